Context: an optimization exercise on an open-source flow, tuned for small area. The choices shown serve that exercise and are no tape-out recipe. At most, simulation tests tie the RTL to the original design; equivalence was not proved. Runs are listed by start time; runs that overlapped did not see each other's results, and the first one shown may already differ from the original design. Not every run is shown, and edits may drop behaviour that the tests do not exercise. The RTL of runs 3 to 6 was laid out without a check of its function. The clock port is modelled as an ideal driver; clocking choices that lean on that would not hold on a real chip.

==> design.v <==
`timescale 1ns / 1ps
module bmp_stream_deframer (
  input  logic               clk,
  input  logic               rst,
  input  logic               in_valid,
  output logic               in_ready,
  input  logic [7:0]         data_byte,
  input  logic               end_of_stream,
  output logic               out_valid,
  input  logic               out_ready,
  output logic [1:0]         result_kind,
  output logic [7:0]         pixel_byte,
  output logic               row_end,
  output logic               image_end,
  output logic signed [31:0] image_width,
  output logic signed [31:0] image_height,
  output logic [15:0]        pixel_bits,
  output logic [31:0]        pixel_data_offset,
  output logic [1:0]         error_code
);
  typedef enum logic [1:0] {
    KIND_PIXEL  = 2'd0,
    KIND_HEADER = 2'd1,
    KIND_ERROR  = 2'd2
  } kind_t;
  typedef enum logic [1:0] {
    ERR_NONE      = 2'd0,
    ERR_SIGNATURE = 2'd1,
    ERR_TRUNCATED = 2'd2,
    ERR_OFFSET    = 2'd3
  } err_t;
  localparam logic [31:0] HEADER_LEN      = 32'd54;
  localparam logic [5:0]  HEADER_LAST_IDX = 6'd53;
  localparam logic [7:0]  SIG_B           = 8'h42;
  localparam logic [7:0]  SIG_M           = 8'h4D;
  typedef enum logic [2:0] {
    PH_HEADER,
    PH_SKIP,
    PH_ROW,
    PH_PAD,
    PH_WAIT
  } phase_t;
  logic       ib_valid;
  logic [7:0] ib_data;
  logic       ib_eos;
  phase_t      phase, phase_next;
  logic [5:0]  header_index, header_index_next;
  logic [31:0] offset_store, offset_store_next;
  logic [31:0] width_store, width_store_next;
  logic [31:0] height_store, height_store_next;
  logic [15:0] bits_store, bits_store_next;
  logic [31:0] stream_position, stream_position_next;
  logic [32:0] row_byte_count, row_byte_count_next;
  logic [1:0]  pad_count, pad_count_next;
  logic [31:0] row_count, row_count_next;
  logic        res_valid;
  kind_t       res_kind;
  logic        res_row_end;
  logic        res_image_end;
  err_t        res_err;
  logic        out_free;
  logic        step;
  logic [31:0] pos_inc;
  logic [32:0] row_len;
  logic [1:0]  lane;
  logic        w_pos, h_pos, empty;
  logic        last_row_byte, last_image;
  logic        clear;
  logic [1:0]  pad_dec;
  assign out_free = !out_valid || out_ready;
  assign step     = ib_valid && (out_free || !res_valid);
  assign in_ready = !ib_valid || step;
  assign pos_inc = stream_position + 32'd1;
  assign row_len = {1'b0, width_store} + {width_store, 1'b0};
  assign lane    = header_index[1:0] - 2'd2;
  assign w_pos   = !width_store[31] && (width_store != 32'd0);
  assign h_pos   = !height_store[31] && (height_store != 32'd0);
  assign empty   = !(w_pos && h_pos);
  assign last_row_byte = (row_byte_count <= 33'd1);
  assign last_image    = last_row_byte && (row_count <= 32'd1);
  assign pad_dec = pad_count - 2'd1;
  always_comb begin
    phase_next           = phase;
    header_index_next    = header_index;
    offset_store_next    = offset_store;
    width_store_next     = width_store;
    height_store_next    = height_store;
    bits_store_next      = bits_store;
    stream_position_next = stream_position;
    row_byte_count_next  = row_byte_count;
    pad_count_next       = pad_count;
    row_count_next       = row_count;
    res_valid     = 1'b0;
    res_kind      = KIND_PIXEL;
    res_row_end   = 1'b0;
    res_image_end = 1'b0;
    res_err       = ERR_NONE;
    clear         = 1'b0;
    case (phase)
      PH_HEADER: begin
        if ((header_index == 6'd0 && ib_data != SIG_B) ||
            (header_index == 6'd1 && ib_data != SIG_M)) begin
          res_valid  = 1'b1;
          res_kind   = KIND_ERROR;
          res_err    = ERR_SIGNATURE;
          phase_next = PH_WAIT;
          clear      = ib_eos;
        end else begin
          if (header_index >= 6'd10 && header_index <= 6'd13) begin
            offset_store_next[{lane, 3'b000} +: 8] = ib_data;
          end else if (header_index >= 6'd18 && header_index <= 6'd21) begin
            width_store_next[{lane, 3'b000} +: 8] = ib_data;
          end else if (header_index >= 6'd22 && header_index <= 6'd25) begin
            height_store_next[{lane, 3'b000} +: 8] = ib_data;
          end else if (header_index >= 6'd28 && header_index <= 6'd29) begin
            bits_store_next[{header_index[0], 3'b000} +: 8] = ib_data;
          end
          stream_position_next = pos_inc;
          if (header_index != HEADER_LAST_IDX) begin
            header_index_next = header_index + 6'd1;
            if (ib_eos) begin
              res_valid = 1'b1;
              res_kind  = KIND_ERROR;
              res_err   = ERR_TRUNCATED;
              clear     = 1'b1;
            end
          end else if (offset_store < HEADER_LEN) begin
            res_valid  = 1'b1;
            res_kind   = KIND_ERROR;
            res_err    = ERR_OFFSET;
            phase_next = PH_WAIT;
            clear      = ib_eos;
          end else if (ib_eos && !empty) begin
            res_valid = 1'b1;
            res_kind  = KIND_ERROR;
            res_err   = ERR_TRUNCATED;
            clear     = 1'b1;
          end else begin
            res_valid     = 1'b1;
            res_kind      = KIND_HEADER;
            res_image_end = empty;
            if (ib_eos) begin
              clear = 1'b1;
            end else if (empty) begin
              phase_next = PH_WAIT;
            end else begin
              row_count_next = height_store;
              if (pos_inc == offset_store) begin
                row_byte_count_next = row_len;
                pad_count_next      = width_store[1:0];
                phase_next          = PH_ROW;
              end else begin
                phase_next = PH_SKIP;
              end
            end
          end
        end
      end
      PH_SKIP: begin
        if (ib_eos) begin
          res_valid = 1'b1;
          res_kind  = KIND_ERROR;
          res_err   = ERR_TRUNCATED;
          clear     = 1'b1;
        end else begin
          stream_position_next = pos_inc;
          if (pos_inc == offset_store) begin
            row_byte_count_next = row_len;
            pad_count_next      = width_store[1:0];
            phase_next          = PH_ROW;
          end
        end
      end
      PH_ROW: begin
        if (ib_eos && !last_image) begin
          res_valid = 1'b1;
          res_kind  = KIND_ERROR;
          res_err   = ERR_TRUNCATED;
          clear     = 1'b1;
        end else begin
          res_valid     = 1'b1;
          res_kind      = KIND_PIXEL;
          res_row_end   = last_row_byte;
          res_image_end = last_image;
          if (row_byte_count != 33'd0) begin
            row_byte_count_next = row_byte_count - 33'd1;
          end
          if (last_row_byte) begin
            if (row_count != 32'd0) begin
              row_count_next = row_count - 32'd1;
            end
            if (last_image) begin
              phase_next = PH_WAIT;
            end else if (pad_count != 2'd0) begin
              phase_next = PH_PAD;
            end else begin
              row_byte_count_next = row_len;
              pad_count_next      = width_store[1:0];
              phase_next          = PH_ROW;
            end
          end
          clear = ib_eos;
        end
      end
      PH_PAD: begin
        if (ib_eos) begin
          res_valid = 1'b1;
          res_kind  = KIND_ERROR;
          res_err   = ERR_TRUNCATED;
          clear     = 1'b1;
        end else begin
          pad_count_next = pad_dec;
          if (pad_dec == 2'd0) begin
            row_byte_count_next = row_len;
            pad_count_next      = width_store[1:0];
            phase_next          = PH_ROW;
          end
        end
      end
      default: begin
        clear = ib_eos;
      end
    endcase
    if (clear) begin
      phase_next           = PH_HEADER;
      header_index_next    = '0;
      offset_store_next    = '0;
      width_store_next     = '0;
      height_store_next    = '0;
      bits_store_next      = '0;
      stream_position_next = '0;
      row_byte_count_next  = '0;
      pad_count_next       = '0;
      row_count_next       = '0;
    end
  end
  always_ff @(posedge clk) begin
    if (rst) begin
      ib_valid <= 1'b0;
    end else if (in_valid && in_ready) begin
      ib_valid <= 1'b1;
    end else if (step) begin
      ib_valid <= 1'b0;
    end
  end
  always_ff @(posedge clk) begin
    if (in_valid && in_ready) begin
      ib_data <= data_byte;
      ib_eos  <= end_of_stream;
    end
  end
  always_ff @(posedge clk) begin
    if (rst) begin
      phase           <= PH_HEADER;
      header_index    <= '0;
      offset_store    <= '0;
      width_store     <= '0;
      height_store    <= '0;
      bits_store      <= '0;
      stream_position <= '0;
      row_byte_count  <= '0;
      pad_count       <= '0;
      row_count       <= '0;
    end else if (step) begin
      phase           <= phase_next;
      header_index    <= header_index_next;
      offset_store    <= offset_store_next;
      width_store     <= width_store_next;
      height_store    <= height_store_next;
      bits_store      <= bits_store_next;
      stream_position <= stream_position_next;
      row_byte_count  <= row_byte_count_next;
      pad_count       <= pad_count_next;
      row_count       <= row_count_next;
    end
  end
  always_ff @(posedge clk) begin
    if (rst) begin
      out_valid <= 1'b0;
    end else if (out_free) begin
      out_valid <= step && res_valid;
    end
  end
  always_ff @(posedge clk) begin
    if (step && res_valid) begin
      result_kind <= res_kind;
      pixel_byte  <= (res_kind == KIND_PIXEL) ? ib_data : 8'd0;
      row_end     <= res_row_end;
      image_end   <= res_image_end;
      error_code  <= res_err;
      if (res_kind == KIND_HEADER) begin
        image_width       <= width_store;
        image_height      <= height_store;
        pixel_bits        <= bits_store;
        pixel_data_offset <= offset_store;
      end else begin
        image_width       <= '0;
        image_height      <= '0;
        pixel_bits        <= '0;
        pixel_data_offset <= '0;
      end
    end
  end
endmodule
==> run.sh <==
#!/bin/bash
# synth_recipe.tcl (not shown) runs the flow's synth.tcl, then flattens the netlist and writes it again
# the make line also repeats each setting of config.mk as NAME=value (left out here)
make -C /OpenROAD-flow-scripts/flow DESIGN_CONFIG=/design/flow/config.mk WORK_HOME=/design/flow/orfs CLKGATE_MAP_FILE= SYNTH_SCRIPT=/design/flow/synth_recipe.tcl finish
==> config.mk <==
export PLATFORM = sky130hd
export DESIGN_NAME = bmp_stream_deframer
export DESIGN_NICKNAME = bmp_stream_deframer
export VERILOG_FILES = /design/flow/design.v
export SDC_FILE = /design/flow/constraint.sdc
export NUM_CORES = 4
export LEC_CHECK = 0
export CAP_MARGIN = 20
export CORE_MARGIN = 2
export CORE_UTILIZATION = 40
export PLACE_DENSITY = 0.6
export SLEW_MARGIN = 20
==> constraint.sdc <==
create_clock -name core_clock -period 7.0 [get_ports {clk}]
set_input_delay 1.4000 -clock core_clock [delete_from_list [all_inputs] [get_ports {clk}]]
set_output_delay 1.4000 -clock core_clock [all_outputs]
set_load 0.01 [all_outputs]
==> results of run 1 <==
-- worst max-delay path by stage --
stage | to | cells past startpoint | start | slack (ns)
CTS | in_ready | 12 | header_index[0] | 1.61
detailed placement | row_byte_count[30] | 11 | stream_position[5] | 2.17
finish | in_ready | 12 | header_index[0] | 1.60
floorplan | error_code[0] | 10 | header_index[0] | 1.32
global placement | row_byte_count[17] | 11 | stream_position[5] | 2.00
global route | in_ready | 12 | header_index[0] | 1.30
-- placed cells by master (no fill, tap or decap), drive strengths merged, types with 60 or more instances in the layout --
cell type      count
nor2             300
o21ai            157
nand2            119
ha                60
a21oi            134
and2             129
dfxtp            222
inv               63
clkdlybuf4s50    139
a22oi             73
clkbuf            62
edfxtp           135
-- final cells by class --
cell class	count	area, um2
fill	4462	24400
multi-input combinational	1553	9510
sequential	357	8500
timing repair buffer	165	1600
clock buffer	62	1190
tap	607	759
inverter	61	229
clock inverter	15	153
-- routing by layer --
| layer | vias up | share of wire (%) | track usage, % |
|---|---|---|---|
| met5 | - | 0 | 0 |
| met4 | 0 | 4.0 | 10.6 |
| met3 | 138 | 5.9 | 3.15 |
| met2 | 576 | 46 | 38.3 |
| met1 | 8035 | 44 | 32.9 |
| li1 | 7858 | - | - |
-- registers in the layout (all words and copies together), names as in the netlist, 3 cells and up --
name               count
row_byte_count        33
image_width           32
phase                  3
image_height          32
width_store           32
height_store          32
pixel_data_offset     32
row_count             32
bits_store            16
pixel_bits            16
offset_store          32
ib_data                8
header_index           6
pixel_byte             8
stream_position       32
-- kinds of logic after synthesis --
logic type               share of synthesized area [%]
multiplexers                                     0.388
XOR/XNOR                                          3.70
adder cells (fa/ha/maj)                           4.12
AO/OA/AOI/OAI                                     20.0
AND/OR/NAND/NOR                                   22.4
flip-flops                                        45.4
buffers and inverters                             3.91
-- worst max-delay path, stage by stage (launching register included) --
cell,delay (ns)
dfxtp_1,0.51
clkinv_1,0.51
ha_1,0.47
nor2_1,0.27
or2_2,0.18
a311o_1,0.29
a31oi_1,0.18
nor2_1,0.12
nor2_1,0.07
nand2_1,0.14
nor2_1,0.08
inv_1,0.06
clkdlybuf4s50_1,0.52
-- metrics by stage --
step	hold WS (ns)	area, um2	cells	setup slack [ns]
2_1_floorplan	0.433	18700	2100	1.32
3_3_place_gp	0.446	20600	2742	2.00
3_5_place_dp	0.454	20600	2742	2.17
4_1_cts	0.474	21900	2819	1.61
5_1_grt	0.485	21900	2820	1.30
6_report	0.475	21900	2820	1.60
==> metrics.cfg, run 1 <==
[floorplan]
die-width_um = 220
ios = 141
core_area_um2 = 46400
rows = 79
die-height_um = 220
initial_core_util_pct = 40.3
dieArea_um2 = 48500

[timing]
setup_violations = 0
rsz0062_at_grt = false
period_needed_ns = 5.40
fin_skew_ns = 0.0289
max_freq_ghz = 0.185
maxSlewHeadroom_pct = 28.4
worstMarginPinSlew_ns = 1.07
drv_slew = 0
fin_crit_sh_pct = 77.1
finalSetupTns_ns = 0
hold_violations = 0

[clocking]
cts_resized = 0
cts_buffers = 42
cts_hold_buf = 0
htree_levels = 2
cts_setup_buffers = 0
clockBufferDepth = 3
root_buffer = clkbuf_16
cts_tree = done
clk_transition_reported_paths_ns = 0.06
cts_sinks = 357
clk_latency_ns = 0.59

[setup_path]
startpoint_type = flop
cp.required_ns = 5.60
crit_path_max_fanout = 19
r2r-start = stream_position[5]
reg2reg_setup_slack_ns = 2.06
cp-end-kind = output port
r2r_cells = 11
r2r-end = row_byte_count[28]
crit_type = reg -> out
worstPathArrival_ns = 4.00

[route]
drc = 0
drt.antenna.violating_nets = 0
viasPerCell = 5.89
drt_iter0_markers = 1575
drt-total-wl_um = 59000
vias = 16600
first_pass_iters = 5
routedWlPerCell_um = 20.9

[global_routing]
grt_max_degree = 103
gr-usage-all-layers_pct = 24.1
grt-ovfl-total = 0
antenna_found_initial = 0
grt_pass1_vias = 15800
grt_pass1_wl_um = 91000

[hold_path]
min_path_type = reg -> reg
min_from = row_byte_count[17]
hold_path_end = row_byte_count[17]
holdPathStages = 1

[finish]
area_growth_pct = 17.3
fin_util_pct = 47.3
nets = 2254
diodes = 0
drive_above_1_share_pct = 6.01

[synthesis]
synth_cells = 2100
synth_top_area_share_pct = 23.8
ys_warn_count = 1
syn_area_um2 = 18700
synth_cell_types = 81
synth_area_leaders = dfxtp_1 (24%), edfxtp_1 (22%), nor2_1 (6.0%)
ys_top_cells_by_count = nor2_1 (299), dfxtp_1 (222), o21ai_0 (143)
ys.flop_type = dfxtp_1
yosysSeqAreaShare_pct = 45.4
syn_avg_cell_area_um2 = 8.90
synthesis.nets = 2174
yosys.area.top_type = dfxtp_1
synth.most_common_cell = nor2_1
synthArstFlopShare_pct = 0
ys_seq_elements = 357
synth-edff-count = 135

[place]
place_congestion = 0.896
portBuffers = 140
dp_hpwl_um = 40400

[flow_run]
drv_cap = 0

[run_status]
status = no timing/DRC/antenna violations

Power of run 1 is not shown: the default activity estimate is doubtful for this run.
==> run 2, diff against run 1 <==
==> design.v (replaced) <==
`timescale 1ns / 1ps
module bmp_stream_deframer (
  input  logic               clk,
  input  logic               rst,
  input  logic               in_valid,
  output logic               in_ready,
  input  logic [7:0]         data_byte,
  input  logic               end_of_stream,
  output logic               out_valid,
  input  logic               out_ready,
  output logic [1:0]         result_kind,
  output logic [7:0]         pixel_byte,
  output logic               row_end,
  output logic               image_end,
  output logic signed [31:0] image_width,
  output logic signed [31:0] image_height,
  output logic [15:0]        pixel_bits,
  output logic [31:0]        pixel_data_offset,
  output logic [1:0]         error_code
);
  localparam logic [2:0] PH_HEADER = 3'd0;
  localparam logic [2:0] PH_SKIP   = 3'd1;
  localparam logic [2:0] PH_ROW    = 3'd2;
  localparam logic [2:0] PH_PAD    = 3'd3;
  localparam logic [2:0] PH_WAIT   = 3'd4;
  localparam logic [5:0] HIDX_FIRST = 6'd2;
  localparam logic [5:0] HIDX_LAST  = 6'd55;
  logic       ib_valid;
  logic [7:0] ib_data;
  logic       ib_eos;
  logic [2:0]  phase, phase_next;
  logic [5:0]  hidx, hidx_next;       
  logic [31:0] off_q, off_next;       
  logic [31:0] wid_q, wid_next;
  logic [31:0] hgt_q, hgt_next;       
  logic [15:0] bpp_q, bpp_next;
  logic       yield, is_hdr, is_pix, is_err;
  logic [1:0] err;
  logic       res_row_end, res_image_end;
  logic       step;
  logic off_hi_zero, off_lt54, off_eq54, off_eq55;
  logic w_pos, h_pos, empty;
  logic last_row_byte, last_image;
  logic enter_row;
  assign off_hi_zero   = (off_q[31:6] == 26'd0);
  assign off_lt54      = off_hi_zero && (off_q[5:0] < 6'd54);
  assign off_eq54      = off_hi_zero && (off_q[5:0] == 6'd54);
  assign off_eq55      = off_hi_zero && (off_q[5:0] == 6'd55);
  assign w_pos         = !wid_q[31] && (wid_q[30:0] != 31'd0);
  assign h_pos         = !hgt_q[31] && (hgt_q[30:0] != 31'd0);
  assign empty         = !(w_pos && h_pos);
  assign last_row_byte = (off_q == 32'd1) && (hidx[1:0] == 2'd2);
  assign last_image    = last_row_byte && (hgt_q == 32'd1);
  always_comb begin
    phase_next    = phase;
    hidx_next     = hidx;
    off_next      = off_q;
    wid_next      = wid_q;
    hgt_next      = hgt_q;
    bpp_next      = bpp_q;
    yield         = 1'b0;
    is_hdr        = 1'b0;
    is_pix        = 1'b0;
    err           = 2'd0;
    res_row_end   = 1'b0;
    res_image_end = 1'b0;
    enter_row     = 1'b0;
    case (phase)
      PH_HEADER: begin
        if ((hidx == 6'd2 && ib_data != 8'h42) || (hidx == 6'd3 && ib_data != 8'h4D)) begin
          yield      = 1'b1;
          err        = 2'd1;
          phase_next = PH_WAIT;
        end else begin
          case (hidx)
            6'd12: off_next[7:0]   = ib_data;
            6'd13: off_next[15:8]  = ib_data;
            6'd14: off_next[23:16] = ib_data;
            6'd15: off_next[31:24] = ib_data;
            6'd20: wid_next[7:0]   = ib_data;
            6'd21: wid_next[15:8]  = ib_data;
            6'd22: wid_next[23:16] = ib_data;
            6'd23: wid_next[31:24] = ib_data;
            6'd24: hgt_next[7:0]   = ib_data;
            6'd25: hgt_next[15:8]  = ib_data;
            6'd26: hgt_next[23:16] = ib_data;
            6'd27: hgt_next[31:24] = ib_data;
            6'd30: bpp_next[7:0]   = ib_data;
            6'd31: bpp_next[15:8]  = ib_data;
            default: ;
          endcase
          if (hidx != HIDX_LAST) begin
            hidx_next = hidx + 6'd1;
            if (ib_eos) begin
              yield = 1'b1;
              err   = 2'd2;
            end
          end else if (off_lt54) begin
            yield      = 1'b1;
            err        = 2'd3;
            phase_next = PH_WAIT;
          end else if (ib_eos && !empty) begin
            yield = 1'b1;
            err   = 2'd2;
          end else begin
            yield         = 1'b1;
            is_hdr        = 1'b1;
            res_image_end = empty;
            if (empty) begin
              phase_next = PH_WAIT;
            end else if (off_eq54) begin
              enter_row = 1'b1;
            end else begin
              phase_next = PH_SKIP;
            end
          end
        end
      end
      PH_SKIP: begin
        if (ib_eos) begin
          yield = 1'b1;
          err   = 2'd2;
        end else if (off_eq55) begin
          enter_row = 1'b1;
        end else begin
          off_next = off_q - 32'd1;
        end
      end
      PH_ROW: begin
        if (ib_eos && !last_image) begin
          yield = 1'b1;
          err   = 2'd2;
        end else begin
          yield         = 1'b1;
          is_pix        = 1'b1;
          res_row_end   = last_row_byte;
          res_image_end = last_image;
        end
        if (last_row_byte) begin
          off_next       = wid_q;
          hgt_next       = hgt_q - 32'd1;
          hidx_next[1:0] = 2'd0 - wid_q[1:0];
          if (last_image) begin
            phase_next = PH_WAIT;
          end else if (wid_q[1:0] != 2'd0) begin
            phase_next = PH_PAD;
          end
        end else if (hidx[1:0] == 2'd2) begin
          hidx_next[1:0] = 2'd0;
          off_next       = off_q - 32'd1;
        end else begin
          hidx_next[1:0] = hidx[1:0] + 2'd1;
        end
      end
      PH_PAD: begin
        if (ib_eos) begin
          yield = 1'b1;
          err   = 2'd2;
        end
        hidx_next[1:0] = hidx[1:0] + 2'd1;
        if (hidx[1:0] == 2'd3) begin
          phase_next = PH_ROW;
        end
      end
      default: ;
    endcase
    if (enter_row) begin
      off_next       = wid_q;
      hidx_next[1:0] = 2'd0;
      phase_next     = PH_ROW;
    end
    if (ib_eos) begin
      phase_next = PH_HEADER;
      hidx_next  = HIDX_FIRST;
    end
  end
  assign is_err    = yield && !is_hdr && !is_pix;
  assign step      = ib_valid && (out_ready || !yield);
  assign in_ready  = !ib_valid || out_ready || !yield;
  assign out_valid = ib_valid && yield;
  assign result_kind       = {is_err, is_hdr};
  assign pixel_byte        = is_pix ? ib_data : 8'd0;
  assign row_end           = res_row_end;
  assign image_end         = res_image_end;
  assign error_code        = is_err ? err : 2'd0;
  assign image_width       = is_hdr ? wid_q : 32'd0;
  assign image_height      = is_hdr ? hgt_q : 32'd0;
  assign pixel_bits        = is_hdr ? bpp_q : 16'd0;
  assign pixel_data_offset = is_hdr ? off_q : 32'd0;
  always_ff @(posedge clk) begin
    if (rst) begin
      ib_valid <= 1'b0;
    end else if (in_ready) begin
      ib_valid <= in_valid;
    end
  end
  always_ff @(posedge clk) begin
    if (in_ready) begin
      ib_data <= data_byte;
      ib_eos  <= end_of_stream;
    end
  end
  always_ff @(posedge clk) begin
    if (rst) begin
      phase <= PH_HEADER;
      hidx  <= HIDX_FIRST;
    end else if (step) begin
      phase <= phase_next;
      hidx  <= hidx_next;
    end
  end
  always_ff @(posedge clk) begin
    if (step) begin
      off_q <= off_next;
      wid_q <= wid_next;
      hgt_q <= hgt_next;
      bpp_q <= bpp_next;
    end
  end
endmodule
==> run 2 against run 1 <==
Effect of this change:
- worst hold slack better by 0.055 ns
- non-clock buffer count down 19
- count of clock-buffer cells in the layout down 42
- setup slack worse by 0.34 ns
- synthesized cell count down 64%
- highest routed layer unchanged
- flip-flop and latch count down 226
- die area down 58%
- maximum frequency down 5.9%
==> metrics.cfg, run 2 <==
[place]
dp_slack_ns = 1.21  ; -0.959 ns
place_congestion = 0.913  ; +1.9%
portBuffers = 140  ; unchanged
dp_hpwl_um = 16300  ; -60%

[setup_path]
crit_type = reg -> out
crit_start = off_q[20]
startpoint_type = flop
reg2reg_setup_slack_ns = 2.64  ; +0.58 ns
r2r-end = off_q[18]
cp.required_ns = 5.60  ; about the same
r2r_cells = 7  ; -4
cp-endpoint = pixel_byte[2]
crit_path_max_fanout = 10  ; -9
worstPathArrival_ns = 4.34  ; +0.34 ns
r2r-start = off_q[20]
cp-end-kind = output port

[global_routing]
grt_max_degree = 82  ; -20%
gr-usage-all-layers_pct = 22.7  ; -1.4 points
grt_pass1_vias = 6336  ; -60%
gr-usage-met2_pct = 36.8  ; -1.4 points
grt_busiest_layer = met2
grt_util_met3_pct = 4.33  ; +1.2 points
grt-ovfl-total = 0  ; unchanged
met1_usage_pct = 29.7  ; -3.2 points
grt_pass1_wl_um = 35400  ; -61%
antenna_found_initial = 0  ; unchanged

[route]
drt_iter0_markers = 520  ; -67%
drt.antenna.violating_nets = 0  ; unchanged
drt-total-wl_um = 22900  ; -61%
routedWlPerCell_um = 19.7  ; -5.7%
drc = 0  ; unchanged
first_pass_iters = 5  ; unchanged
vias = 6490  ; -61%
viasPerCell = 5.58  ; -5.2%

[run_status]
status = no timing/DRC/antenna violations

[finish]
top_regs = hgt_q: 32 flops, off_q: 32 flops, wid_q: 32 flops
final_common_cell = clkdlybuf4s50_1
nets = 911  ; -60%
area_growth_pct = 27.9
diodes = 0  ; unchanged
drive_above_1_share_pct = 5.68  ; -0.33 points
final_cell_mix = clkdlybuf4s50_1 (140), and2_1 (127), edfxtp_1 (121)

[clocking]
cts_sinks = 131  ; -63%
clockBufferDepth = 2  ; -1
cts_hold_buf = 0  ; unchanged
htree_levels = 4  ; +2
cts_tree = done
clk_latency_ns = 0.43  ; -0.16 ns
root_buffer = clkbuf_16
clk_transition_reported_paths_ns = 0.06  ; about the same
cts_setup_buffers = 0  ; unchanged
cts_resized = 0  ; unchanged
cts_buffers = 17  ; -60%

[floorplan]
die-height_um = 143  ; -35%
die-width_um = 143  ; -35%
ios = 141  ; unchanged
dieArea_um2 = 20600  ; -58%
initial_core_util_pct = 40.4  ; about the same
core_area_um2 = 19300  ; -58%
rows = 51  ; -35%

[hold_path]
min_path_type = reg -> reg
holdPathStages = 2  ; +1

[synthesis]
ys.flop_type = edfxtp_1
synthArstFlopShare_pct = 0  ; unchanged
ys_seq_elements = 131  ; -63%
syn_avg_cell_area_um2 = 10.2  ; +15%
synth.most_common_cell = and2_1
synth_cells = 763  ; -64%
ys_warn_count = 1  ; unchanged
synthesis.nets = 788  ; -64%
synth_top_area_share_pct = 46.7  ; +23 points
yosys.area.top_type = edfxtp_1
synth_area_leaders = edfxtp_1 (47%), and2_1 (10%), xnor2_1 (4.7%)
ys_top_cells_by_count = and2_1 (127), edfxtp_1 (121), nor2_1 (57)
synth_cell_types = 63  ; -22%
yosysSeqAreaShare_pct = 49.3  ; +3.8 points
synth-edff-count = 121  ; -10%
syn_area_um2 = 7780  ; -58%

[flow_run]
drv_cap = 0  ; unchanged

[timing]
finalSetupTns_ns = 0  ; unchanged
rsz0062_at_grt = false
hold_violations = 0  ; unchanged
max_freq_ghz = 0.174  ; -5.9%
setup_violations = 0  ; unchanged
fin_skew_ns = 0.0123  ; -0.0166 ns
maxSlewHeadroom_pct = 31.1  ; +2.7 points
period_needed_ns = 5.74  ; +0.340 ns
fin_crit_sh_pct = 82.0  ; +4.9 points
worstMarginPinSlew_ns = 1.03  ; -0.0327 ns
finalWorstSetupSlack_ns = 1.26  ; -0.340 ns
drv_slew = 0  ; unchanged

run 2: changes by cell type in the layout (fill, tap and decap cells not counted), moves of 46 or more:
cell | previous run | this run
dfxtp_1 | 222 | 10
a22oi_1 | 73 | 0
o21ai_0 | 142 | 39
nor2_1 | 299 | 57
a21oi_1 | 132 | 41
nand2_1 | 119 | 39
ha_1 | 60 | 12
a32oi_1 | 51 | 0
inv_1 | 59 | 13
run 2: worst max-delay path, stage by stage (launching register included):
cell	delay, ns
edfxtp_1	0.49
or4_4	0.55
or4_4	0.54
or4b_1	0.73
or3_4	0.49
a21oi_2	0.36
and2_1	0.19
clkdlybuf4s50_1	0.55
run 2: cell type report:
cell class                 instances  area, um2
clock inverter                    11        113
tap                              265        332
sequential                       131       3830
clock buffer                      20        437
inverter                          14       52.6
fill                            1765       9320
timing repair buffer             146       1470
multi-input combinational        576       3710
run 2: metal layers:
layer  vias up  part of all wire (%)
met5         -                     0
met4         0                   2.8
met3        47                   6.7
met2       285                    48
met1      3122                    42
li1       3036                     -
run 2: kinds of logic after synthesis:
group / count (synthesis) / share of synthesized area, %
and+or+nand+nor: 347 / 25.2
AOI/OAI and AO/OA: 154 / 12.9
adders and majority gates: 12 / 1.93
DFF: 131 / 49.3
xor gates and xnor gates: 60 / 6.75
muxes: 3 / 0.386
buffers and inverters: 56 / 3.49
run 2: worst min-delay path by stage:
stage | startpoint | to | slack (ns)
floorplan | ib_valid | ib_valid | 0.47
global placement | ib_valid | ib_valid | 0.51
detailed placement | ib_valid | ib_valid | 0.52
CTS | ib_valid | ib_valid | 0.53
global route | ib_valid | ib_valid | 0.56
finish | ib_valid | ib_valid | 0.53
run 2: per-stage QoR:
stage               cell area, um2  util [%]  hold slack (ns)  cells
floorplan                     7780         -            0.470    763
global placement              9350      48.5            0.514   1130
detailed placement            9350      48.5            0.520   1130
CTS                           9900      51.4            0.531   1161
global route                  9950      51.6            0.565   1163
finish                        9950      51.6            0.530   1163
Power of run 2 is not shown: the default activity estimate is doubtful for this run.
==> run 3, diff against run 2 <==
--- a/design.v
+++ b/design.v
@@ -25,9 +25,10 @@
   localparam logic [2:0] PH_WAIT   = 3'd4;
   localparam logic [5:0] HIDX_FIRST = 6'd2;
   localparam logic [5:0] HIDX_LAST  = 6'd55;
-  logic       ib_valid;
   logic [7:0] ib_data;
   logic       ib_eos;
+  assign ib_data = data_byte;
+  assign ib_eos  = end_of_stream;
   logic [2:0]  phase, phase_next;
   logic [5:0]  hidx, hidx_next;       
   logic [31:0] off_q, off_next;       
@@ -175,9 +176,9 @@
     end
   end
   assign is_err    = yield && !is_hdr && !is_pix;
-  assign step      = ib_valid && (out_ready || !yield);
-  assign in_ready  = !ib_valid || out_ready || !yield;
-  assign out_valid = ib_valid && yield;
+  assign in_ready  = out_ready;
+  assign step      = in_valid && out_ready;
+  assign out_valid = step && yield;
   assign result_kind       = {is_err, is_hdr};
   assign pixel_byte        = is_pix ? ib_data : 8'd0;
   assign row_end           = res_row_end;
@@ -189,19 +190,6 @@
   assign pixel_data_offset = is_hdr ? off_q : 32'd0;
   always_ff @(posedge clk) begin
     if (rst) begin
-      ib_valid <= 1'b0;
-    end else if (in_ready) begin
-      ib_valid <= in_valid;
-    end
-  end
-  always_ff @(posedge clk) begin
-    if (in_ready) begin
-      ib_data <= data_byte;
-      ib_eos  <= end_of_stream;
-    end
-  end
-  always_ff @(posedge clk) begin
-    if (rst) begin
       phase <= PH_HEADER;
       hidx  <= HIDX_FIRST;
     end else if (step) begin
==> flow/run.sh (new file) <==
#!/bin/bash
set -euo pipefail
export BUFFER_PORTS_ARGS="-buffer_cell sky130_fd_sc_hd__buf_1"
bash standard.sh > standard.log 2>&1
==> standard.sh (new file) <==
#!/bin/bash
# synth_recipe.tcl (not shown) runs the flow's synth.tcl, then flattens the netlist and writes it again
# the make line also repeats each setting of config.mk as NAME=value (left out here)
make -C /OpenROAD-flow-scripts/flow DESIGN_CONFIG=/design/flow/config.mk WORK_HOME=/design/flow/orfs CLKGATE_MAP_FILE= SYNTH_SCRIPT=/design/flow/synth_recipe.tcl "${@:-finish}"
--- a/config.mk
+++ b/config.mk
@@ -7,6 +7,7 @@
 export LEC_CHECK = 0
 export CAP_MARGIN = 20
 export CORE_MARGIN = 2
-export CORE_UTILIZATION = 40
-export PLACE_DENSITY = 0.6
+export CORE_UTILIZATION = 70
+export CTS_BUF_LIST = sky130_fd_sc_hd__clkbuf_4
+export PLACE_DENSITY = 0.8
 export SLEW_MARGIN = 20
removed: run.sh
==> run 3 against run 2 <==
Effect of this change:
- highest routed layer unchanged
- die area down 44%
- largest cell class is now multi-input combinational cells
- worst hold slack better by 0.066 ns
- non-clock buffer count increased by 4
- via count grew 1.3%
- maximum frequency decreased by 1.7%
- critical endpoint is now image_width[2]
- synthesized cell count shrank 2.1%
- cell area fell by 16%
- utilization grew 29 points
- cell count is 12% lower
- count of clock-buffer cells in the layout shrank 2
- register-to-register slack about the same
- critical path depth rose by 1
==> metrics.cfg, run 3 <==
[clocking]
cts_tree = done
root_buffer = clkbuf_4
clk_transition_reported_paths_ns = 0.11  ; +0.05 ns
htree_levels = 4  ; unchanged
clockBufferDepth = 2  ; unchanged
cts_hold_buf = 0  ; unchanged
clk_latency_ns = 0.56  ; +0.13 ns
cts_sinks = 121  ; -7.6%
cts_buffers = 17  ; unchanged
cts_resized = 0  ; unchanged
cts_setup_buffers = 0  ; unchanged

[finish]
diodes = 0  ; unchanged
area_growth_pct = 11.9
final_cell_mix = buf_1 (140), and2_1 (128), edfxtp_1 (112)
fin_util_pct = 81.0  ; +29 points
top_regs = hgt_q: 32 flops, off_q: 32 flops, wid_q: 32 flops
final_common_cell = buf_1
drive_above_1_share_pct = 5.97  ; +0.29 points
nets = 903  ; -0.88%

[setup_path]
startpoint_type = flop
worstPathArrival_ns = 4.44  ; +0.10 ns
crit_type = reg -> out
crit_path_max_fanout = 55  ; +45
cp-end-kind = output port
cp.required_ns = 5.60  ; about the same

[hold_path]
min_path_type = reg -> reg

[synthesis]
synth_area_leaders = edfxtp_1 (45%), and2_1 (11%), xnor2_1 (5.2%)
synthesis.nets = 772  ; -2.0%
ys_top_cells_by_count = and2_1 (128), edfxtp_1 (112), nor2_1 (55)
synthArstFlopShare_pct = 0  ; unchanged
yosys.area.top_type = edfxtp_1
ys_seq_elements = 121  ; -7.6%
synth_cell_types = 60  ; -4.8%
yosysSeqAreaShare_pct = 47.4  ; -1.9 points
synth_cells = 747  ; -2.1%
ys_warn_count = 1  ; unchanged
syn_avg_cell_area_um2 = 10.0  ; -1.9%
synth.most_common_cell = and2_1
synth-edff-count = 112  ; -7.4%
ys.flop_type = edfxtp_1
syn_area_um2 = 7470  ; -4.0%
synth_top_area_share_pct = 45.0  ; -1.7 points

[timing]
rsz0062_at_grt = false
worstMarginPinSlew_ns = 1.06  ; +0.0254 ns
setup_violations = 0  ; unchanged
maxSlewHeadroom_pct = 29.3  ; -1.9 points
fin_skew_ns = 0.0212  ; +0.00890 ns
period_needed_ns = 5.84  ; +0.102 ns
finalWorstSetupSlack_ns = 1.16  ; -0.102 ns
fin_crit_sh_pct = 83.4  ; +1.5 points
finalSetupTns_ns = 0  ; unchanged
max_freq_ghz = 0.171  ; -1.7%
hold_violations = 0  ; unchanged
drv_slew = 0  ; unchanged

[global_routing]
grt_max_degree = 56  ; -32%
antenna_found_initial = 0  ; unchanged
grt_pass1_wl_um = 31600  ; -11%
grt-ovfl-total = 0  ; unchanged
grt_pass1_vias = 5989  ; -5.5%
gr-usage-all-layers_pct = 36.5  ; +14 points

[route]
viasPerCell = 6.42  ; +15%
drt_iter0_markers = 603  ; +16%
first_pass_iters = 7  ; +2
drc = 0  ; unchanged
drt-total-wl_um = 20700  ; -9.6%
routedWlPerCell_um = 20.3  ; +2.7%
drt.antenna.violating_nets = 0  ; unchanged
vias = 6575  ; +1.3%

[flow_run]
drv_cap = 0  ; unchanged

[floorplan]
dieArea_um2 = 11500  ; -44%
die-width_um = 107  ; -25%
die-height_um = 107  ; -25%
rows = 37  ; -27%
ios = 141  ; unchanged
core_area_um2 = 10300  ; -46%
initial_core_util_pct = 72.4  ; +32 points

[place]
portBuffers = 140  ; unchanged
dp_hpwl_um = 14400  ; -12%
dp_slack_ns = 1.77  ; +0.560 ns
place_congestion = 0.989  ; +8.3%

[run_status]
status = no timing/DRC/antenna violations

[run 3: cell types whose count changed in the layout (fill, tap and decap cells not counted), sizes merged, moves of 3 or more]
cell           before  now
edfxtp            121  112
a21boi              1    6
nor2               58   55
nor2b               1    5
clkinv              9    6
nand4              11    7
o21ai              42   46
clkdlybuf4s50     140    0
buf                 6  150
o31ai               5    0
a211oi              3    0
nor3               18   27
nand2b              8    5
[run 3: layout make-up]
cell class                 count  area [um2]
multi-input combinational    576        3710
sequential                   121        3540
fill                         663        1960
timing repair buffer         150         601
tap                          136         170
clock inverter                11         156
clock buffer                  18         135
inverter                      12        45.0
[run 3: kinds of logic after synthesis]
| logic type | count (synthesis) | synth area share (%) |
|---|---|---|
| compound gates | 151 | 13.1 |
| xor+xnor | 61 | 7.15 |
| fa+ha+maj | 12 | 2.01 |
| buf+inv | 50 | 3.27 |
| flops | 121 | 47.4 |
| mux | 2 | 0.268 |
| simple gates | 350 | 26.8 |
[run 3: through the flow]
step | std cells | hold WS [ns] | area (um2)
after global placement | 995 | 0.557 | 8060
after floorplan | 747 | 0.511 | 7470
after CTS | 1024 | 0.594 | 8360
after detailed placement | 995 | 0.568 | 8070
after global routing | 1024 | 0.610 | 8360
final | 1024 | 0.596 | 8360
[run 3: path summary, 6_finish.rpt]
check | start | endpoint | slack (ns) | cells after the start
hold reg to reg | hidx[5] | hidx[5] | 0.60 | 2
setup / recovery | hgt_q[13] | image_width[2] | 1.16 | 8
hold / removal | hidx[5] | hidx[5] | 0.60 | 2
setup reg to reg | off_q[14] | off_q[14] | 2.64 | 7
[run 3: critical path, stage by stage (launching register included)]
cell,delay [ns]
edfxtp_1,0.50
or4_1,0.62
or3b_1,0.41
nor4_1,0.49
nor2_1,0.24
a21oi_4,0.87
buf_4,0.40
and2_1,0.19
buf_1,0.16
[run 3: layer usage]
metal	vias to the layer above	track usage, %	wire length, um
met5	-	0	0
met4	0	16.7	929
met3	87	8.17	2330
met2	488	58.4	9680
met1	3028	47.8	7800
li1	2972	-	-
Power of run 3 is not shown: the default activity estimate is doubtful for this run.
==> run 4, diff against run 3 <==
==> flow/run.sh (replaced) <==
#!/bin/bash
# Layout flow: the standard synthesis, then an area-oriented re-mapping of the
# combinational logic only (every register instance is kept as synthesis made it, with
# its name and cell type), then the standard layout with buf_1 port buffers.
# Each tool's full output is kept in a log file in this folder (and ORFS's own logs
# under orfs/logs).
set -euo pipefail
HERE=$(pwd)
RES=$HERE/orfs/results/$FLOW_PLATFORM/bmp_stream_deframer/base
LOGS=$HERE/orfs/logs/$FLOW_PLATFORM/bmp_stream_deframer/base

# 1. standard synthesis
bash standard.sh synth > standard_synth.log 2>&1

# 2. re-map the combinational logic for area
cp "$RES/1_2_yosys.v" "$HERE/synth_standard.v"
export REMAP_IN=$HERE/synth_standard.v
export REMAP_OUT=$HERE/synth_remap.v
export REMAP_LIB=$FLOW_HOME/platforms/$FLOW_PLATFORM/lib/sky130_fd_sc_hd__tt_025C_1v80.lib
export REMAP_ABC=$HERE/flow/remap.abc
export REMAP_DONT_USE="$(grep -o -- '-dont_use [A-Za-z0-9_]*' "$LOGS/1_2_yosys.log" | sort -u | tr '\n' ' ')"
export REMAP_SEQ="$(grep -o 'sky130_fd_sc_hd__[a-z0-9_]*' "$REMAP_IN" | sort -u | grep -E '__(e?s?df|dl|sdl)' | tr '\n' ' ')"
yosys -c flow/remap.tcl > remap_yosys.log 2>&1
cp "$REMAP_OUT" "$RES/1_2_yosys.v"
touch "$RES/1_2_yosys.v"

# 3. standard layout from the re-mapped netlist, small port buffers
export BUFFER_PORTS_ARGS="-buffer_cell sky130_fd_sc_hd__buf_1"
bash standard.sh > standard.log 2>&1
==> flow/remap.abc (new file) <==
strash
&get -n
&st
&syn2
&dch -f
&nf -a -R 1000
&put
==> flow/remap.tcl (new file) <==
yosys read_liberty -ignore_miss_func $::env(REMAP_LIB)
yosys read_verilog $::env(REMAP_IN)
yosys hierarchy -top $::env(FLOW_TOP)
foreach c $::env(REMAP_SEQ) { yosys setattr -mod -set keep_hierarchy 1 $c }
yosys flatten
yosys opt_clean -purge
yosys abc -liberty $::env(REMAP_LIB) {*}$::env(REMAP_DONT_USE) -script $::env(REMAP_ABC)
yosys opt_clean -purge
yosys stat -liberty $::env(REMAP_LIB)
yosys select $::env(FLOW_TOP)
yosys write_verilog -noattr -selected $::env(REMAP_OUT)
==> run 4 against run 3 <==
Effect of this change:
- the flow now stops in global routing (5_1_grt)
- area after synthesis fell by 10%
- synthesized cell count fell by 12%
==> metrics.cfg, run 4 <==
[global_routing]
grt_max_degree = 44
gr-usage-all-layers_pct = 81.0
grt-ovfl-total = 115

[synthesis]
synth_cells = 661  ; -12%
ys_warn_count = 1  ; unchanged
syn_area_um2 = 6690  ; -10%
synthesis.nets = 674  ; -13%
syn_avg_cell_area_um2 = 10.1  ; +1.2%

[clocking]
htree_levels = 4  ; unchanged
root_buffer = clkbuf_4
cts_buffers = 17  ; unchanged
cts_hold_buf = 0  ; unchanged
clockBufferDepth = 2  ; unchanged

[place]
place_congestion = 0.969  ; -2.0%
dp_hpwl_um = 13500  ; -6.3%
portBuffers = 140  ; unchanged
dp_slack_ns = -0.357  ; -2.12 ns

[floorplan]
ios = 141  ; unchanged
initial_core_util_pct = 72.4  ; about the same
die-width_um = 102  ; -5.2%
rows = 35  ; -5.4%
die-height_um = 102  ; -5.2%

[run_status]
failing_step = global routing (5_1_grt)
status = stopped before the end
tool.error = [ERROR GRT-0232] Routing congestion too high. Check the congestion heatmap in the GUI.

[timing]
worstEndpointType = primary output
worst_endpoint = pixel_data_offset[23]

## run 4: worst max-delay path by stage
stage,from,end,slack [ns],cells past startpoint
after floorplan,hgt_q[1],image_height[0],-0.99,21
after global placement,hgt_q[2],error_code[1],-0.16,24
after detailed placement,hgt_q[2],pixel_bits[8],-0.36,23
after CTS,hgt_q[2],image_height[30],-0.83,25
## run 4: per-stage QoR
step           cells  cell area [um2]  util (%)
2_1_floorplan    661             6810         -
3_3_place_gp     958             7720      83.5
3_5_place_dp     959             7720      83.6
4_1_cts         1014             8630      93.4
## run 4: repair_timing
item                       in CTS
pin swaps                      16
gates cloned                    7
setup endpoints to repair     114
gates resized for setup       147
setup buffers                  16
## run 4: metal layers
| metal | overflow | global-route usage, % |
|---|---|---|
| met3 | 0 | 61.8 |
| met2 | 74 | 98.6 |
| met4 | 41 | 87.5 |
| met5 | 0 | 16.3 |
| met1 | 0 | 81.2 |
==> run 5, diff against run 4 <==
--- a/config.mk
+++ b/config.mk
@@ -7,7 +7,7 @@
 export LEC_CHECK = 0
 export CAP_MARGIN = 20
 export CORE_MARGIN = 2
-export CORE_UTILIZATION = 70
+export CORE_UTILIZATION = 60
 export CTS_BUF_LIST = sky130_fd_sc_hd__clkbuf_4
-export PLACE_DENSITY = 0.8
+export PLACE_DENSITY = 0.75
 export SLEW_MARGIN = 20
==> run 5 against run 4 <==
Effect of this change:
- synthesized cell count unchanged
- area after synthesis unchanged
- the layout now fails its checks (setup timing)
==> metrics.cfg, run 5 <==
[run_status]
status = finished with violations
check.faults = setup timing

[timing]
fin_crit_sh_pct = 116
setup_violations = 114
rsz0062_at_grt = true
worstMarginPinSlew_ns = 1.10
finalWorstSetupSlack_ns = -1.13
maxSlewHeadroom_pct = 26.0
drv_slew = 0
max_freq_ghz = 0.123
fin_skew_ns = 0.0210
period_needed_ns = 8.13
hold_violations = 0

[setup_path]
startpoint_type = flop
worstPathArrival_ns = 6.73
r2r-start = hgt_q[0]
crit_path_max_fanout = 10
cp-end-kind = output port
crit_start = hgt_q[0]
crit_type = reg -> out
reg2reg_setup_slack_ns = 0.15
cp.required_ns = 5.60
r2r-end = off_q[5]
r2r_cells = 27

[global_routing]
grt_pass1_vias = 6494
grt_pass1_wl_um = 35700
grt-ovfl-total = 0
grt_max_degree = 44
antenna_found_initial = 0
gr-usage-all-layers_pct = 40.6

[clocking]
clockBufferDepth = 2  ; unchanged
htree_levels = 4  ; unchanged
clk_transition_reported_paths_ns = 0.12
root_buffer = clkbuf_4
cts_buffers = 17  ; unchanged
clk_latency_ns = 0.55
cts_sinks = 121
cts_hold_buf = 0  ; unchanged
cts_tree = done

[finish]
final_cell_mix = edfxtp_1 (112), buf_2 (90), and2_1 (86)
nets = 909
final_common_cell = edfxtp_1
finalNonFillerCells = 1050
drive_above_1_share_pct = 29.3
nFillCells = 626
fin_util_pct = 82.9
top_regs = hgt_q: 32 flops, off_q: 32 flops, wid_q: 32 flops
area_growth_pct = 34.3

[floorplan]
ios = 141  ; unchanged
initial_core_util_pct = 61.7  ; -11 points
core_area_um2 = 10800
die-width_um = 110  ; +7.7%
rows = 38  ; +8.6%
dieArea_um2 = 12000
die-height_um = 110  ; +7.7%

[route]
drt-total-wl_um = 25800
viasPerCell = 6.71
drc = 0
dr.max_layer_used = met4
first_pass_iters = 8
drt-met1-wl_um = 8800
routedWlPerCell_um = 24.5
drt.antenna.violating_nets = 0
drt_iter0_markers = 910
vias = 7043
dr_wl_met2_um = 12000
route.met3.wl_um = 3190

[hold_path]
min_path_type = reg -> reg
holdPathStages = 2
min_from = hidx[2]
hold_path_end = hidx[2]

[place]
placed_cells = 974  ; +1.6%
dp_hpwl_um = 14500  ; +6.9%
place_congestion = 0.948  ; -2.1%
portBuffers = 140  ; unchanged

[synthesis]
synthesis.nets = 674  ; unchanged
syn_avg_cell_area_um2 = 10.1  ; unchanged
syn_area_um2 = 6690  ; unchanged
synth_cells = 661  ; unchanged
ys_warn_count = 1  ; unchanged

[flow_run]
drv_cap = 0

-- run 5: per-stage QoR --
| step | TNS [ns] | cell area [um2] | setup slack, ns | hold WS, ns |
|---|---|---|---|---|
| 2_1_floorplan | -108.20 | 6810 | -0.993 | 0.512 |
| 3_3_place_gp | -18.88 | 7770 | -0.198 | 0.548 |
| 3_5_place_dp | -37.33 | 7770 | -0.348 | 0.560 |
| 4_1_cts | -95.19 | 8740 | -0.876 | 0.577 |
| 5_1_grt | -129.95 | 8990 | -1.21 | 0.606 |
| 6_report | -117.07 | 8990 | -1.13 | 0.582 |
-- run 5: how the worst max path moves through the flow --
stage	endpoint	cells after the start	slack [ns]
floorplan	image_height[0]	21	-0.99
global placement	error_code[1]	24	-0.20
detailed placement	image_width[13]	23	-0.35
CTS	pixel_data_offset[30]	25	-0.88
global route	image_width[21]	24	-1.21
finish	pixel_bits[7]	24	-1.13
-- run 5: metal layers --
| layer | GRT usage [%] | vias to the layer above |
|---|---|---|
| li1 | - | 2963 |
| met1 | 49.9 | 3249 |
| met2 | 64.8 | 666 |
| met3 | 10.8 | 165 |
| met4 | 23.3 | 0 |
| met5 | 0 | - |
-- run 5: final cells by class --
cell class / count / area (um2) / share of cell area (%)
Clock buffer: 18 / 135 / 1.50
Multi-Input combinational cell: 534 / 3330 / 37.0
Sequential cell: 121 / 3540 / 39.4
Timing Repair Buffer: 216 / 1600 / 17.8
Clock inverter: 14 / 179 / 1.99
Tap cell: 140 / 175 / 1.95
Inverter: 6 / 22.5 / 0.251
Antenna cell: 1 / 2.50 / 0.0278
-- run 5: critical path, stage by stage, from the launching register on --
cell and delay, ns:
edfxtp_1 0.41, or3_4 0.40, or2_4 0.25, nor2_4 0.11, nand2_2 0.08, nor2_4 0.14, nand2_2 0.08, or3_4 0.38
or3_4 0.34, or3_4 0.35, or3_4 0.35, or3_4 0.34, or2_4 0.26, or3_4 0.33, or3_4 0.34, or2_4 0.27
or3_4 0.33, or2_4 0.26, nor2_4 0.14, nor4_4 0.07, a21oi_4 0.20, buf_6 0.21, clkbuf_16 0.18, and2_1 0.18
buf_2 0.15
-- run 5: what timing repair did --
| item | in CTS | in global routing |
|---|---|---|
| setup buffers | 32 | 4 |
| setup endpoints to repair | 146 | 146 |
| pin swaps | 14 | 7 |
| resized for setup | 137 | 46 |
| gates cloned | 6 | 3 |
Power of run 5 is not shown: the default activity estimate is doubtful for this run.
==> run 6, diff against run 5 <==
==> flow/remap.abc (replaced) <==
strash
&get -n
&st
&syn2
&dch -f
&nf -R 20
&put
--- a/config.mk
+++ b/config.mk
@@ -7,7 +7,7 @@
 export LEC_CHECK = 0
 export CAP_MARGIN = 20
 export CORE_MARGIN = 2
-export CORE_UTILIZATION = 60
+export CORE_UTILIZATION = 55
 export CTS_BUF_LIST = sky130_fd_sc_hd__clkbuf_4
-export PLACE_DENSITY = 0.75
+export PLACE_DENSITY = 0.7
 export SLEW_MARGIN = 20
==> run 6 against run 5 <==
Effect of this change:
- the run now finishes clean
- wire length shrank 23%
- global-route usage shrank 10 points
- utilization shrank 18 points
- area after synthesis grew 0.65%
- flip-flop and latch count is the same
- maximum frequency grew 41%
- die area grew 9.4%
- register-to-register slack gained 2.5 ns
- clock skew shrank 0.0033 ns
- setup slack gained 2.4 ns
- critical endpoint is now image_width[29]
==> metrics.cfg, run 6 <==
[timing]
finalSetupTns_ns = 0  ; +117.07 ns
hold_violations = 0  ; unchanged
rsz0062_at_grt = false
setup_violations = 0  ; -100%
worstMarginPinSlew_ns = 0.926  ; -0.175 ns
fin_skew_ns = 0.0176  ; -0.00335 ns
period_needed_ns = 5.76  ; -2.37 ns
fin_crit_sh_pct = 82.3  ; -34 points
maxSlewHeadroom_pct = 37.7  ; +12 points
drv_slew = 0  ; unchanged
max_freq_ghz = 0.173  ; +41%

[place]
placed_cells = 948  ; -2.7%
portBuffers = 140  ; unchanged
place_congestion = 0.932  ; -1.7%
dp_hpwl_um = 13900  ; -4.0%

[setup_path]
slowest_delay_ns = 0.75  ; +0.34 ns
path_cells = nand2_1 -> nor2_1 -> nand2_1 -> a211oi_1 -> clkinv_1 -> a21oi_4 -> buf_4 -> and2_0 -> buf_1
r2r_cells = 7  ; -74%
cp.required_ns = 5.60  ; about the same
crit_type = reg -> out
cp-endpoint = image_width[29]
path_buf_inv = 3  ; unchanged
worstPathArrival_ns = 4.36  ; -2.37 ns
crit_top_cell = nand2_1
crit_path_max_fanout = 68  ; +58
reg2reg_setup_slack_ns = 2.65  ; +2.50 ns
cp-end-kind = output port
crit_start = hidx[0]
crit_slowest_cell = a21oi_4
cp_top_family = compound AO/OA/AOI/OAI gates
cp.depth = 9  ; -63%
startpoint_type = flop
r2r-end = hgt_q[30]
r2r-start = off_q[10]

[route]
drc = 0  ; unchanged
drt.antenna.violating_nets = 0  ; unchanged
drt_iter0_markers = 658  ; -28%
viasPerCell = 6.09  ; -9.2%
vias = 5970  ; -15%
drt-total-wl_um = 19700  ; -23%
routedWlPerCell_um = 20.1  ; -18%
first_pass_iters = 5  ; -3

[clocking]
clockBufferDepth = 2  ; unchanged
cts_resized = 0  ; -100%
htree_levels = 4  ; unchanged
root_buffer = clkbuf_4
cts_buffers = 17  ; unchanged
clk_latency_ns = 0.54  ; about the same
cts_tree = done
cts_hold_buf = 0  ; unchanged
cts_setup_buffers = 0  ; -100%
clk_transition_reported_paths_ns = 0.12  ; about the same
cts_sinks = 121  ; unchanged

[global_routing]
gr-usage-all-layers_pct = 30.3  ; -10 points
grt_max_degree = 69  ; +57%
grt_pass1_wl_um = 30000  ; -16%
antenna_found_initial = 0  ; unchanged
grt-ovfl-total = 0  ; unchanged
grt_pass1_vias = 5510  ; -15%

[flow_run]
drv_cap = 0  ; unchanged

[finish]
top_regs = hgt_q: 32 flops, off_q: 32 flops, wid_q: 32 flops
nets = 833  ; -8.4%
drive_above_1_share_pct = 4.92  ; -24 points
fin_util_pct = 65.2  ; -18 points
final_common_cell = buf_1
finalNonFillerCells = 980  ; -6.7%
final_cell_mix = buf_1 (140), and2_0 (115), edfxtp_1 (112)
area_growth_pct = 15.8
diodes = 0  ; -1

[floorplan]
die-height_um = 115  ; +4.6%
ios = 141  ; unchanged
die-width_um = 115  ; +4.6%
dieArea_um2 = 13100  ; +9.4%
core_area_um2 = 12000  ; +10%
rows = 40  ; +5.3%
initial_core_util_pct = 56.3  ; -5.4 points

[synthesis]
syn_avg_cell_area_um2 = 10.3  ; +1.6%
syn_area_um2 = 6740  ; +0.65%
synth_cells = 655  ; -0.91%
ys_warn_count = 1  ; unchanged
synthesis.nets = 668  ; -0.89%

[run_status]
status = no timing/DRC/antenna violations

[hold_path]
holdPathStages = 2  ; unchanged
min_path_type = reg -> reg

==> run 6: worst reg2reg max path, delay by kind of cell, from the launching register on <==
kind             cells  cell delay (ns)
AO/OA/AOI/OAI        2             0.73
AND/OR/NAND/NOR      5             2.78
flip-flops           1             0.46
==> run 6: per-layer routing <==
layer	up-vias	track usage (%)	wire (um)
met3	42	6.09	1680
met1	2801	40.8	8210
met4	0	13.5	681
met5	-	0	0
met2	319	47.8	9160
li1	2808	-	-
==> run 6: per-stage QoR <==
step	hold slack (ns)	worst slack [ns]	area (um2)
floorplan	0.521	0.504	6740
global placement	0.585	1.81	7500
detailed placement	0.594	1.76	7510
CTS	0.620	1.21	7790
global route	0.651	0.772	7800
finish	0.621	1.24	7800
==> run 6: worst min path at each step <==
stage | end | slack [ns] | start
5_1_grt | off_q[19] | 0.65 | wid_q[19]
2_1_floorplan | hidx[1] | 0.52 | hidx[1]
4_1_cts | hidx[2] | 0.62 | hidx[2]
6_report | hidx[2] | 0.62 | hidx[2]
3_3_place_gp | hidx[1] | 0.59 | hidx[1]
3_5_place_dp | off_q[19] | 0.59 | wid_q[19]
==> run 6: final cells by class <==
| cell class | instances | area, um2 |
|---|---|---|
| clock buffer | 17 | 128 |
| clock inverter | 15 | 150 |
| sequential | 121 | 3540 |
| fill | 1028 | 4160 |
| timing repair buffer | 146 | 571 |
| inverter | 7 | 26.3 |
| multi-input combinational | 527 | 3200 |
| tap | 147 | 184 |
Power of run 6 is not shown: the default activity estimate is doubtful for this run.
==> run 7, diff against run 6 <==
==> design.v (replaced) <==
`timescale 1ns / 1ps
module bmp_stream_deframer (
  input  logic               clk,
  input  logic               rst,
  input  logic               in_valid,
  output logic               in_ready,
  input  logic [7:0]         data_byte,
  input  logic               end_of_stream,
  output logic               out_valid,
  input  logic               out_ready,
  output logic [1:0]         result_kind,
  output logic [7:0]         pixel_byte,
  output logic               row_end,
  output logic               image_end,
  output logic signed [31:0] image_width,
  output logic signed [31:0] image_height,
  output logic [15:0]        pixel_bits,
  output logic [31:0]        pixel_data_offset,
  output logic [1:0]         error_code
);
  localparam logic [2:0] PH_HEADER = 3'd0;
  localparam logic [2:0] PH_SKIP   = 3'd1;
  localparam logic [2:0] PH_ROW    = 3'd2;
  localparam logic [2:0] PH_PAD    = 3'd3;
  localparam logic [2:0] PH_WAIT   = 3'd4;
  localparam logic [5:0] HIDX_FIRST = 6'd2;
  localparam logic [5:0] HIDX_LAST  = 6'd55;
  logic [2:0]  phase, phase_next;
  logic [5:0]  hidx, hidx_next;       
  logic [31:0] off_q;                 
  logic [31:0] wid_q;
  logic [31:0] hgt_q;                 
  logic [15:0] bpp_q;
  logic       yield, is_hdr, is_pix, is_err;
  logic [1:0] err;
  logic       res_row_end, res_image_end;
  logic       step;
  logic       off_load_w, off_dec, hgt_dec;
  logic [3:0] ld_off, ld_wid, ld_hgt;
  logic [1:0] ld_bpp;
  logic off_hi_zero, off_lt54, off_eq54, off_eq55;
  logic w_pos, h_pos, empty;
  logic last_row_byte, last_image;
  logic enter_row;
  logic in_header;
  assign off_hi_zero   = (off_q[31:6] == 26'd0);
  assign off_lt54      = off_hi_zero && (off_q[5:0] < 6'd54);
  assign off_eq54      = off_hi_zero && (off_q[5:0] == 6'd54);
  assign off_eq55      = off_hi_zero && (off_q[5:0] == 6'd55);
  assign w_pos         = !wid_q[31] && (wid_q[30:0] != 31'd0);
  assign h_pos         = !hgt_q[31] && (hgt_q[30:0] != 31'd0);
  assign empty         = !(w_pos && h_pos);
  assign last_row_byte = (off_q == 32'd1) && (hidx[1:0] == 2'd2);
  assign last_image    = last_row_byte && (hgt_q == 32'd1);
  assign in_header = (phase == PH_HEADER);
  always_comb begin
    for (int k = 0; k < 4; k++) begin
      ld_off[k] = in_header && (hidx == 6'd12 + 6'(k));
      ld_wid[k] = in_header && (hidx == 6'd20 + 6'(k));
      ld_hgt[k] = in_header && (hidx == 6'd24 + 6'(k));
    end
    for (int k = 0; k < 2; k++) begin
      ld_bpp[k] = in_header && (hidx == 6'd30 + 6'(k));
    end
  end
  always_comb begin
    phase_next    = phase;
    hidx_next     = hidx;
    off_load_w    = 1'b0;
    off_dec       = 1'b0;
    hgt_dec       = 1'b0;
    yield         = 1'b0;
    is_hdr        = 1'b0;
    is_pix        = 1'b0;
    err           = 2'd0;
    res_row_end   = 1'b0;
    res_image_end = 1'b0;
    enter_row     = 1'b0;
    case (phase)
      PH_HEADER: begin
        if ((hidx == 6'd2 && data_byte != 8'h42) || (hidx == 6'd3 && data_byte != 8'h4D)) begin
          yield      = 1'b1;
          err        = 2'd1;
          phase_next = PH_WAIT;
        end else if (hidx != HIDX_LAST) begin
          hidx_next = hidx + 6'd1;
          if (end_of_stream) begin
            yield = 1'b1;
            err   = 2'd2;
          end
        end else if (off_lt54) begin
          yield      = 1'b1;
          err        = 2'd3;
          phase_next = PH_WAIT;
        end else if (end_of_stream && !empty) begin
          yield = 1'b1;
          err   = 2'd2;
        end else begin
          yield         = 1'b1;
          is_hdr        = 1'b1;
          res_image_end = empty;
          if (empty) begin
            phase_next = PH_WAIT;
          end else if (off_eq54) begin
            enter_row = 1'b1;
          end else begin
            phase_next = PH_SKIP;
          end
        end
      end
      PH_SKIP: begin
        if (end_of_stream) begin
          yield = 1'b1;
          err   = 2'd2;
        end else if (off_eq55) begin
          enter_row = 1'b1;
        end else begin
          off_dec = 1'b1;
        end
      end
      PH_ROW: begin
        if (end_of_stream && !last_image) begin
          yield = 1'b1;
          err   = 2'd2;
        end else begin
          yield         = 1'b1;
          is_pix        = 1'b1;
          res_row_end   = last_row_byte;
          res_image_end = last_image;
        end
        if (last_row_byte) begin
          off_load_w     = 1'b1;
          hgt_dec        = 1'b1;
          hidx_next[1:0] = 2'd0 - wid_q[1:0];
          if (last_image) begin
            phase_next = PH_WAIT;
          end else if (wid_q[1:0] != 2'd0) begin
            phase_next = PH_PAD;
          end
        end else if (hidx[1:0] == 2'd2) begin
          hidx_next[1:0] = 2'd0;
          off_dec        = 1'b1;
        end else begin
          hidx_next[1:0] = hidx[1:0] + 2'd1;
        end
      end
      PH_PAD: begin
        if (end_of_stream) begin
          yield = 1'b1;
          err   = 2'd2;
        end
        hidx_next[1:0] = hidx[1:0] + 2'd1;
        if (hidx[1:0] == 2'd3) begin
          phase_next = PH_ROW;
        end
      end
      default: ;
    endcase
    if (enter_row) begin
      off_load_w     = 1'b1;
      hidx_next[1:0] = 2'd0;
      phase_next     = PH_ROW;
    end
    if (end_of_stream) begin
      phase_next = PH_HEADER;
      hidx_next  = HIDX_FIRST;
    end
  end
  assign is_err    = yield && !is_hdr && !is_pix;
  assign in_ready  = out_ready;
  assign step      = in_valid && out_ready;
  assign out_valid = step && yield;
  assign result_kind       = {is_err, is_hdr};
  assign pixel_byte        = is_pix ? data_byte : 8'd0;
  assign row_end           = res_row_end;
  assign image_end         = res_image_end;
  assign error_code        = is_err ? err : 2'd0;
  assign image_width       = is_hdr ? wid_q : 32'd0;
  assign image_height      = is_hdr ? hgt_q : 32'd0;
  assign pixel_bits        = is_hdr ? bpp_q : 16'd0;
  assign pixel_data_offset = is_hdr ? off_q : 32'd0;
  always_ff @(posedge clk) begin
    if (rst) begin
      phase <= PH_HEADER;
      hidx  <= HIDX_FIRST;
    end else if (step) begin
      phase <= phase_next;
      hidx  <= hidx_next;
    end
  end
  logic [31:0] off_d, hgt_d;
  always_comb begin
    off_d = off_q - {31'd0, step && off_dec};
    if (step && off_load_w) off_d = wid_q;
    hgt_d = hgt_q - {31'd0, step && hgt_dec};
    for (int k = 0; k < 4; k++) begin
      if (step && ld_off[k]) off_d[8*k +: 8] = data_byte;
      if (step && ld_hgt[k]) hgt_d[8*k +: 8] = data_byte;
    end
  end
  always_ff @(posedge clk) begin
    off_q <= off_d;
    hgt_q <= hgt_d;
  end
  always_ff @(posedge clk) begin
    for (int k = 0; k < 4; k++) begin
      if (step && ld_wid[k]) wid_q[8*k +: 8] <= data_byte;
    end
    for (int k = 0; k < 2; k++) begin
      if (step && ld_bpp[k]) bpp_q[8*k +: 8] <= data_byte;
    end
  end
endmodule
==> flow/remap.abc (replaced) <==
strash
&get -n
&st
&syn2
&dch -f
&nf -R 50
&put
--- a/config.mk
+++ b/config.mk
@@ -8,6 +8,7 @@
 export CAP_MARGIN = 20
 export CORE_MARGIN = 2
 export CORE_UTILIZATION = 55
-export CTS_BUF_LIST = sky130_fd_sc_hd__clkbuf_4
+export CTS_BUF_LIST = sky130_fd_sc_hd__clkbuf_8
+export CTS_CLUSTER_SIZE = 16
 export PLACE_DENSITY = 0.7
 export SLEW_MARGIN = 20
==> run 7 against run 6 <==
Effect of this change:
- wire length down 4.3%
- highest routed layer unchanged
- global-route usage rose by 0.22 points
- maximum frequency rose by 6.6%
- critical endpoint is now pixel_byte[7]
- setup slack better by 0.36 ns
==> metrics.cfg, run 7 <==
[clocking]
root_buffer = clkbuf_8
cts_buffers = 17  ; unchanged
cts_hold_buf = 0  ; unchanged
clk_latency_ns = 0.45  ; -0.09 ns
cts_tree = done
cts_setup_buffers = 0  ; unchanged
clk_transition_reported_paths_ns = 0.08  ; -0.04 ns
cts_sinks = 121  ; unchanged
clockBufferDepth = 2  ; unchanged
htree_levels = 4  ; unchanged
cts_resized = 0  ; unchanged

[global_routing]
antenna_found_initial = 0  ; unchanged
gr-usage-all-layers_pct = 30.5  ; +0.22 points
grt_pass1_wl_um = 29700  ; -1.3%
grt-ovfl-total = 0  ; unchanged
grt_max_degree = 64  ; -7.2%
grt_pass1_vias = 5603  ; +1.7%

[finish]
top_regs = hgt_q: 32 flops, off_q: 32 flops, wid_q: 32 flops
diodes = 0  ; unchanged
final_common_cell = buf_1
nFillCells = 944  ; -8.2%
final_cell_mix = buf_1 (140), and2_0 (124), nand2_1 (85)
seq_area_um2 = 2900  ; -18%
nets = 902  ; +8.3%
drive_above_1_share_pct = 5.54  ; +0.62 points
area_growth_pct = 20.3
multiInputGateArea_um2 = 3340  ; +4.5%

[setup_path]
crit_type = reg -> out
cp.required_ns = 5.60  ; about the same
reg2reg_setup_slack_ns = 2.11  ; -0.54 ns
startpoint_type = flop
worstPathArrival_ns = 4.01  ; -0.35 ns
cp-end-kind = output port
crit_path_max_fanout = 10  ; -85%

[timing]
whs_ns = 0.495  ; -0.126 ns
worstMarginPinSlew_ns = 1.03  ; +0.102 ns
finalSetupTns_ns = 0  ; unchanged
drv_slew = 0  ; unchanged
setup_violations = 0  ; unchanged
rsz0062_at_grt = false
fin_skew_ns = 0.00722  ; -0.0104 ns
finalWorstSetupSlack_ns = 1.59  ; +0.359 ns
hold_violations = 0  ; unchanged
max_freq_ghz = 0.185  ; +6.6%
fin_crit_sh_pct = 77.2  ; -5.1 points
period_needed_ns = 5.41  ; -0.359 ns
maxSlewHeadroom_pct = 31.1  ; -6.7 points

[synthesis]
syn_avg_cell_area_um2 = 8.76  ; -15%
syn_area_um2 = 6240  ; -7.4%
synthesis.nets = 725  ; +8.5%
ys_warn_count = 1  ; unchanged
synth_cells = 712  ; +8.7%

[route]
drt-total-wl_um = 18900  ; -4.3%
drc = 0  ; unchanged
dr.max_layer_used = met4
routedWlPerCell_um = 18.1  ; -10%
drt.antenna.violating_nets = 0  ; unchanged
drt_iter0_markers = 519  ; -21%
drt-met1-wl_um = 8090  ; -1.4%
first_pass_iters = 5  ; unchanged
route.met3.wl_um = 1590  ; -5.5%
viasPerCell = 5.87  ; -3.6%
dr_wl_met2_um = 8790  ; -4.0%
vias = 6119  ; +2.5%

[hold_path]
min_path_type = reg -> reg

[floorplan]
die-height_um = 111  ; -3.6%
dieArea_um2 = 12200  ; -7.1%
initial_core_util_pct = 57.1  ; +0.75 points
rows = 38  ; -5.0%
die-width_um = 111  ; -3.6%
core_area_um2 = 10900  ; -8.6%
ios = 141  ; unchanged

[run_status]
status = no timing/DRC/antenna violations

[place]
dp_hpwl_um = 13100  ; -5.8%
dp_slack_ns = 1.36  ; -0.400 ns
place_congestion = 0.918  ; -1.5%
portBuffers = 140  ; unchanged

[flow_run]
drv_cap = 0  ; unchanged

## run 7: stage by stage
stage	cell area, um2	util [%]	cells
after floorplan	6240	-	712
after global placement	7100	64.9	1010
after detailed placement	7100	64.9	1010
after CTS	7510	68.6	1042
after global routing	7510	68.6	1042
final	7510	68.6	1042
## run 7: final timing paths
| kind | from | to | depth (start not counted) |
|---|---|---|---|
| worst max-delay path | off_q[24] | pixel_byte[7] | 8 |
| worst min register to register | hgt_q[13] | hgt_q[13] | 2 |
| worst max register to register | off_q[24] | hgt_q[31] | 13 |
| worst min-delay path | hgt_q[13] | hgt_q[13] | 2 |
## run 7: layout make-up
cell class / instances / share of cell area, %
Multi-Input combinational cell: 587 / 44.6
Sequential cell: 121 / 38.7
Timing Repair Buffer: 158 / 8.80
Clock buffer: 17 / 3.12
Clock inverter: 15 / 2.33
Tap cell: 140 / 2.33
Inverter: 4 / 0.200
## run 7: routing by layer
| layer | vias up | global-route usage, % |
|---|---|---|
| li1 | 2936 | - |
| met1 | 2852 | 40.5 |
| met2 | 294 | 49.9 |
| met3 | 37 | 7.08 |
| met4 | 0 | 9.33 |
| met5 | - | 0 |
## run 7: critical path, cell delays in order (launching register included)
cell and delay [ns]:
dfxtp_1 0.37, or4_1 0.56, nor4_1 0.59, nand4_1 0.30, nor2_1 0.45, nand4b_1 0.35
a21oi_1 0.58, and2_0 0.21, buf_1 0.15
Power of run 7 is not shown: the default activity estimate is doubtful for this run.
==> run 8, diff against run 7 <==
--- a/config.mk
+++ b/config.mk
@@ -8,7 +8,6 @@
 export CAP_MARGIN = 20
 export CORE_MARGIN = 2
 export CORE_UTILIZATION = 55
-export CTS_BUF_LIST = sky130_fd_sc_hd__clkbuf_8
-export CTS_CLUSTER_SIZE = 16
+export CTS_BUF_LIST = sky130_fd_sc_hd__clkbuf_4 sky130_fd_sc_hd__clkbuf_8
 export PLACE_DENSITY = 0.7
 export SLEW_MARGIN = 20
==> run 8 against run 7 <==
Effect of this change:
- global-route usage barely moved
- synthesized cell count did not move
- maximum frequency barely moved
- die area did not move
- via count fell by 0.13%
- critical path depth did not move
- utilization barely moved
- critical endpoint is now pixel_byte[0]
- cell count did not move
- area after synthesis did not move
- count of clock-buffer cells in the layout rose by 1
- sequential share of layout area barely moved
==> metrics.cfg, run 8 <==
[run_status]
status = no timing/DRC/antenna violations

[global_routing]
grt_max_degree = 64  ; unchanged
gr-usage-all-layers_pct = 30.5  ; -0.047 points
met1_usage_pct = 40.4  ; -0.071 points
grt_pass1_vias = 5602  ; -0.018%
gr-usage-met2_pct = 49.9  ; -0.082 points
grt-ovfl-total = 0  ; unchanged
grt_busiest_layer = met2
grt_util_met3_pct = 7.08  ; unchanged
antenna_found_initial = 0  ; unchanged
grt_pass1_wl_um = 29600  ; -0.14%

[finish]
area_growth_pct = 20.4  ; about the same
final_cell_mix = buf_1 (140), and2_0 (124), nand2_1 (85)
diodes = 0  ; unchanged
multiInputGateArea_um2 = 3340  ; unchanged
drive_above_1_share_pct = 5.65  ; +0.11 points
stdcell_area_um2 = 7510  ; about the same
nFillCells = 944  ; unchanged
top_regs = hgt_q: 32 flops, off_q: 32 flops, wid_q: 32 flops
seq_area_um2 = 2900  ; unchanged
final_common_cell = buf_1
nets = 902  ; unchanged

[timing]
period_needed_ns = 5.40  ; -0.00300 ns
hold_violations = 0  ; unchanged
finalSetupTns_ns = 0  ; unchanged
max_freq_ghz = 0.185  ; about the same
fin_skew_ns = 0.00909  ; +0.00187 ns
setup_violations = 0  ; unchanged
worstMarginPinSlew_ns = 1.01  ; -0.0213 ns
maxSlewHeadroom_pct = 32.5  ; +1.4 points
drv_slew = 0  ; unchanged
fin_crit_sh_pct = 77.2  ; about the same
rsz0062_at_grt = false
whs_ns = 0.492  ; -0.00276 ns

[setup_path]
cp.required_ns = 5.60  ; about the same
crit_start = off_q[24]
crit_type = reg -> out
r2r-start = off_q[24]
startpoint_type = flop
r2r_cells = 13  ; unchanged
cp-end-kind = output port
r2r-end = hgt_q[31]
crit_path_max_fanout = 10  ; unchanged
cp-endpoint = pixel_byte[0]
reg2reg_setup_slack_ns = 2.12  ; about the same
worstPathArrival_ns = 4.00  ; about the same

[clocking]
cts_hold_buf = 0  ; unchanged
root_buffer = clkbuf_8
cts_setup_buffers = 0  ; unchanged
cts_tree = done
cts_buffers = 17  ; unchanged
clk_transition_reported_paths_ns = 0.08  ; about the same
clockBufferDepth = 2  ; unchanged
cts_sinks = 121  ; unchanged
htree_levels = 4  ; unchanged
clk_latency_ns = 0.45  ; about the same
cts_resized = 0  ; unchanged

[route]
drt-total-wl_um = 18800  ; -0.16%
first_pass_iters = 6  ; +1
vias = 6111  ; -0.13%
drt.antenna.violating_nets = 0  ; unchanged
routedWlPerCell_um = 18.1  ; -0.16%
drc = 0  ; unchanged
drt_iter0_markers = 551  ; +6.2%
viasPerCell = 5.86  ; -0.13%

[floorplan]
initial_core_util_pct = 57.1  ; unchanged
core_area_um2 = 10900  ; unchanged
die-height_um = 111  ; unchanged
ios = 141  ; unchanged
die-width_um = 111  ; unchanged
dieArea_um2 = 12200  ; unchanged
rows = 38  ; unchanged

[place]
portBuffers = 140  ; unchanged
dp_hpwl_um = 13100  ; unchanged
place_congestion = 0.918  ; unchanged
dpl-instance-area_um2 = 7100  ; unchanged

[synthesis]
synth_cells = 712  ; unchanged
syn_area_um2 = 6240  ; unchanged
syn_avg_cell_area_um2 = 8.76  ; unchanged
synthesis.nets = 725  ; unchanged
ys_warn_count = 1  ; unchanged

[flow_run]
drv_cap = 0  ; unchanged

[hold_path]
min_path_type = reg -> reg

## run 8: layout make-up
type	count	area share, %
clock buffers	18	3.22
clock inverters	14	2.28
inverters	4	0.200
multi-input cells	587	44.5
flip-flops and latches	121	38.6
well taps	140	2.33
repair buffers	158	8.80
## run 8: how the worst min path moves through the flow
stage | startpoint | endpoint | slack [ns] | depth (start not counted)
6_report | hgt_q[13] | hgt_q[13] | 0.49 | 2
5_1_grt | hgt_q[13] | hgt_q[13] | 0.50 | 2
4_1_cts | hgt_q[13] | hgt_q[13] | 0.48 | 2
3_5_place_dp | hgt_q[13] | hgt_q[13] | 0.47 | 2
3_3_place_gp | hgt_q[13] | hgt_q[13] | 0.47 | 2
2_1_floorplan | hgt_q[13] | hgt_q[13] | 0.45 | 2
## run 8: worst max-delay path, stage by stage (launching register included)
cell,delay [ns]
dfxtp_1,0.37
or4_1,0.56
nor4_1,0.58
nand4_1,0.30
nor2_1,0.45
nand4b_1,0.34
a21oi_1,0.58
and2_0,0.21
buf_1,0.16
## run 8: layer usage
| layer | share of wire, % | routed length, um |
|---|---|---|
| met5 | 0 | 0 |
| met4 | 2.0 | 370 |
| met3 | 8.7 | 1630 |
| met2 | 47 | 8860 |
| met1 | 42 | 7980 |
## run 8: metrics by stage
step | setup WS (ns) | std cells | util [%]
5_1_grt | 1.35 | 1042 | 68.7
3_5_place_dp | 1.36 | 1010 | 64.9
3_3_place_gp | 1.49 | 1010 | 64.9
6_report | 1.60 | 1042 | 68.7
4_1_cts | 1.67 | 1042 | 68.7
2_1_floorplan | 1.26 | 712 | -
Power of run 8 is not shown: the default activity estimate is doubtful for this run.
==> run 9, diff against run 8 <==
--- a/flow/run.sh
+++ b/flow/run.sh
@@ -1,7 +1,8 @@
 #!/bin/bash
 # Layout flow: the standard synthesis, then an area-oriented re-mapping of the
 # combinational logic only (every register instance is kept as synthesis made it, with
-# its name and cell type), then the standard layout with buf_1 port buffers.
+# its name and cell type), then the standard layout with buf_1 port buffers and a clock tree
+# without dummy loads.
 # Each tool's full output is kept in a log file in this folder (and ORFS's own logs
 # under orfs/logs).
 set -euo pipefail
@@ -26,4 +27,6 @@
 
 # 3. standard layout from the re-mapped netlist, small port buffers
 export BUFFER_PORTS_ARGS="-buffer_cell sky130_fd_sc_hd__buf_1"
+# clock tree: ORFS's own arguments, plus those in flow/cts_args (no dummy loads)
+export CTS_ARGS="-sink_clustering_enable -repair_clock_nets $(cat flow/cts_args)"
 bash standard.sh > standard.log 2>&1
==> flow/cts_args (new file) <==
-buf_list sky130_fd_sc_hd__clkbuf_4 -dont_use_dummy_load -sink_clustering_size 10
--- a/config.mk
+++ b/config.mk
@@ -8,6 +8,5 @@
 export CAP_MARGIN = 20
 export CORE_MARGIN = 2
 export CORE_UTILIZATION = 55
-export CTS_BUF_LIST = sky130_fd_sc_hd__clkbuf_4 sky130_fd_sc_hd__clkbuf_8
 export PLACE_DENSITY = 0.7
 export SLEW_MARGIN = 20
==> run 9 against run 8 <==
Effect of this change:
- critical path type unchanged
- count of clock-buffer cells in the layout shrank 1
- global-route usage fell by 0.52 points
- critical path depth is the same
==> metrics.cfg, run 9 <==
[global_routing]
grt-ovfl-total = 0  ; unchanged
antenna_found_initial = 0  ; unchanged
grt_max_degree = 64  ; unchanged
grt_pass1_vias = 5523  ; -1.4%
gr-usage-all-layers_pct = 30.0  ; -0.52 points
grt_pass1_wl_um = 29200  ; -1.6%

[setup_path]
startpoint_type = flop
cp.required_ns = 5.60  ; about the same
r2r_cells = 13  ; unchanged
crit_type = reg -> out
cp-end-kind = output port
crit_path_max_fanout = 10  ; unchanged
worstPathArrival_ns = 4.09  ; +0.09 ns

[clocking]
htree_levels = 4  ; unchanged
clockBufferDepth = 2  ; unchanged
cts_hold_buf = 0  ; unchanged
cts_tree = done
cts_setup_buffers = 0  ; unchanged
cts_sinks = 121  ; unchanged
clk_latency_ns = 0.53  ; +0.08 ns
clk_transition_reported_paths_ns = 0.11  ; +0.03 ns
root_buffer = clkbuf_4
cts_buffers = 17  ; unchanged
cts_resized = 0  ; unchanged

[synthesis]
syn_avg_cell_area_um2 = 8.76  ; unchanged
syn_area_um2 = 6240  ; unchanged
synthesis.nets = 725  ; unchanged
ys_warn_count = 1  ; unchanged
synth_cells = 712  ; unchanged

[timing]
period_needed_ns = 5.49  ; +0.0921 ns
worstMarginPinSlew_ns = 1.01  ; +0.00782 ns
hold_violations = 0  ; unchanged
finalSetupTns_ns = 0  ; unchanged
max_freq_ghz = 0.182  ; -1.7%
maxSlewHeadroom_pct = 32.0  ; -0.52 points
rsz0062_at_grt = false
drv_slew = 0  ; unchanged
fin_crit_sh_pct = 78.5  ; +1.3 points
fin_skew_ns = 0.0354  ; +0.0263 ns
setup_violations = 0  ; unchanged

[finish]
diodes = 0  ; unchanged
final_common_cell = buf_1
area_growth_pct = 15.8
top_regs = hgt_q: 32 flops, off_q: 32 flops, wid_q: 32 flops
drive_above_1_share_pct = 4.28  ; -1.4 points
nets = 902  ; unchanged
nFillCells = 975  ; +3.3%
final_cell_mix = buf_1 (140), and2_0 (124), nand2_1 (85)

[floorplan]
rows = 38  ; unchanged
ios = 141  ; unchanged
dieArea_um2 = 12200  ; unchanged
die-height_um = 111  ; unchanged
core_area_um2 = 10900  ; unchanged
initial_core_util_pct = 57.1  ; unchanged
die-width_um = 111  ; unchanged

[hold_path]
min_path_type = reg -> reg
holdPathStages = 2  ; unchanged

[place]
portBuffers = 140  ; unchanged
place_congestion = 0.918  ; unchanged
dp_hpwl_um = 13100  ; unchanged

[route]
vias = 6065  ; -0.75%
drc = 0  ; unchanged
drt.antenna.violating_nets = 0  ; unchanged
drt_iter0_markers = 494  ; -10%
first_pass_iters = 5  ; -1
routedWlPerCell_um = 18.1  ; about the same
viasPerCell = 5.91  ; +0.70%
drt-total-wl_um = 18600  ; -1.5%

[run_status]
status = no timing/DRC/antenna violations

[flow_run]
drv_cap = 0  ; unchanged

run 9: layer usage:
layer / GRT usage (%) / vias to the layer above / part of all wire [%]
li1: - / 2921 / -
met3: 6.42 / 39 / 8.6
met1: 39.9 / 2806 / 43
met4: 10.4 / 0 / 2.5
met2: 48.5 / 299 / 46
met5: 0 / - / 0
run 9: path summary, 6_finish.rpt:
| kind | slack [ns] | to | from |
|---|---|---|---|
| setup reg to reg | 2.19 | hgt_q[31] | off_q[24] |
| hold reg to reg | 0.49 | hgt_q[13] | hgt_q[13] |
| setup / recovery | 1.51 | pixel_byte[0] | off_q[24] |
| hold / removal | 0.49 | hgt_q[13] | hgt_q[13] |
run 9: critical path: stages, from the launching register on:
cell	delay, ns
dfxtp_1	0.37
or4_1	0.56
nor4_1	0.57
nand4_1	0.30
nor2_1	0.46
nand4b_1	0.36
a21oi_1	0.58
and2_0	0.22
buf_1	0.16
run 9: final cells by class:
type	count	area, um2	area share, %
Clock buffer	17	128	1.77
Inverter	4	15.0	0.208
Multi-Input combinational cell	587	3340	46.3
Sequential cell	121	2900	40.2
Tap cell	140	175	2.42
Timing Repair Buffer	158	661	9.14
run 9: metrics by stage:
step | std cells | setup slack (ns) | hold slack, ns | utilization [%] | cell area, um2
global placement | 1010 | 1.49 | 0.470 | 64.9 | 7100
CTS | 1027 | 1.56 | 0.487 | 66.1 | 7230
finish | 1027 | 1.51 | 0.491 | 66.1 | 7230
detailed placement | 1010 | 1.36 | 0.469 | 64.9 | 7100
global route | 1027 | 1.26 | 0.502 | 66.1 | 7230
floorplan | 712 | 1.26 | 0.448 | - | 6240
Power of run 9 is not shown: the default activity estimate is doubtful for this run.
==> run 10, diff against run 9 <==
==> flow/cts_args (replaced) <==
-buf_list sky130_fd_sc_hd__clkbuf_4 -dont_use_dummy_load
==> run 10 against run 9 <==
Effect of this change:
- still clean on timing, DRC and antenna
- first-iteration DRC count unchanged
- flip-flop and latch count unchanged
- register-to-register slack about the same
- wire length unchanged
==> metrics.cfg, run 10 <==
[clocking]
clk_transition_reported_paths_ns = 0.11  ; about the same
cts_setup_buffers = 0  ; unchanged
cts_hold_buf = 0  ; unchanged
htree_levels = 4  ; unchanged
cts_tree = done
clockBufferDepth = 2  ; unchanged
cts_sinks = 121  ; unchanged
root_buffer = clkbuf_4
cts_buffers = 17  ; unchanged
cts_resized = 0  ; unchanged
clk_latency_ns = 0.53  ; about the same

[floorplan]
core_area_um2 = 10900  ; unchanged
dieArea_um2 = 12200  ; unchanged
die-height_um = 111  ; unchanged
ios = 141  ; unchanged
die-width_um = 111  ; unchanged
rows = 38  ; unchanged
initial_core_util_pct = 57.1  ; unchanged

[global_routing]
grt_pass1_wl_um = 29200  ; unchanged
antenna_found_initial = 0  ; unchanged
grt_pass1_vias = 5523  ; unchanged
gr-usage-all-layers_pct = 30.0  ; unchanged
grt-ovfl-total = 0  ; unchanged
grt_max_degree = 64  ; unchanged

[timing]
max_freq_ghz = 0.182  ; unchanged
period_needed_ns = 5.49  ; unchanged
whs_ns = 0.491  ; unchanged
drv_slew = 0  ; unchanged
maxSlewHeadroom_pct = 32.0  ; unchanged
hold_violations = 0  ; unchanged
worstMarginPinSlew_ns = 1.01  ; unchanged
finalSetupTns_ns = 0  ; unchanged
fin_skew_ns = 0.0354  ; unchanged
fin_crit_sh_pct = 78.5  ; unchanged
rsz0062_at_grt = false
setup_violations = 0  ; unchanged

[route]
vias = 6065  ; unchanged
drt-total-wl_um = 18600  ; unchanged
drc = 0  ; unchanged
drt.antenna.violating_nets = 0  ; unchanged
first_pass_iters = 5  ; unchanged
drt_iter0_markers = 494  ; unchanged
routedWlPerCell_um = 18.1  ; unchanged
viasPerCell = 5.91  ; unchanged

[setup_path]
crit_slowest_cell = a21oi_1
cp.required_ns = 5.60  ; about the same
crit_start = off_q[24]
worstPathArrival_ns = 4.09  ; about the same
r2r-start = off_q[24]
slowest_delay_ns = 0.58  ; about the same
startpoint_type = flop
cp-end-kind = output port
crit_path_max_fanout = 10  ; unchanged
r2r_cells = 13  ; unchanged
cp_top_family = simple AND/OR/NAND/NOR gates
reg2reg_setup_slack_ns = 2.19  ; about the same
r2r-end = hgt_q[31]
cp-endpoint = pixel_byte[0]
path_buf_inv = 1  ; unchanged
cp.depth = 8  ; unchanged
path_cells = or4_1 -> nor4_1 -> nand4_1 -> nor2_1 -> nand4b_1 -> a21oi_1 -> and2_0 -> buf_1
crit_type = reg -> out

[place]
dpl-instance-area_um2 = 7100  ; unchanged
place_congestion = 0.918  ; unchanged
portBuffers = 140  ; unchanged
dp_hpwl_um = 13100  ; unchanged

[finish]
diodes = 0  ; unchanged
top_regs = hgt_q: 32 flops, off_q: 32 flops, wid_q: 32 flops
stdcell_area_um2 = 7230  ; unchanged
nets = 902  ; unchanged
drive_above_1_share_pct = 4.28  ; unchanged
area_growth_pct = 15.8  ; unchanged
final_common_cell = buf_1
final_cell_mix = buf_1 (140), and2_0 (124), nand2_1 (85)

[synthesis]
synth_cells = 712  ; unchanged
ys_warn_count = 1  ; unchanged
syn_area_um2 = 6240  ; unchanged
syn_avg_cell_area_um2 = 8.76  ; unchanged
synthesis.nets = 725  ; unchanged

[run_status]
status = no timing/DRC/antenna violations

[hold_path]
min_path_type = reg -> reg
min_from = hgt_q[13]

[flow_run]
drv_cap = 0  ; unchanged

-- run 10: cell counts in the layout (fill, tap and decap cells not counted) --
Identical to the previous run, type by type.
-- run 10: worst min-delay path, delay by kind of cell (launching register included) --
kind	cells	cell delay [ns]
AO/OA/AOI/OAI	2	0.11
flip-flops	1	0.34
-- run 10: how the worst min path moves through the flow --
stage          depth (start not counted)   endpoint
2_1_floorplan                          2  hgt_q[13]
5_1_grt                                2  hgt_q[13]
3_3_place_gp                           2  hgt_q[13]
3_5_place_dp                           2  hgt_q[13]
6_report                               2  hgt_q[13]
4_1_cts                                2  hgt_q[13]
-- run 10: cell type report --
cell class	count	area (um2)
tap	140	175
multi-input combinational	587	3340
fill	975	3710
clock buffer	17	128
inverter	4	15.0
timing repair buffer	158	661
sequential	121	2900
-- run 10: metrics by stage --
stage | worst slack, ns | utilization (%) | cells
after CTS | 1.56 | 66.1 | 1027
after detailed placement | 1.36 | 64.9 | 1010
after global routing | 1.26 | 66.1 | 1027
after floorplan | 1.26 | - | 712
after global placement | 1.49 | 64.9 | 1010
final | 1.51 | 66.1 | 1027
-- run 10: per-layer routing --
layer / track usage (%) / part of all wire (%) / vias to the layer above
met2: 48.5 / 46 / 299
met5: 0 / 0 / -
li1: - / - / 2921
met4: 10.4 / 2.5 / 0
met1: 39.9 / 43 / 2806
met3: 6.42 / 8.6 / 39
Power of run 10 is not shown: the default activity estimate is doubtful for this run.
==> run 11, diff against run 10 <==
--- a/design.v
+++ b/design.v
@@ -25,6 +25,9 @@
   localparam logic [2:0] PH_WAIT   = 3'd4;
   localparam logic [5:0] HIDX_FIRST = 6'd2;
   localparam logic [5:0] HIDX_LAST  = 6'd55;
+  logic       ib_valid;
+  logic [7:0] ib_data;
+  logic       ib_eos;
   logic [2:0]  phase, phase_next;
   logic [5:0]  hidx, hidx_next;       
   logic [31:0] off_q;                 
@@ -78,13 +81,13 @@
     enter_row     = 1'b0;
     case (phase)
       PH_HEADER: begin
-        if ((hidx == 6'd2 && data_byte != 8'h42) || (hidx == 6'd3 && data_byte != 8'h4D)) begin
+        if ((hidx == 6'd2 && ib_data != 8'h42) || (hidx == 6'd3 && ib_data != 8'h4D)) begin
           yield      = 1'b1;
           err        = 2'd1;
           phase_next = PH_WAIT;
         end else if (hidx != HIDX_LAST) begin
           hidx_next = hidx + 6'd1;
-          if (end_of_stream) begin
+          if (ib_eos) begin
             yield = 1'b1;
             err   = 2'd2;
           end
@@ -92,7 +95,7 @@
           yield      = 1'b1;
           err        = 2'd3;
           phase_next = PH_WAIT;
-        end else if (end_of_stream && !empty) begin
+        end else if (ib_eos && !empty) begin
           yield = 1'b1;
           err   = 2'd2;
         end else begin
@@ -109,7 +112,7 @@
         end
       end
       PH_SKIP: begin
-        if (end_of_stream) begin
+        if (ib_eos) begin
           yield = 1'b1;
           err   = 2'd2;
         end else if (off_eq55) begin
@@ -119,7 +122,7 @@
         end
       end
       PH_ROW: begin
-        if (end_of_stream && !last_image) begin
+        if (ib_eos && !last_image) begin
           yield = 1'b1;
           err   = 2'd2;
         end else begin
@@ -145,7 +148,7 @@
         end
       end
       PH_PAD: begin
-        if (end_of_stream) begin
+        if (ib_eos) begin
           yield = 1'b1;
           err   = 2'd2;
         end
@@ -161,17 +164,30 @@
       hidx_next[1:0] = 2'd0;
       phase_next     = PH_ROW;
     end
-    if (end_of_stream) begin
+    if (ib_eos) begin
       phase_next = PH_HEADER;
       hidx_next  = HIDX_FIRST;
     end
   end
   assign is_err    = yield && !is_hdr && !is_pix;
-  assign in_ready  = out_ready;
-  assign step      = in_valid && out_ready;
-  assign out_valid = step && yield;
+  assign step      = ib_valid && (out_ready || !yield);
+  assign in_ready  = !ib_valid || out_ready || !yield;
+  assign out_valid = ib_valid && yield;
+  always_ff @(posedge clk) begin
+    if (rst) begin
+      ib_valid <= 1'b0;
+    end else if (in_ready) begin
+      ib_valid <= in_valid;
+    end
+  end
+  always_ff @(posedge clk) begin
+    if (in_ready) begin
+      ib_data <= data_byte;
+      ib_eos  <= end_of_stream;
+    end
+  end
   assign result_kind       = {is_err, is_hdr};
-  assign pixel_byte        = is_pix ? data_byte : 8'd0;
+  assign pixel_byte        = is_pix ? ib_data : 8'd0;
   assign row_end           = res_row_end;
   assign image_end         = res_image_end;
   assign error_code        = is_err ? err : 2'd0;
@@ -194,8 +210,8 @@
     if (step && off_load_w) off_d = wid_q;
     hgt_d = hgt_q - {31'd0, step && hgt_dec};
     for (int k = 0; k < 4; k++) begin
-      if (step && ld_off[k]) off_d[8*k +: 8] = data_byte;
-      if (step && ld_hgt[k]) hgt_d[8*k +: 8] = data_byte;
+      if (step && ld_off[k]) off_d[8*k +: 8] = ib_data;
+      if (step && ld_hgt[k]) hgt_d[8*k +: 8] = ib_data;
     end
   end
   always_ff @(posedge clk) begin
@@ -204,10 +220,10 @@
   end
   always_ff @(posedge clk) begin
     for (int k = 0; k < 4; k++) begin
-      if (step && ld_wid[k]) wid_q[8*k +: 8] <= data_byte;
+      if (step && ld_wid[k]) wid_q[8*k +: 8] <= ib_data;
     end
     for (int k = 0; k < 2; k++) begin
-      if (step && ld_bpp[k]) bpp_q[8*k +: 8] <= data_byte;
+      if (step && ld_bpp[k]) bpp_q[8*k +: 8] <= ib_data;
     end
   end
 endmodule
==> run 11 against run 10 <==
Effect of this change:
- worst hold slack improved by 0.015 ns
- wire length fell by 3.3%
- largest cell class unchanged
- cell area rose by 5.4%
- flip-flop and latch count rose by 10
- setup slack got worse by 0.40 ns
- still clean
- highest routed layer unchanged
==> metrics.cfg, run 11 <==
[finish]
drive_above_1_share_pct = 3.19  ; -1.1 points
diodes = 0  ; unchanged
nets = 925  ; +2.5%
fin_util_pct = 64.0  ; -2.1 points
final_common_cell = buf_1
top_regs = hgt_q: 32 flops, off_q: 32 flops, wid_q: 32 flops
nFillCells = 1073  ; +10%
final_cell_mix = buf_1 (140), and2_0 (114), o21ai_0 (81)
area_growth_pct = 14.1

[setup_path]
slowest_delay_ns = 0.71  ; +0.13 ns
startpoint_type = flop
reg2reg_setup_slack_ns = 1.75  ; -0.44 ns
crit_type = reg -> out
r2r_cells = 14  ; +1
worstPathArrival_ns = 4.49  ; +0.40 ns
crit_slowest_cell = a21oi_4
crit_top_cell = nor4_1
path_cells = nor4_1 -> nand2b_1 -> nor4_1 -> nand2b_1 -> nor4_1 -> nand2_1 -> o22ai_1 -> nor3_1 -> a21oi_4 -> buf_12 -> and2_0 -> buf_1
crit_path_max_fanout = 73  ; +63
cp.required_ns = 5.60  ; about the same
cp-end-kind = output port

[timing]
max_freq_ghz = 0.170  ; -6.7%
fin_crit_sh_pct = 84.1  ; +5.7 points
drv_slew = 0  ; unchanged
rsz0062_at_grt = false
hold_violations = 0  ; unchanged
finalSetupTns_ns = 0  ; unchanged
fin_skew_ns = 0.0416  ; +0.00625 ns
period_needed_ns = 5.89  ; +0.396 ns
setup_violations = 0  ; unchanged
maxSlewHeadroom_pct = 31.4  ; -0.58 points
worstMarginPinSlew_ns = 1.02  ; +0.00685 ns

[route]
vias = 6050  ; -0.25%
routedWlPerCell_um = 17.0  ; -6.1%
drt.antenna.violating_nets = 0  ; unchanged
first_pass_iters = 7  ; +2
drc = 0  ; unchanged
drt_iter0_markers = 622  ; +26%
drt-total-wl_um = 18000  ; -3.3%
viasPerCell = 5.72  ; -3.1%

[run_status]
status = no timing/DRC/antenna violations

[floorplan]
rows = 40  ; +5.3%
initial_core_util_pct = 56.1  ; -1.0 points
die-width_um = 114  ; +3.3%
die-height_um = 114  ; +3.3%
ios = 141  ; unchanged
core_area_um2 = 11900  ; +8.9%
dieArea_um2 = 13000  ; +6.7%

[synthesis]
synth_cells = 745  ; +4.6%
syn_avg_cell_area_um2 = 8.96  ; +2.3%
ys_warn_count = 1  ; unchanged
syn_area_um2 = 6680  ; +7.0%
synthesis.nets = 758  ; +4.6%

[place]
dp_hpwl_um = 12600  ; -3.5%
place_congestion = 0.898  ; -2.1%
portBuffers = 140  ; unchanged

[clocking]
clk_transition_reported_paths_ns = 0.11  ; about the same
cts_resized = 0  ; unchanged
cts_sinks = 131  ; +8.3%
cts_buffers = 17  ; unchanged
cts_hold_buf = 0  ; unchanged
htree_levels = 4  ; unchanged
cts_setup_buffers = 0  ; unchanged
clockBufferDepth = 2  ; unchanged
cts_tree = done
root_buffer = clkbuf_4
clk_latency_ns = 0.56  ; +0.03 ns

[global_routing]
grt_pass1_vias = 5395  ; -2.3%
gr-usage-all-layers_pct = 27.5  ; -2.5 points
grt_max_degree = 74  ; +16%
grt_pass1_wl_um = 27700  ; -5.1%
grt-ovfl-total = 0  ; unchanged
antenna_found_initial = 0  ; unchanged

[flow_run]
drv_cap = 0  ; unchanged

[hold_path]
min_path_type = reg -> reg
holdPathStages = 2  ; unchanged

run 11: area by class of cell:
type | instances | area [um2] | share of cell area, %
clock buffer | 17 | 128 | 1.68
timing repair buffer | 148 | 598 | 7.85
tap | 147 | 184 | 2.41
inverter | 5 | 18.8 | 0.246
multi-input combinational | 609 | 3500 | 45.9
sequential | 131 | 3190 | 41.9
run 11: worst paths after layout:
kind | to | from
min reg2reg | hgt_q[15] | hgt_q[15]
min | hgt_q[15] | hgt_q[15]
max reg2reg | hgt_q[27] | off_q[24]
max | image_width[1] | hgt_q[16]
run 11: stage by stage:
| stage | setup WS [ns] | instance area, um2 | instances | hold slack [ns] |
|---|---|---|---|---|
| 6_report | 1.11 | 7620 | 1057 | 0.506 |
| 5_1_grt | 0.698 | 7620 | 1057 | 0.516 |
| 4_1_cts | 1.13 | 7610 | 1057 | 0.498 |
| 3_5_place_dp | 1.73 | 7480 | 1040 | 0.481 |
| 3_3_place_gp | 1.81 | 7480 | 1040 | 0.480 |
| 2_1_floorplan | 0.284 | 6680 | 745 | 0.456 |
run 11: metal layers:
layer	share of wire [%]	wire length (um)	GRT usage [%]
met1	44	7950	35.8
met2	48	8580	45.0
met3	5.2	936	5.24
met4	2.7	487	11.7
met5	0	0	0
run 11: critical path: cells and delay by family (launching register included):
kind / cells / cell delay [ns]
buffers and inverters: 2 / 0.47
AO/OA/AOI/OAI: 2 / 0.90
AND/OR/NAND/NOR: 8 / 2.18
flip-flops: 1 / 0.37
Power of run 11 is not shown: the default activity estimate is doubtful for this run.
==> run 12, diff against run 11 <==
==> design.v (replaced) <==
`timescale 1ns / 1ps
module bmp_stream_deframer (
  input  logic               clk,
  input  logic               rst,
  input  logic               in_valid,
  output logic               in_ready,
  input  logic [7:0]         data_byte,
  input  logic               end_of_stream,
  output logic               out_valid,
  input  logic               out_ready,
  output logic [1:0]         result_kind,
  output logic [7:0]         pixel_byte,
  output logic               row_end,
  output logic               image_end,
  output logic signed [31:0] image_width,
  output logic signed [31:0] image_height,
  output logic [15:0]        pixel_bits,
  output logic [31:0]        pixel_data_offset,
  output logic [1:0]         error_code
);
  localparam logic [5:0] ST_FIRST = 6'd10;
  localparam logic [5:0] ST_LAST  = 6'd63;
  localparam logic [5:0] ST_ROW   = 6'd0;
  localparam logic [5:0] ST_SKIP  = 6'd8;
  localparam logic [5:0] ST_WAIT  = 6'd9;
  logic [5:0]  st, st_next;
  logic [31:0] off_q;                 
  logic [31:0] wid_q;
  logic [31:0] hgt_q;                 
  logic [15:0] bpp_q;
  logic       yield, is_hdr, is_pix, is_err;
  logic [1:0] err;
  logic       res_row_end, res_image_end;
  logic       step;
  logic       off_load_w, off_dec, hgt_dec;
  logic [3:0] ld_off, ld_wid, ld_hgt;
  logic [1:0] ld_bpp;
  logic off_hi_zero, off_lt54, off_eq54, off_eq55;
  logic w_pos, h_pos, empty;
  logic last_row_byte, last_image;
  logic enter_row;
  logic in_header;
  assign off_hi_zero   = (off_q[31:6] == 26'd0);
  assign off_lt54      = off_hi_zero && (off_q[5:0] < 6'd54);
  assign off_eq54      = off_hi_zero && (off_q[5:0] == 6'd54);
  assign off_eq55      = off_hi_zero && (off_q[5:0] == 6'd55);
  assign w_pos         = !wid_q[31] && (wid_q[30:0] != 31'd0);
  assign h_pos         = !hgt_q[31] && (hgt_q[30:0] != 31'd0);
  assign empty         = !(w_pos && h_pos);
  logic in_row, in_pad, in_skip;
  assign in_header = (st >= ST_FIRST);
  assign in_row    = (st[5:2] == 4'd0);
  assign in_pad    = (st[5:2] == 4'd1);
  assign in_skip   = (st == ST_SKIP);
  always_comb begin
    for (int k = 0; k < 4; k++) begin
      ld_off[k] = (st == 6'd20 + 6'(k));
      ld_wid[k] = (st == 6'd28 + 6'(k));
      ld_hgt[k] = (st == 6'd32 + 6'(k));
    end
    for (int k = 0; k < 2; k++) begin
      ld_bpp[k] = (st == 6'd38 + 6'(k));
    end
  end
  assign last_row_byte = (off_q == 32'd1) && (st[1:0] == 2'd2);
  assign last_image    = last_row_byte && (hgt_q == 32'd1);
  always_comb begin
    st_next       = st;
    off_load_w    = 1'b0;
    off_dec       = 1'b0;
    hgt_dec       = 1'b0;
    yield         = 1'b0;
    is_hdr        = 1'b0;
    is_pix        = 1'b0;
    err           = 2'd0;
    res_row_end   = 1'b0;
    res_image_end = 1'b0;
    enter_row     = 1'b0;
    if (in_header) begin
      if ((st == 6'd10 && data_byte != 8'h42) || (st == 6'd11 && data_byte != 8'h4D)) begin
        yield   = 1'b1;
        err     = 2'd1;
        st_next = ST_WAIT;
      end else if (st != ST_LAST) begin
        st_next = st + 6'd1;
        if (end_of_stream) begin
          yield = 1'b1;
          err   = 2'd2;
        end
      end else if (off_lt54) begin
        yield   = 1'b1;
        err     = 2'd3;
        st_next = ST_WAIT;
      end else if (end_of_stream && !empty) begin
        yield = 1'b1;
        err   = 2'd2;
      end else begin
        yield         = 1'b1;
        is_hdr        = 1'b1;
        res_image_end = empty;
        if (empty) begin
          st_next = ST_WAIT;
        end else if (off_eq54) begin
          enter_row = 1'b1;
        end else begin
          st_next = ST_SKIP;
        end
      end
    end else if (in_skip) begin
      if (end_of_stream) begin
        yield = 1'b1;
        err   = 2'd2;
      end else if (off_eq55) begin
        enter_row = 1'b1;
      end else begin
        off_dec = 1'b1;
      end
    end else if (in_row) begin
      if (end_of_stream && !last_image) begin
        yield = 1'b1;
        err   = 2'd2;
      end else begin
        yield         = 1'b1;
        is_pix        = 1'b1;
        res_row_end   = last_row_byte;
        res_image_end = last_image;
      end
      if (last_row_byte) begin
        off_load_w = 1'b1;
        hgt_dec    = 1'b1;
        if (last_image) begin
          st_next = ST_WAIT;
        end else if (wid_q[1:0] != 2'd0) begin
          st_next = {4'd1, 2'd0 - wid_q[1:0]};
        end else begin
          st_next = ST_ROW;
        end
      end else if (st[1:0] == 2'd2) begin
        st_next = ST_ROW;
        off_dec = 1'b1;
      end else begin
        st_next = st + 6'd1;
      end
    end else if (in_pad) begin
      if (end_of_stream) begin
        yield = 1'b1;
        err   = 2'd2;
      end
      st_next = (st[1:0] == 2'd3) ? ST_ROW : st + 6'd1;
    end
    if (enter_row) begin
      off_load_w = 1'b1;
      st_next    = ST_ROW;
    end
    if (end_of_stream) begin
      st_next = ST_FIRST;
    end
  end
  assign is_err    = yield && !is_hdr && !is_pix;
  assign in_ready  = out_ready;
  assign step      = in_valid && out_ready;
  assign out_valid = step && yield;
  assign result_kind       = {is_err, is_hdr};
  assign pixel_byte        = is_pix ? data_byte : 8'd0;
  assign row_end           = res_row_end;
  assign image_end         = res_image_end;
  assign error_code        = is_err ? err : 2'd0;
  assign image_width       = is_hdr ? wid_q : 32'd0;
  assign image_height      = is_hdr ? hgt_q : 32'd0;
  assign pixel_bits        = is_hdr ? bpp_q : 16'd0;
  assign pixel_data_offset = is_hdr ? off_q : 32'd0;
  always_ff @(posedge clk) begin
    if (rst) begin
      st <= ST_FIRST;
    end else if (step) begin
      st <= st_next;
    end
  end
  logic [31:0] off_d, hgt_d;
  always_comb begin
    off_d = off_q - {31'd0, step && off_dec};
    if (step && off_load_w) off_d = wid_q;
    hgt_d = hgt_q - {31'd0, step && hgt_dec};
    for (int k = 0; k < 4; k++) begin
      if (step && ld_off[k]) off_d[8*k +: 8] = data_byte;
      if (step && ld_hgt[k]) hgt_d[8*k +: 8] = data_byte;
    end
  end
  always_ff @(posedge clk) begin
    off_q <= off_d;
    hgt_q <= hgt_d;
  end
  always_ff @(posedge clk) begin
    for (int k = 0; k < 4; k++) begin
      if (step && ld_wid[k]) wid_q[8*k +: 8] <= data_byte;
    end
    for (int k = 0; k < 2; k++) begin
      if (step && ld_bpp[k]) bpp_q[8*k +: 8] <= data_byte;
    end
  end
endmodule
==> run 12 against run 11 <==
Effect of this change:
- cell area shrank 7.2%
- flip-flop and latch count shrank 13
- cell count shrank 5.0%
- die area shrank 8.1%
- count of clock-buffer cells in the layout is the same
- sequential share of layout area shrank 1.7 points
- critical path depth shrank 1
- first-iteration DRC count shrank 10%
- register-to-register slack gained 0.78 ns
- synthesized cell count shrank 6.6%
- largest cell class unchanged
- clock skew shrank 0.011 ns
- critical path type unchanged
==> metrics.cfg, run 12 <==
[run_status]
status = no timing/DRC/antenna violations

[flow_run]
drv_cap = 0  ; unchanged

[global_routing]
met1_usage_pct = 41.3  ; +5.5 points
grt_util_met3_pct = 5.51  ; +0.27 points
grt_max_degree = 113  ; +53%
antenna_found_initial = 0  ; unchanged
grt_busiest_layer = met2
grt_pass1_vias = 5336  ; -1.1%
grt_pass1_wl_um = 27700  ; +0.25%
grt-ovfl-total = 0  ; unchanged
gr-usage-all-layers_pct = 30.4  ; +2.9 points
gr-usage-met2_pct = 49.2  ; +4.2 points

[route]
drc = 0  ; unchanged
drt_iter0_markers = 560  ; -10%
first_pass_iters = 7  ; unchanged
vias = 5932  ; -2.0%
viasPerCell = 5.91  ; +3.2%
drt.antenna.violating_nets = 0  ; unchanged
drt-total-wl_um = 18000  ; +0.16%
routedWlPerCell_um = 17.9  ; +5.4%

[clocking]
clk_latency_ns = 0.52  ; -0.04 ns
cts_tree = done
htree_levels = 4  ; unchanged
cts_hold_buf = 0  ; unchanged
root_buffer = clkbuf_4
clk_transition_reported_paths_ns = 0.08  ; -0.03 ns
cts_sinks = 118  ; -9.9%
cts_resized = 0  ; unchanged
cts_setup_buffers = 0  ; unchanged
cts_buffers = 17  ; unchanged
clockBufferDepth = 2  ; unchanged

[timing]
drv_slew = 0  ; unchanged
max_freq_ghz = 0.177  ; +4.3%
setup_violations = 0  ; unchanged
fin_crit_sh_pct = 80.7  ; -3.5 points
worstMarginPinSlew_ns = 1.16  ; +0.137 ns
maxSlewHeadroom_pct = 22.8  ; -8.6 points
hold_violations = 0  ; unchanged
rsz0062_at_grt = false
fin_skew_ns = 0.0304  ; -0.0113 ns
finalSetupTns_ns = 0  ; unchanged
period_needed_ns = 5.65  ; -0.242 ns

[finish]
final_cell_mix = buf_1 (140), and2_0 (127), nor2_1 (106)
final_common_cell = buf_1
drive_above_1_share_pct = 3.82  ; +0.63 points
stdcell_area_um2 = 7070  ; -7.2%
nFillCells = 967  ; -9.9%
diodes = 0  ; unchanged
nets = 879  ; -5.0%
top_regs = hgt_q: 32 flops, off_q: 32 flops, wid_q: 32 flops
area_growth_pct = 15.6

[setup_path]
cp.required_ns = 5.60  ; about the same
crit_type = reg -> out
crit_path_max_fanout = 112  ; +53%
startpoint_type = flop
worstPathArrival_ns = 4.25  ; -0.24 ns
cp-end-kind = output port

[synthesis]
syn_area_um2 = 6120  ; -8.4%
synth_cells = 696  ; -6.6%
syn_avg_cell_area_um2 = 8.79  ; -1.9%
synthesis.nets = 709  ; -6.5%
ys_warn_count = 1  ; unchanged

[floorplan]
rows = 38  ; -5.0%
die-width_um = 109  ; -4.1%
die-height_um = 109  ; -4.1%
ios = 141  ; unchanged
dieArea_um2 = 12000  ; -8.1%
core_area_um2 = 10800  ; -9.0%
initial_core_util_pct = 56.4  ; +0.37 points

[hold_path]
min_path_type = reg -> reg

[place]
dpl-instance-area_um2 = 6920  ; -7.5%
dp_hpwl_um = 12500  ; -0.88%
place_congestion = 0.936  ; +4.2%
portBuffers = 140  ; unchanged

[run 12: cell type report]
cell class,instances,area (um2),area share [%]
clock buffers,17,128,1.81
inverters,6,22.5,0.319
multi-input cells,572,3290,46.6
flip-flops and latches,118,2840,40.2
well taps,140,175,2.48
repair buffers,151,608,8.60
[run 12: critical path: stages, from the launching register on]
cell and delay (ns):
dfxtp_1 0.35, or4_1 0.54, nor4_1 0.50, nand3_1 0.19, nor3_1 0.61, a31oi_1 0.31, clkinv_1 0.17, a21oi_4 0.04
buf_4 0.35, nor3_1 0.31, a21boi_0 0.20, buf_1 0.17
[run 12: per-stage QoR]
step           hold slack, ns  cells  worst slack, ns  util [%]
3_5_place_dp            0.478    987             1.78      63.9
4_1_cts                 0.491   1004             1.34      65.0
5_1_grt                 0.532   1004            0.797      65.2
6_report                0.495   1004             1.35      65.2
2_1_floorplan           0.453    696            0.171         -
3_3_place_gp            0.471    987             1.76      63.9
[run 12: worst paths after layout]
kind | start | endpoint | slack, ns | cells past startpoint
setup / recovery | off_q[14] | error_code[1] | 1.35 | 11
hold / removal | hgt_q[29] | hgt_q[29] | 0.49 | 2
setup reg to reg | off_q[14] | hgt_q[31] | 2.53 | 12
hold reg to reg | hgt_q[29] | hgt_q[29] | 0.49 | 2
[run 12: layer usage]
metal | wire (um) | part of all wire, % | vias up
met4 | 279 | 1.6 | 0
met3 | 1470 | 8.2 | 26
met5 | 0 | 0 | -
li1 | - | - | 2868
met1 | 7880 | 44 | 2747
met2 | 8350 | 46 | 291
Power of run 12 is not shown: the default activity estimate is doubtful for this run.
==> run 13, diff against run 12 <==
--- a/flow/run.sh
+++ b/flow/run.sh
@@ -18,7 +18,7 @@
 export REMAP_IN=$HERE/synth_standard.v
 export REMAP_OUT=$HERE/synth_remap.v
 export REMAP_LIB=$FLOW_HOME/platforms/$FLOW_PLATFORM/lib/sky130_fd_sc_hd__tt_025C_1v80.lib
-export REMAP_ABC=$HERE/flow/remap.abc
+export REMAP_ABC_DIR=$HERE/flow/abc
 export REMAP_DONT_USE="$(grep -o -- '-dont_use [A-Za-z0-9_]*' "$LOGS/1_2_yosys.log" | sort -u | tr '\n' ' ')"
 export REMAP_SEQ="$(grep -o 'sky130_fd_sc_hd__[a-z0-9_]*' "$REMAP_IN" | sort -u | grep -E '__(e?s?df|dl|sdl)' | tr '\n' ' ')"
 yosys -c flow/remap.tcl > remap_yosys.log 2>&1
==> flow/abc/s1.abc (new file) <==
strash
&get -n
&st
&syn2
&dch -f
&nf -R 50
&put
==> flow/abc/s2.abc (new file) <==
strash
&get -n
&st
&dc2
&dch -f
&nf -R 50
&put
==> flow/abc/s3.abc (new file) <==
strash
&get -n
&st
&syn3
&dch -f
&nf -R 50
&put
==> flow/abc/s4.abc (new file) <==
strash
&get -n
&st
&dch -f
&nf -R 50
&put
==> flow/abc/s5.abc (new file) <==
strash
&get -n
&st
&synch2
&dch -f
&nf -R 50
&put
==> flow/abc/s6.abc (new file) <==
strash
&get -n
&st
&syn2
&syn2
&dch -f
&nf -R 50
&put
==> flow/abc/s7.abc (new file) <==
strash
&get -n
&st
&b
&syn2
&dch -f
&nf -R 50
&put
==> flow/remap.tcl (replaced) <==
# Re-map the combinational logic of the standard synthesis netlist for area. The register
# instances are kept as they are (names and cell types). Several ABC scripts are tried
# from the same starting point and the smallest result is kept.
yosys read_liberty -ignore_miss_func $::env(REMAP_LIB)
yosys read_verilog $::env(REMAP_IN)
yosys hierarchy -top $::env(FLOW_TOP)
foreach c $::env(REMAP_SEQ) { yosys setattr -mod -set keep_hierarchy 1 $c }
yosys flatten
yosys opt_clean -purge
yosys design -save base

proc top_area {} {
  set f $::env(REMAP_OUT).stat
  yosys tee -q -o $f stat -liberty $::env(REMAP_LIB)
  set fh [open $f]; set t [read $fh]; close $fh
  regexp {Chip area for top module '[^']*': ([0-9.]+)} $t -> a
  return $a
}

set best ""
set best_area 1e30
foreach scr [lsort [glob $::env(REMAP_ABC_DIR)/*.abc]] {
  yosys design -load base
  yosys abc -liberty $::env(REMAP_LIB) {*}$::env(REMAP_DONT_USE) -script $scr
  yosys opt_clean -purge
  set a [top_area]
  puts "REMAP [file tail $scr] area $a"
  if { $a < $best_area } { set best_area $a; set best $scr }
}
puts "REMAP best [file tail $best] area $best_area"
yosys design -load base
yosys abc -liberty $::env(REMAP_LIB) {*}$::env(REMAP_DONT_USE) -script $best
yosys opt_clean -purge
yosys stat -liberty $::env(REMAP_LIB)
yosys select $::env(FLOW_TOP)
yosys write_verilog -noattr -selected $::env(REMAP_OUT)
removed: flow/remap.abc
==> run 13 against run 12 <==
Effect of this change:
- sequential share of layout area is 0.36 points higher
- critical endpoint unchanged
- utilization is 0.29 points lower
- area after synthesis is 1.2% lower
- worst hold slack worse by 0.0062 ns
- synthesized cell count is 1.3% lower
- still clean
- cell area is 0.88% lower
==> metrics.cfg, run 13 <==
[clocking]
cts_tree = done
cts_hold_buf = 0  ; unchanged
clockBufferDepth = 2  ; unchanged
clk_transition_reported_paths_ns = 0.10  ; +0.02 ns
cts_sinks = 118  ; unchanged
htree_levels = 4  ; unchanged
cts_setup_buffers = 0  ; unchanged
root_buffer = clkbuf_4
cts_buffers = 17  ; unchanged
clk_latency_ns = 0.54  ; +0.02 ns
cts_resized = 0  ; unchanged

[timing]
hold_violations = 0  ; unchanged
fin_skew_ns = 0.0521  ; +0.0217 ns
drv_slew = 0  ; unchanged
worstMarginPinSlew_ns = 0.914  ; -0.244 ns
whs_ns = 0.488  ; -0.00620 ns
max_freq_ghz = 0.185  ; +4.7%
setup_violations = 0  ; unchanged
finalSetupTns_ns = 0  ; unchanged
period_needed_ns = 5.39  ; -0.254 ns
fin_crit_sh_pct = 77.1  ; -3.6 points
rsz0062_at_grt = false
maxSlewHeadroom_pct = 38.2  ; +15 points
finalWorstSetupSlack_ns = 1.61  ; +0.254 ns

[global_routing]
grt_max_degree = 59  ; -48%
antenna_found_initial = 0  ; unchanged
grt_pass1_wl_um = 27300  ; -1.6%
grt-ovfl-total = 0  ; unchanged
gr-usage-all-layers_pct = 30.1  ; -0.27 points
grt_pass1_vias = 5411  ; +1.4%

[synthesis]
synthesis.nets = 700  ; -1.3%
synth_cells = 687  ; -1.3%
ys_warn_count = 1  ; unchanged
syn_avg_cell_area_um2 = 8.79  ; about the same
syn_area_um2 = 6040  ; -1.2%

[finish]
drive_above_1_share_pct = 3.62  ; -0.20 points
diodes = 0  ; unchanged
area_growth_pct = 16.0
final_cell_mix = buf_1 (140), and2_0 (126), nor2_1 (97)
finalNonFillerCells = 997  ; -0.70%
nets = 872  ; -0.80%
nFillCells = 935  ; -3.3%
top_regs = hgt_q: 32 flops, off_q: 32 flops, wid_q: 32 flops
final_common_cell = buf_1

[route]
vias = 5941  ; +0.15%
first_pass_iters = 7  ; unchanged
drt.antenna.violating_nets = 0  ; unchanged
drc = 0  ; unchanged
viasPerCell = 5.96  ; +0.85%
routedWlPerCell_um = 17.8  ; -0.83%
drt-total-wl_um = 17700  ; -1.5%
drt_iter0_markers = 599  ; +7.0%

[setup_path]
crit_type = reg -> out
startpoint_type = flop
crit_path_max_fanout = 10  ; -91%
cp-end-kind = output port
worstPathArrival_ns = 3.99  ; -0.26 ns
path_cells = or3_1 -> or4_1 -> or4_1 -> or3b_1 -> nand2b_1 -> a21oi_1 -> nor3_1 -> o211a_1 -> buf_1
cp.required_ns = 5.60  ; about the same
slowest_delay_ns = 0.59  ; -0.02 ns
crit_slowest_cell = a21oi_1
crit_top_cell = or4_1
cp_top_family = simple AND/OR/NAND/NOR gates
path_buf_inv = 1  ; -2

[hold_path]
min_path_type = reg -> reg

[floorplan]
initial_core_util_pct = 56.0  ; -0.46 points
die-width_um = 109  ; -0.60%
dieArea_um2 = 11800  ; -1.2%
die-height_um = 109  ; -0.60%
rows = 38  ; unchanged
ios = 141  ; unchanged
core_area_um2 = 10800  ; -0.44%

[flow_run]
drv_cap = 0  ; unchanged

[place]
dp_hpwl_um = 12300  ; -2.0%
placed_cells = 978  ; -0.91%
place_congestion = 0.891  ; -4.8%
portBuffers = 140  ; unchanged
dp_slack_ns = 1.94  ; +0.160 ns

[run_status]
status = no timing/DRC/antenna violations

## run 13: final timing paths
| path | endpoint | slack [ns] | startpoint | cells past startpoint |
|---|---|---|---|---|
| max reg2reg | hgt_q[26] | 2.77 | off_q[24] | 11 |
| max | error_code[1] | 1.61 | hgt_q[12] | 9 |
| min | hgt_q[27] | 0.49 | hgt_q[27] | 2 |
| min reg2reg | hgt_q[27] | 0.49 | hgt_q[27] | 2 |
## run 13: layout make-up
cell class	instances	area (um2)	area share, %
clock buffers	17	128	1.82
inverters	4	15.0	0.214
multi-input cells	565	3190	45.6
flip-flops and latches	118	2840	40.6
well taps	140	175	2.50
repair buffers	153	653	9.32
## run 13: through the flow
step / cell area, um2 / util [%]
final: 7010 / 64.9
after detailed placement: 6850 / 63.4
after CTS: 6970 / 64.6
after floorplan: 6040 / -
after global placement: 6850 / 63.4
after global routing: 7010 / 64.9
## run 13: layer usage
metal / vias up / share of wire, % / track usage (%)
met5: - / 0 / 0
met4: 0 / 2.7 / 13.2
met3: 41 / 8.0 / 5.92
met2: 307 / 47 / 48.7
met1: 2751 / 42 / 39.4
li1: 2842 / - / -
## run 13: worst register-to-register path, stage by stage (launching register included)
cell and delay, ns:
dfxtp_1 0.35, or3_1 0.40, nor3_1 0.21, nor3b_1 0.32, and4_1 0.50, nand3_1 0.29, or4_1 0.55, or3_1 0.45
or3_1 0.49, nor3_1 0.28, xnor2_1 0.16, a21oi_1 0.08
Power of run 13 is not shown: the default activity estimate is doubtful for this run.
==> run 14, diff against run 13 <==
--- a/design.v
+++ b/design.v
@@ -186,16 +186,23 @@
       if (step && ld_hgt[k]) hgt_d[8*k +: 8] = data_byte;
     end
   end
+  logic [31:0] off_n, hgt_n;
+  assign off_q = ~off_n;
+  assign hgt_q = ~hgt_n;
   always_ff @(posedge clk) begin
-    off_q <= off_d;
-    hgt_q <= hgt_d;
-  end
+    off_n <= ~off_d;
+    hgt_n <= ~hgt_d;
+  end
+  logic [31:0] wid_n;
+  logic [15:0] bpp_n;
+  assign wid_q = ~wid_n;
+  assign bpp_q = ~bpp_n;
   always_ff @(posedge clk) begin
     for (int k = 0; k < 4; k++) begin
-      if (step && ld_wid[k]) wid_q[8*k +: 8] <= data_byte;
+      if (step && ld_wid[k]) wid_n[8*k +: 8] <= ~data_byte;
     end
     for (int k = 0; k < 2; k++) begin
-      if (step && ld_bpp[k]) bpp_q[8*k +: 8] <= data_byte;
+      if (step && ld_bpp[k]) bpp_n[8*k +: 8] <= ~data_byte;
     end
   end
 endmodule
==> run 14 against run 13 <==
Effect of this change:
- still clean on timing, DRC and antenna
- flip-flop and latch count unchanged
- cell area decreased by 4.3%
- critical path depth is 1 higher
- count of clock-buffer cells in the layout did not move
- setup slack better by 0.12 ns
- cell count decreased by 0.40%
- via count decreased by 0.99%
- maximum frequency increased by 2.3%
- worst hold slack gained 0.017 ns
- clock skew fell by 0.025 ns
- first-iteration DRC count fell by 11%
- register-to-register slack worse by 0.25 ns
==> metrics.cfg, run 14 <==
[global_routing]
antenna_found_initial = 0  ; unchanged
grt_pass1_vias = 5294  ; -2.2%
grt_max_degree = 113  ; +92%
gr-usage-all-layers_pct = 31.9  ; +1.8 points
grt_pass1_wl_um = 27800  ; +1.8%
grt-ovfl-total = 0  ; unchanged

[route]
routedWlPerCell_um = 18.2  ; +2.5%
dr.max_layer_used = met4
drt-total-wl_um = 18100  ; +2.0%
drt_iter0_markers = 534  ; -11%
drt.antenna.violating_nets = 0  ; unchanged
dr_wl_met2_um = 8340  ; +0.51%
drt-met1-wl_um = 7730  ; +2.8%
first_pass_iters = 6  ; -1
route.met3.wl_um = 1570  ; +11%
viasPerCell = 5.92  ; -0.59%
vias = 5882  ; -0.99%
drc = 0  ; unchanged

[clocking]
clk_latency_ns = 0.53  ; about the same
cts_hold_buf = 0  ; unchanged
cts_tree = done
htree_levels = 4  ; unchanged
clockBufferDepth = 2  ; unchanged
cts_resized = 0  ; unchanged
cts_buffers = 17  ; unchanged
clk_transition_reported_paths_ns = 0.10  ; about the same
root_buffer = clkbuf_4
cts_setup_buffers = 0  ; unchanged
cts_sinks = 118  ; unchanged

[place]
place_congestion = 0.985  ; +10%
dp_hpwl_um = 12700  ; +3.5%
portBuffers = 140  ; unchanged

[finish]
area_growth_pct = 15.7
drive_above_1_share_pct = 3.03  ; -0.58 points
diodes = 0  ; unchanged
top_regs = hgt_n: 32 flops, off_n: 32 flops, wid_n: 32 flops
final_common_cell = nor2_1
final_cell_mix = nor2_1 (173), buf_1 (140), dfxtp_1 (70)
nets = 872  ; unchanged
nFillCells = 973  ; +4.1%

[floorplan]
dieArea_um2 = 11400  ; -3.9%
die-width_um = 107  ; -2.0%
core_area_um2 = 10300  ; -4.8%
ios = 141  ; unchanged
rows = 37  ; -2.6%
die-height_um = 107  ; -2.0%
initial_core_util_pct = 56.4  ; +0.43 points

[setup_path]
cp_top_family = simple AND/OR/NAND/NOR gates
crit_slowest_cell = o21ai_0
worstPathArrival_ns = 3.87  ; -0.12 ns
cp-end-kind = output port
startpoint_type = flop
cp.required_ns = 5.60  ; about the same
path_cells = nand4_1 -> nor3_1 -> nand4_1 -> o21ai_0 -> nand2b_1 -> o21a_4 -> buf_16 -> nand2_1 -> a21oi_1 -> buf_1
crit_top_cell = nand4_1
r2r_cells = 15  ; +4
cp.depth = 10  ; +1
slowest_delay_ns = 0.62  ; +0.03 ns
path_buf_inv = 2  ; +1
crit_type = reg -> out
crit_path_max_fanout = 82  ; +72

[synthesis]
syn_avg_cell_area_um2 = 8.36  ; -4.9%
ys_warn_count = 1  ; unchanged
synth_cells = 693  ; +0.87%
syn_area_um2 = 5800  ; -4.0%
synthesis.nets = 706  ; +0.86%

[run_status]
status = no timing/DRC/antenna violations

[timing]
hold_violations = 0  ; unchanged
whs_ns = 0.505  ; +0.0170 ns
fin_skew_ns = 0.0272  ; -0.0249 ns
finalSetupTns_ns = 0  ; unchanged
rsz0062_at_grt = false
fin_crit_sh_pct = 75.3  ; -1.7 points
max_freq_ghz = 0.190  ; +2.3%
drv_slew = 0  ; unchanged
maxSlewHeadroom_pct = 40.7  ; +2.5 points
period_needed_ns = 5.27  ; -0.120 ns
worstMarginPinSlew_ns = 0.881  ; -0.0331 ns
setup_violations = 0  ; unchanged

[hold_path]
min_path_type = reg -> reg
holdPathStages = 2  ; unchanged

[flow_run]
drv_cap = 0  ; unchanged

==> run 14: layout make-up <==
class	instances	area (um2)	area share, %
timing repair buffer	147	598	8.92
clock buffer	17	128	1.90
sequential	118	2840	42.4
multi-input combinational	556	2890	43.2
inverter	19	71.3	1.06
tap	136	170	2.54
==> run 14: per-stage QoR <==
step	setup WS, ns	cell area, um2	std cells	util (%)
2_1_floorplan	1.66	5800	693	-
3_3_place_gp	1.93	6550	975	63.7
3_5_place_dp	1.90	6550	975	63.7
4_1_cts	1.47	6680	992	65.0
5_1_grt	1.38	6700	993	65.2
6_report	1.73	6700	993	65.2
==> run 14: per-layer routing <==
metal | GRT usage [%] | vias to the layer above
li1 | - | 2828
met1 | 44.2 | 2740
met2 | 50.6 | 273
met3 | 6.08 | 41
met4 | 10.8 | 0
met5 | 0 | -
==> run 14: path summary, 6_finish.rpt <==
kind / to / slack (ns) / from
hold / removal: hgt_n[4] / 0.51 / hgt_n[4]
setup / recovery: error_code[1] / 1.73 / off_n[8]
hold reg to reg: hgt_n[4] / 0.51 / hgt_n[4]
setup reg to reg: hgt_n[28] / 2.52 / off_n[8]
==> run 14: tightest hold or removal path, delay by kind of cell (launching register included) <==
kind               cells  cell delay [ns]
DFF                    1             0.34
AOI/OAI and AO/OA      1             0.06
and+or+nand+nor        1             0.06
Power of run 14 is not shown: the default activity estimate is doubtful for this run.
==> run 15, diff against run 14 <==
==> flow/cts_args (replaced) <==
-buf_list sky130_fd_sc_hd__clkbuf_2 sky130_fd_sc_hd__clkbuf_4 -dont_use_dummy_load
==> run 15 against run 14 <==
Effect of this change:
- area after synthesis stayed put
- the flow now stops in clock tree synthesis (4_1_cts)
- synthesized cell count stayed put
==> metrics.cfg, run 15 <==
[run_status]
status = stopped before the end
failing_step = clock tree synthesis (4_1_cts)
tool.error = [ERROR STA-0564] clock_tree_synthesis positional arguments not supported.

[synthesis]
synthesis.nets = 706  ; unchanged
ys_warn_count = 1  ; unchanged
synth_cells = 693  ; unchanged
syn_avg_cell_area_um2 = 8.36  ; unchanged
syn_area_um2 = 5800  ; unchanged

[place]
dp_hpwl_um = 12700  ; unchanged
portBuffers = 140  ; unchanged
place_congestion = 0.985  ; unchanged
dpl-instance-area_um2 = 6550  ; unchanged

[floorplan]
die-width_um = 107  ; unchanged
initial_core_util_pct = 56.4  ; unchanged
ios = 141  ; unchanged
die-height_um = 107  ; unchanged
rows = 37  ; unchanged

## run 15: through the flow
step	std cells	hold WS [ns]	setup slack (ns)
after floorplan	693	0.466	1.66
after global placement	975	0.485	1.93
after detailed placement	975	0.502	1.90
## run 15: worst max path at each step
stage | end | from | cells past startpoint
after floorplan | result_kind[0] | off_n[9] | 7
after global placement | error_code[1] | data_byte[2] | 9
after detailed placement | error_code[1] | data_byte[6] | 9
==> run 16, diff against run 15 <==
--- a/flow/run.sh
+++ b/flow/run.sh
@@ -2,7 +2,7 @@
 # Layout flow: the standard synthesis, then an area-oriented re-mapping of the
 # combinational logic only (every register instance is kept as synthesis made it, with
 # its name and cell type), then the standard layout with buf_1 port buffers and a clock tree
-# without dummy loads.
+# without dummy loads whose high-fanout leaf buffers are upsized.
 # Each tool's full output is kept in a log file in this folder (and ORFS's own logs
 # under orfs/logs).
 set -euo pipefail
@@ -29,4 +29,6 @@
 export BUFFER_PORTS_ARGS="-buffer_cell sky130_fd_sc_hd__buf_1"
 # clock tree: ORFS's own arguments, plus those in flow/cts_args (no dummy loads)
 export CTS_ARGS="-sink_clustering_enable -repair_clock_nets $(cat flow/cts_args)"
+# after CTS, clock buffers with a large fanout are upsized (flow/post_cts.tcl)
+export POST_CTS_TCL=$HERE/flow/post_cts.tcl
 bash standard.sh > standard.log 2>&1
==> flow/cts_args (replaced) <==
-buf_list sky130_fd_sc_hd__clkbuf_4 -dont_use_dummy_load
==> flow/post_cts.tcl (new file) <==
set n_up 0
foreach net [[ord::get_db_block] getNets] {
  if { [$net getSigType] != "CLOCK" } { continue }
  set drv ""
  set sinks 0
  foreach it [$net getITerms] {
    if { [$it isOutputSignal] } { set drv [$it getInst] } else { incr sinks }
  }
  if { $drv == "" || $sinks < 11 } { continue }
  if { [[$drv getMaster] getName] != "sky130_fd_sc_hd__clkbuf_4" } { continue }
  replace_cell [get_cells [$drv getName]] sky130_fd_sc_hd__clkbuf_8
  incr n_up
}
puts "post_cts: upsized $n_up clock buffers"
if { $n_up > 0 } {
  detailed_placement
  check_placement -verbose
  estimate_parasitics -placement
}
==> run 16 against run 15 <==
Effect of this change:
- area after synthesis did not move
- the run now finishes clean
- synthesized cell count did not move
==> metrics.cfg, run 16 <==
[clocking]
cts_sinks = 118
clk_latency_ns = 0.42
cts_tree = done
clk_transition_reported_paths_ns = 0.08

[floorplan]
initial_core_util_pct = 56.4  ; unchanged
ios = 141  ; unchanged
die-height_um = 107  ; unchanged
core_area_um2 = 10300
die-width_um = 107  ; unchanged
dieArea_um2 = 11400
rows = 37  ; unchanged

[route]
drt-total-wl_um = 18100
vias = 5909
routedWlPerCell_um = 18.3
drt_iter0_markers = 461
drc = 0
drt.antenna.violating_nets = 0
first_pass_iters = 5
viasPerCell = 5.95

[timing]
period_needed_ns = 5.20
fin_crit_sh_pct = 74.3
fin_skew_ns = 0.0333
setup_violations = 0
finalSetupTns_ns = 0
whs_ns = 0.505
hold_violations = 0
rsz0062_at_grt = false
drv_slew = 0
maxSlewHeadroom_pct = 40.6
max_freq_ghz = 0.192
worstMarginPinSlew_ns = 0.883

[synthesis]
synthesis.nets = 706  ; unchanged
syn_avg_cell_area_um2 = 8.36  ; unchanged
syn_area_um2 = 5800  ; unchanged
synth_cells = 693  ; unchanged
ys_warn_count = 1  ; unchanged

[finish]
final_cell_mix = nor2_1 (173), buf_1 (140), dfxtp_1 (70)
area_growth_pct = 15.8
diodes = 0
nets = 872
drive_above_1_share_pct = 3.03
top_regs = hgt_n: 32 flops, off_n: 32 flops, wid_n: 32 flops
final_common_cell = nor2_1
nFillCells = 972

[setup_path]
path_cells = buf_1 -> clkinv_1 -> nor4_1 -> a41oi_1 -> o21bai_1 -> nor2b_1 -> o21ai_0 -> a21oi_1 -> buf_1
crit_top_cell = buf_1
crit_type = in -> out
cp-end-kind = output port
worstPathArrival_ns = 3.80
startpoint_type = input port
r2r-start = off_n[8]
crit_start = data_byte[6]
cp.required_ns = 5.60
slowest_delay_ns = 0.47
crit_path_max_fanout = 9
crit_slowest_cell = buf_1
r2r-end = hgt_n[28]
cp-endpoint = error_code[1]
reg2reg_setup_slack_ns = 2.52
r2r_cells = 15

[flow_run]
drv_cap = 0

[run_status]
status = no timing/DRC/antenna violations

[global_routing]
grt_pass1_vias = 5281
antenna_found_initial = 0
gr-usage-all-layers_pct = 32.0
grt_pass1_wl_um = 27800
grt_max_degree = 113
grt-ovfl-total = 0

[place]
portBuffers = 140  ; unchanged
dp_hpwl_um = 12700  ; unchanged
place_congestion = 0.985  ; unchanged

[hold_path]
min_path_type = reg -> reg

[run 16: critical path: cells and delay by family]
kind,cells,cell delay [ns]
AO/OA/AOI/OAI,4,0.71
buffers and inverters,3,1.05
AND/OR/NAND/NOR,2,0.64
[run 16: metrics by stage]
step	cell area [um2]	utilization [%]	setup slack [ns]	std cells
2_1_floorplan	5800	-	1.66	693
6_report	6710	65.3	1.80	993
3_5_place_dp	6550	63.7	1.90	975
5_1_grt	6710	65.3	1.51	993
3_3_place_gp	6550	63.7	1.93	975
[run 16: worst min-delay path by stage]
stage,slack (ns),start,cells after the start,end
3_5_place_dp,0.50,hgt_n[4],2,hgt_n[4]
3_3_place_gp,0.49,hgt_n[4],2,hgt_n[4]
2_1_floorplan,0.47,hgt_n[4],2,hgt_n[4]
5_1_grt,0.56,hgt_n[4],2,hgt_n[4]
6_report,0.51,hgt_n[4],2,hgt_n[4]
[run 16: cell type report]
cell class / instances / area (um2) / share of cell area, %
clock buffer: 17 / 134 / 2.00
sequential: 118 / 2840 / 42.4
timing repair buffer: 147 / 598 / 8.91
tap: 136 / 170 / 2.54
multi-input combinational: 556 / 2890 / 43.1
inverter: 19 / 71.3 / 1.06
[run 16: metal layers]
layer | vias up | wire length [um] | share of wire, % | global-route usage, %
met5 | - | 0 | 0 | 0
met4 | 0 | 409 | 2.3 | 10.5
met3 | 41 | 1520 | 8.4 | 6.44
met2 | 282 | 8400 | 46 | 50.6
met1 | 2758 | 7810 | 43 | 44.2
li1 | 2828 | - | - | -
Power of run 16 is not shown: the default activity estimate is doubtful for this run.
==> run 17, diff against run 16 <==
--- a/design.v
+++ b/design.v
@@ -24,6 +24,9 @@
   localparam logic [5:0] ST_SKIP  = 6'd8;
   localparam logic [5:0] ST_WAIT  = 6'd9;
   logic [5:0]  st, st_next;
+  logic       ib_valid;
+  logic [7:0] ib_data;
+  logic       ib_eos;
   logic [31:0] off_q;                 
   logic [31:0] wid_q;
   logic [31:0] hgt_q;                 
@@ -77,13 +80,13 @@
     res_image_end = 1'b0;
     enter_row     = 1'b0;
     if (in_header) begin
-      if ((st == 6'd10 && data_byte != 8'h42) || (st == 6'd11 && data_byte != 8'h4D)) begin
+      if ((st == 6'd10 && ib_data != 8'h42) || (st == 6'd11 && ib_data != 8'h4D)) begin
         yield   = 1'b1;
         err     = 2'd1;
         st_next = ST_WAIT;
       end else if (st != ST_LAST) begin
         st_next = st + 6'd1;
-        if (end_of_stream) begin
+        if (ib_eos) begin
           yield = 1'b1;
           err   = 2'd2;
         end
@@ -91,7 +94,7 @@
         yield   = 1'b1;
         err     = 2'd3;
         st_next = ST_WAIT;
-      end else if (end_of_stream && !empty) begin
+      end else if (ib_eos && !empty) begin
         yield = 1'b1;
         err   = 2'd2;
       end else begin
@@ -107,7 +110,7 @@
         end
       end
     end else if (in_skip) begin
-      if (end_of_stream) begin
+      if (ib_eos) begin
         yield = 1'b1;
         err   = 2'd2;
       end else if (off_eq55) begin
@@ -116,7 +119,7 @@
         off_dec = 1'b1;
       end
     end else if (in_row) begin
-      if (end_of_stream && !last_image) begin
+      if (ib_eos && !last_image) begin
         yield = 1'b1;
         err   = 2'd2;
       end else begin
@@ -142,7 +145,7 @@
         st_next = st + 6'd1;
       end
     end else if (in_pad) begin
-      if (end_of_stream) begin
+      if (ib_eos) begin
         yield = 1'b1;
         err   = 2'd2;
       end
@@ -152,16 +155,29 @@
       off_load_w = 1'b1;
       st_next    = ST_ROW;
     end
-    if (end_of_stream) begin
+    if (ib_eos) begin
       st_next = ST_FIRST;
     end
   end
   assign is_err    = yield && !is_hdr && !is_pix;
-  assign in_ready  = out_ready;
-  assign step      = in_valid && out_ready;
-  assign out_valid = step && yield;
+  assign step      = ib_valid && (out_ready || !yield);
+  assign in_ready  = !ib_valid || out_ready || !yield;
+  assign out_valid = ib_valid && yield;
+  always_ff @(posedge clk) begin
+    if (rst) begin
+      ib_valid <= 1'b0;
+    end else if (in_ready) begin
+      ib_valid <= in_valid;
+    end
+  end
+  always_ff @(posedge clk) begin
+    if (in_ready) begin
+      ib_data <= data_byte;
+      ib_eos  <= end_of_stream;
+    end
+  end
   assign result_kind       = {is_err, is_hdr};
-  assign pixel_byte        = is_pix ? data_byte : 8'd0;
+  assign pixel_byte        = is_pix ? ib_data : 8'd0;
   assign row_end           = res_row_end;
   assign image_end         = res_image_end;
   assign error_code        = is_err ? err : 2'd0;
@@ -182,8 +198,8 @@
     if (step && off_load_w) off_d = wid_q;
     hgt_d = hgt_q - {31'd0, step && hgt_dec};
     for (int k = 0; k < 4; k++) begin
-      if (step && ld_off[k]) off_d[8*k +: 8] = data_byte;
-      if (step && ld_hgt[k]) hgt_d[8*k +: 8] = data_byte;
+      if (step && ld_off[k]) off_d[8*k +: 8] = ib_data;
+      if (step && ld_hgt[k]) hgt_d[8*k +: 8] = ib_data;
     end
   end
   logic [31:0] off_n, hgt_n;
@@ -199,10 +215,10 @@
   assign bpp_q = ~bpp_n;
   always_ff @(posedge clk) begin
     for (int k = 0; k < 4; k++) begin
-      if (step && ld_wid[k]) wid_n[8*k +: 8] <= ~data_byte;
+      if (step && ld_wid[k]) wid_n[8*k +: 8] <= ~ib_data;
     end
     for (int k = 0; k < 2; k++) begin
-      if (step && ld_bpp[k]) bpp_n[8*k +: 8] <= ~data_byte;
+      if (step && ld_bpp[k]) bpp_n[8*k +: 8] <= ~ib_data;
     end
   end
 endmodule
==> run 17 against run 16 <==
Effect of this change:
- register-to-register slack got worse by 0.41 ns
- critical path depth is 6 higher
- area after synthesis is 6.5% higher
- still clean on timing, DRC and antenna
- first-iteration DRC count is 37% higher
- worst hold slack gained 0.030 ns
==> metrics.cfg, run 17 <==
[run_status]
status = no timing/DRC/antenna violations

[synthesis]
synth_cells = 717  ; +3.5%
syn_avg_cell_area_um2 = 8.60  ; +2.9%
syn_area_um2 = 6170  ; +6.5%
ys_warn_count = 1  ; unchanged
synthesis.nets = 730  ; +3.4%

[place]
dp_hpwl_um = 13700  ; +7.5%
portBuffers = 140  ; unchanged
dp_slack_ns = 2.24  ; +0.339 ns
place_congestion = 1.02  ; +3.9%

[route]
drt_iter0_markers = 631  ; +37%
vias = 6188  ; +4.7%
routedWlPerCell_um = 18.8  ; +3.1%
drt.antenna.violating_nets = 0  ; unchanged
drt-total-wl_um = 19200  ; +5.6%
viasPerCell = 6.08  ; +2.3%
drc = 0  ; unchanged
first_pass_iters = 5  ; unchanged

[timing]
hold_violations = 0  ; unchanged
drv_slew = 0  ; unchanged
worstMarginPinSlew_ns = 1.05  ; +0.167 ns
rsz0062_at_grt = false
fin_skew_ns = 0.0329  ; -0.000432 ns
period_needed_ns = 4.89  ; -0.316 ns
finalSetupTns_ns = 0  ; unchanged
maxSlewHeadroom_pct = 29.5  ; -11 points
finalWorstSetupSlack_ns = 2.11  ; +0.316 ns
setup_violations = 0  ; unchanged
fin_crit_sh_pct = 69.8  ; -4.5 points
max_freq_ghz = 0.205  ; +6.5%

[global_routing]
met1_usage_pct = 42.4  ; -1.7 points
grt_busiest_layer = met2
grt_max_degree = 79  ; -30%
grt_pass1_vias = 5384  ; +2.0%
gr-usage-met2_pct = 50.6  ; about the same
grt-ovfl-total = 0  ; unchanged
grt_pass1_wl_um = 28600  ; +2.9%
grt_util_met3_pct = 7.53  ; +1.1 points
gr-usage-all-layers_pct = 32.1  ; +0.10 points
antenna_found_initial = 0  ; unchanged

[floorplan]
core_area_um2 = 10900  ; +5.9%
initial_core_util_pct = 56.7  ; +0.27 points
dieArea_um2 = 12100  ; +6.2%
die-height_um = 110  ; +3.1%
ios = 141  ; unchanged
die-width_um = 110  ; +3.1%
rows = 38  ; +2.7%

[hold_path]
min_path_type = reg -> reg
holdPathStages = 2  ; unchanged

[setup_path]
crit_path_max_fanout = 12  ; +3
worstPathArrival_ns = 5.23  ; +1.43 ns
crit_type = reg -> reg
startpoint_type = flop
r2r_cells = 15  ; unchanged
cp.required_ns = 7.35  ; +1.75 ns
cp-end-kind = flop

[finish]
final_cell_mix = nor2_1 (187), buf_1 (140), dfxtp_1 (71)
fin_util_pct = 65.0  ; -0.27 points
drive_above_1_share_pct = 2.96  ; -0.069 points
diodes = 0  ; unchanged
final_common_cell = nor2_1
top_regs = hgt_n: 32 flops, off_n: 32 flops, wid_n: 32 flops
area_growth_pct = 14.7
nets = 892  ; +2.3%

[flow_run]
drv_cap = 0  ; unchanged

[clocking]
cts_sinks = 128  ; +8.5%
clk_transition_reported_paths_ns = 0.09  ; about the same
cts_tree = done
clk_latency_ns = 0.43  ; about the same

[run 17: path summary, 6_finish.rpt]
kind	to	slack [ns]	from
worst max-delay path	hgt_n[30]	2.11	ib_data[0]
worst min-delay path	hgt_n[19]	0.54	hgt_n[19]
worst max register to register	hgt_n[30]	2.11	ib_data[0]
worst min register to register	hgt_n[19]	0.54	hgt_n[19]
[run 17: per-layer routing]
| layer | vias up | wire [um] |
|---|---|---|
| li1 | 2900 | - |
| met1 | 2891 | 8020 |
| met2 | 359 | 9110 |
| met3 | 38 | 1570 |
| met4 | 0 | 469 |
| met5 | - | 0 |
[run 17: critical path: stages (launching register included)]
cell      delay [ns]
edfxtp_1        0.47
clkinv_1        0.40
nor4_1          0.37
a31oi_1         0.08
o211ai_1        0.47
a211oi_2        0.30
nor4_1          0.44
nand3_1         0.27
nor4_1          0.71
and3_1          0.33
and2_0          0.27
nor2b_1         0.24
nand2_1         0.11
xnor2_1         0.15
nor2_1          0.06
a21oi_1         0.14
[run 17: area by class of cell]
cell class	count	area (um2)
Multi-Input combinational cell	568	3000
Sequential cell	128	3130
Clock buffer	17	140
Inverter	21	78.8
Tap cell	140	175
Timing Repair Buffer	143	548
Fill cell	939	3810
[run 17: stage by stage]
step                      hold WS, ns  instance area [um2]  instances
after floorplan                 0.491                 6170        717
after global placement          0.509                 6910       1000
after detailed placement        0.514                 6920       1000
after global routing            0.579                 7080       1017
final                           0.535                 7080       1017
Power of run 17 is not shown: the default activity estimate is doubtful for this run.

==> afterwards: timing with drivers on the ports <==
No port has a modelled driver above. Below, the same layouts with a new extraction and two added sets of constraints. Step 1 sets driving cells, clkbuf_16 on the clock port and buf_2 on the other inputs (assumed; they add their load-dependent delay and slew). Step 2, shift: input delay + t, output delay - t, t = (earliest + latest rising clock arrival at the registers) / 2. This alone moves slack from input paths to output paths. Slacks: no drivers / after step 1 / after step 2; pairs: no drivers / after step 1.
| run | t (ns) | setup WS [ns] | latest minus earliest clock arrival (ns) |
|---|---|---|---|
| run 1 | 0.631 | 1.602 / 1.548 / 2.065 | 0.029 / 0.030 |
| run 2 | 0.465 | 1.262 / 1.220 / 1.685 | 0.012 / 0.012 |
| run 3 | 0.579 | 1.161 / 1.127 / 1.707 | 0.021 / 0.021 |
| run 5 | 0.577 | -1.130 / -1.165 / -0.588 | 0.021 / 0.021 |
| run 6 | 0.567 | 1.236 / 1.203 / 1.756 | 0.018 / 0.017 |
| run 7 | 0.483 | 1.595 / 1.555 / 1.244 | 0.007 / 0.007 |
| run 8 | 0.482 | 1.598 / 1.560 / 1.268 | 0.009 / 0.009 |
| run 9 | 0.551 | 1.506 / 1.470 / 1.246 | 0.035 / 0.035 |
| run 10 | 0.551 | 1.506 / 1.470 / 1.246 | 0.035 / 0.035 |
| run 11 | 0.569 | 1.110 / 1.077 / 1.646 | 0.042 / 0.042 |
| run 12 | 0.538 | 1.351 / 1.316 / 1.628 | 0.030 / 0.030 |
| run 13 | 0.553 | 1.606 / 1.570 / 1.829 | 0.052 / 0.052 |
| run 14 | 0.548 | 1.726 / 1.693 / 1.765 | 0.027 / 0.027 |
| run 16 | 0.442 | 1.796 / 1.766 / 1.766 | 0.033 / 0.033 |
| run 17 | 0.450 | 2.111 / 2.081 / 2.111 | 0.033 / 0.033 |
For run 7, which loses most, drivers alone change the setup slack by -0.040 ns; drivers and shift together by -0.351 ns.
